This design comes from an exercise in tuning for small area on the open sky130 flow, not from production work. RTL that was checked went through simulation tests only; none was proved equivalent to the original. Order is by start time. A run may have started before the one above it ended, and the first run may already hold edits. Not every run is shown, and edits may drop behaviour that the tests do not exercise. The RTL of run 5 was laid out without a check of its function. The flow treats the clock pin as an ideal source, which a real chip does not have. Power and IR drop assume default switching activity.

`flow/run.sh`:
```
#!/bin/bash
# synth_recipe.tcl (not shown) runs the flow's synth.tcl, then flattens the netlist and writes it again
# the make line also repeats each setting of config.mk as NAME=value (left out here)
make -C /OpenROAD-flow-scripts/flow DESIGN_CONFIG=/design/flow/config.mk WORK_HOME=/design/flow/orfs CLKGATE_MAP_FILE= SYNTH_SCRIPT=/design/flow/synth_recipe.tcl finish
```
`flow/config.mk`:
```
export PLATFORM = sky130hd
export DESIGN_NAME = ppm_image_stream_decoder_unit
export DESIGN_NICKNAME = ppm_image_stream_decoder_unit
export VERILOG_FILES = /design/flow/design.v
export SDC_FILE = /design/flow/constraint.sdc
export NUM_CORES = 4
export LEC_CHECK = 0
export CAP_MARGIN = 20
export CORE_MARGIN = 2
export CORE_UTILIZATION = 40
export SLEW_MARGIN = 20
```
`flow/constraint.sdc`:
```
create_clock -name core_clock -period 8.0 [get_ports {clk}]
set_input_delay 1.6000 -clock core_clock [delete_from_list [all_inputs] [get_ports {clk}]]
set_output_delay 1.6000 -clock core_clock [all_outputs]
set_load 0.01 [all_outputs]
```
`flow/design.v`:
```
`default_nettype none
package ppmdec_pkg;
  typedef struct packed {
    logic [7:0] data_byte;
    logic       start_of_file;
    logic       end_of_file;
  } ppmdec_in_t;
  typedef struct packed {
    logic [1:0]  result_kind;
    logic [7:0]  red;
    logic [7:0]  green;
    logic [7:0]  blue;
    logic [15:0] pixel_x;
    logic [15:0] pixel_y;
    logic [15:0] image_width;
    logic [15:0] image_height;
    logic [7:0]  max_value;
    logic [2:0]  error_code;
    logic        last_of_run;
  } ppmdec_out_t;
  typedef enum logic [2:0] {
    PH_MAGIC  = 3'd0,
    PH_WIDTH  = 3'd1,
    PH_HEIGHT = 3'd2,
    PH_MAXVAL = 3'd3,
    PH_PIXELS = 3'd4,
    PH_DONE   = 3'd5
  } phase_t;
  typedef enum logic [2:0] {
    ST_IDLE  = 3'd0,
    ST_BYTE  = 3'd1,
    ST_DIV   = 3'd2,
    ST_EOF   = 3'd3,
    ST_EOFD  = 3'd4,
    ST_EMIT  = 3'd5
  } seq_t;
  localparam logic [1:0] KIND_HDR_ASCII = 2'd0;
  localparam logic [1:0] KIND_HDR_BIN   = 2'd1;
  localparam logic [1:0] KIND_PIXEL     = 2'd2;
  localparam logic [1:0] KIND_ERROR     = 2'd3;
  localparam logic [2:0] ERR_MAGIC      = 3'd0;
  localparam logic [2:0] ERR_INTEGER    = 3'd1;
  localparam logic [2:0] ERR_SIZE       = 3'd2;
  localparam logic [2:0] ERR_MAXVAL     = 3'd3;
  localparam logic [2:0] ERR_RANGE      = 3'd4;
  localparam logic [2:0] ERR_INCOMPLETE = 3'd5;
  localparam logic [16:0] TOKEN_SAT = 17'h1FFFF;
  localparam logic [15:0] MAGIC_P3  = 16'h5033;
  localparam logic [15:0] MAGIC_P6  = 16'h5036;
endpackage
`default_nettype wire
`default_nettype none
module ppm_image_stream_decoder_unit
(
  input  wire logic        clk,
  input  wire logic        rst,
  input  wire logic        byte_valid,
  output logic             byte_stall,
  input  wire logic [9:0]  byte_data,
  output logic             result_valid,
  input  wire logic        result_stall,
  output logic [101:0]     result_data
);
  localparam logic [2:0] S_IDLE = 3'd0;
  localparam logic [2:0] S_BYTE = 3'd1;
  localparam logic [2:0] S_EOFS = 3'd2;
  localparam logic [2:0] S_DIV  = 3'd3;
  localparam logic [2:0] S_ACC  = 3'd4;
  localparam logic [2:0] S_EMIT = 3'd5;
  localparam logic [2:0] PH_MAGIC = 3'd0;
  localparam logic [2:0] PH_WIDTH = 3'd1;
  localparam logic [2:0] PH_HEIGHT = 3'd2;
  localparam logic [2:0] PH_MAXVAL = 3'd3;
  localparam logic [2:0] PH_PIXELS = 3'd4;
  localparam logic [2:0] PH_STOP  = 3'd5;
  localparam logic [1:0] R_NONE = 2'd0;
  localparam logic [1:0] R_HDR  = 2'd1;
  localparam logic [1:0] R_PIX  = 2'd2;
  localparam logic [1:0] R_ERR  = 2'd3;
  localparam logic [2:0] ERR_MAGIC      = 3'd0;
  localparam logic [2:0] ERR_INTEGER    = 3'd1;
  localparam logic [2:0] ERR_SIZE       = 3'd2;
  localparam logic [2:0] ERR_MAXVAL     = 3'd3;
  localparam logic [2:0] ERR_RANGE      = 3'd4;
  localparam logic [2:0] ERR_INCOMPLETE = 3'd5;
  logic [2:0]  st;
  logic        ev;            
  logic [2:0]  phase;
  logic        bin_fmt, in_comment, cr_seen;
  logic        tok_started, tok_neg, tok_invalid, tok_digits, tok_ovf;
  logic [15:0] tok_val;
  logic        size_zero;
  logic [15:0] width_reg, height_reg, column, row;
  logic [7:0]  maxv;
  logic [1:0]  comp;
  logic        range_fault;
  logic [23:0] rgb;
  logic [7:0]  div_rem;
  logic [3:0]  div_cnt;
  logic        samp_bad;
  logic [1:0]  res_k;
  logic [2:0]  ecode;
  wire [7:0] c   = byte_data[9:2];
  wire       sof = byte_data[1];
  wire       eof = byte_data[0];
  wire c_ws    = (c == 8'h20) || (c >= 8'h09 && c <= 8'h0D);
  wire c_lf    = (c == 8'h0A);
  wire c_cr    = (c == 8'h0D);
  wire c_hash  = (c == 8'h23);
  wire c_dig   = (c >= 8'h30 && c <= 8'h39);
  wire c_sign  = (c == 8'h2B) || (c == 8'h2D);
  wire c_minus = (c == 8'h2D);
  wire c_P     = (c == 8'h50);
  wire c_3or6  = (c == 8'h33) || (c == 8'h36);
  wire c_6     = (c == 8'h36);
  wire evs     = (st == S_EOFS);
  wire stopped = (phase == PH_STOP);
  wire tokz    = (phase != PH_PIXELS) || !bin_fmt;
  wire [19:0] acc = {4'b0, tok_val} * 20'd10 + {16'b0, c_dig ? c[3:0] : 4'd0};
  wire        t_hi   = |tok_val[15:8] || tok_ovf;    
  wire        t_lo0  = (tok_val[7:0] == 8'd0);
  wire        t_zero = t_lo0 && !t_hi;
  wire        t_good = tok_digits && !tok_invalid;
  wire [7:0]  v = bin_fmt ? c : tok_val[7:0];
  wire [8:0]  lo_d = {1'b0, 1'b0, maxv[7:1]} - {1'b0, v};
  wire [7:0]  hi_d = v - {7'b0, lo_d[8]};
  wire [15:0] num  = {hi_d, lo_d[7:0]};
  wire        nbit = num[~div_cnt];
  wire [8:0]  trial = {div_rem, nbit} - {1'b0, maxv};
  wire        qbit  = !trial[8];
  wire [15:0] col_inc = column + 16'd1;
  wire [15:0] row_inc = row + 16'd1;
  wire        wrap    = (col_inc == width_reg);
  wire        lastpix = wrap && (row_inc == height_reg);
  wire        inc_need = ev && !stopped && !(res_k == R_PIX && lastpix);
  assign byte_stall   = (st != S_ACC);
  assign result_valid = (st == S_EMIT);
  wire is_hdr = !res_k[1];
  wire is_pix = res_k[1] && !res_k[0];
  wire is_err = res_k[1] && res_k[0];
  assign result_data = {
    res_k[1], res_k[1] ? res_k[0] : bin_fmt,
    rgb & {24{is_pix}},
    column, row,
    width_reg & {16{is_hdr}}, height_reg & {16{is_hdr}}, maxv & {8{is_hdr}},
    ecode & {3{is_err}},
    !inc_need
  };
  logic fin, tokchar, samp, zero_pos;
  always_ff @(posedge clk) begin
    zero_pos = 1'b0;
    if (rst) begin
      st <= S_IDLE;
      phase <= PH_MAGIC;
      in_comment <= 1'b0;
      tok_started <= 1'b0;
      res_k <= R_NONE;
      div_cnt <= 4'd0;
      zero_pos = 1'b1;
    end else begin
      unique case (st)
        S_IDLE: begin
          ev <= 1'b0;
          if (byte_valid) begin
            st <= S_BYTE;
            if (sof) begin
              phase <= PH_MAGIC; in_comment <= 1'b0; tok_started <= 1'b0;
              zero_pos = 1'b1;
            end
          end
        end
        S_BYTE, S_EOFS: begin
          fin = 1'b0; tokchar = 1'b0; samp = 1'b0;
          if (!stopped) begin
            if (tokz) begin
              if (in_comment) begin
                if (!evs && c_lf) in_comment <= 1'b0;
              end else if (evs || c_ws) begin
                fin = tok_started;
              end else if (c_hash) begin
                fin = tok_started;
                in_comment <= 1'b1;
              end else begin
                tokchar = 1'b1;
              end
            end else if (!evs) begin
              if (in_comment) begin
                if (c_lf) in_comment <= 1'b0;
              end else if (cr_seen) begin
                cr_seen <= 1'b0;
                samp = !c_lf;
              end else begin
                samp = 1'b1;
              end
            end
          end
          if (tokchar) begin
            tok_started <= 1'b1;
            tok_val <= acc[15:0];
            if (!tok_started) begin
              tok_val <= c_dig ? {12'b0, c[3:0]} : 16'd0;
              tok_ovf <= 1'b0;
              tok_neg <= c_minus;
              tok_digits <= c_dig && (phase != PH_MAGIC);
              tok_invalid <= (phase == PH_MAGIC) ? !c_P : !(c_dig || c_sign);
            end else begin
              tok_ovf <= tok_ovf || (|acc[19:16]);
              if (phase == PH_MAGIC) begin
                tok_digits <= 1'b1;
                tok_invalid <= tok_invalid || tok_digits || !c_3or6;
                if (!tok_digits) bin_fmt <= c_6;
              end else begin
                tok_digits <= tok_digits || c_dig;
                tok_invalid <= tok_invalid || !c_dig;
              end
            end
          end
          if (fin) begin
            tok_started <= 1'b0;
            unique case (phase)
              PH_MAGIC: begin
                if (t_good) phase <= PH_WIDTH;
                else begin
                  res_k <= R_ERR; ecode <= ERR_MAGIC; phase <= PH_STOP; zero_pos = 1'b1;
                end
              end
              PH_WIDTH, PH_HEIGHT: begin
                if (!t_good) begin
                  res_k <= R_ERR; ecode <= ERR_INTEGER; phase <= PH_STOP; zero_pos = 1'b1;
                end else if (phase == PH_WIDTH) begin
                  width_reg <= (tok_neg || tok_ovf) ? 16'd0 : tok_val;
                  size_zero <= tok_neg || tok_ovf || (tok_val == 16'd0);
                  phase <= PH_HEIGHT;
                end else begin
                  height_reg <= (tok_neg || tok_ovf) ? 16'd0 : tok_val;
                  size_zero <= size_zero || tok_neg || tok_ovf || (tok_val == 16'd0);
                  phase <= PH_MAXVAL;
                end
              end
              PH_MAXVAL: begin
                if (!t_good) begin
                  res_k <= R_ERR; ecode <= ERR_INTEGER; phase <= PH_STOP; zero_pos = 1'b1;
                end else if (size_zero) begin
                  res_k <= R_ERR; ecode <= ERR_SIZE; phase <= PH_STOP; zero_pos = 1'b1;
                end else if (tok_neg || t_zero || t_hi) begin
                  res_k <= R_ERR; ecode <= ERR_MAXVAL; phase <= PH_STOP; zero_pos = 1'b1;
                end else begin
                  res_k <= R_HDR;
                  maxv <= tok_val[7:0];
                  comp <= 2'd0;
                  cr_seen <= !evs && c_cr && bin_fmt;
                  phase <= PH_PIXELS;
                end
              end
              default: begin
                if (!t_good) begin
                  res_k <= R_ERR; ecode <= ERR_INTEGER; phase <= PH_STOP; zero_pos = 1'b1;
                end else begin
                  samp = 1'b1;
                end
              end
            endcase
          end
          if (samp) begin
            st <= S_DIV;
            div_rem <= 8'd0;
            samp_bad <= !bin_fmt && ((tok_neg && !t_lo0) || t_hi);
          end else if (!ev && eof) begin
            st <= S_EOFS; ev <= 1'b1;
          end else begin
            st <= S_ACC;
          end
        end
        S_DIV: begin
          div_cnt <= div_cnt + 4'd1;
          div_rem <= qbit ? trial[7:0] : {div_rem[6:0], nbit};
          if (!div_cnt[3]) begin
            if (qbit) samp_bad <= 1'b1;
          end else begin
            rgb <= {rgb[22:0], qbit && !samp_bad};
          end
          if (div_cnt == 4'd15) begin
            if (!ev && eof) begin
              st <= S_EOFS; ev <= 1'b1;
            end else begin
              st <= S_ACC;
            end
            range_fault <= (range_fault && comp != 2'd0) || samp_bad;
            if (comp == 2'd2) begin
              comp <= 2'd0;
              if (range_fault || samp_bad) begin
                res_k <= R_ERR; ecode <= ERR_RANGE; phase <= PH_STOP; zero_pos = 1'b1;
              end else begin
                res_k <= R_PIX;
              end
            end else begin
              comp <= comp + 2'd1;
            end
          end
        end
        S_ACC: begin
          if (res_k != R_NONE) st <= S_EMIT;
          else if (inc_need) begin
            st <= S_EMIT;
            res_k <= R_ERR; ecode <= ERR_INCOMPLETE; phase <= PH_STOP; zero_pos = 1'b1;
          end else st <= S_IDLE;
        end
        S_EMIT: begin
          if (!result_stall) begin
            if (res_k == R_PIX) begin
              if (lastpix) phase <= PH_STOP;
            end
            if (inc_need) begin
              res_k <= R_ERR; ecode <= ERR_INCOMPLETE; phase <= PH_STOP; zero_pos = 1'b1;
            end else begin
              res_k <= R_NONE;
              st <= S_IDLE;
            end
          end
        end
        default: st <= S_IDLE;
      endcase
    end
    if (zero_pos) begin
      column <= 16'd0; row <= 16'd0;
    end else if (st == S_EMIT && !result_stall && res_k == R_PIX) begin
      column <= wrap ? 16'd0 : col_inc;
      if (lastpix) row <= 16'd0;
      else if (wrap) row <= row_inc;
    end
  end
endmodule
`default_nettype wire
```
==> results of run 1 <==
==> stage by stage <==
stage | worst slack, ps | power (W) | hold WS (ps) | util | std cells
4_1_cts | 615 | 0.00221 | 440 | 0.491 | 1576
5_1_grt | 208 | 0.00230 | 453 | 0.492 | 1576
6_report | 631 | 0.00220 | 441 | 0.492 | 1576
2_1_floorplan | 734 | 0.00122 | 417 | - | 1140
3_5_place_dp | 185 | 0.00137 | 426 | 0.467 | 1544
3_3_place_gp | 303 | 0.00137 | 421 | 0.467 | 1544
==> critical path, delay by kind of cell <==
family                     cells  cell delay, ps
xor gates and xnor gates       1             240
AOI/OAI and AO/OA             11            1740
adders and majority gates      6            1580
muxes                          2             460
buffers and inverters          4             860
and+or+nand+nor                7            1160
==> path summary, 6_finish.rpt <==
| kind | startpoint | to | slack, ps | cells after the start |
|---|---|---|---|---|
| min | rgb[0] | rgb[1] | 440 | 0 |
| min reg2reg | rgb[0] | rgb[1] | 440 | 0 |
| max | byte_data[2] | div_rem[1] | 630 | 31 |
| max reg2reg | tok_val[0] | div_rem[1] | 1740 | 30 |
==> power breakdown <==
group	switching [W]	internal [W]	leakage, nW
Sequential	0.0000519	0.000852	1.32
Clock	0.000370	0.000474	0.291
Combinational	0.000251	0.000202	2.80
==> final cells by class <==
cell class / instances / area, um^2
Inverter: 38 / 143
Clock inverter: 15 / 183
Tap cell: 330 / 413
Multi-Input combinational cell: 896 / 5960
Timing Repair Buffer: 131 / 1280
Sequential cell: 149 / 4020
Clock buffer: 17 / 425
Fill cell: 2422 / 12800
==> layer usage <==
metal,track usage,vias up
met2,0.305,247
met3,0.0294,21
met1,0.300,4197
li1,-,4345
met4,0.0538,0
met5,0,-
==> placed cells by master, fill, tap and decap left out, types with 8 or more instances in the layout <==
cell             count
clkdlybuf4s50_1    117
edfxtp_1           103
nor2_1             102
nand2_1             85
a21oi_1             73
o21ai_0             63
nor2b_1             54
ha_1                53
and2_1              50
dfxtp_1             45
xnor2_1             41
xor2_1              38
inv_1               35
nor3_1              34
nand3_1             32
mux2i_1             23
and3_1              20
nor4_1              20
clkbuf_16           17
nand4_1             15
a31oi_1             15
nand2b_1            14
buf_4               14
a21o_1              13
or3_1               12
nand3b_1            12
or4_1                9
nor3b_1              9
o211ai_1             8
==> kinds of logic after synthesis <==
family | after synthesis
AND/OR/NAND/NOR | 495
buffers and inverters | 95
XOR/XNOR | 79
AO/OA/AOI/OAI | 235
multiplexers | 29
flip-flops | 149
adder cells (fa/ha/maj) | 58
==> flow_summary_export.csv, run 1 <==
group,metric,value,unit
run_status,status,"finished clean",
logic_synthesis,synth_most_common_cell,"edfxtp_1",
logic_synthesis,synth_comb_area_leader,"simple AND/OR/NAND/NOR gates",
sta,final.setup.tns,0,ps
global_route,antenna_found_initial,0,
setup_path,arrival,7650,ps
logic_synthesis,synth.largest_area_cell,"edfxtp_1",
global_route,grt-ovfl-total,0,
clocking,cts-root-buf,"clkbuf_16",
route,vias,8810,
die,die_h,165,um
sta,fmax,136,MHz
finish,final_cell_area,12400,um^2
setup_path,end_kind,"flop",
route,drc,0,
setup_path,slowest_delay,490,ps
pwr,cellPowerDensity,177,nW/um^2
die,initial_core_util,0.409,
route,routed_wl,27400,um
sta,skew,17.7,ps
placed_design,io_buffers,117,
clocking,clk_pin_slew_worst_paths,70,ps
setup_path,startpoint_type,"input port",
route,first_iter_violations,693,
clocking,ctsResizeCount,0,
setup_path,cpMaxStageDelayCell,"clkdlybuf4s50_1",
pwr,leakagePower,4.41,nW
route,wl_met2,12200,um
setup_path,worstPathMaxFanout,9,
global_route,grt_max_degree,49,
die,io_pins,118,
logic_synthesis,synthFlopType,"edfxtp_1",
logic_synthesis,synth_simple_gate_area_frac,0.258,
sta,rsz0062_at_grt,"false",
placed_design,place_area,11800,um^2
sta,fin_crit_sh,0.921,
logic_synthesis,yosysTopAreaCellShare,0.299,
sta,maxSlewViolCount,0,
finish,largest_reg_flops,24,
sta,tightest_slew,1010,ps
global_route,grt_use_total,0.202,
route,wire_per_inst,17.4,um
die,coreArea,25300,um^2
clocking,cts_tree,"done",
logic_synthesis,synth_edf_count,103,
run,cap_violations,0,
logic_synthesis,netlist_instances,1140,
logic_synthesis,ys_async_sr_fraction,0,
logic_synthesis,synth_area_per_cell,9.07,um^2
sta,slew_headroom,0.321,
sta,fin_crit,7370,ps
clocking,ctsHoldBuffers,0,
route,drt_first_pass_iters,5,
finish,num_antenna_cells,0,
route,via_per_inst,5.59,
route,antenna_left,0,
logic_synthesis,synthAdderAreaFrac,0.0728,
logic_synthesis,yosys-top-cells-area,"edfxtp_1 30%, dfxtp_1 8.9%, ha_1 6.4%",
clocking,clk_path_buf_depth,2,
clocking,clk_latency,440,ps
die,die_w,165,um
setup_path,cp_data_required_time,8280,ps
finish,drive_gt1_frac,0.0602,
logic_synthesis,ys_warn_count,1,
logic_synthesis,synth_seq_cells,149,
finish,regMostFlops,"rgb",
logic_synthesis,synth_sequential_area_ratio,0.388,
logic_synthesis,ys_top_cells_by_count,"103 x edfxtp_1, 102 x nor2_1, 85 x nand2_1",
logic_synthesis,muxShareOfSynthArea,0.0288,
finish,syn2layout_area_growth,20.0,%
global_route,grt_pass1_vias,7913,
hold_path,hp-class,"reg2reg",
die,std_cell_rows,58,
route,met3_length,1300,um
sta,setup_viol,0,
clocking,cts_max_level,4,
sta,hold_viol_final,0,
clocking,numCtsBuffers,17,
logic_synthesis,synth-compound-area-share,0.147,
pwr,peakVddDrop,0.118,mV
route,routed.top_layer,"met4",
placed_design,dp_hpwl,20400,um
finish,final_net_count,1304,
global_route,grt_pass1_wl,43100,um
logic_synthesis,syn_nets,1211,
route,m1WireLength,13500,um
die,dieArea,27200,um^2
clocking,postCtsSetupBuffers,0,
logic_synthesis,yosys.area_share.xor_xnor,0.0669,
setup_path,critical_path_class,"in2reg",
logic_synthesis,yosysUniqueCellTypes,80,
placed_design,place.gp.congestion,0.855,
clocking,cts_sinks,149,
logic_synthesis,syn-cell-area,10300,um^2
==> run 2: changes to the inputs <==
==> flow/flow/run.sh (new file) <==
#!/bin/bash
# Standard layout, with the smallest buffer on the ports.
cp standard.sh standard_sh.txt
cp config.mk config_mk.txt
export BUFFER_PORTS_ARGS="-buffer_cell sky130_fd_sc_hd__buf_1"
bash standard.sh > standard.log 2>&1
==> flow/standard.sh (new file) <==
#!/bin/bash
# synth_recipe.tcl (not shown) runs the flow's synth.tcl, then flattens the netlist and writes it again
# the make line also repeats each setting of config.mk as NAME=value (left out here)
make -C /OpenROAD-flow-scripts/flow DESIGN_CONFIG=/design/flow/config.mk WORK_HOME=/design/flow/orfs CLKGATE_MAP_FILE= SYNTH_SCRIPT=/design/flow/synth_recipe.tcl "${@:-finish}"
removed: flow/run.sh
==> flow_summary_export.csv, run 2 <==
group,metric,value,unit
logic_synthesis,synthFlopType,"edfxtp_1",
clocking,ctsResizeCount,0,
die,die_w,165,um
sta,fmax,138,MHz
sta,hold_viol_final,0,
finish,drive_gt1_frac,0.0548,
die,coreArea,25300,um^2
pwr,power_frac_seq,0.423,
finish,layout_commonest_cell,"buf_1",
clocking,cts_tree,"done",
sta,rsz0062_at_grt,"false",
logic_synthesis,synth_most_common_cell,"edfxtp_1",
sta,tightest_slew,1040,ps
run_status,status,"finished clean",
logic_synthesis,synth.largest_area_cell,"edfxtp_1",
finish,regMostFlops,"rgb",
pwr,power_frac_comb,0.190,
pwr,peakVddDrop,0.123,mV
clocking,clk_path_buf_depth,2,
route,first_iter_violations,744,
route,routed_wl,26900,um
logic_synthesis,ys_async_sr_fraction,0,
logic_synthesis,synth_sequential_area_ratio,0.388,
finish,layout_common_cells,"117 x buf_1, 103 x edfxtp_1, 102 x nor2_1",
logic_synthesis,netlist_instances,1140,
clocking,postCtsSetupBuffers,0,
logic_synthesis,synth-compound-area-share,0.147,
pwr,leakagePower,4.10,nW
logic_synthesis,yosysTopAreaCellShare,0.299,
finish,syn2layout_area_growth,12.3,%
setup_path,arrival,7530,ps
clocking,numCtsBuffers,17,
setup_path,cpMaxStageDelayCell,"or4_1",
logic_synthesis,ys_top_cells_by_count,"103 x edfxtp_1, 102 x nor2_1, 85 x nand2_1",
finish,num_antenna_cells,0,
clocking,clk_pin_slew_worst_paths,70,ps
logic_synthesis,synthAdderAreaFrac,0.0728,
route,drc,0,
global_route,antenna_found_initial,0,
sta,hold_ws,435,ps
pwr,p_int,0.00149,W
logic_synthesis,synth_edf_count,103,
route,vias,8775,
sta,final.setup.tns,0,ps
clocking,clk_latency,430,ps
logic_synthesis,muxShareOfSynthArea,0.0288,
logic_synthesis,synth_comb_area_leader,"simple AND/OR/NAND/NOR gates",
die,io_pins,118,
finish,final_net_count,1298,
global_route,grt_pass1_vias,7987,
run,cap_violations,0,
pwr,power_switching,0.000648,W
die,std_cell_rows,58,
setup_path,r2r_slack,1490,ps
logic_synthesis,syn-cell-area,10300,um^2
die,initial_core_util,0.409,
route,wire_per_inst,17.1,um
global_route,grt_max_degree,49,
sta,maxSlewViolCount,0,
sta,slew_headroom,0.307,
setup_path,cp_data_required_time,8280,ps
global_route,grt_use_total,0.199,
setup_path,r2r.worst_path.cells,30,
setup_path,end_kind,"flop",
clocking,cts_max_level,4,
clocking,ctsHoldBuffers,0,
hold_path,min_from,"rgb[12]",
die,die_h,165,um
pwr,clockPowerShare,0.387,
setup_path,critical_path_class,"in2reg",
placed_design,place.gp.congestion,0.879,
logic_synthesis,ys_warn_count,1,
sta,skew,18.8,ps
pwr,cellPowerDensity,184,nW/um^2
hold_path,hp-class,"reg2reg",
finish,largest_reg_flops,24,
route,antenna_left,0,
route,drt_first_pass_iters,5,
global_route,grt_pass1_wl,42700,um
logic_synthesis,synth_area_per_cell,9.07,um^2
logic_synthesis,yosys.area_share.xor_xnor,0.0669,
logic_synthesis,yosys-top-cells-area,"edfxtp_1 30%, dfxtp_1 8.9%, ha_1 6.4%",
clocking,cts-root-buf,"clkbuf_16",
global_route,grt-ovfl-total,0,
sta,fin_crit_sh,0.907,
route,via_per_inst,5.59,
setup_path,startpoint_type,"input port",
logic_synthesis,synth_simple_gate_area_frac,0.258,
clocking,cts_sinks,149,
setup_path,rr_endpoint,"div_rem[1]",
setup_path,critPathCapture,"div_rem[1]",
logic_synthesis,synth_seq_cells,149,
pwr,total_power,0.00214,W
setup_path,r2r_start,"bin_fmt",
sta,fin_crit,7250,ps
logic_synthesis,syn_nets,1211,
pwr,p_sw_frac,0.303,
setup_path,worstPathMaxFanout,12,
placed_design,dp_hpwl,19800,um
placed_design,io_buffers,117,
setup_path,slowest_delay,500,ps
sta,setup_viol,0,
die,dieArea,27200,um^2
setup_path,timing.critical_path.from,"byte_data[2]",
logic_synthesis,yosysUniqueCellTypes,80,
==> run 2: cell counts after synthesis <==
No cell type changed its count.
==> run 2: power by group through the flow <==
stage | Clock [W] | Combinational (W) | Sequential, W
global route | 0.000872 | 0.000461 | 0.000909
finish | 0.000826 | 0.000406 | 0.000905
detailed placement | 0 | 0.000405 | 0.000920
global placement | 0 | 0.000401 | 0.000921
floorplan | 0 | 0.000335 | 0.000883
CTS | 0.000840 | 0.000408 | 0.000903
==> run 2: logic make-up (layout without fill, tap and decap cells) <==
kind of cell | after synthesis | count (layout)
and+or+nand+nor | 495 | 495
adders and majority gates | 58 | 58
muxes | 29 | 29
AOI/OAI and AO/OA | 235 | 235
DFF | 149 | 149
buffers and inverters | 95 | 195
xor gates and xnor gates | 79 | 79
==> run 2: area by class of cell <==
type                            instances  area [um^2]
Inverter                               38          143
Multi-Input combinational cell        896         5940
Timing Repair Buffer                  125          499
Sequential cell                       149         4020
Fill cell                            2476        13600
Tap cell                              330          413
Clock buffer                           18          439
Clock inverter                         14          159
==> run 2: through the flow <==
stage | setup WS, ps | utilization | instance area (um^2) | instances
2_1_floorplan | 734 | - | 10300 | 1140
3_3_place_gp | 459 | 0.436 | 11000 | 1538
3_5_place_dp | 280 | 0.436 | 11000 | 1538
4_1_cts | 726 | 0.460 | 11600 | 1570
5_1_grt | 258 | 0.460 | 11600 | 1570
6_report | 748 | 0.460 | 11600 | 1570
==> run 2: worst min path at each step <==
stage | end | slack (ps) | depth (start not counted)
after floorplan | rgb[10] | 420 | 0
after global placement | rgb[9] | 420 | 0
after detailed placement | rgb[22] | 430 | 0
after CTS | rgb[13] | 440 | 0
after global routing | rgb[13] | 450 | 0
final | rgb[13] | 440 | 0
==> run 2: metal layers <==
layer | routed length (um) | track usage
met5 | 0 | 0
met2 | 11900 | 0.298
met3 | 1160 | 0.0331
met4 | 440 | 0.0625
met1 | 13400 | 0.293
==> run 2: critical path: cells and delay by family <==
| family | cells | cell delay, ps |
|---|---|---|
| AO/OA/AOI/OAI | 11 | 1740 |
| XOR/XNOR | 1 | 150 |
| adder cells (fa/ha/maj) | 6 | 1570 |
| buffers and inverters | 4 | 740 |
| multiplexers | 2 | 560 |
| AND/OR/NAND/NOR | 7 | 1180 |
==> run 3: changes to the inputs <==
==> flow/design.v (replaced) <==
`default_nettype none
package ppmdec_pkg;
  typedef struct packed {
    logic [7:0] data_byte;
    logic       start_of_file;
    logic       end_of_file;
  } ppmdec_in_t;
  typedef struct packed {
    logic [1:0]  result_kind;
    logic [7:0]  red;
    logic [7:0]  green;
    logic [7:0]  blue;
    logic [15:0] pixel_x;
    logic [15:0] pixel_y;
    logic [15:0] image_width;
    logic [15:0] image_height;
    logic [7:0]  max_value;
    logic [2:0]  error_code;
    logic        last_of_run;
  } ppmdec_out_t;
  typedef enum logic [2:0] {
    PH_MAGIC  = 3'd0,
    PH_WIDTH  = 3'd1,
    PH_HEIGHT = 3'd2,
    PH_MAXVAL = 3'd3,
    PH_PIXELS = 3'd4,
    PH_DONE   = 3'd5
  } phase_t;
  typedef enum logic [2:0] {
    ST_IDLE  = 3'd0,
    ST_BYTE  = 3'd1,
    ST_DIV   = 3'd2,
    ST_EOF   = 3'd3,
    ST_EOFD  = 3'd4,
    ST_EMIT  = 3'd5
  } seq_t;
  localparam logic [1:0] KIND_HDR_ASCII = 2'd0;
  localparam logic [1:0] KIND_HDR_BIN   = 2'd1;
  localparam logic [1:0] KIND_PIXEL     = 2'd2;
  localparam logic [1:0] KIND_ERROR     = 2'd3;
  localparam logic [2:0] ERR_MAGIC      = 3'd0;
  localparam logic [2:0] ERR_INTEGER    = 3'd1;
  localparam logic [2:0] ERR_SIZE       = 3'd2;
  localparam logic [2:0] ERR_MAXVAL     = 3'd3;
  localparam logic [2:0] ERR_RANGE      = 3'd4;
  localparam logic [2:0] ERR_INCOMPLETE = 3'd5;
  localparam logic [16:0] TOKEN_SAT = 17'h1FFFF;
  localparam logic [15:0] MAGIC_P3  = 16'h5033;
  localparam logic [15:0] MAGIC_P6  = 16'h5036;
endpackage
`default_nettype wire
`default_nettype none
module ppm_image_stream_decoder_unit
(
  input  wire logic        clk,
  input  wire logic        rst,
  input  wire logic        byte_valid,
  output logic             byte_stall,
  input  wire logic [9:0]  byte_data,
  output logic             result_valid,
  input  wire logic        result_stall,
  output logic [101:0]     result_data
);
  localparam logic [3:0] S_IDLE  = 4'd0;
  localparam logic [3:0] S_BYTE  = 4'd1;
  localparam logic [3:0] S_EOFS  = 4'd2;
  localparam logic [3:0] S_ACC   = 4'd3;
  localparam logic [3:0] S_CHK   = 4'd4;
  localparam logic [3:0] S_EMIT  = 4'd5;
  localparam logic [3:0] S_MUL   = 4'd8;
  localparam logic [3:0] S_XFER  = 4'd9;
  localparam logic [3:0] S_DIV   = 4'd10;
  localparam logic [3:0] S_ZPRE  = 4'd11;
  localparam logic [3:0] S_ADV   = 4'd12;
  localparam logic [3:0] S_ZPOST = 4'd13;
  localparam logic [2:0] PH_MAGIC  = 3'd0;
  localparam logic [2:0] PH_WIDTH  = 3'd1;
  localparam logic [2:0] PH_HEIGHT = 3'd2;
  localparam logic [2:0] PH_MAXVAL = 3'd3;
  localparam logic [2:0] PH_PIXELS = 3'd4;
  localparam logic [2:0] PH_STOP   = 3'd5;
  localparam logic [1:0] R_NONE = 2'd0;
  localparam logic [1:0] R_HDR  = 2'd1;
  localparam logic [1:0] R_PIX  = 2'd2;
  localparam logic [1:0] R_ERR  = 2'd3;
  localparam logic [2:0] ERR_MAGIC      = 3'd0;
  localparam logic [2:0] ERR_INTEGER    = 3'd1;
  localparam logic [2:0] ERR_SIZE       = 3'd2;
  localparam logic [2:0] ERR_MAXVAL     = 3'd3;
  localparam logic [2:0] ERR_RANGE      = 3'd4;
  localparam logic [2:0] ERR_INCOMPLETE = 3'd5;
  logic [3:0]  st;
  logic [3:0]  cnt;
  logic        ev;            
  logic [2:0]  phase;
  logic        bin_fmt, in_comment, cr_seen;
  logic        tok_started, tok_neg, tok_invalid, tok_digits, tok_ovf;
  logic [15:0] tok_val;
  logic [2:0]  mul_dl;        
  logic [1:0]  mul_cy;
  logic        size_zero;
  logic [15:0] width_reg, height_reg, column, row;
  logic [7:0]  maxv;
  logic [1:0]  comp;
  logic        range_fault;
  logic [23:0] rgb;
  logic        samp_bad;
  logic        col_cy, row_cy, col_eq, row_eq;
  logic [1:0]  res_k;
  logic [2:0]  ecode;
  wire [7:0] c   = byte_data[9:2];
  wire       sof = byte_data[1];
  wire       eof = byte_data[0];
  wire c_ws    = (c == 8'h20) || (c >= 8'h09 && c <= 8'h0D);
  wire c_lf    = (c == 8'h0A);
  wire c_cr    = (c == 8'h0D);
  wire c_hash  = (c == 8'h23);
  wire c_dig   = (c >= 8'h30 && c <= 8'h39);
  wire c_sign  = (c == 8'h2B) || (c == 8'h2D);
  wire c_minus = (c == 8'h2D);
  wire c_P     = (c == 8'h50);
  wire c_3or6  = (c == 8'h33) || (c == 8'h36);
  wire c_6     = (c == 8'h36);
  wire evs     = (st == S_EOFS);
  wire stopped = (phase == PH_STOP);
  wire tokz    = (phase != PH_PIXELS) || !bin_fmt;
  wire last    = (cnt == 4'd15);
  wire t_hi   = |tok_val[15:8] || tok_ovf;    
  wire t_lo0  = (tok_val[7:0] == 8'd0);
  wire t_zero = t_lo0 && !t_hi;
  wire t_good = tok_digits && !tok_invalid;
  wire t_bad  = tok_neg || tok_ovf;           
  wire       mul_v   = tok_val[0] && tok_started;    
  wire       mul_d   = c_dig && (cnt[3:2] == 2'b00) && c[cnt[1:0]];
  wire [2:0] mul_sum = {2'b0, mul_dl[0]} + {2'b0, mul_dl[2]} + {2'b0, mul_d} + {1'b0, mul_cy};
  wire       mul_ovf = |mul_sum[2:1] || mul_v || mul_dl[0] || mul_dl[1];
  wire [7:0]  v       = tok_val[7:0];
  wire [7:0]  div_rem = tok_val[15:8];
  wire [8:0]  lo_d = {2'b0, maxv[7:1]} - {1'b0, v};
  wire [7:0]  hi_d = v - {7'b0, lo_d[8]};
  wire [15:0] num  = {hi_d, lo_d[7:0]};
  wire        nbit = num[~cnt];
  wire [8:0]  trial = {div_rem, nbit} - {1'b0, maxv};
  wire        qbit  = !trial[8];
  wire col_ib  = column[0] ^ col_cy;
  wire row_ib  = row[0] ^ row_cy;
  wire wrap    = col_eq;
  wire lastpix = col_eq && row_eq;
  wire inc_need = ev && !stopped && !(res_k == R_PIX && lastpix);
  assign byte_stall   = (st != S_ACC);
  assign result_valid = (st == S_EMIT);
  wire is_hdr = !res_k[1];
  wire is_pix = res_k[1] && !res_k[0];
  wire is_err = res_k[1] && res_k[0];
  assign result_data = {
    res_k[1], res_k[1] ? res_k[0] : bin_fmt,
    rgb[23:16] & {8{is_pix}}, rgb[15:0],
    column, row,
    width_reg & {16{is_hdr}}, height_reg & {16{is_hdr}}, maxv & {8{is_hdr}},
    ecode & {3{is_err}},
    !inc_need
  };
  logic fin, tokchar, samp;
  logic [3:0] after_step;
  always_comb begin
    after_step = (!ev && !evs && eof) ? S_EOFS : S_ACC;
  end
  always_ff @(posedge clk) begin
    cnt <= st[3] ? cnt + 4'd1 : 4'd0;
    if (rst) begin
      st <= S_IDLE;
      phase <= PH_MAGIC;
      in_comment <= 1'b0;
      tok_started <= 1'b0;
    end else begin
      unique case (st)
        S_IDLE: begin
          ev <= 1'b0;
          res_k <= R_NONE;
          if (byte_valid) begin
            st <= S_BYTE;
            if (sof) begin
              phase <= PH_MAGIC; in_comment <= 1'b0; tok_started <= 1'b0;
            end
          end
        end
        S_BYTE, S_EOFS: begin
          fin = 1'b0; tokchar = 1'b0; samp = 1'b0;
          st <= after_step;
          if (evs) ev <= 1'b1;
          if (!stopped) begin
            if (tokz) begin
              if (in_comment) begin
                if (!evs && c_lf) in_comment <= 1'b0;
              end else if (evs || c_ws) begin
                fin = tok_started;
              end else if (c_hash) begin
                fin = tok_started;
                in_comment <= 1'b1;
              end else begin
                tokchar = 1'b1;
              end
            end else if (!evs) begin
              if (in_comment) begin
                if (c_lf) in_comment <= 1'b0;
              end else if (cr_seen) begin
                cr_seen <= 1'b0;
                samp = !c_lf;
              end else begin
                samp = 1'b1;
              end
            end
          end
          if (tokchar) begin
            st <= S_MUL;
            if (!tok_started) begin
              tok_neg <= c_minus;
              tok_digits <= c_dig && (phase != PH_MAGIC);
              tok_invalid <= (phase == PH_MAGIC) ? !c_P : !(c_dig || c_sign);
            end else if (phase == PH_MAGIC) begin
              tok_digits <= 1'b1;
              tok_invalid <= tok_invalid || tok_digits || !c_3or6;
              if (!tok_digits) bin_fmt <= c_6;
            end else begin
              tok_digits <= tok_digits || c_dig;
              tok_invalid <= tok_invalid || !c_dig;
            end
          end
          if (fin) begin
            tok_started <= 1'b0;
            unique case (phase)
              PH_MAGIC: begin
                if (t_good) phase <= PH_WIDTH;
                else begin
                  res_k <= R_ERR; ecode <= ERR_MAGIC; phase <= PH_STOP; st <= S_ZPRE;
                end
              end
              PH_WIDTH, PH_HEIGHT: begin
                if (!t_good) begin
                  res_k <= R_ERR; ecode <= ERR_INTEGER; phase <= PH_STOP; st <= S_ZPRE;
                end else begin
                  st <= S_XFER;
                  size_zero <= (size_zero && phase == PH_HEIGHT) || t_bad || t_zero;
                  phase <= (phase == PH_WIDTH) ? PH_HEIGHT : PH_MAXVAL;
                end
              end
              PH_MAXVAL: begin
                st <= S_ZPRE;
                if (!t_good) begin
                  res_k <= R_ERR; ecode <= ERR_INTEGER; phase <= PH_STOP;
                end else if (size_zero) begin
                  res_k <= R_ERR; ecode <= ERR_SIZE; phase <= PH_STOP;
                end else if (tok_neg || t_zero || t_hi) begin
                  res_k <= R_ERR; ecode <= ERR_MAXVAL; phase <= PH_STOP;
                end else begin
                  res_k <= R_HDR;
                  maxv <= tok_val[7:0];
                  comp <= 2'd0;
                  cr_seen <= !evs && c_cr && bin_fmt;
                  phase <= PH_PIXELS;
                end
              end
              default: begin
                if (!t_good) begin
                  res_k <= R_ERR; ecode <= ERR_INTEGER; phase <= PH_STOP; st <= S_ZPRE;
                end else begin
                  samp = 1'b1;
                end
              end
            endcase
          end
          if (samp) begin
            st <= S_DIV;
            if (bin_fmt) tok_val <= {8'd0, c};
            samp_bad <= !bin_fmt && ((tok_neg && !t_lo0) || t_hi);
          end
        end
        S_MUL: begin
          if (last) begin
            st <= after_step;
            tok_started <= 1'b1;
            tok_ovf <= (tok_ovf && tok_started) || mul_ovf;
          end
        end
        S_XFER: begin
          if (last) begin
            st <= after_step;
          end
        end
        S_DIV: begin
          tok_val[15:8] <= qbit ? trial[7:0] : {div_rem[6:0], nbit};
          if (!cnt[3] && qbit) samp_bad <= 1'b1;
          if (last) begin
            st <= after_step;
            range_fault <= (range_fault && comp != 2'd0) || samp_bad;
            if (comp == 2'd2) begin
              comp <= 2'd0;
              if (range_fault || samp_bad) begin
                res_k <= R_ERR; ecode <= ERR_RANGE; phase <= PH_STOP; st <= S_ZPRE;
              end else begin
                res_k <= R_PIX;
              end
            end else begin
              comp <= comp + 2'd1;
            end
          end
        end
        S_ZPRE: begin
          if (last) begin
            st <= after_step;
          end
        end
        S_ACC: begin
          st <= (res_k != R_NONE) ? S_EMIT : S_CHK;
        end
        S_CHK: begin
          if (ev && !stopped) begin
            res_k <= R_ERR; ecode <= ERR_INCOMPLETE; phase <= PH_STOP;
            st <= S_ZPOST;
          end else begin
            st <= S_IDLE;
          end
        end
        S_ZPOST: begin
          if (last) st <= S_EMIT;
        end
        S_EMIT: begin
          if (!result_stall) begin
            if (res_k == R_PIX) st <= S_ADV;
            else begin
              res_k <= R_NONE;
              st <= S_CHK;
            end
          end
        end
        S_ADV: begin
          if (last) begin
            if (lastpix) phase <= PH_STOP;
            res_k <= R_NONE;
            st <= S_CHK;
          end
        end
        default: st <= S_IDLE;
      endcase
    end
    if (st == S_MUL || st == S_XFER) begin
      tok_val <= {mul_sum[0], tok_val[15:1]};
    end
    if (st == S_MUL) begin
      mul_dl <= {mul_dl[1:0], mul_v};
      mul_cy <= mul_sum[2:1];
    end
    if (st != S_MUL || last) begin
      mul_dl <= 3'd0;
      mul_cy <= 2'd0;
    end
    if ((st == S_XFER && phase == PH_HEIGHT) || st == S_DIV)
      width_reg <= {(st == S_DIV) ? width_reg[0] : (tok_val[0] && !t_bad), width_reg[15:1]};
    if ((st == S_XFER && phase == PH_MAXVAL) || st == S_DIV)
      height_reg <= {(st == S_DIV) ? height_reg[0] : (tok_val[0] && !t_bad), height_reg[15:1]};
    if (st == S_DIV) begin
      column <= {column[0], column[15:1]};
      row    <= {row[0], row[15:1]};
      col_eq <= (col_eq || cnt == 4'd0) && (col_ib == width_reg[0]);
      row_eq <= (row_eq || cnt == 4'd0) && (row_ib == height_reg[0]);
    end else if (st == S_ADV) begin
      column <= {!wrap && col_ib, column[15:1]};
      row    <= {!lastpix && (wrap ? row_ib : row[0]), row[15:1]};
    end else if (st == S_ZPRE || st == S_ZPOST) begin
      column <= {1'b0, column[15:1]};
      row    <= {1'b0, row[15:1]};
    end
    if (st == S_DIV || st == S_ADV) begin
      col_cy <= col_cy && column[0];
      row_cy <= row_cy && row[0];
    end else begin
      col_cy <= 1'b1;
      row_cy <= 1'b1;
    end
    if ((st == S_DIV && cnt[3]) || st == S_ZPRE || st == S_ZPOST)
      rgb <= {rgb[22:0], st == S_DIV && qbit && !samp_bad};
  end
endmodule
`default_nettype wire
==> flow/flow/run.sh (replaced) <==
#!/bin/bash
# The standard layout, except that the port buffers use the smallest
# buffer cell (sky130_fd_sc_hd__buf_1) instead of the one buffer_ports picks.
export BUFFER_PORTS_ARGS="-buffer_cell sky130_fd_sc_hd__buf_1"
bash standard.sh > standard.log 2>&1
--- a/flow/config.mk
+++ b/flow/config.mk
@@ -7,5 +7,5 @@
 export LEC_CHECK = 0
 export CAP_MARGIN = 20
 export CORE_MARGIN = 2
-export CORE_UTILIZATION = 40
+export CORE_UTILIZATION = 65
 export SLEW_MARGIN = 20
==> flow_summary_export.csv, run 3 <==
group,metric,value,unit
sta,fin_crit_sh,0.773,
setup_path,end_kind,"flop",
sta,fmax,162,MHz
sta,skew,7.59,ps
finish,layout_common_cells,"131 x edfxtp_1, 117 x buf_1, 59 x nor2_1",
route,wire_per_inst,19.1,um
sta,slew_headroom,0.385,
clocking,cts_max_level,4,
clocking,cts_tree,"done",
finish,final_cell_area,8840,um^2
sta,fin_crit,6180,ps
finish,syn2layout_area_growth,12.5,%
die,io_pins,118,
finish,final_net_count,854,
logic_synthesis,synth_sequential_area_ratio,0.551,
placed_design,place.gp.congestion,0.943,
global_route,grt-ovfl-total,0,
logic_synthesis,netlist_instances,726,
die,coreArea,11900,um^2
die,initial_core_util,0.660,
route,drc,0,
logic_synthesis,yosysTopAreaCellShare,0.500,
setup_path,arrival,6270,ps
sta,final.setup.tns,0,ps
pwr,cellPowerDensity,287,nW/um^2
sta,tightest_slew,918,ps
logic_synthesis,yosys-top-cells-area,"edfxtp_1 50%, dfxtp_1 5.1%, ha_1 3.8%",
sta,rsz0062_at_grt,"false",
logic_synthesis,synth_most_common_cell,"edfxtp_1",
finish,largest_reg_flops,24,
logic_synthesis,syn_nets,768,
global_route,grt_pass1_wl,29200,um
finish,regArea,4330,um^2
clocking,clk_latency,420,ps
placed_design,post-place-ws,1990,ps
clocking,ctsHoldBuffers,0,
clocking,clk_pin_slew_worst_paths,60,ps
clocking,numCtsBuffers,17,
sta,setup_viol,0,
run_status,status,"finished clean",
route,antenna_left,0,
global_route,top_usage_layer,"met2",
clocking,cts_sinks,151,
setup_path,r2r.worst_path.cells,26,
finish,drive_gt1_frac,0.0606,
sta,setup_ws,1820,ps
clocking,postCtsSetupBuffers,0,
logic_synthesis,ys_top_cells_by_count,"131 x edfxtp_1, 60 x nor2_1, 55 x nand2_1",
logic_synthesis,syn-cell-area,7860,um^2
global_route,antenna_found_initial,0,
route,drt_first_pass_iters,5,
die,std_cell_rows,40,
global_route,use_met2,0.452,
placed_design,place_area,8260,um^2
clocking,ctsResizeCount,0,
placed_design,dp_hpwl,13000,um
finish,multiInputGateArea,3120,um^2
global_route,grt_use_met3,0.0786,
die,die_h,114,um
setup_path,worstPathMaxFanout,10,
hold_path,min_path_cells,0,
setup_path,r2r_slack,1820,ps
placed_design,io_buffers,117,
setup_path,cp_data_required_time,8090,ps
finish,layout_commonest_cell,"edfxtp_1",
logic_synthesis,ys_async_sr_fraction,0,
logic_synthesis,synthFlopType,"edfxtp_1",
logic_synthesis,yosysUniqueCellTypes,72,
route,vias,6032,
global_route,grt_use_total,0.295,
route,routed_wl,18600,um
finish,regMostFlops,"rgb",
logic_synthesis,synth_area_per_cell,10.8,um^2
setup_path,startpoint_type,"flop",
finish,fill_cells,836,
global_route,grt_pass1_vias,5691,
hold_path,hp-class,"reg2reg",
route,via_per_inst,6.21,
logic_synthesis,synth_edf_count,131,
logic_synthesis,ys_warn_count,1,
die,die_w,114,um
sta,hold_viol_final,0,
pwr,peakVddDrop,0.169,mV
pwr,leakagePower,3.14,nW
finish,post-route-util,0.742,
logic_synthesis,synth.largest_area_cell,"edfxtp_1",
die,dieArea,13000,um^2
global_route,grt_max_degree,47,
clocking,cts-root-buf,"clkbuf_16",
run,cap_violations,0,
clocking,clk_path_buf_depth,2,
logic_synthesis,synth_seq_cells,151,
setup_path,critical_path_class,"reg2reg",
global_route,use_met1,0.406,
sta,maxSlewViolCount,0,
route,first_iter_violations,692,
finish,num_antenna_cells,0,
[run 3: routing by layer]
metal  wire [um]  vias up
met5           0        -
met4         354        0
met3        1710       42
met2        8750      336
met1        7770     2848
li1            -     2806
[run 3: through the flow]
step / hold WS (ps) / std cells / total power (W)
2_1_floorplan: 417 / 726 / 0.00154
3_3_place_gp: 423 / 940 / 0.00171
3_5_place_dp: 430 / 940 / 0.00173
4_1_cts: 445 / 972 / 0.00253
5_1_grt: 454 / 972 / 0.00265
6_report: 444 / 972 / 0.00253
[run 3: where the power goes]
part,internal [W],switching (W)
logic,0.000269,0.000436
clock network,0.000491,0.000314
registers,0.000926,0.0000983
total,0.00169,0.000848
[run 3: path summary, 6_finish.rpt]
kind,startpoint,end
worst min-delay path,height_reg[13],height_reg[12]
worst max register to register,maxv[1],samp_bad
worst max-delay path,maxv[1],samp_bad
worst min register to register,height_reg[13],height_reg[12]
[run 3: worst max-delay path: stages (launching register included)]
cell,delay (ps)
edfxtp_1,410
inv_1,120
ha_1,190
inv_1,60
fa_1,400
a211oi_1,340
o21bai_1,160
a21o_1,190
a21oi_1,170
or2_2,130
ha_1,220
ha_1,260
inv_1,70
a221o_1,340
a21oi_1,140
o21ai_0,80
and3b_1,180
o211a_1,130
ha_1,220
fa_1,430
nor2b_1,210
o2111ai_1,120
nand3_1,110
o41ai_1,100
xnor2_2,570
nand2_1,180
o41ai_1,330
[run 3: final cells by class]
class                           count  area share
Tap cell                          147      0.0208
Clock buffer                       21      0.0498
Sequential cell                   151       0.490
Multi-Input combinational cell    482       0.353
Inverter                           38      0.0161
Timing Repair Buffer              122      0.0539
Clock inverter                     11      0.0167
[run 3: kinds of logic after synthesis]
family | count (synthesis) | synth area share
and+or+nand+nor | 283 | 0.187
DFF | 151 | 0.551
AOI/OAI and AO/OA | 140 | 0.120
buffers and inverters | 93 | 0.0539
adders and majority gates | 28 | 0.0484
xor gates and xnor gates | 21 | 0.0243
muxes | 10 | 0.0145
==> run 4: changes to the inputs <==
--- a/flow/config.mk
+++ b/flow/config.mk
@@ -8,4 +8,6 @@
 export CAP_MARGIN = 20
 export CORE_MARGIN = 2
 export CORE_UTILIZATION = 65
+export CTS_BUF_LIST = sky130_fd_sc_hd__clkbuf_8
+export CTS_CLUSTER_SIZE = 30
 export SLEW_MARGIN = 20
==> flow_summary_export.csv, run 4 <==
group,metric,value,unit
finish,layout_common_cells,"131 x edfxtp_1, 117 x buf_1, 59 x nor2_1",
clocking,ctsResizeCount,0,
finish,final_net_count,854,
pwr,cellPowerDensity,267,nW/um^2
finish,fill_cells,864,
route,first_iter_violations,655,
finish,drive_gt1_frac,0.0606,
hold_path,hp-class,"reg2reg",
placed_design,io_buffers,117,
global_route,grt_max_degree,47,
global_route,grt_use_total,0.285,
hold_path,min_from,"rgb[22]",
setup_path,r2r_start,"maxv[1]",
finish,layout_commonest_cell,"edfxtp_1",
logic_synthesis,synth_seq_cells,151,
logic_synthesis,netlist_instances,726,
clocking,cts-root-buf,"clkbuf_8",
placed_design,dp_hpwl,13000,um
route,via_per_inst,6.17,
pwr,leakagePower,3.07,nW
logic_synthesis,yosys-top-cells-area,"edfxtp_1 50%, dfxtp_1 5.1%, ha_1 3.8%",
route,drc,0,
sta,fin_crit,6180,ps
clocking,postCtsSetupBuffers,0,
die,coreArea,11900,um^2
die,initial_core_util,0.660,
logic_synthesis,yosysTopAreaCellShare,0.500,
die,dieArea,13000,um^2
finish,num_antenna_cells,0,
setup_path,cpMaxStageDelayCell,"xnor2_2",
route,drt_first_pass_iters,6,
global_route,antenna_found_initial,0,
route,antenna_left,0,
clocking,clk_latency,450,ps
sta,setup_ws,1820,ps
logic_synthesis,synth_area_per_cell,10.8,um^2
logic_synthesis,yosysUniqueCellTypes,72,
sta,slew_headroom,0.406,
sta,setup_viol,0,
global_route,grt_pass1_wl,28500,um
logic_synthesis,ys_top_cells_by_count,"131 x edfxtp_1, 60 x nor2_1, 55 x nand2_1",
die,std_cell_rows,40,
run_status,status,"finished clean",
placed_design,place.gp.congestion,0.943,
finish,syn2layout_area_growth,10.0,%
logic_synthesis,syn-cell-area,7860,um^2
route,wire_per_inst,18.5,um
global_route,grt-ovfl-total,0,
sta,skew,11.6,ps
setup_path,cp_data_required_time,8130,ps
sta,hold_viol_final,0,
logic_synthesis,synth_edf_count,131,
setup_path,startpoint_type,"flop",
sta,fmax,162,MHz
clocking,clk_pin_slew_worst_paths,80,ps
die,die_w,114,um
setup_path,worstPathMaxFanout,10,
placed_design,post-place-ws,1990,ps
setup_path,timing.critical_path.from,"maxv[1]",
logic_synthesis,syn_nets,768,
setup_path,path_common_cell,"ha_1",
route,routed_wl,18000,um
sta,rsz0062_at_grt,"false",
logic_synthesis,ys_warn_count,1,
clocking,cts_tree,"done",
die,io_pins,118,
logic_synthesis,synth_sequential_area_ratio,0.551,
clocking,ctsHoldBuffers,0,
finish,largest_reg_flops,24,
pwr,peakVddDrop,0.160,mV
sta,fin_crit_sh,0.772,
logic_synthesis,synth.largest_area_cell,"edfxtp_1",
setup_path,slowest_delay,570,ps
global_route,grt_pass1_vias,5591,
sta,maxSlewViolCount,0,
run,cap_violations,0,
clocking,cts_sinks,151,
logic_synthesis,synthFlopType,"edfxtp_1",
logic_synthesis,synth_most_common_cell,"edfxtp_1",
die,die_h,114,um
pwr,total_power,0.00231,W
sta,final.setup.tns,0,ps
logic_synthesis,ys_async_sr_fraction,0,
sta,tightest_slew,887,ps
setup_path,arrival,6300,ps
clocking,clk_path_buf_depth,2,
setup_path,critical_path_class,"reg2reg",
clocking,numCtsBuffers,17,
finish,regMostFlops,"rgb",
route,vias,5995,
clocking,cts_max_level,4,
setup_path,end_kind,"flop",
==> run 4: cell counts after synthesis <==
Identical to the previous run, type by type.
==> run 4: cell type report <==
class                      count  area [um^2]  area share
inverter                      38          143      0.0165
tap                          147          184      0.0213
clock buffer                  17          234      0.0270
timing repair buffer         122          477      0.0551
sequential                   151         4330       0.501
clock inverter                15          163      0.0188
multi-input combinational    482         3120       0.360
==> run 4: per-stage QoR <==
stage	hold WS [ps]	instances	cell area (um^2)	util
finish	446	972	8650	0.726
global route	460	972	8650	0.726
CTS	450	972	8650	0.726
detailed placement	430	940	8260	0.693
global placement	423	940	8250	0.692
floorplan	417	726	7860	-
==> run 4: critical path, delay by kind of cell (launching register included) <==
family	cells	cell delay (ps)
and+or+nand+nor	5	820
buffers and inverters	3	240
DFF	1	420
adders and majority gates	6	1690
xor gates and xnor gates	1	570
AOI/OAI and AO/OA	11	2100
==> run 4: per-layer routing <==
layer | track usage | vias up | wire [um]
li1 | - | 2800 | -
met1 | 0.396 | 2852 | 7740
met2 | 0.442 | 303 | 8450
met3 | 0.0728 | 40 | 1490
met4 | 0.0935 | 0 | 335
met5 | 0 | - | 0
==> run 4: path summary, 6_finish.rpt <==
| kind | depth (start not counted) | endpoint | slack, ps |
|---|---|---|---|
| max | 26 | samp_bad | 1820 |
| min | 0 | rgb[23] | 450 |
| max reg2reg | 26 | samp_bad | 1820 |
| min reg2reg | 0 | rgb[23] | 450 |
==> run 4: kinds of logic (layout without fill, tap and decap cells) <==
kind of cell,count (synthesis),in the layout,synth area share
multiplexers,10,10,0.0145
flip-flops,151,151,0.551
AND/OR/NAND/NOR,283,283,0.187
XOR/XNOR,21,21,0.0243
adder cells (fa/ha/maj),28,28,0.0484
buffers and inverters,93,192,0.0539
AO/OA/AOI/OAI,140,140,0.120
==> run 4: report_power, final <==
part           internal, W  switching, W
Combinational     0.000269      0.000434
Sequential        0.000924     0.0000985
Clock             0.000304      0.000283
Total              0.00150      0.000815
==> run 5: changes to the inputs <==
--- a/flow/design.v
+++ b/flow/design.v
@@ -136,12 +136,33 @@
   wire       mul_ovf = |mul_sum[2:1] || mul_v || mul_dl[0] || mul_dl[1];
   wire [7:0]  v       = tok_val[7:0];
   wire [7:0]  div_rem = tok_val[15:8];
-  wire [8:0]  lo_d = {2'b0, maxv[7:1]} - {1'b0, v};
-  wire [7:0]  hi_d = v - {7'b0, lo_d[8]};
-  wire [15:0] num  = {hi_d, lo_d[7:0]};
+  function automatic logic [8:0] sub8(input logic [7:0] a, input logic [7:0] b);
+    logic br;
+    logic [7:0] d;
+    br = 1'b0;
+    for (int i = 0; i < 8; i++) begin
+      d[i] = a[i] ^ b[i] ^ br;
+      br = (!a[i] && b[i]) || (!(a[i] ^ b[i]) && br);
+    end
+    sub8 = {br, d};
+  endfunction
+  function automatic logic [8:0] dec8(input logic [7:0] a, input logic b);
+    logic br;
+    logic [7:0] d;
+    br = b;
+    for (int i = 0; i < 8; i++) begin
+      d[i] = a[i] ^ br;
+      br = !a[i] && br;
+    end
+    dec8 = {br, d};
+  endfunction
+  wire [8:0]  lo_d = sub8({1'b0, maxv[7:1]}, v);
+  wire [8:0]  hi_d = dec8(v, lo_d[8]);
+  wire [15:0] num  = {hi_d[7:0], lo_d[7:0]};
   wire        nbit = num[~cnt];
-  wire [8:0]  trial = {div_rem, nbit} - {1'b0, maxv};
-  wire        qbit  = !trial[8];
+  wire [8:0]  tlo   = sub8({div_rem[6:0], nbit}, maxv);
+  wire        qbit  = div_rem[7] || !tlo[8];
+  wire [7:0]  trial = tlo[7:0];
   wire col_ib  = column[0] ^ col_cy;
   wire row_ib  = row[0] ^ row_cy;
   wire wrap    = col_eq;
--- a/flow/config.mk
+++ b/flow/config.mk
@@ -7,7 +7,8 @@
 export LEC_CHECK = 0
 export CAP_MARGIN = 20
 export CORE_MARGIN = 2
-export CORE_UTILIZATION = 65
-export CTS_BUF_LIST = sky130_fd_sc_hd__clkbuf_8
-export CTS_CLUSTER_SIZE = 30
+export CORE_UTILIZATION = 75
+export CTS_BUF_LIST = sky130_fd_sc_hd__clkbuf_16
+export CTS_CLUSTER_DIAMETER = 150
+export CTS_CLUSTER_SIZE = 80
 export SLEW_MARGIN = 20
==> flow_summary_export.csv, run 5 <==
group,metric,value,unit
global_route,antenna_found_initial,0,
setup_path,cp_data_required_time,8150,ps
setup_path,startpoint_type,"flop",
logic_synthesis,yosysTopAreaCellShare,0.514,
finish,regMostFlops,"rgb",
logic_synthesis,synth_edf_count,131,
logic_synthesis,synth_most_common_cell,"edfxtp_1",
sta,fin_crit_sh,1.03,
finish,drive_gt1_frac,0.159,
die,dieArea,11000,um^2
sta,setup_viol,10,
route,antenna_left,0,
finish,regArea,4330,um^2
clocking,cts_sinks,151,
logic_synthesis,synth_sequential_area_ratio,0.566,
run,cap_violations,0,
logic_synthesis,yosysUniqueCellTypes,69,
logic_synthesis,netlist_instances,668,
logic_synthesis,yosys-top-cells-area,"edfxtp_1 51%, dfxtp_1 5.2%, nor2b_1 4.2%",
logic_synthesis,synth.largest_area_cell,"edfxtp_1",
finish,largest_reg_flops,24,
finish,syn2layout_area_growth,17.2,%
route,wire_per_inst,25.4,um
sta,tightest_slew,1060,ps
sta,hold_viol_final,0,
setup_path,r2r_slack,-280,ps
route,first_iter_violations,1380,
finish,final_cell_area,8980,um^2
run_status,status,"complete, but fails checks",
placed_design,post-place-ws,-367,ps
global_route,grt_pass1_wl,31500,um
logic_synthesis,syn-cell-area,7660,um^2
die,die_w,105,um
die,die_h,105,um
finish,layout_commonest_cell,"edfxtp_1",
pwr,cellPowerDensity,273,nW/um^2
setup_path,slowest_delay,410,ps
global_route,grt_pass1_vias,5727,
sta,setup_ws,-276,ps
clocking,cts_tree,"done",
finish,layout_common_cells,"131 x edfxtp_1, 117 x buf_1, 51 x nor2b_1",
clocking,cts-root-buf,"clkbuf_16",
clocking,ctsHoldBuffers,0,
logic_synthesis,ys_top_cells_by_count,"131 x edfxtp_1, 51 x nor2b_1, 50 x nand2_1, 50 x nor2_1, 41 x inv_1",
route,drc,0,
route,drt_first_pass_iters,6,
setup_path,critical_path_class,"reg2reg",
logic_synthesis,synth_seq_cells,151,
hold_path,hp-class,"reg2reg",
global_route,grt_use_total,0.380,
clocking,cts_max_level,4,
route,via_per_inst,7.02,
finish,fill_cells,377,
setup_path,worstPathMaxFanout,4,
clocking,clk_pin_slew_worst_paths,70,ps
setup_path,cpMaxStageDelayCell,"edfxtp_1",
setup_path,path_common_cell,"fa_2",
route,vias,6426,
finish,final_net_count,815,
sta,skew,13.1,ps
pwr,peakVddDrop,0.274,mV
logic_synthesis,synth_area_per_cell,11.5,um^2
run_status,so_faults,"setup timing",
die,io_pins,118,
global_route,grt-ovfl-total,0,
logic_synthesis,synthFlopType,"edfxtp_1",
logic_synthesis,ys_async_sr_fraction,0,
logic_synthesis,syn_nets,714,
placed_design,io_buffers,117,
clocking,clk_path_buf_depth,2,
placed_design,place_area,8140,um^2
route,routed_wl,23300,um
global_route,grt_max_degree,48,
pwr,leakagePower,3.09,nW
sta,fmax,121,MHz
setup_path,cp_num_buf_inv,4,
die,initial_core_util,0.777,
clocking,clk_latency,440,ps
die,std_cell_rows,36,
setup_path,arrival,8430,ps
clocking,numCtsBuffers,17,
sta,fin_crit,8280,ps
placed_design,place.gp.congestion,0.947,
die,coreArea,9860,um^2
sta,rsz0062_at_grt,"true",
setup_path,end_kind,"flop",
finish,num_antenna_cells,0,
sta,slew_headroom,0.292,
setup_path,crit_family,"adder cells",
sta,maxSlewViolCount,0,
sta,hold_ws,444,ps
finish,multiInputGateArea,3180,um^2
logic_synthesis,ys_warn_count,1,
placed_design,dp_hpwl,12800,um
run 5: cell count changes after synthesis, moves of 6 or more:
| cell | change |
|---|---|
| mux2_2 | +8 |
| buf_2 | -6 |
| ha_1 | -7 |
| and3_1 | -11 |
| nand3_1 | -14 |
| xnor2_1 | -10 |
| fa_1 | +11 |
| nor2_1 | -10 |
| nor2b_1 | +7 |
run 5: final cells by class:
type,instances,area share
sequential,151,0.483
multi-input combinational,424,0.354
clock inverter,15,0.0141
inverter,42,0.0176
tap,133,0.0185
timing repair buffer,133,0.0656
clock buffer,17,0.0474
run 5: where the power goes:
| group | internal [W] | leakage (nW) | switching (W) |
|---|---|---|---|
| clock network | 0.000428 | 0.267 | 0.000344 |
| logic | 0.000250 | 1.47 | 0.000437 |
| registers | 0.000910 | 1.35 | 0.0000837 |
| total | 0.00159 | 3.09 | 0.000865 |
run 5: timing repair:
| item | in CTS | in global routing |
|---|---|---|
| pin swaps | 2 | 6 |
| gates cloned | 0 | 1 |
| setup buffers | 1 | 1 |
| endpoints found under the setup margin | 10 | 10 |
| resized for setup | 26 | 39 |
run 5: per-stage QoR:
step / setup TNS, ps / power (W) / instances / util
after global placement: 0 / 0.00153 / 880 / 0.824
after detailed placement: -2710 / 0.00156 / 880 / 0.825
final: -1730 / 0.00245 / 915 / 0.910
after CTS: 0 / 0.00233 / 913 / 0.888
after global routing: -2510 / 0.00252 / 915 / 0.910
after floorplan: 0 / 0.00139 / 668 / -
run 5: cells by family (layout without fill, tap and decap cells):
kind of cell,count (synthesis),after routing,share of synthesized area
multiplexers,18,18,0.0315
adder cells (fa/ha/maj),32,32,0.0670
flip-flops,151,151,0.566
AND/OR/NAND/NOR,250,250,0.175
AO/OA/AOI/OAI,118,118,0.0983
XOR/XNOR,6,6,0.00686
buffers and inverters,93,207,0.0554
run 5: worst paths after layout:
kind,from,endpoint,cells after the start
hold reg to reg,column[7],column[6],0
setup / recovery,maxv[1],samp_bad,35
setup reg to reg,maxv[1],samp_bad,35
hold / removal,column[7],column[6],0
run 5: metal layers:
| layer | wire length (um) | part of all wire | up-vias | track usage |
|---|---|---|---|---|
| met5 | 0 | 0 | - | 0 |
| met4 | 1480 | 0.064 | 0 | 0.158 |
| met3 | 3120 | 0.13 | 168 | 0.102 |
| met2 | 10900 | 0.47 | 714 | 0.605 |
| met1 | 7780 | 0.33 | 2952 | 0.498 |
| li1 | - | - | 2592 | - |
==> run 6: changes to the inputs <==
--- a/flow/design.v
+++ b/flow/design.v
@@ -99,12 +99,12 @@
   logic [2:0]  mul_dl;        
   logic [1:0]  mul_cy;
   logic        size_zero;
-  logic [15:0] width_reg, height_reg, column, row;
-  logic [7:0]  maxv;
+  logic [15:0] width_n, height_n, column, row;
+  logic [7:0]  maxv_n;
+  wire  [7:0]  maxv = ~maxv_n;
   logic [1:0]  comp;
-  logic        range_fault;
+  logic        range_fault;   
   logic [23:0] rgb;
-  logic        samp_bad;
   logic        col_cy, row_cy, col_eq, row_eq;
   logic [1:0]  res_k;
   logic [2:0]  ecode;
@@ -146,19 +146,19 @@
     end
     sub8 = {br, d};
   endfunction
-  function automatic logic [8:0] dec8(input logic [7:0] a, input logic b);
-    logic br;
+  function automatic logic [7:0] dec8(input logic [7:0] a, input logic b);
+    logic z;
     logic [7:0] d;
-    br = b;
+    z = 1'b1;
     for (int i = 0; i < 8; i++) begin
-      d[i] = a[i] ^ br;
-      br = !a[i] && br;
+      d[i] = a[i] ^ (b && z);
+      z = z && !a[i];
     end
-    dec8 = {br, d};
+    dec8 = d;
   endfunction
   wire [8:0]  lo_d = sub8({1'b0, maxv[7:1]}, v);
-  wire [8:0]  hi_d = dec8(v, lo_d[8]);
-  wire [15:0] num  = {hi_d[7:0], lo_d[7:0]};
+  wire [7:0]  hi_d = dec8(v, lo_d[8]);
+  wire [15:0] num  = {hi_d, lo_d[7:0]};
   wire        nbit = num[~cnt];
   wire [8:0]  tlo   = sub8({div_rem[6:0], nbit}, maxv);
   wire        qbit  = div_rem[7] || !tlo[8];
@@ -177,7 +177,7 @@
     res_k[1], res_k[1] ? res_k[0] : bin_fmt,
     rgb[23:16] & {8{is_pix}}, rgb[15:0],
     column, row,
-    width_reg & {16{is_hdr}}, height_reg & {16{is_hdr}}, maxv & {8{is_hdr}},
+    ~(width_n | {16{!is_hdr}}), ~(height_n | {16{!is_hdr}}), ~(maxv_n | {8{!is_hdr}}),
     ecode & {3{is_err}},
     !inc_need
   };
@@ -275,7 +275,7 @@
                   res_k <= R_ERR; ecode <= ERR_MAXVAL; phase <= PH_STOP;
                 end else begin
                   res_k <= R_HDR;
-                  maxv <= tok_val[7:0];
+                  maxv_n <= ~tok_val[7:0];
                   comp <= 2'd0;
                   cr_seen <= !evs && c_cr && bin_fmt;
                   phase <= PH_PIXELS;
@@ -293,7 +293,7 @@
           if (samp) begin
             st <= S_DIV;
             if (bin_fmt) tok_val <= {8'd0, c};
-            samp_bad <= !bin_fmt && ((tok_neg && !t_lo0) || t_hi);
+            range_fault <= (range_fault && comp != 2'd0) || (!bin_fmt && ((tok_neg && !t_lo0) || t_hi));
           end
         end
         S_MUL: begin
@@ -310,13 +310,12 @@
         end
         S_DIV: begin
           tok_val[15:8] <= qbit ? trial[7:0] : {div_rem[6:0], nbit};
-          if (!cnt[3] && qbit) samp_bad <= 1'b1;
+          if (!cnt[3] && qbit) range_fault <= 1'b1;
           if (last) begin
             st <= after_step;
-            range_fault <= (range_fault && comp != 2'd0) || samp_bad;
             if (comp == 2'd2) begin
               comp <= 2'd0;
-              if (range_fault || samp_bad) begin
+              if (range_fault) begin
                 res_k <= R_ERR; ecode <= ERR_RANGE; phase <= PH_STOP; st <= S_ZPRE;
               end else begin
                 res_k <= R_PIX;
@@ -376,14 +375,14 @@
       mul_cy <= 2'd0;
     end
     if ((st == S_XFER && phase == PH_HEIGHT) || st == S_DIV)
-      width_reg <= {(st == S_DIV) ? width_reg[0] : (tok_val[0] && !t_bad), width_reg[15:1]};
+      width_n <= {(st == S_DIV) ? width_n[0] : !(tok_val[0] && !t_bad), width_n[15:1]};
     if ((st == S_XFER && phase == PH_MAXVAL) || st == S_DIV)
-      height_reg <= {(st == S_DIV) ? height_reg[0] : (tok_val[0] && !t_bad), height_reg[15:1]};
+      height_n <= {(st == S_DIV) ? height_n[0] : !(tok_val[0] && !t_bad), height_n[15:1]};
     if (st == S_DIV) begin
       column <= {column[0], column[15:1]};
       row    <= {row[0], row[15:1]};
-      col_eq <= (col_eq || cnt == 4'd0) && (col_ib == width_reg[0]);
-      row_eq <= (row_eq || cnt == 4'd0) && (row_ib == height_reg[0]);
+      col_eq <= (col_eq || cnt == 4'd0) && (col_ib != width_n[0]);
+      row_eq <= (row_eq || cnt == 4'd0) && (row_ib != height_n[0]);
     end else if (st == S_ADV) begin
       column <= {!wrap && col_ib, column[15:1]};
       row    <= {!lastpix && (wrap ? row_ib : row[0]), row[15:1]};
@@ -399,7 +398,7 @@
       row_cy <= 1'b1;
     end
     if ((st == S_DIV && cnt[3]) || st == S_ZPRE || st == S_ZPOST)
-      rgb <= {rgb[22:0], st == S_DIV && qbit && !samp_bad};
+      rgb <= {rgb[22:0], st == S_DIV && qbit && !range_fault};
   end
 endmodule
 `default_nettype wire
--- a/flow/config.mk
+++ b/flow/config.mk
@@ -7,8 +7,6 @@
 export LEC_CHECK = 0
 export CAP_MARGIN = 20
 export CORE_MARGIN = 2
-export CORE_UTILIZATION = 75
-export CTS_BUF_LIST = sky130_fd_sc_hd__clkbuf_16
-export CTS_CLUSTER_DIAMETER = 150
-export CTS_CLUSTER_SIZE = 80
+export CORE_UTILIZATION = 65
+export CTS_BUF_LIST = sky130_fd_sc_hd__clkbuf_4 sky130_fd_sc_hd__clkbuf_8
 export SLEW_MARGIN = 20
==> flow_summary_export.csv, run 6 <==
group,metric,value,unit
sta,maxSlewViolCount,0,
route,drc,0,
clocking,clk_latency,460,ps
finish,drive_gt1_frac,0.0725,
setup_path,cpMaxStageDelayCell,"edfxtp_1",
setup_path,r2r.worst_path.cells,30,
setup_path,worstPathMaxFanout,11,
die,io_pins,118,
global_route,grt-ovfl-total,0,
logic_synthesis,yosys-top-cells-area,"edfxtp_1 53%, dfxtp_1 5.4%, nor2_1 4.1%",
clocking,numCtsBuffers,17,
route,vias,5526,
sta,hold_viol_final,0,
finish,num_antenna_cells,0,
die,std_cell_rows,39,
setup_path,path_common_cell,"fa_1",
sta,fin_crit_sh,0.960,
pwr,total_power,0.00253,W
route,antenna_left,0,
logic_synthesis,synth_area_per_cell,11.3,um^2
finish,multiInputGateArea,2760,um^2
route,drt_first_pass_iters,5,
logic_synthesis,synth_seq_cells,150,
die,die_w,111,um
global_route,grt_pass1_vias,5246,
run_status,status,"finished clean",
logic_synthesis,syn_nets,696,
pwr,peakVddDrop,0.215,mV
logic_synthesis,synth_edf_count,130,
die,dieArea,12300,um^2
logic_synthesis,yosysTopAreaCellShare,0.526,
logic_synthesis,netlist_instances,655,
setup_path,rr_endpoint,"tok_val[10]",
logic_synthesis,yosysUniqueCellTypes,67,
sta,setup_viol,0,
global_route,grt_use_total,0.290,
sta,skew,17.6,ps
clocking,cts_tree,"done",
die,die_h,111,um
die,coreArea,11300,um^2
placed_design,dp_hpwl,12400,um
logic_synthesis,synth_most_common_cell,"edfxtp_1",
clocking,cts_max_level,4,
finish,fill_cells,790,
finish,regMostFlops,"rgb",
finish,final_net_count,787,
logic_synthesis,synth.largest_area_cell,"edfxtp_1",
hold_path,min_path_cells,1,
placed_design,place.gp.congestion,0.903,
hold_path,hp-class,"reg2reg",
logic_synthesis,syn-cell-area,7430,um^2
placed_design,place_area,7840,um^2
clocking,ctsHoldBuffers,0,
logic_synthesis,ys_top_cells_by_count,"130 x edfxtp_1, 81 x nor2_1, 50 x nand2_1",
pwr,leakagePower,2.85,nW
sta,rsz0062_at_grt,"false",
global_route,antenna_found_initial,0,
logic_synthesis,ys_warn_count,1,
sta,slew_headroom,0.394,
finish,layout_commonest_cell,"edfxtp_1",
die,initial_core_util,0.659,
finish,regArea,4300,um^2
finish,final_cell_area,8240,um^2
route,wire_per_inst,19.3,um
finish,largest_reg_flops,24,
pwr,cellPowerDensity,307,nW/um^2
finish,syn2layout_area_growth,11.0,%
logic_synthesis,synth_sequential_area_ratio,0.580,
finish,post-route-util,0.731,
setup_path,critical_path_class,"reg2reg",
route,first_iter_violations,581,
sta,fmax,130,MHz
clocking,cts-root-buf,"clkbuf_8",
setup_path,r2r_start,"maxv_n[1]",
logic_synthesis,synthFlopType,"edfxtp_1",
clocking,clk_pin_slew_worst_paths,90,ps
placed_design,io_buffers,117,
global_route,grt_max_degree,48,
setup_path,startpoint_type,"flop",
route,via_per_inst,6.13,
clocking,clk_path_buf_depth,2,
sta,tightest_slew,903,ps
global_route,grt_pass1_wl,27800,um
sta,final.setup.tns,0,ps
finish,layout_common_cells,"130 x edfxtp_1, 117 x buf_1, 81 x nor2_1",
hold_path,hold-path-endpoint,"mul_dl[2]",
hold_path,min_from,"mul_dl[1]",
setup_path,cp_data_required_time,8170,ps
logic_synthesis,ys_async_sr_fraction,0,
setup_path,r2r_slack,320,ps
run,cap_violations,0,
setup_path,end_kind,"flop",
sta,fin_crit,7680,ps
route,routed_wl,17400,um
clocking,cts_sinks,150,
setup_path,arrival,7850,ps
clocking,postCtsSetupBuffers,0,
placed_design,post-place-ws,279,ps
sta,setup_ws,317,ps
setup_path,slowest_delay,420,ps
[run 6: changes by cell type after synthesis, sizes merged, moves of 7 or more]
| cell | delta |
|---|---|
| nor2 | +30 |
| o21ai | +7 |
| mux2 | -9 |
| inv | -7 |
| nor2b | -36 |
| a21oi | -9 |
[run 6: how the worst max path moves through the flow]
| stage | startpoint | slack (ps) | end |
|---|---|---|---|
| finish | maxv_n[1] | 320 | tok_val[10] |
| detailed placement | maxv_n[1] | 280 | tok_val[13] |
| global placement | maxv_n[1] | 570 | tok_val[13] |
| CTS | maxv_n[1] | 150 | tok_val[10] |
| floorplan | tok_val[0] | 470 | tok_val[13] |
| global route | maxv_n[1] | 40 | tok_val[10] |
[run 6: power by group]
part | total [W] | internal (W) | leakage (nW) | switching, W
registers | 0.00112 | 0.000987 | 1.35 | 0.000138
clock network | 0.000558 | 0.000256 | 0.181 | 0.000301
logic | 0.000846 | 0.000298 | 1.32 | 0.000548
[run 6: kinds of logic (layout without fill, tap and decap cells)]
| family | after synthesis | count (layout) | synth area share |
|---|---|---|---|
| compound gates | 116 | 116 | 0.104 |
| flops | 150 | 150 | 0.580 |
| mux | 9 | 9 | 0.0172 |
| simple gates | 257 | 257 | 0.175 |
| xor+xnor | 10 | 10 | 0.0118 |
| fa+ha+maj | 27 | 27 | 0.0606 |
| buf+inv | 86 | 190 | 0.0527 |
[run 6: cell type report]
type | count | share of cell area
Clock inverter | 13 | 0.0150
Clock buffer | 19 | 0.0302
Sequential cell | 150 | 0.522
Tap cell | 143 | 0.0217
Multi-Input combinational cell | 419 | 0.335
Inverter | 35 | 0.0159
Timing Repair Buffer | 123 | 0.0597
[run 6: worst max-delay path: cells and delay by family (launching register included)]
family / cells / cell delay, ps
simple gates: 3 / 460
mux: 1 / 210
compound gates: 3 / 440
fa+ha+maj: 17 / 5280
flops: 1 / 420
buf+inv: 5 / 440
xor+xnor: 1 / 140
[run 6: what timing repair did]
action,in CTS,in global routing
setup endpoints to repair,0,7
resized for setup,0,8
hold endpoints to repair,0,0
[run 6: per-layer routing]
| layer | vias to the layer above | global-route usage | share of wire |
|---|---|---|---|
| met4 | 0 | 0.103 | 0.019 |
| met1 | 2724 | 0.404 | 0.43 |
| li1 | 2523 | - | - |
| met2 | 243 | 0.460 | 0.48 |
| met5 | - | 0 | 0 |
| met3 | 36 | 0.0618 | 0.066 |
[run 6: through the flow]
| stage | std cells | hold slack, ps |
|---|---|---|
| 3_3_place_gp | 870 | 426 |
| 2_1_floorplan | 655 | 417 |
| 3_5_place_dp | 870 | 435 |
| 6_report | 902 | 445 |
| 5_1_grt | 902 | 455 |
| 4_1_cts | 902 | 452 |
==> run 7: changes to the inputs <==
--- a/flow/config.mk
+++ b/flow/config.mk
@@ -8,5 +8,6 @@
 export CAP_MARGIN = 20
 export CORE_MARGIN = 2
 export CORE_UTILIZATION = 65
-export CTS_BUF_LIST = sky130_fd_sc_hd__clkbuf_4 sky130_fd_sc_hd__clkbuf_8
+export CTS_BUF_LIST = sky130_fd_sc_hd__clkbuf_8
+export CTS_CLUSTER_SIZE = 30
 export SLEW_MARGIN = 20
==> flow_summary_export.csv, run 7 <==
group,metric,value,unit
finish,num_antenna_cells,0,
route,routed_wl,17500,um
setup_path,cp_data_required_time,8170,ps
pwr,total_power,0.00252,W
global_route,antenna_found_initial,0,
logic_synthesis,synth_sequential_area_ratio,0.580,
die,initial_core_util,0.659,
pwr,power_switching,0.000987,W
sta,fmax,130,MHz
setup_path,slowest_delay,420,ps
sta,skew,17.2,ps
route,antenna_left,0,
logic_synthesis,netlist_instances,655,
sta,rsz0062_at_grt,"false",
finish,final_net_count,787,
run,cap_violations,0,
setup_path,path_common_cell,"fa_1",
pwr,p_sw_frac,0.392,
setup_path,end_kind,"flop",
sta,setup_viol,0,
die,die_w,111,um
clocking,ctsHoldBuffers,0,
route,drt_first_pass_iters,6,
die,std_cell_rows,39,
clocking,cts-root-buf,"clkbuf_8",
global_route,grt_pass1_wl,27700,um
die,coreArea,11300,um^2
logic_synthesis,syn_nets,696,
finish,regMostFlops,"rgb",
sta,tightest_slew,886,ps
hold_path,min_path_cells,1,
sta,slew_headroom,0.408,
pwr,peakVddDrop,0.214,mV
placed_design,place.gp.congestion,0.903,
finish,layout_common_cells,"130 x edfxtp_1, 117 x buf_1, 81 x nor2_1",
die,die_h,111,um
setup_path,r2r.worst_path.cells,30,
finish,regArea,4300,um^2
hold_path,hp-class,"reg2reg",
logic_synthesis,ys_async_sr_fraction,0,
placed_design,post-place-ws,279,ps
placed_design,io_buffers,117,
logic_synthesis,yosys-top-cells-area,"edfxtp_1 53%, dfxtp_1 5.4%, nor2_1 4.1%",
finish,multiInputGateArea,2760,um^2
route,wire_per_inst,19.4,um
placed_design,dp_hpwl,12400,um
finish,largest_reg_flops,24,
global_route,grt-ovfl-total,0,
clocking,numCtsBuffers,17,
sta,fin_crit_sh,0.960,
clocking,clk_path_buf_depth,2,
pwr,p_int,0.00153,W
clocking,clk_pin_slew_worst_paths,90,ps
clocking,cts_sinks,150,
setup_path,critical_path_class,"reg2reg",
setup_path,startpoint_type,"flop",
global_route,grt_max_degree,48,
die,io_pins,118,
logic_synthesis,synth_most_common_cell,"edfxtp_1",
setup_path,worstPathMaxFanout,11,
logic_synthesis,ys_top_cells_by_count,"130 x edfxtp_1, 81 x nor2_1, 50 x nand2_1",
route,via_per_inst,6.20,
pwr,clockPowerShare,0.218,
sta,fin_crit,7680,ps
pwr,power_frac_seq,0.446,
global_route,grt_use_total,0.289,
finish,layout_commonest_cell,"edfxtp_1",
logic_synthesis,syn-cell-area,7430,um^2
logic_synthesis,synthFlopType,"edfxtp_1",
route,vias,5591,
logic_synthesis,yosysTopAreaCellShare,0.526,
finish,drive_gt1_frac,0.0698,
setup_path,cpMaxStageDelayCell,"edfxtp_1",
clocking,postCtsSetupBuffers,0,
logic_synthesis,yosysUniqueCellTypes,67,
finish,syn2layout_area_growth,10.8,%
die,dieArea,12300,um^2
logic_synthesis,ys_warn_count,1,
pwr,power_frac_comb,0.336,
finish,fill_cells,787,
logic_synthesis,synth.largest_area_cell,"edfxtp_1",
route,first_iter_violations,689,
clocking,cts_max_level,4,
sta,setup_ws,324,ps
logic_synthesis,synth_area_per_cell,11.3,um^2
route,drc,0,
clocking,ctsResizeCount,0,
logic_synthesis,synth_seq_cells,150,
pwr,leakagePower,2.85,nW
sta,final.setup.tns,0,ps
global_route,grt_pass1_vias,5235,
logic_synthesis,synth_edf_count,130,
sta,hold_viol_final,0,
clocking,cts_tree,"done",
setup_path,arrival,7850,ps
run_status,status,"finished clean",
clocking,clk_latency,460,ps
sta,maxSlewViolCount,0,
pwr,cellPowerDensity,306,nW/um^2
==> run 7: cell counts after synthesis <==
No cell type changed its count.
==> run 7: cells by family after synthesis <==
group	Yosys count	share of synthesized area
buf+inv	86	0.0527
compound gates	116	0.104
xor+xnor	10	0.0118
mux	9	0.0172
flops	150	0.580
simple gates	257	0.175
fa+ha+maj	27	0.0606
==> run 7: routing by layer <==
| metal | up-vias | GRT usage | part of all wire |
|---|---|---|---|
| met5 | - | 0 | 0 |
| li1 | 2524 | - | - |
| met4 | 0 | 0.103 | 0.021 |
| met3 | 44 | 0.0596 | 0.077 |
| met2 | 286 | 0.459 | 0.48 |
| met1 | 2737 | 0.403 | 0.42 |
==> run 7: final cells by class <==
| cell class | count | share of cell area |
|---|---|---|
| flip-flops and latches | 150 | 0.523 |
| multi-input cells | 419 | 0.335 |
| repair buffers | 123 | 0.0597 |
| clock buffers | 17 | 0.0284 |
| well taps | 143 | 0.0217 |
| clock inverters | 15 | 0.0160 |
| inverters | 35 | 0.0160 |
==> run 7: worst max-delay path: cells and delay by family (launching register included) <==
kind	cells	cell delay, ps
compound gates	3	430
flops	1	420
fa+ha+maj	17	5300
simple gates	3	460
mux	1	210
buf+inv	5	440
xor+xnor	1	140
==> run 7: path summary, 6_finish.rpt <==
check | start | to | slack (ps)
worst min-delay path | mul_dl[1] | mul_dl[2] | 450
worst max-delay path | maxv_n[1] | tok_val[10] | 320
worst max register to register | maxv_n[1] | tok_val[10] | 320
worst min register to register | mul_dl[1] | mul_dl[2] | 450
==> run 7: stage by stage <==
step | cells | hold slack, ps | instance area (um^2) | utilization
after floorplan | 655 | 417 | 7430 | -
after global placement | 870 | 426 | 7830 | 0.695
after detailed placement | 870 | 435 | 7840 | 0.696
after CTS | 902 | 452 | 8210 | 0.728
after global routing | 902 | 455 | 8230 | 0.730
final | 902 | 447 | 8230 | 0.730
==> run 7: power by group through the flow <==
stage                     Combinational [W]  Sequential, W  Clock [W]
after floorplan                    0.000627        0.00107          0
after global placement             0.000801        0.00113          0
after detailed placement           0.000824        0.00113          0
after CTS                          0.000829        0.00112   0.000555
after global routing               0.000938        0.00114   0.000586
final                              0.000846        0.00112   0.000549
==> run 8: changes to the inputs <==
--- a/flow/design.v
+++ b/flow/design.v
@@ -79,10 +79,9 @@
   localparam logic [2:0] PH_MAXVAL = 3'd3;
   localparam logic [2:0] PH_PIXELS = 3'd4;
   localparam logic [2:0] PH_STOP   = 3'd5;
-  localparam logic [1:0] R_NONE = 2'd0;
-  localparam logic [1:0] R_HDR  = 2'd1;
-  localparam logic [1:0] R_PIX  = 2'd2;
-  localparam logic [1:0] R_ERR  = 2'd3;
+  localparam logic [3:0] R_NONE = 4'b0000;
+  localparam logic [3:0] R_HDR  = 4'b0001;
+  localparam logic [3:0] R_PIX  = 4'b0010;
   localparam logic [2:0] ERR_MAGIC      = 3'd0;
   localparam logic [2:0] ERR_INTEGER    = 3'd1;
   localparam logic [2:0] ERR_SIZE       = 3'd2;
@@ -96,8 +95,13 @@
   logic        bin_fmt, in_comment, cr_seen;
   logic        tok_started, tok_neg, tok_invalid, tok_digits, tok_ovf;
   logic [15:0] tok_val;
-  logic [2:0]  mul_dl;        
-  logic [1:0]  mul_cy;
+  logic [4:0]  aux;
+  wire  [2:0]  mul_dl = aux[2:0];
+  wire  [1:0]  mul_cy = aux[4:3];
+  wire         col_cy = !aux[0];
+  wire         row_cy = !aux[1];
+  wire         col_eq = aux[2];
+  wire         row_eq = aux[3];
   logic        size_zero;
   logic [15:0] width_n, height_n, column, row;
   logic [7:0]  maxv_n;
@@ -105,9 +109,7 @@
   logic [1:0]  comp;
   logic        range_fault;   
   logic [23:0] rgb;
-  logic        col_cy, row_cy, col_eq, row_eq;
-  logic [1:0]  res_k;
-  logic [2:0]  ecode;
+  logic [3:0]  rcode;
   wire [7:0] c   = byte_data[9:2];
   wire       sof = byte_data[1];
   wire       eof = byte_data[0];
@@ -167,18 +169,18 @@
   wire row_ib  = row[0] ^ row_cy;
   wire wrap    = col_eq;
   wire lastpix = col_eq && row_eq;
-  wire inc_need = ev && !stopped && !(res_k == R_PIX && lastpix);
+  wire inc_need = ev && !stopped && !(rcode == R_PIX && lastpix);
   assign byte_stall   = (st != S_ACC);
   assign result_valid = (st == S_EMIT);
-  wire is_hdr = !res_k[1];
-  wire is_pix = res_k[1] && !res_k[0];
-  wire is_err = res_k[1] && res_k[0];
+  wire is_hdr = !rcode[3] && !rcode[1];
+  wire is_pix = !rcode[3] && rcode[1];
+  wire is_err = rcode[3];
   assign result_data = {
-    res_k[1], res_k[1] ? res_k[0] : bin_fmt,
+    rcode[3] || rcode[1], rcode[3] || (rcode[0] && bin_fmt),
     rgb[23:16] & {8{is_pix}}, rgb[15:0],
     column, row,
     ~(width_n | {16{!is_hdr}}), ~(height_n | {16{!is_hdr}}), ~(maxv_n | {8{!is_hdr}}),
-    ecode & {3{is_err}},
+    rcode[2:0] & {3{is_err}},
     !inc_need
   };
   logic fin, tokchar, samp;
@@ -197,7 +199,7 @@
       unique case (st)
         S_IDLE: begin
           ev <= 1'b0;
-          res_k <= R_NONE;
+          rcode <= R_NONE;
           if (byte_valid) begin
             st <= S_BYTE;
             if (sof) begin
@@ -234,6 +236,7 @@
           end
           if (tokchar) begin
             st <= S_MUL;
+            aux[3:2] <= 2'b00;
             if (!tok_started) begin
               tok_neg <= c_minus;
               tok_digits <= c_dig && (phase != PH_MAGIC);
@@ -253,12 +256,12 @@
               PH_MAGIC: begin
                 if (t_good) phase <= PH_WIDTH;
                 else begin
-                  res_k <= R_ERR; ecode <= ERR_MAGIC; phase <= PH_STOP; st <= S_ZPRE;
+                  rcode <= {1'b1, ERR_MAGIC}; phase <= PH_STOP; st <= S_ZPRE;
                 end
               end
               PH_WIDTH, PH_HEIGHT: begin
                 if (!t_good) begin
-                  res_k <= R_ERR; ecode <= ERR_INTEGER; phase <= PH_STOP; st <= S_ZPRE;
+                  rcode <= {1'b1, ERR_INTEGER}; phase <= PH_STOP; st <= S_ZPRE;
                 end else begin
                   st <= S_XFER;
                   size_zero <= (size_zero && phase == PH_HEIGHT) || t_bad || t_zero;
@@ -268,13 +271,13 @@
               PH_MAXVAL: begin
                 st <= S_ZPRE;
                 if (!t_good) begin
-                  res_k <= R_ERR; ecode <= ERR_INTEGER; phase <= PH_STOP;
+                  rcode <= {1'b1, ERR_INTEGER}; phase <= PH_STOP;
                 end else if (size_zero) begin
-                  res_k <= R_ERR; ecode <= ERR_SIZE; phase <= PH_STOP;
+                  rcode <= {1'b1, ERR_SIZE}; phase <= PH_STOP;
                 end else if (tok_neg || t_zero || t_hi) begin
-                  res_k <= R_ERR; ecode <= ERR_MAXVAL; phase <= PH_STOP;
+                  rcode <= {1'b1, ERR_MAXVAL}; phase <= PH_STOP;
                 end else begin
-                  res_k <= R_HDR;
+                  rcode <= R_HDR;
                   maxv_n <= ~tok_val[7:0];
                   comp <= 2'd0;
                   cr_seen <= !evs && c_cr && bin_fmt;
@@ -283,7 +286,7 @@
               end
               default: begin
                 if (!t_good) begin
-                  res_k <= R_ERR; ecode <= ERR_INTEGER; phase <= PH_STOP; st <= S_ZPRE;
+                  rcode <= {1'b1, ERR_INTEGER}; phase <= PH_STOP; st <= S_ZPRE;
                 end else begin
                   samp = 1'b1;
                 end
@@ -316,9 +319,9 @@
             if (comp == 2'd2) begin
               comp <= 2'd0;
               if (range_fault) begin
-                res_k <= R_ERR; ecode <= ERR_RANGE; phase <= PH_STOP; st <= S_ZPRE;
+                rcode <= {1'b1, ERR_RANGE}; phase <= PH_STOP; st <= S_ZPRE;
               end else begin
-                res_k <= R_PIX;
+                rcode <= R_PIX;
               end
             end else begin
               comp <= comp + 2'd1;
@@ -331,11 +334,11 @@
           end
         end
         S_ACC: begin
-          st <= (res_k != R_NONE) ? S_EMIT : S_CHK;
+          st <= (rcode != R_NONE) ? S_EMIT : S_CHK;
         end
         S_CHK: begin
           if (ev && !stopped) begin
-            res_k <= R_ERR; ecode <= ERR_INCOMPLETE; phase <= PH_STOP;
+            rcode <= {1'b1, ERR_INCOMPLETE}; phase <= PH_STOP;
             st <= S_ZPOST;
           end else begin
             st <= S_IDLE;
@@ -346,9 +349,9 @@
         end
         S_EMIT: begin
           if (!result_stall) begin
-            if (res_k == R_PIX) st <= S_ADV;
+            if (rcode == R_PIX) st <= S_ADV;
             else begin
-              res_k <= R_NONE;
+              rcode <= R_NONE;
               st <= S_CHK;
             end
           end
@@ -356,7 +359,7 @@
         S_ADV: begin
           if (last) begin
             if (lastpix) phase <= PH_STOP;
-            res_k <= R_NONE;
+            rcode <= R_NONE;
             st <= S_CHK;
           end
         end
@@ -366,14 +369,6 @@
     if (st == S_MUL || st == S_XFER) begin
       tok_val <= {mul_sum[0], tok_val[15:1]};
     end
-    if (st == S_MUL) begin
-      mul_dl <= {mul_dl[1:0], mul_v};
-      mul_cy <= mul_sum[2:1];
-    end
-    if (st != S_MUL || last) begin
-      mul_dl <= 3'd0;
-      mul_cy <= 2'd0;
-    end
     if ((st == S_XFER && phase == PH_HEIGHT) || st == S_DIV)
       width_n <= {(st == S_DIV) ? width_n[0] : !(tok_val[0] && !t_bad), width_n[15:1]};
     if ((st == S_XFER && phase == PH_MAXVAL) || st == S_DIV)
@@ -381,8 +376,6 @@
     if (st == S_DIV) begin
       column <= {column[0], column[15:1]};
       row    <= {row[0], row[15:1]};
-      col_eq <= (col_eq || cnt == 4'd0) && (col_ib != width_n[0]);
-      row_eq <= (row_eq || cnt == 4'd0) && (row_ib != height_n[0]);
     end else if (st == S_ADV) begin
       column <= {!wrap && col_ib, column[15:1]};
       row    <= {!lastpix && (wrap ? row_ib : row[0]), row[15:1]};
@@ -390,12 +383,19 @@
       column <= {1'b0, column[15:1]};
       row    <= {1'b0, row[15:1]};
     end
-    if (st == S_DIV || st == S_ADV) begin
-      col_cy <= col_cy && column[0];
-      row_cy <= row_cy && row[0];
+    if (st == S_MUL) begin
+      aux <= {mul_sum[2:1], mul_dl[1:0], mul_v};
+    end else if (st == S_DIV || st == S_ADV) begin
+      aux[0] <= !(col_cy && column[0]);
+      aux[1] <= !(row_cy && row[0]);
+      aux[4] <= 1'b0;
+      if (st == S_DIV) begin
+        aux[2] <= (col_eq || cnt == 4'd0) && (col_ib != width_n[0]);
+        aux[3] <= (row_eq || cnt == 4'd0) && (row_ib != height_n[0]);
+      end
     end else begin
-      col_cy <= 1'b1;
-      row_cy <= 1'b1;
+      aux[1:0] <= 2'b00;
+      aux[4] <= 1'b0;
     end
     if ((st == S_DIV && cnt[3]) || st == S_ZPRE || st == S_ZPOST)
       rgb <= {rgb[22:0], st == S_DIV && qbit && !range_fault};
==> flow/flow/run.sh (replaced) <==
#!/bin/bash
# The standard layout with two changes: the port buffers use the smallest
# buffer cell, and synthesis maps the logic with flow/abc_map.script (an
# area-oriented ABC script) instead of ORFS's abc_speed.script. Everything
# else, including the rest of synthesis, is ORFS's own scripts, unchanged.
set -e
export BUFFER_PORTS_ARGS="-buffer_cell sky130_fd_sc_hd__buf_1"
rm -rf scripts_copy
cp -r "$FLOW_HOME/scripts" scripts_copy
cp flow/abc_map.script scripts_copy/abc_speed.script
sed "s|make -C |make SCRIPTS_DIR=$PWD/scripts_copy -C |" standard.sh > standard_abc.sh
bash standard_abc.sh > standard.log 2>&1
==> flow/flow/abc_map.script (new file) <==
&get -n
&st
&dch
&nf -p -R 1000
&st
&syn2
&if -g -K 6
&synch2
&nf -p -R 1000
&st
&dch -f
&nf -p -R 1000
&put
topo
--- a/flow/config.mk
+++ b/flow/config.mk
@@ -9,5 +9,4 @@
 export CORE_MARGIN = 2
 export CORE_UTILIZATION = 65
 export CTS_BUF_LIST = sky130_fd_sc_hd__clkbuf_8
-export CTS_CLUSTER_SIZE = 30
 export SLEW_MARGIN = 20
==> flow_summary_export.csv, run 8 <==
group,metric,value,unit
clocking,cts_sinks,145,
setup_path,r2r_slack,270,ps
die,die_h,107,um
die,coreArea,10300,um^2
sta,hold_viol_final,0,
clocking,clk_path_buf_depth,2,
pwr,clockPowerShare,0.233,
setup_path,r2r_start,"tok_val[0]",
setup_path,cpMaxStageDelayCell,"o32ai_2",
sta,setup_viol,0,
run_status,status,"finished clean",
finish,multiInputGateArea,2500,um^2
sta,fin_crit,7730,ps
finish,final_net_count,773,
logic_synthesis,synth_most_common_cell,"edfxtp_1",
sta,hold_ws,452,ps
die,die_w,107,um
pwr,power_frac_comb,0.322,
setup_path,rr_endpoint,"tok_val[14]",
clocking,clk_latency,450,ps
finish,layout_common_cells,"127 x edfxtp_1, 117 x buf_1, 97 x nor2_1",
setup_path,cp_data_required_time,8180,ps
route,drt_first_pass_iters,6,
setup_path,crit_family,"adder cells",
pwr,power_switching,0.000874,W
sta,fmax,129,MHz
clocking,numCtsBuffers,17,
pwr,p_int,0.00147,W
run,cap_violations,0,
setup_path,r2r.worst_path.cells,29,
sta,tightest_slew,1040,ps
global_route,grt-ovfl-total,0,
route,routed_wl,16200,um
setup_path,critical_path_class,"reg2reg",
setup_path,arrival,7910,ps
sta,slew_headroom,0.308,
global_route,grt_use_total,0.288,
finish,drive_gt1_frac,0.0752,
logic_synthesis,syn_nets,640,
hold_path,hp-class,"reg2reg",
pwr,p_sw_frac,0.372,
setup_path,end_kind,"flop",
logic_synthesis,ys_warn_count,1,
logic_synthesis,yosysTopAreaCellShare,0.555,
route,via_per_inst,6.04,
logic_synthesis,synthFlopType,"edfxtp_1",
finish,num_antenna_cells,0,
logic_synthesis,ys_async_sr_fraction,0,
route,first_iter_violations,616,
placed_design,io_buffers,117,
route,drc,0,
sta,maxSlewViolCount,0,
sta,setup_ws,272,ps
placed_design,place.gp.congestion,0.950,
logic_synthesis,netlist_instances,599,
placed_design,post-place-ws,-66.8,ps
clocking,cts-root-buf,"clkbuf_8",
logic_synthesis,synth_sequential_area_ratio,0.607,
logic_synthesis,syn-cell-area,6870,um^2
logic_synthesis,yosysUniqueCellTypes,56,
logic_synthesis,yosys-top-cells-area,"edfxtp_1 55%, nor2_1 5.3%, dfxtp_1 5.2%",
placed_design,dp_hpwl,11900,um
global_route,grt_max_degree,34,
route,wire_per_inst,18.3,um
global_route,grt_pass1_vias,4880,
logic_synthesis,synth_edf_count,127,
route,antenna_left,0,
pwr,cellPowerDensity,298,nW/um^2
finish,syn2layout_area_growth,14.6,%
clocking,cts_max_level,4,
die,std_cell_rows,37,
hold_path,min_path_cells,0,
setup_path,cp_num_buf_inv,5,
logic_synthesis,synth_area_per_cell,11.5,um^2
finish,regMostFlops,"rgb",
route,vias,5323,
setup_path,startpoint_type,"flop",
setup_path,timing.critical_path.from,"tok_val[0]",
setup_path,worstPathMaxFanout,6,
die,io_pins,118,
hold_path,hold-path-endpoint,"row[5]",
finish,layout_commonest_cell,"edfxtp_1",
die,initial_core_util,0.669,
global_route,antenna_found_initial,0,
finish,fill_cells,706,
sta,fin_crit_sh,0.966,
setup_path,slowest_delay,400,ps
global_route,grt_pass1_wl,24900,um
pwr,peakVddDrop,0.185,mV
setup_path,path_common_cell,"fa_2",
logic_synthesis,synth_seq_cells,145,
logic_synthesis,synth.largest_area_cell,"edfxtp_1",
die,dieArea,11400,um^2
pwr,leakagePower,2.64,nW
finish,largest_reg_flops,24,
pwr,power_frac_seq,0.445,
sta,skew,13.1,ps
clocking,cts_tree,"done",
hold_path,min_from,"row[6]",
finish,regArea,4170,um^2
clocking,clk_pin_slew_worst_paths,80,ps
logic_synthesis,ys_top_cells_by_count,"127 x edfxtp_1, 97 x nor2_1, 60 x nand2_1",
run 8: logic make-up after synthesis:
kind of cell               Yosys count  synth area share
and+or+nand+nor                    259             0.175
AOI/OAI and AO/OA                  110             0.101
DFF                                145             0.607
adders and majority gates           27            0.0655
buffers and inverters               49            0.0355
xor gates and xnor gates             5           0.00637
muxes                                4           0.00965
run 8: layout make-up:
type | instances | share of cell area
clock buffers | 17 | 0.0297
multi-input cells | 405 | 0.317
well taps | 136 | 0.0216
inverters | 33 | 0.0157
clock inverters | 15 | 0.0179
flip-flops and latches | 145 | 0.530
repair buffers | 130 | 0.0681
run 8: how the worst max path moves through the flow:
stage	to	slack [ps]	cells after the start
2_1_floorplan	tok_val[14]	260	30
3_3_place_gp	tok_val[14]	130	30
3_5_place_dp	tok_val[14]	-70	29
4_1_cts	tok_val[14]	40	29
5_1_grt	tok_val[14]	-40	29
6_report	tok_val[14]	270	29
run 8: stage by stage:
| step | setup TNS (ps) | power [W] | util | instance area [um^2] | std cells |
|---|---|---|---|---|---|
| 2_1_floorplan | 0 | 0.00151 | - | 6870 | 599 |
| 3_3_place_gp | 0 | 0.00175 | 0.726 | 7460 | 848 |
| 3_5_place_dp | -66.8 | 0.00178 | 0.726 | 7460 | 848 |
| 4_1_cts | 0 | 0.00233 | 0.763 | 7850 | 880 |
| 5_1_grt | -110 | 0.00247 | 0.766 | 7880 | 881 |
| 6_report | 0 | 0.00235 | 0.766 | 7880 | 881 |
run 8: routing by layer:
layer  vias to the layer above  global-route usage  routed length, um
met3                        27              0.0711               1350
li1                       2449                   -                  -
met5                         -                   0                  0
met2                       305               0.435               7540
met1                      2542               0.419               6980
met4                         0              0.0918                282
run 8: what timing repair did:
action,in CTS,in global routing
pin swaps,0,5
endpoints found under the setup margin,2,10
resized for setup,1,10
setup buffers,0,1
hold buffers,0,0
run 8: power by group through the flow:
stage                     clock network, W  registers [W]  logic (W)
after floorplan                          0        0.00103   0.000483
after global routing              0.000581        0.00106   0.000833
final                             0.000548        0.00104   0.000756
after detailed placement                 0        0.00106   0.000722
after CTS                         0.000555        0.00104   0.000733
after global placement                   0        0.00105   0.000704
==> run 9: changes to the inputs <==
==> flow/flow/run.sh (replaced) <==
#!/bin/bash
# The standard layout, except: the port buffers use the smallest buffer
# cell, and clock tree synthesis uses clkbuf_8 without dummy loads.
export BUFFER_PORTS_ARGS="-buffer_cell sky130_fd_sc_hd__buf_1"
export CTS_ARGS="-sink_clustering_enable -repair_clock_nets -dont_use_dummy_load -buf_list sky130_fd_sc_hd__clkbuf_8 -sink_clustering_size 30 -sink_clustering_max_diameter 100"
bash standard.sh > standard.log 2>&1
--- a/flow/config.mk
+++ b/flow/config.mk
@@ -8,5 +8,4 @@
 export CAP_MARGIN = 20
 export CORE_MARGIN = 2
 export CORE_UTILIZATION = 65
-export CTS_BUF_LIST = sky130_fd_sc_hd__clkbuf_8
 export SLEW_MARGIN = 20
removed: flow/flow/abc_map.script
==> flow_summary_export.csv, run 9 <==
group,metric,value,unit
setup_path,timing.critical_path.from,"tok_val[0]",
sta,fin_crit_sh,0.956,
die,std_cell_rows,38,
sta,skew,27.9,ps
placed_design,post-place-ws,-58.5,ps
finish,syn2layout_area_growth,9.96,%
setup_path,cp.depth,29,
logic_synthesis,netlist_instances,640,
pwr,leakagePower,2.77,nW
placed_design,placed_cells,857,
logic_synthesis,synth_seq_cells,145,
logic_synthesis,syn-cell-area,7300,um^2
clocking,cts_max_level,4,
die,dieArea,12100,um^2
sta,slew_headroom,0.384,
logic_synthesis,ys_top_cells_by_count,"127 x edfxtp_1, 76 x nor2_1, 38 x inv_1",
placed_design,dp_hpwl,12000,um
setup_path,r2r_start,"tok_val[0]",
route,met3_length,1360,um
logic_synthesis,synth_sequential_area_ratio,0.572,
global_route,grt_use_total,0.285,
finish,regMostFlops,"rgb",
setup_path,worstPathMaxFanout,5,
sta,rsz0062_at_grt,"false",
setup_path,cp_data_required_time,8150,ps
finish,layout_commonest_cell,"edfxtp_1",
finish,layout_common_cells,"127 x edfxtp_1, 117 x buf_1, 76 x nor2_1",
setup_path,r2r.worst_path.cells,29,
finish,drive_gt1_frac,0.0828,
pwr,cellPowerDensity,282,nW/um^2
sta,fmax,131,MHz
sta,setup_ws,352,ps
clocking,clk_path_buf_depth,2,
clocking,clk_latency,460,ps
logic_synthesis,synthFlopType,"edfxtp_1",
placed_design,io_buffers,117,
sta,fin_crit,7650,ps
logic_synthesis,ys_warn_count,1,
logic_synthesis,yosysUniqueCellTypes,71,
finish,largest_reg_flops,24,
logic_synthesis,synth_most_common_cell,"edfxtp_1",
route,via_per_inst,6.11,
finish,final_net_count,780,
sta,tightest_slew,923,ps
pwr,p_int,0.00142,W
logic_synthesis,synth_area_per_cell,11.4,um^2
setup_path,arrival,7800,ps
logic_synthesis,syn_nets,681,
die,die_w,110,um
logic_synthesis,synth_edf_count,127,
setup_path,critPathCapture,"tok_val[9]",
run,cap_violations,0,
clocking,clk_pin_slew_worst_paths,80,ps
clocking,cts-root-buf,"clkbuf_8",
die,coreArea,10900,um^2
setup_path,cpMaxStageDelayCell,"edfxtp_1",
logic_synthesis,synth.largest_area_cell,"edfxtp_1",
hold_path,min_from,"width_n[11]",
setup_path,critical_path_class,"reg2reg",
route,routed_wl,16500,um
die,initial_core_util,0.670,
setup_path,rr_endpoint,"tok_val[9]",
die,die_h,110,um
logic_synthesis,yosysTopAreaCellShare,0.523,
route,first_iter_violations,559,
sta,hold_viol_final,0,
setup_path,path_common_cell,"fa_1",
hold_path,hp-class,"reg2reg",
pwr,peakVddDrop,0.215,mV
setup_path,startpoint_type,"flop",
global_route,grt_pass1_vias,5026,
clocking,numCtsBuffers,17,
route,drt_first_pass_iters,6,
clocking,cts_sinks,145,
route,wl_met2,7780,um
sta,setup_viol,0,
finish,fin_cells,877,
sta,maxSlewViolCount,0,
route,drc,0,
setup_path,r2r_slack,350,ps
run_status,status,"finished clean",
setup_path,slowest_delay,400,ps
clocking,cts_tree,"done",
route,vias,5356,
route,antenna_left,0,
pwr,clockPowerShare,0.185,
logic_synthesis,ys_async_sr_fraction,0,
logic_synthesis,yosys-top-cells-area,"edfxtp_1 52%, dfxtp_1 4.9%, fa_1 4.1%",
die,io_pins,118,
pwr,power_frac_comb,0.340,
pwr,power_switching,0.000840,W
setup_path,cp_num_buf_inv,5,
setup_path,end_kind,"flop",
route,wire_per_inst,18.9,um
pwr,p_sw_frac,0.371,
route,m1WireLength,7070,um
global_route,antenna_found_initial,0,
setup_path,crit_family,"adder cells",
finish,num_antenna_cells,0,
global_route,grt-ovfl-total,0,
placed_design,place.gp.congestion,0.921,
pwr,power_frac_seq,0.475,
global_route,grt_pass1_wl,25500,um
clocking,ctsHoldBuffers,0,
route,routed.top_layer,"met4",
global_route,grt_max_degree,43,
==> run 9: power groups by stage <==
stage / registers (W) / clock network (W) / logic [W]
after floorplan: 0.00102 / 0 / 0.000569
after global placement: 0.00108 / 0 / 0.000723
after detailed placement: 0.00108 / 0 / 0.000747
after CTS: 0.00107 / 0.000423 / 0.000758
after global routing: 0.00109 / 0.000453 / 0.000859
final: 0.00107 / 0.000419 / 0.000770
==> run 9: cell type report <==
class                      instances  area (um^2)
tap                              140          175
inverter                          38          143
fill                             777         2870
multi-input combinational        408         2770
clock buffer                      17          234
timing repair buffer             129          531
sequential                       145         4170
==> run 9: stage by stage <==
| stage | hold slack [ps] | power, W | util | instance area, um^2 | setup TNS, ps |
|---|---|---|---|---|---|
| 2_1_floorplan | 417 | 0.00159 | - | 7300 | 0 |
| 3_3_place_gp | 424 | 0.00180 | 0.710 | 7730 | 0 |
| 3_5_place_dp | 434 | 0.00183 | 0.710 | 7730 | -217 |
| 4_1_cts | 439 | 0.00225 | 0.734 | 8000 | 0 |
| 5_1_grt | 442 | 0.00240 | 0.737 | 8020 | 0 |
| 6_report | 438 | 0.00226 | 0.737 | 8020 | 0 |
==> run 9: kinds of logic after synthesis <==
group	after synthesis	share of synthesized area
AO/OA/AOI/OAI	119	0.108
buffers and inverters	87	0.0532
AND/OR/NAND/NOR	237	0.167
flip-flops	145	0.572
XOR/XNOR	8	0.00960
adder cells (fa/ha/maj)	27	0.0617
multiplexers	17	0.0281
==> run 9: how the worst min path moves through the flow <==
| stage | to | slack, ps | depth (start not counted) |
|---|---|---|---|
| 6_report | width_n[10] | 440 | 0 |
| 5_1_grt | width_n[10] | 440 | 0 |
| 4_1_cts | width_n[10] | 440 | 0 |
| 3_5_place_dp | width_n[9] | 430 | 0 |
| 3_3_place_gp | rgb[23] | 420 | 0 |
| 2_1_floorplan | rgb[17] | 420 | 0 |
==> run 9: what timing repair did <==
action / in CTS / in global routing
gates cloned: 1 / 0
setup endpoints to repair: 7 / 10
resized for setup: 2 / 10
setup buffers: 1 / 1
pin swaps: 0 / 2
hold endpoints to repair: 0 / 0
==> run 9: routing by layer <==
| metal | track usage | up-vias |
|---|---|---|
| met4 | 0.116 | 0 |
| met2 | 0.448 | 255 |
| met3 | 0.0735 | 32 |
| li1 | - | 2487 |
| met1 | 0.379 | 2582 |
| met5 | 0 | - |
==> run 9: worst register-to-register path, delay by kind of cell, from the launching register on <==
kind	cells	cell delay [ps]
fa+ha+maj	17	5350
compound gates	4	690
buf+inv	5	410
flops	1	400
simple gates	1	190
mux	1	190
xor+xnor	1	150
==> run 10: changes to the inputs <==
==> flow/flow/run.sh (replaced) <==
#!/bin/bash
# The standard layout (standard.sh) with three changes:
#  - the port buffers use the smallest buffer cell (BUFFER_PORTS_ARGS);
#  - clock tree synthesis uses clkbuf_8 and no dummy loads (CTS_ARGS);
#  - synthesis maps the logic with flow/abc_map.script, an area-oriented ABC
#    script, in place of ORFS's abc_speed.script. All other scripts are
#    ORFS's own, copied unchanged.
# Each tool's output goes to standard.log (and ORFS's own logs under orfs/).
set -e
export BUFFER_PORTS_ARGS="-buffer_cell sky130_fd_sc_hd__buf_1"
export CTS_ARGS="-sink_clustering_enable -repair_clock_nets -dont_use_dummy_load -buf_list sky130_fd_sc_hd__clkbuf_8 -sink_clustering_size 64 -sink_clustering_max_diameter 200"
rm -rf scripts_copy
cp -r "$FLOW_HOME/scripts" scripts_copy
cp flow/abc_map.script scripts_copy/abc_speed.script
sed "s|make -C |make SCRIPTS_DIR=$PWD/scripts_copy -C |" standard.sh > standard_abc.sh
bash standard_abc.sh > standard.log 2>&1
==> flow/flow/abc_map.script (new file) <==
&get -n
&st
&dch
&nf -p -R 1000
&st
&syn2
&if -g -K 6
&synch2
&nf -p -R 1000
&st
&dch -f
&nf -p -R 1000
&put
topo
==> flow_summary_export.csv, run 10 <==
group,metric,value,unit
run_status,status,"finished clean",
setup_path,startpoint_type,"flop",
clocking,ctsHoldBuffers,0,
setup_path,end_kind,"flop",
route,via_per_inst,6.14,
die,initial_core_util,0.669,
global_route,grt_pass1_vias,4929,
global_route,grt_use_total,0.299,
hold_path,hp-class,"reg2reg",
logic_synthesis,ys_top_cells_by_count,"127 x edfxtp_1, 97 x nor2_1, 60 x nand2_1",
pwr,power_frac_comb,0.341,
logic_synthesis,synth_most_common_cell,"edfxtp_1",
finish,syn2layout_area_growth,12.6,%
run,cap_violations,0,
clocking,cts_max_level,4,
setup_path,path_common_cell,"fa_2",
logic_synthesis,ys_async_sr_fraction,0,
pwr,leakagePower,2.57,nW
sta,fmax,130,MHz
die,die_h,107,um
route,wl_met2,8010,um
hold_path,min_from,"rgb[7]",
finish,regArea,4170,um^2
route,first_iter_violations,552,
clocking,cts-root-buf,"clkbuf_8",
logic_synthesis,yosysUniqueCellTypes,56,
placed_design,place.gp.congestion,0.950,
finish,largest_reg_flops,24,
pwr,peakVddDrop,0.195,mV
global_route,grt-ovfl-total,0,
logic_synthesis,netlist_instances,599,
pwr,clockPowerShare,0.187,
global_route,grt_pass1_wl,25600,um
pwr,power_frac_seq,0.472,
pwr,p_sw_frac,0.375,
finish,layout_common_cells,"127 x edfxtp_1, 117 x buf_1, 97 x nor2_1",
logic_synthesis,yosys-top-cells-area,"edfxtp_1 55%, nor2_1 5.3%, dfxtp_1 5.2%",
clocking,clk_path_buf_depth,2,
finish,drive_gt1_frac,0.0603,
logic_synthesis,synth.largest_area_cell,"edfxtp_1",
logic_synthesis,synth_edf_count,127,
sta,fin_crit,7680,ps
route,antenna_left,0,
sta,setup_viol,0,
finish,layout_commonest_cell,"edfxtp_1",
setup_path,cp_data_required_time,8180,ps
setup_path,slowest_delay,390,ps
sta,tightest_slew,1030,ps
hold_path,min_path_cells,0,
die,die_w,107,um
route,routed_wl,16700,um
global_route,antenna_found_initial,0,
setup_path,cpMaxStageDelayCell,"edfxtp_1",
route,m1WireLength,6940,um
placed_design,io_buffers,117,
clocking,cts_tree,"done",
finish,final_net_count,773,
sta,maxSlewViolCount,0,
logic_synthesis,syn-cell-area,6870,um^2
logic_synthesis,ys_warn_count,1,
sta,final.setup.tns,0,ps
logic_synthesis,synth_seq_cells,145,
setup_path,r2r.worst_path.cells,29,
pwr,power_switching,0.000832,W
sta,fin_crit_sh,0.960,
pwr,cellPowerDensity,287,nW/um^2
route,drt_first_pass_iters,7,
route,met3_length,1430,um
setup_path,arrival,7850,ps
clocking,numCtsBuffers,17,
route,vias,5318,
route,drc,0,
sta,hold_ws,437,ps
die,coreArea,10300,um^2
finish,num_antenna_cells,0,
sta,skew,27.1,ps
setup_path,critical_path_class,"reg2reg",
clocking,cts_sinks,145,
sta,hold_viol_final,0,
die,dieArea,11400,um^2
logic_synthesis,synthFlopType,"edfxtp_1",
finish,multiInputGateArea,2500,um^2
die,std_cell_rows,37,
clocking,clk_latency,450,ps
global_route,grt_max_degree,34,
sta,slew_headroom,0.311,
clocking,clk_pin_slew_worst_paths,70,ps
logic_synthesis,syn_nets,640,
setup_path,worstPathMaxFanout,6,
finish,regMostFlops,"rgb",
route,routed.top_layer,"met4",
setup_path,r2r_start,"tok_val[0]",
logic_synthesis,synth_sequential_area_ratio,0.607,
finish,fill_cells,718,
setup_path,timing.critical_path.from,"tok_val[0]",
logic_synthesis,yosysTopAreaCellShare,0.555,
logic_synthesis,synth_area_per_cell,11.5,um^2
route,wire_per_inst,19.3,um
die,io_pins,118,
pwr,p_int,0.00139,W
placed_design,dp_hpwl,11900,um
==> run 10: cell types whose count changed after synthesis, sizes merged, moves of 5 or more <==
cell    previous run  this run
a22oi              1         7
a311oi             0         5
and2              18        13
clkbuf            32         0
clkinv             0        33
inv               38         0
mux2               8         1
mux2i              7         1
nand2             32        60
nor2              76        97
nor2b             16        11
o21ai             37        30
==> run 10: area by class of cell <==
class	count	area share
flip-flops and latches	145	0.540
multi-input cells	405	0.323
repair buffers	130	0.0694
clock buffers	17	0.0302
well taps	136	0.0220
inverters	33	0.0160
==> run 10: what timing repair did <==
action                                  CTS  global route
pin swaps                                 0             5
gates resized for setup                   1            10
endpoints found under the setup margin    2            10
setup buffers                             0             1
==> run 10: worst paths after layout <==
| kind | to | slack [ps] |
|---|---|---|
| min reg2reg | rgb[8] | 440 |
| max | tok_val[14] | 320 |
| min | rgb[8] | 440 |
| max reg2reg | tok_val[14] | 320 |
==> run 10: cell families (layout without fill, tap and decap cells) <==
logic type | after synthesis | count (layout) | share of synthesized area
compound gates | 110 | 110 | 0.101
xor+xnor | 5 | 5 | 0.00637
fa+ha+maj | 27 | 27 | 0.0655
buf+inv | 49 | 180 | 0.0355
flops | 145 | 145 | 0.607
mux | 4 | 4 | 0.00965
simple gates | 259 | 259 | 0.175
==> run 10: worst max-delay path: cells and delay by family, from the launching register on <==
| family | cells | cell delay (ps) |
|---|---|---|
| DFF | 1 | 390 |
| adders and majority gates | 17 | 5260 |
| buffers and inverters | 5 | 360 |
| and+or+nand+nor | 2 | 320 |
| xor gates and xnor gates | 1 | 140 |
| AOI/OAI and AO/OA | 4 | 950 |
==> run 10: per-layer routing <==
layer,vias to the layer above,GRT usage
met2,290,0.461
met3,31,0.0657
met4,0,0.115
met1,2557,0.422
met5,-,0
li1,2440,-
==> run 10: per-stage QoR <==
stage,instances,utilization,setup WS (ps),cell area (um^2),total power (W)
final,866,0.753,324,7740,0.00222
after global routing,866,0.753,-10.8,7740,0.00234
after CTS,865,0.750,41.3,7700,0.00220
after floorplan,599,-,263,6870,0.00151
after global placement,848,0.726,126,7460,0.00175
after detailed placement,848,0.726,-66.8,7460,0.00178
==> run 10: power by group through the flow <==
| stage | logic [W] | registers, W | clock network (W) |
|---|---|---|---|
| finish | 0.000756 | 0.00105 | 0.000415 |
| detailed placement | 0.000722 | 0.00106 | 0 |
| global route | 0.000832 | 0.00106 | 0.000446 |
| floorplan | 0.000483 | 0.00103 | 0 |
| CTS | 0.000736 | 0.00104 | 0.000421 |
| global placement | 0.000704 | 0.00105 | 0 |
==> run 11: changes to the inputs <==
==> flow/flow/run.sh (replaced) <==
#!/bin/bash
# The standard layout (standard.sh) with three changes:
#  - the port buffers use the smallest buffer cell (BUFFER_PORTS_ARGS);
#  - the clock tree is built by flow/manual_cts.tcl (sourced by ORFS's cts.tcl
#    as its PRE_CTS_TCL hook): a root buffer and one leaf buffer per region
#    of flip-flops, all flip-flops two buffers from the clock port;
#  - synthesis maps the logic with flow/abc_map.script, an area-oriented ABC
#    script, in place of ORFS's abc_speed.script. All other scripts are
#    ORFS's own, copied unchanged.
# Each tool's output goes to standard.log (and ORFS's own logs under orfs/).
set -e
export BUFFER_PORTS_ARGS="-buffer_cell sky130_fd_sc_hd__buf_1"
export PRE_CTS_TCL="$PWD/flow/manual_cts.tcl"
export MCTS_NX=3 MCTS_NY=3 MCTS_LEAF=sky130_fd_sc_hd__clkbuf_8 MCTS_ROOT=sky130_fd_sc_hd__clkbuf_8
rm -rf scripts_copy
cp -r "$FLOW_HOME/scripts" scripts_copy
cp flow/abc_map.script scripts_copy/abc_speed.script
sed "s|make -C |make SCRIPTS_DIR=$PWD/scripts_copy -C |" standard.sh > standard_abc.sh
bash standard_abc.sh > standard.log 2>&1
==> flow/flow/manual_cts.tcl (new file) <==
# Sourced by ORFS's cts.tcl before clock_tree_synthesis (PRE_CTS_TCL).
# Builds a two-level clock tree by hand: the clock port drives one root
# buffer, which drives one leaf buffer per region of the placed flip-flops
# (the flip-flops are split into MCTS_NX columns by x, each column into
# MCTS_NY groups by y). Every flip-flop is two buffers from the port, so the
# tree is balanced. clock_tree_synthesis is then told to skip these nets.
proc manual_cts { nx ny leafbuf rootbuf } {
  set db [ord::get_db]
  set block [ord::get_db_block]
  set clk [$block findNet clk]
  set leafm [$db findMaster $leafbuf]
  set rootm [$db findMaster $rootbuf]
  set sinks {}
  foreach it [$clk getITerms] {
    set bb [[$it getInst] getBBox]
    lappend sinks [list $it [expr {([$bb xMin] + [$bb xMax]) / 2}] \
                     [expr {([$bb yMin] + [$bb yMax]) / 2}]]
  }
  set n [llength $sinks]
  set byx [lsort -integer -index 1 $sinks]
  set groups {}
  for {set i 0} {$i < $nx} {incr i} {
    set col [lrange $byx [expr {$i * $n / $nx}] [expr {($i + 1) * $n / $nx - 1}]]
    set m [llength $col]
    set byy [lsort -integer -index 2 $col]
    for {set j 0} {$j < $ny} {incr j} {
      lappend groups [lrange $byy [expr {$j * $m / $ny}] [expr {($j + 1) * $m / $ny - 1}]]
    }
  }
  set rootnet [odb::dbNet_create $block clk_root]
  $rootnet setSigType CLOCK
  set root [odb::dbInst_create $block $rootm clkbuf_root]
  [$root findITerm A] connect $clk
  [$root findITerm X] connect $rootnet
  set skip [list clk clk_root]
  set k 0
  set sx 0
  set sy 0
  foreach g $groups {
    set net [odb::dbNet_create $block clk_leaf_$k]
    $net setSigType CLOCK
    lappend skip clk_leaf_$k
    set leaf [odb::dbInst_create $block $leafm clkbuf_leaf_$k]
    [$leaf findITerm A] connect $rootnet
    [$leaf findITerm X] connect $net
    set gx 0
    set gy 0
    foreach s $g {
      set it [lindex $s 0]
      $it disconnect
      $it connect $net
      incr gx [lindex $s 1]
      incr gy [lindex $s 2]
    }
    set gx [expr {$gx / [llength $g]}]
    set gy [expr {$gy / [llength $g]}]
    $leaf setLocation $gx $gy
    $leaf setPlacementStatus PLACED
    incr sx $gx
    incr sy $gy
    incr k
  }
  $root setLocation [expr {$sx / $k}] [expr {$sy / $k}]
  $root setPlacementStatus PLACED
  set_cts_config -skip_nets $skip
  set_propagated_clock [all_clocks]
  puts "manual_cts: $n flip-flops, $k leaf buffers ($leafbuf), root $rootbuf"
}
manual_cts $::env(MCTS_NX) $::env(MCTS_NY) $::env(MCTS_LEAF) $::env(MCTS_ROOT)
==> flow_summary_export.csv, run 11 <==
group,metric,value,unit
finish,drive_gt1_frac,0.0526,
die,initial_core_util,0.669,
setup_path,r2r_start,"tok_val[0]",
sta,setup_viol,0,
setup_path,path_common_cell,"fa_2",
pwr,cellPowerDensity,277,nW/um^2
sta,skew,22.3,ps
global_route,grt_pass1_vias,4848,
sta,fin_crit,7690,ps
route,drt_first_pass_iters,8,
die,die_h,107,um
placed_design,placed_cells,848,
sta,tightest_slew,1050,ps
die,coreArea,10300,um^2
logic_synthesis,synthFlopType,"edfxtp_1",
pwr,peakVddDrop,0.178,mV
logic_synthesis,ys_top_cells_by_count,"127 x edfxtp_1, 97 x nor2_1, 60 x nand2_1",
finish,layout_commonest_cell,"edfxtp_1",
setup_path,critical_path_class,"reg2reg",
global_route,grt_use_total,0.272,
logic_synthesis,synth_seq_cells,145,
setup_path,cp_data_required_time,8150,ps
hold_path,min_from,"rgb[17]",
logic_synthesis,yosysTopAreaCellShare,0.555,
global_route,antenna_found_initial,0,
finish,final_cell_area,7640,um^2
route,wire_per_inst,18.6,um
sta,hold_viol_final,0,
global_route,grt-ovfl-total,0,
setup_path,cpMaxStageDelayCell,"edfxtp_1",
route,via_per_inst,6.09,
finish,layout_common_cells,"127 x edfxtp_1, 117 x buf_1, 96 x nor2_1",
logic_synthesis,synth.largest_area_cell,"edfxtp_1",
logic_synthesis,yosysUniqueCellTypes,56,
logic_synthesis,synth_edf_count,127,
route,first_iter_violations,527,
route,routed_wl,16000,um
placed_design,place.gp.congestion,0.950,
logic_synthesis,ys_warn_count,1,
finish,largest_reg_flops,24,
logic_synthesis,syn_nets,640,
setup_path,arrival,7840,ps
sta,slew_headroom,0.302,
logic_synthesis,synth_sequential_area_ratio,0.607,
pwr,leakagePower,2.52,nW
die,die_w,107,um
setup_path,r2r.worst_path.cells,29,
die,std_cell_rows,37,
route,vias,5230,
placed_design,dp_hpwl,11900,um
logic_synthesis,synth_area_per_cell,11.5,um^2
setup_path,startpoint_type,"flop",
hold_path,hp-class,"reg2reg",
logic_synthesis,yosys-top-cells-area,"edfxtp_1 55%, nor2_1 5.3%, dfxtp_1 5.2%",
setup_path,timing.critical_path.from,"tok_val[0]",
finish,num_antenna_cells,0,
die,dieArea,11400,um^2
sta,fmax,130,MHz
logic_synthesis,syn-cell-area,6870,um^2
placed_design,io_buffers,117,
global_route,grt_max_degree,34,
logic_synthesis,ys_async_sr_fraction,0,
sta,fin_crit_sh,0.961,
setup_path,crit_family,"adder cells",
run_status,status,"finished clean",
setup_path,slowest_delay,400,ps
logic_synthesis,synth_most_common_cell,"edfxtp_1",
setup_path,worstPathMaxFanout,6,
clocking,clk_latency,410,ps
logic_synthesis,netlist_instances,599,
sta,maxSlewViolCount,0,
global_route,grt_pass1_wl,24600,um
run,cap_violations,0,
finish,fin_cells,859,
finish,regMostFlops,"rgb",
finish,fill_cells,755,
hold_path,min_path_cells,0,
route,drc,0,
setup_path,cp.depth,29,
clocking,clk_pin_slew_worst_paths,100,ps
die,io_pins,118,
setup_path,cp_num_buf_inv,5,
route,antenna_left,0,
setup_path,end_kind,"flop",
finish,syn2layout_area_growth,11.2,%
finish,final_net_count,766,
placed_design,place_area,7460,um^2
run 11: cell counts after synthesis:
No cell type changed its count.
run 11: per-layer routing:
metal | up-vias | global-route usage | share of wire
li1 | 2434 | - | -
met1 | 2476 | 0.419 | 0.43
met2 | 284 | 0.434 | 0.47
met3 | 36 | 0.0219 | 0.083
met4 | 0 | 0.0566 | 0.019
met5 | - | 0 | 0
run 11: path summary, 6_finish.rpt:
kind                  to  slack (ps)
max reg2reg  tok_val[14]         310
max          tok_val[14]         310
min              rgb[18]         460
min reg2reg      rgb[18]         460
run 11: layout make-up:
type | count | area [um^2] | area share
flip-flops and latches | 145 | 4170 | 0.546
plain buffers | 10 | 138 | 0.0180
well taps | 136 | 170 | 0.0223
repair buffers | 130 | 537 | 0.0702
inverters | 33 | 124 | 0.0162
multi-input cells | 405 | 2500 | 0.327
run 11: what timing repair did:
item	4_1_cts	5_1_grt
pin swaps	0	5
setup buffers	0	1
resized for setup	1	11
endpoints found under the setup margin	8	10
hold buffers	0	0
run 11: metrics by stage:
stage | total power, W | hold WS [ps] | utilization | TNS [ps] | setup WS (ps)
2_1_floorplan | 0.00151 | 419 | - | 0 | 263
4_1_cts | 0.00210 | 459 | 0.740 | 0 | 5.50
5_1_grt | 0.00224 | 468 | 0.744 | -61.9 | -56.1
3_5_place_dp | 0.00178 | 434 | 0.726 | -66.8 | -66.8
3_3_place_gp | 0.00175 | 425 | 0.726 | 0 | 126
6_report | 0.00212 | 455 | 0.744 | 0 | 310
run 11: worst register-to-register path, delay by kind of cell (launching register included):
| family | cells | cell delay (ps) |
|---|---|---|
| adders and majority gates | 17 | 5230 |
| buffers and inverters | 5 | 360 |
| AOI/OAI and AO/OA | 4 | 950 |
| DFF | 1 | 400 |
| and+or+nand+nor | 2 | 320 |
| xor gates and xnor gates | 1 | 140 |
run 11: kinds of logic after synthesis:
logic type	synth area share
mux	0.00965
simple gates	0.175
fa+ha+maj	0.0655
flops	0.607
compound gates	0.101
xor+xnor	0.00637
buf+inv	0.0355
run 11: report_power, final:
part / internal (W) / leakage (nW) / switching, W / total, W
registers: 0.000927 / 1.29 / 0.000118 / 0.00105
clock network: 0.000113 / 0.0719 / 0.000207 / 0.000320
logic: 0.000271 / 1.16 / 0.000482 / 0.000753
total: 0.00131 / 2.52 / 0.000807 / 0.00212
==> run 12: changes to the inputs <==
--- a/flow/flow/run.sh
+++ b/flow/flow/run.sh
@@ -11,7 +11,7 @@
 set -e
 export BUFFER_PORTS_ARGS="-buffer_cell sky130_fd_sc_hd__buf_1"
 export PRE_CTS_TCL="$PWD/flow/manual_cts.tcl"
-export MCTS_NX=3 MCTS_NY=3 MCTS_LEAF=sky130_fd_sc_hd__clkbuf_8 MCTS_ROOT=sky130_fd_sc_hd__clkbuf_8
+export MCTS_NX=4 MCTS_NY=3 MCTS_LEAF=sky130_fd_sc_hd__clkbuf_8 MCTS_ROOT=sky130_fd_sc_hd__clkbuf_8
 rm -rf scripts_copy
 cp -r "$FLOW_HOME/scripts" scripts_copy
 cp flow/abc_map.script scripts_copy/abc_speed.script
==> flow_summary_export.csv, run 12 <==
group,metric,value,unit
logic_synthesis,synth_seq_cells,145,
hold_path,hp-class,"reg2reg",
finish,num_antenna_cells,0,
sta,setup_viol,0,
route,drt_first_pass_iters,5,
finish,fill_cells,741,
logic_synthesis,yosysUniqueCellTypes,56,
setup_path,cp_num_buf_inv,5,
sta,fin_crit_sh,0.962,
route,vias,5234,
logic_synthesis,synth_area_per_cell,11.5,um^2
logic_synthesis,ys_warn_count,1,
die,std_cell_rows,37,
logic_synthesis,netlist_instances,599,
sta,hold_viol_final,0,
logic_synthesis,synth_edf_count,127,
global_route,grt-ovfl-total,0,
setup_path,r2r_start,"tok_val[0]",
pwr,peakVddDrop,0.168,mV
logic_synthesis,syn-cell-area,6870,um^2
route,first_iter_violations,516,
setup_path,critical_path_class,"reg2reg",
setup_path,cpMaxStageDelayCell,"edfxtp_1",
setup_path,worstPathMaxFanout,6,
run,cap_violations,0,
sta,fin_crit,7690,ps
sta,tightest_slew,1020,ps
logic_synthesis,ys_top_cells_by_count,"127 x edfxtp_1, 97 x nor2_1, 60 x nand2_1",
logic_synthesis,synth.largest_area_cell,"edfxtp_1",
finish,layout_commonest_cell,"edfxtp_1",
hold_path,min_path_cells,0,
finish,largest_reg_flops,24,
setup_path,crit_family,"adder cells",
hold_path,min_from,"rgb[17]",
global_route,grt_pass1_wl,24600,um
die,initial_core_util,0.669,
logic_synthesis,synth_most_common_cell,"edfxtp_1",
sta,slew_headroom,0.319,
route,via_per_inst,6.07,
die,die_h,107,um
die,dieArea,11400,um^2
sta,skew,16.8,ps
run_status,status,"finished clean",
placed_design,dp_hpwl,11900,um
setup_path,end_kind,"flop",
logic_synthesis,yosysTopAreaCellShare,0.555,
logic_synthesis,synth_sequential_area_ratio,0.607,
placed_design,io_buffers,117,
finish,drive_gt1_frac,0.0551,
finish,syn2layout_area_growth,11.8,%
setup_path,arrival,7860,ps
route,routed_wl,15900,um
global_route,grt_pass1_vias,4857,
finish,final_net_count,769,
global_route,grt_max_degree,34,
global_route,antenna_found_initial,0,
sta,setup_ws,308,ps
pwr,cellPowerDensity,280,nW/um^2
sta,fmax,130,MHz
finish,regMostFlops,"rgb",
placed_design,post-place-ws,-66.8,ps
setup_path,r2r.worst_path.cells,29,
placed_design,placed_cells,848,
sta,maxSlewViolCount,0,
setup_path,cp_data_required_time,8170,ps
logic_synthesis,syn_nets,640,
route,antenna_left,0,
clocking,clk_latency,430,ps
route,wire_per_inst,18.4,um
logic_synthesis,yosys-top-cells-area,"edfxtp_1 55%, nor2_1 5.3%, dfxtp_1 5.2%",
setup_path,path_common_cell,"fa_2",
pwr,leakagePower,2.54,nW
setup_path,startpoint_type,"flop",
route,drc,0,
die,die_w,107,um
finish,fin_cells,862,
logic_synthesis,ys_async_sr_fraction,0,
hold_path,hold-path-endpoint,"rgb[18]",
die,coreArea,10300,um^2
clocking,clk_pin_slew_worst_paths,80,ps
setup_path,timing.critical_path.from,"tok_val[0]",
finish,layout_common_cells,"127 x edfxtp_1, 117 x buf_1, 97 x nor2_1",
logic_synthesis,synthFlopType,"edfxtp_1",
setup_path,slowest_delay,390,ps
die,io_pins,118,
global_route,grt_use_total,0.271,
setup_path,r2r_slack,310,ps
setup_path,rr_endpoint,"tok_val[14]",
placed_design,place.gp.congestion,0.950,
run 12: cell counts after synthesis:
No cell type changed its count.
run 12: kinds of logic (layout without fill, tap and decap cells):
kind of cell,Yosys count,in the layout,share of synthesized area
simple gates,259,259,0.175
compound gates,110,110,0.101
flops,145,145,0.607
fa+ha+maj,27,27,0.0655
mux,4,4,0.00965
xor+xnor,5,5,0.00637
buf+inv,49,176,0.0355
run 12: worst max path at each step:
stage,slack (ps),endpoint,cells after the start
floorplan,260,tok_val[14],30
detailed placement,-70,tok_val[14],29
global route,-60,tok_val[14],29
finish,310,tok_val[14],29
CTS,20,tok_val[14],30
global placement,130,tok_val[14],30
run 12: stage by stage:
stage	power, W	utilization	cell area [um^2]	setup TNS [ps]	hold WS [ps]
final	0.00215	0.747	7680	0	453
after floorplan	0.00151	-	6870	0	419
after global placement	0.00175	0.726	7460	0	425
after CTS	0.00214	0.744	7650	0	452
after global routing	0.00228	0.747	7680	-244	457
after detailed placement	0.00178	0.726	7460	-66.8	434
run 12: metal layers:
layer	GRT usage	vias to the layer above	wire, um
li1	-	2433	-
met1	0.413	2483	6870
met2	0.433	286	7460
met3	0.0261	32	1230
met4	0.0575	0	323
met5	0	-	0
run 12: repair_timing:
action	CTS	global route
resized for setup	1	10
pin swaps	0	5
hold buffers	0	0
endpoints found under the setup margin	6	10
setup buffers	0	1
run 12: area by class of cell:
| cell class | instances | area [um^2] | share of cell area |
|---|---|---|---|
| Buffer | 13 | 179 | 0.0233 |
| Sequential cell | 145 | 4170 | 0.543 |
| Multi-Input combinational cell | 405 | 2500 | 0.325 |
| Inverter | 33 | 124 | 0.0161 |
| Timing Repair Buffer | 130 | 537 | 0.0699 |
| Tap cell | 136 | 170 | 0.0222 |
run 12: power by group:
part | leakage (nW) | switching, W | total, W | internal, W
clock | 0.0935 | 0.000212 | 0.000356 | 0.000144
combinational | 1.16 | 0.000478 | 0.000750 | 0.000271
sequential | 1.29 | 0.000116 | 0.00104 | 0.000928
total | 2.54 | 0.000807 | 0.00215 | 0.00134
==> run 13: changes to the inputs <==
--- a/flow/flow/run.sh
+++ b/flow/flow/run.sh
@@ -11,7 +11,7 @@
 set -e
 export BUFFER_PORTS_ARGS="-buffer_cell sky130_fd_sc_hd__buf_1"
 export PRE_CTS_TCL="$PWD/flow/manual_cts.tcl"
-export MCTS_NX=4 MCTS_NY=3 MCTS_LEAF=sky130_fd_sc_hd__clkbuf_8 MCTS_ROOT=sky130_fd_sc_hd__clkbuf_8
+export MCTS_NX=5 MCTS_NY=4 MCTS_LEAF=sky130_fd_sc_hd__clkbuf_4 MCTS_ROOT=sky130_fd_sc_hd__clkbuf_8
 rm -rf scripts_copy
 cp -r "$FLOW_HOME/scripts" scripts_copy
 cp flow/abc_map.script scripts_copy/abc_speed.script
==> flow_summary_export.csv, run 13 <==
group,metric,value,unit
run_status,status,"finished clean",
placed_design,dp_hpwl,11900,um
pwr,leakagePower,2.55,nW
sta,setup_viol,0,
clocking,clk_pin_slew_worst_paths,90,ps
die,io_pins,118,
setup_path,critical_path_class,"reg2reg",
hold_path,hp-class,"reg2reg",
route,first_iter_violations,490,
sta,slew_headroom,0.311,
finish,final_net_count,777,
logic_synthesis,synth_edf_count,127,
logic_synthesis,yosysTopAreaCellShare,0.555,
sta,tightest_slew,1030,ps
logic_synthesis,ys_warn_count,1,
hold_path,min_from,"rgb[17]",
run,cap_violations,0,
logic_synthesis,synth_area_per_cell,11.5,um^2
pwr,p_sw_frac,0.380,
finish,syn2layout_area_growth,11.5,%
setup_path,cp_data_required_time,8200,ps
pwr,clockPowerShare,0.161,
die,std_cell_rows,37,
die,die_h,107,um
pwr,p_int,0.00133,W
global_route,grt_pass1_vias,4937,
setup_path,cpMaxStageDelayCell,"edfxtp_1",
setup_path,slowest_delay,400,ps
logic_synthesis,ys_top_cells_by_count,"127 x edfxtp_1, 97 x nor2_1, 60 x nand2_1",
pwr,power_frac_seq,0.488,
logic_synthesis,syn_nets,640,
logic_synthesis,syn-cell-area,6870,um^2
sta,maxSlewViolCount,0,
global_route,grt_pass1_wl,24800,um
finish,num_antenna_cells,0,
hold_path,hold-path-endpoint,"rgb[18]",
hold_path,min_path_cells,0,
global_route,antenna_found_initial,0,
logic_synthesis,synth_seq_cells,145,
route,vias,5262,
sta,skew,19.6,ps
sta,fin_crit_sh,0.960,
finish,final_cell_area,7670,um^2
global_route,grt-ovfl-total,0,
sta,final.setup.tns,0,ps
logic_synthesis,netlist_instances,599,
die,dieArea,11400,um^2
finish,regArea,4170,um^2
logic_synthesis,synth.largest_area_cell,"edfxtp_1",
die,die_w,107,um
finish,layout_common_cells,"127 x edfxtp_1, 117 x buf_1, 97 x nor2_1",
placed_design,place_area,7460,um^2
sta,hold_ws,449,ps
logic_synthesis,synth_sequential_area_ratio,0.607,
clocking,clk_latency,450,ps
setup_path,end_kind,"flop",
logic_synthesis,yosys-top-cells-area,"edfxtp_1 55%, nor2_1 5.3%, dfxtp_1 5.2%",
placed_design,place.gp.congestion,0.950,
setup_path,rr_endpoint,"tok_val[14]",
pwr,peakVddDrop,0.161,mV
logic_synthesis,synthFlopType,"edfxtp_1",
route,routed_wl,16000,um
setup_path,r2r_slack,320,ps
sta,fin_crit,7680,ps
finish,post-route-util,0.746,
finish,drive_gt1_frac,0.0654,
logic_synthesis,synth_most_common_cell,"edfxtp_1",
die,initial_core_util,0.669,
pwr,power_switching,0.000812,W
logic_synthesis,yosysUniqueCellTypes,56,
route,drt_first_pass_iters,5,
pwr,cellPowerDensity,279,nW/um^2
finish,multiInputGateArea,2500,um^2
placed_design,io_buffers,117,
setup_path,worstPathMaxFanout,6,
setup_path,r2r_start,"tok_val[0]",
finish,largest_reg_flops,24,
global_route,grt_use_total,0.273,
setup_path,startpoint_type,"flop",
finish,layout_commonest_cell,"edfxtp_1",
finish,regMostFlops,"rgb",
route,drc,0,
logic_synthesis,ys_async_sr_fraction,0,
die,coreArea,10300,um^2
sta,fmax,130,MHz
route,via_per_inst,6.05,
sta,hold_viol_final,0,
setup_path,r2r.worst_path.cells,29,
route,wire_per_inst,18.4,um
finish,fill_cells,754,
global_route,grt_max_degree,34,
setup_path,arrival,7890,ps
route,antenna_left,0,
setup_path,path_common_cell,"fa_2",
pwr,power_frac_comb,0.350,
-- run 13: what timing repair did --
item	CTS	global route
pin swaps	0	5
hold buffers	0	0
setup buffers	0	1
resized for setup	1	10
endpoints found under the setup margin	4	10
-- run 13: kinds of logic (layout without fill, tap and decap cells) --
kind of cell / count (synthesis) / in the layout / share of synthesized area
AOI/OAI and AO/OA: 110 / 110 / 0.101
xor gates and xnor gates: 5 / 5 / 0.00637
adders and majority gates: 27 / 27 / 0.0655
buffers and inverters: 49 / 184 / 0.0355
DFF: 145 / 145 / 0.607
muxes: 4 / 4 / 0.00965
and+or+nand+nor: 259 / 259 / 0.175
-- run 13: worst max-delay path: cells and delay by family (launching register included) --
kind | cells | cell delay, ps
adder cells (fa/ha/maj) | 17 | 5240
AO/OA/AOI/OAI | 4 | 950
flip-flops | 1 | 400
buffers and inverters | 5 | 360
AND/OR/NAND/NOR | 2 | 330
XOR/XNOR | 1 | 140
-- run 13: metal layers --
layer / track usage / wire, um / share of wire
met3: 0.0274 / 1290 / 0.081
met1: 0.416 / 6930 / 0.43
met5: 0 / 0 / 0
met2: 0.432 / 7470 / 0.47
met4: 0.0622 / 320 / 0.020
-- run 13: power by group through the flow --
| stage | Sequential, W | Combinational, W | Clock, W |
|---|---|---|---|
| global route | 0.00106 | 0.000831 | 0.000378 |
| global placement | 0.00105 | 0.000704 | 0 |
| CTS | 0.00104 | 0.000731 | 0.000354 |
| finish | 0.00104 | 0.000749 | 0.000345 |
| detailed placement | 0.00106 | 0.000722 | 0 |
| floorplan | 0.00103 | 0.000483 | 0 |
-- run 13: worst max path at each step --
| stage | from | to | slack, ps | cells after the start |
|---|---|---|---|---|
| finish | tok_val[0] | tok_val[14] | 320 | 29 |
| global route | tok_val[0] | tok_val[14] | -40 | 29 |
| CTS | tok_val[0] | tok_val[14] | 30 | 30 |
| detailed placement | tok_val[0] | tok_val[14] | -70 | 29 |
| global placement | tok_val[0] | tok_val[14] | 130 | 30 |
| floorplan | tok_val[0] | tok_val[14] | 260 | 30 |
-- run 13: final cells by class --
cell class                 count  share of cell area
sequential                   145               0.544
multi-input combinational    405               0.326
timing repair buffer         130              0.0700
tap                          136              0.0222
buffer                        21              0.0214
inverter                      33              0.0162
-- run 13: through the flow --
stage	setup WS [ps]	cells	total power, W
2_1_floorplan	263	599	0.00151
3_3_place_gp	126	848	0.00175
3_5_place_dp	-66.8	848	0.00178
4_1_cts	30.2	869	0.00213
5_1_grt	-43.3	870	0.00227
6_report	318	870	0.00214
==> run 14: changes to the inputs <==
--- a/flow/flow/run.sh
+++ b/flow/flow/run.sh
@@ -11,7 +11,7 @@
 set -e
 export BUFFER_PORTS_ARGS="-buffer_cell sky130_fd_sc_hd__buf_1"
 export PRE_CTS_TCL="$PWD/flow/manual_cts.tcl"
-export MCTS_NX=5 MCTS_NY=4 MCTS_LEAF=sky130_fd_sc_hd__clkbuf_4 MCTS_ROOT=sky130_fd_sc_hd__clkbuf_8
+export MCTS_NX=4 MCTS_NY=4 MCTS_LEAF=sky130_fd_sc_hd__clkbuf_4 MCTS_ROOT=sky130_fd_sc_hd__clkbuf_8
 rm -rf scripts_copy
 cp -r "$FLOW_HOME/scripts" scripts_copy
 cp flow/abc_map.script scripts_copy/abc_speed.script
--- a/flow/config.mk
+++ b/flow/config.mk
@@ -8,4 +8,5 @@
 export CAP_MARGIN = 20
 export CORE_MARGIN = 2
 export CORE_UTILIZATION = 65
+export GPL_TIMING_DRIVEN = 0
 export SLEW_MARGIN = 20
==> flow_summary_export.csv, run 14 <==
group,metric,value,unit
run_status,status,"finished clean",
logic_synthesis,yosys-top-cells-area,"edfxtp_1 55%, nor2_1 5.3%, dfxtp_1 5.2%",
logic_synthesis,syn-cell-area,6870,um^2
route,drc,0,
die,coreArea,10300,um^2
route,vias,5350,
die,initial_core_util,0.669,
logic_synthesis,ys_async_sr_fraction,0,
route,first_iter_violations,622,
global_route,grt_pass1_wl,25600,um
setup_path,rr_endpoint,"tok_val[14]",
sta,fin_crit_sh,0.966,
logic_synthesis,ys_warn_count,1,
setup_path,r2r_slack,270,ps
placed_design,placed_cells,856,
setup_path,cp.depth,30,
logic_synthesis,synth_edf_count,127,
sta,fmax,129,MHz
logic_synthesis,synth_most_common_cell,"edfxtp_1",
sta,tightest_slew,1020,ps
finish,final_cell_area,7820,um^2
logic_synthesis,synth_sequential_area_ratio,0.607,
finish,regMostFlops,"rgb",
logic_synthesis,synthFlopType,"edfxtp_1",
finish,syn2layout_area_growth,13.8,%
setup_path,timing.critical_path.from,"tok_val[0]",
finish,layout_commonest_cell,"edfxtp_1",
finish,drive_gt1_frac,0.0941,
setup_path,worstPathMaxFanout,5,
sta,fin_crit,7730,ps
logic_synthesis,synth.largest_area_cell,"edfxtp_1",
setup_path,r2r_start,"tok_val[0]",
finish,num_antenna_cells,0,
clocking,clk_latency,450,ps
pwr,cellPowerDensity,274,nW/um^2
route,routed_wl,16300,um
pwr,peakVddDrop,0.186,mV
setup_path,cp_data_required_time,8170,ps
global_route,grt_max_degree,43,
setup_path,arrival,7900,ps
finish,final_net_count,787,
global_route,grt_use_total,0.284,
sta,hold_viol_final,0,
die,io_pins,118,
finish,fin_cells,880,
sta,setup_viol,0,
logic_synthesis,ys_top_cells_by_count,"127 x edfxtp_1, 97 x nor2_1, 60 x nand2_1",
die,die_w,107,um
clocking,clk_pin_slew_worst_paths,110,ps
finish,post-route-util,0.761,
setup_path,end_kind,"flop",
setup_path,crit_family,"adder cells",
sta,slew_headroom,0.322,
logic_synthesis,syn_nets,640,
logic_synthesis,synth_area_per_cell,11.5,um^2
placed_design,place_area,7570,um^2
placed_design,io_buffers,117,
sta,setup_ws,271,ps
sta,maxSlewViolCount,0,
global_route,antenna_found_initial,0,
hold_path,hp-class,"reg2reg",
global_route,grt-ovfl-total,0,
logic_synthesis,yosysUniqueCellTypes,56,
setup_path,startpoint_type,"flop",
logic_synthesis,synth_seq_cells,145,
pwr,leakagePower,2.61,nW
setup_path,critPathCapture,"tok_val[14]",
logic_synthesis,netlist_instances,599,
global_route,grt_pass1_vias,5076,
run,cap_violations,0,
setup_path,slowest_delay,440,ps
setup_path,r2r.worst_path.cells,30,
placed_design,dp_hpwl,12000,um
sta,skew,27.7,ps
finish,largest_reg_flops,24,
placed_design,place.gp.congestion,0.956,
die,die_h,107,um
route,drt_first_pass_iters,6,
route,wire_per_inst,18.5,um
route,via_per_inst,6.08,
setup_path,cpMaxStageDelayCell,"edfxtp_1",
logic_synthesis,yosysTopAreaCellShare,0.555,
setup_path,cp_num_buf_inv,4,
sta,rsz0062_at_grt,"false",
die,std_cell_rows,37,
setup_path,critical_path_class,"reg2reg",
placed_design,post-place-ws,-582,ps
route,antenna_left,0,
setup_path,path_common_cell,"fa_2",
die,dieArea,11400,um^2
finish,layout_common_cells,"127 x edfxtp_1, 117 x buf_1, 96 x nor2_1",
-- run 14: cell counts after synthesis --
No cell type changed its count.
-- run 14: layout make-up --
class,instances,area [um^2]
Inverter,33,124
Buffer,33,254
Tap cell,136,170
Fill cell,696,2460
Sequential cell,145,4170
Timing Repair Buffer,128,551
Multi-Input combinational cell,405,2550
-- run 14: worst min-delay path by stage --
stage,from,end,slack (ps),depth (start not counted)
final,rgb[19],rgb[20],450,0
after global routing,rgb[19],rgb[20],470,0
after CTS,column[11],column[10],460,0
after detailed placement,rgb[21],rgb[22],430,0
after global placement,rgb[20],rgb[21],430,0
after floorplan,rgb[16],rgb[17],420,0
-- run 14: cell families after synthesis --
kind of cell,count (synthesis),share of synthesized area
fa+ha+maj,27,0.0655
buf+inv,49,0.0355
simple gates,259,0.175
flops,145,0.607
xor+xnor,5,0.00637
compound gates,110,0.101
mux,4,0.00965
-- run 14: repair_timing --
action / 4_1_cts / 5_1_grt
hold buffers: 0 / 0
resized for setup: 9 / 10
cloned: 0 / 0
setup endpoints to repair: 10 / 9
pin swaps: 3 / 6
setup buffers: 4 / 3
-- run 14: per-layer routing --
| layer | up-vias | global-route usage | part of all wire |
|---|---|---|---|
| met2 | 311 | 0.448 | 0.47 |
| met5 | - | 0 | 0 |
| met4 | 0 | 0.0928 | 0.031 |
| li1 | 2468 | - | - |
| met1 | 2535 | 0.419 | 0.41 |
| met3 | 36 | 0.0328 | 0.092 |
-- run 14: stage by stage --
| stage | setup TNS, ps | hold slack [ps] | total power, W |
|---|---|---|---|
| floorplan | 0 | 419 | 0.00151 |
| global placement | -846 | 429 | 0.00173 |
| detailed placement | -3080 | 433 | 0.00177 |
| CTS | 0 | 455 | 0.00211 |
| global route | 0 | 465 | 0.00227 |
| finish | 0 | 452 | 0.00214 |
-- run 14: report_power, final --
group	internal [W]	switching, W	total (W)
registers	0.000927	0.000120	0.00105
clock network	0.000104	0.000219	0.000323
logic	0.000285	0.000486	0.000771
total	0.00132	0.000825	0.00214
==> run 15: changes to the inputs <==
--- a/flow/config.mk
+++ b/flow/config.mk
@@ -5,8 +5,8 @@
 export SDC_FILE = /design/flow/constraint.sdc
 export NUM_CORES = 4
 export LEC_CHECK = 0
-export CAP_MARGIN = 20
+export CAP_MARGIN = 0
 export CORE_MARGIN = 2
 export CORE_UTILIZATION = 65
 export GPL_TIMING_DRIVEN = 0
-export SLEW_MARGIN = 20
+export SLEW_MARGIN = 0
==> flow_summary_export.csv, run 15 <==
group,metric,value,unit
setup_path,slowest_delay,440,ps
route,vias,5356,
clocking,clk_latency,440,ps
logic_synthesis,synthAdderAreaFrac,0.0655,
global_route,grt_use_total,0.279,
sta,hold_ws,455,ps
pwr,p_sw_frac,0.384,
setup_path,cp_data_required_time,8170,ps
global_route,grt-ovfl-total,0,
pwr,power_frac_seq,0.491,
finish,fin_cells,878,
pwr,clockPowerShare,0.150,
logic_synthesis,ys_top_cells_by_count,"127 x edfxtp_1, 97 x nor2_1, 60 x nand2_1",
logic_synthesis,synth_sequential_area_ratio,0.607,
logic_synthesis,synth_seq_cells,145,
run,cap_violations,0,
finish,layout_commonest_cell,"edfxtp_1",
die,coreArea,10300,um^2
setup_path,path_common_cell,"fa_2",
logic_synthesis,yosysUniqueCellTypes,56,
pwr,leakagePower,2.59,nW
finish,drive_gt1_frac,0.0863,
pwr,cellPowerDensity,274,nW/um^2
pwr,peakVddDrop,0.227,mV
setup_path,startpoint_type,"flop",
hold_path,min_path_cells,0,
die,dieArea,11400,um^2
sta,fin_crit,7680,ps
sta,maxSlewViolCount,0,
setup_path,r2r_slack,320,ps
pwr,p_int,0.00132,W
placed_design,place.gp.congestion,0.956,
logic_synthesis,synth.largest_area_cell,"edfxtp_1",
run_status,status,"finished clean",
logic_synthesis,synth_area_per_cell,11.5,um^2
sta,slew_headroom,0.310,
finish,post-route-util,0.758,
hold_path,hp-class,"reg2reg",
placed_design,io_buffers,117,
global_route,grt_pass1_wl,25200,um
sta,fin_crit_sh,0.960,
pwr,power_frac_comb,0.359,
route,first_iter_violations,529,
pwr,power_switching,0.000820,W
logic_synthesis,yosys.area_share.xor_xnor,0.00637,
placed_design,dp_hpwl,11900,um
clocking,clk_pin_slew_worst_paths,120,ps
route,antenna_left,0,
route,routed_wl,16200,um
route,via_per_inst,6.10,
finish,fill_cells,726,
global_route,grt_pass1_vias,5003,
logic_synthesis,yosysTopAreaCellShare,0.555,
setup_path,worstPathMaxFanout,4,
logic_synthesis,synth-compound-area-share,0.101,
logic_synthesis,synth_most_common_cell,"edfxtp_1",
die,io_pins,118,
route,wire_per_inst,18.4,um
finish,num_antenna_cells,0,
setup_path,end_kind,"flop",
setup_path,critical_path_class,"reg2reg",
die,initial_core_util,0.669,
logic_synthesis,syn-cell-area,6870,um^2
logic_synthesis,synthFlopType,"edfxtp_1",
setup_path,cpMaxStageDelayCell,"edfxtp_1",
global_route,grt_max_degree,34,
logic_synthesis,synth_edf_count,127,
route,drt_first_pass_iters,9,
sta,fmax,130,MHz
setup_path,arrival,7850,ps
finish,syn2layout_area_growth,13.4,%
route,drc,0,
setup_path,r2r.worst_path.cells,29,
logic_synthesis,ys_warn_count,1,
logic_synthesis,yosys-top-cells-area,"edfxtp_1 55%, nor2_1 5.3%, dfxtp_1 5.2%",
logic_synthesis,syn_nets,640,
finish,largest_reg_flops,24,
clocking,ctsHoldBuffers,0,
sta,tightest_slew,1020,ps
finish,layout_common_cells,"127 x edfxtp_1, 117 x buf_1, 96 x nor2_1",
finish,regMostFlops,"rgb",
global_route,antenna_found_initial,0,
logic_synthesis,netlist_instances,599,
die,die_h,107,um
logic_synthesis,synth_simple_gate_area_frac,0.175,
sta,setup_viol,0,
sta,hold_viol_final,0,
logic_synthesis,ys_async_sr_fraction,0,
die,die_w,107,um
die,std_cell_rows,37,
logic_synthesis,muxShareOfSynthArea,0.00965,
logic_synthesis,synth_comb_area_leader,"simple AND/OR/NAND/NOR gates",
sta,final.setup.tns,0,ps
finish,final_net_count,785,
sta,skew,24.7,ps
placed_design,placed_cells,857,
run 15: what timing repair did:
action,4_1_cts,5_1_grt
hold endpoints to repair,0,0
setup endpoints to repair,10,9
setup buffers,2,2
pin swaps,3,9
gates resized for setup,8,10
run 15: routing by layer:
metal,global-route usage,share of wire,up-vias,routed length [um]
li1,-,-,2464,-
met4,0.0733,0.026,0,420
met5,0,0,-,0
met2,0.457,0.47,305,7650
met3,0.0292,0.080,48,1290
met1,0.407,0.42,2539,6820
run 15: layout make-up:
type,instances,area (um^2),share of cell area
Buffer,33,254,0.0326
Timing Repair Buffer,126,541,0.0694
Multi-Input combinational cell,405,2530,0.325
Inverter,33,124,0.0159
Tap cell,136,170,0.0218
Sequential cell,145,4170,0.536
run 15: through the flow:
step           cell area, um^2  power [W]  worst slack (ps)
4_1_cts                   7750    0.00212              7.31
6_report                  7790    0.00214               317
5_1_grt                   7790    0.00226             -9.14
2_1_floorplan             6870    0.00151               263
3_5_place_dp              7570    0.00179              -587
3_3_place_gp              7480    0.00173              -280
run 15: final timing paths:
check | endpoint | startpoint
worst max-delay path | tok_val[14] | maxv_n[1]
worst min-delay path | rgb[23] | rgb[22]
worst max register to register | tok_val[14] | maxv_n[1]
worst min register to register | rgb[23] | rgb[22]
run 15: worst max-delay path: cells and delay by family (launching register included):
family	cells	cell delay, ps
compound gates	4	920
xor+xnor	1	140
fa+ha+maj	17	5220
buf+inv	5	370
flops	1	440
simple gates	2	330
run 15: cells by family after synthesis:
| group | Yosys count |
|---|---|
| XOR/XNOR | 5 |
| multiplexers | 4 |
| adder cells (fa/ha/maj) | 27 |
| flip-flops | 145 |
| AND/OR/NAND/NOR | 259 |
| buffers and inverters | 49 |
| AO/OA/AOI/OAI | 110 |
run 15: power by group through the flow:
| stage | clock network [W] | logic [W] | registers (W) |
|---|---|---|---|
| 5_1_grt | 0.000350 | 0.000844 | 0.00106 |
| 3_5_place_dp | 0 | 0.000729 | 0.00106 |
| 4_1_cts | 0.000330 | 0.000745 | 0.00104 |
| 3_3_place_gp | 0 | 0.000670 | 0.00106 |
| 6_report | 0.000320 | 0.000768 | 0.00105 |
| 2_1_floorplan | 0 | 0.000483 | 0.00103 |
==> run 16: changes to the inputs <==
--- a/flow/config.mk
+++ b/flow/config.mk
@@ -5,8 +5,7 @@
 export SDC_FILE = /design/flow/constraint.sdc
 export NUM_CORES = 4
 export LEC_CHECK = 0
-export CAP_MARGIN = 0
+export CAP_MARGIN = 20
 export CORE_MARGIN = 2
 export CORE_UTILIZATION = 65
-export GPL_TIMING_DRIVEN = 0
-export SLEW_MARGIN = 0
+export SLEW_MARGIN = 20
==> flow_summary_export.csv, run 16 <==
group,metric,value,unit
finish,fill_cells,755,
route,drc,0,
die,die_h,107,um
setup_path,end_kind,"flop",
logic_synthesis,synth-compound-area-share,0.101,
hold_path,hold-path-endpoint,"rgb[18]",
hold_path,hp-class,"reg2reg",
clocking,clk_pin_slew_worst_paths,100,ps
logic_synthesis,ys_top_cells_by_count,"127 x edfxtp_1, 97 x nor2_1, 60 x nand2_1",
sta,maxSlewViolCount,0,
clocking,clk_latency,440,ps
finish,fin_cells,866,
logic_synthesis,synth.largest_area_cell,"edfxtp_1",
setup_path,rr_endpoint,"tok_val[14]",
sta,setup_viol,0,
setup_path,cp_data_required_time,8170,ps
logic_synthesis,synth_seq_cells,145,
logic_synthesis,ys_async_sr_fraction,0,
pwr,power_frac_seq,0.497,
route,via_per_inst,6.01,
setup_path,arrival,7850,ps
route,first_iter_violations,516,
route,antenna_left,0,
finish,post-route-util,0.743,
setup_path,slowest_delay,400,ps
placed_design,place.gp.congestion,0.950,
route,routed_wl,15800,um
logic_synthesis,yosysTopAreaCellShare,0.555,
clocking,ctsHoldBuffers,0,
setup_path,startpoint_type,"flop",
global_route,grt_use_total,0.271,
route,vias,5205,
logic_synthesis,yosys-top-cells-area,"edfxtp_1 55%, nor2_1 5.3%, dfxtp_1 5.2%",
pwr,p_int,0.00130,W
route,drt_first_pass_iters,6,
logic_synthesis,synthFlopType,"edfxtp_1",
sta,skew,25.4,ps
finish,layout_commonest_cell,"edfxtp_1",
sta,tightest_slew,1030,ps
pwr,peakVddDrop,0.173,mV
logic_synthesis,muxShareOfSynthArea,0.00965,
setup_path,r2r.worst_path.cells,29,
logic_synthesis,ys_warn_count,1,
logic_synthesis,synth_simple_gate_area_frac,0.175,
logic_synthesis,synth_edf_count,127,
logic_synthesis,synth_area_per_cell,11.5,um^2
finish,largest_reg_flops,24,
die,std_cell_rows,37,
setup_path,critical_path_class,"reg2reg",
placed_design,io_buffers,117,
hold_path,min_path_cells,0,
logic_synthesis,syn_nets,640,
finish,num_antenna_cells,0,
global_route,grt-ovfl-total,0,
run_status,status,"finished clean",
sta,hold_viol_final,0,
setup_path,worstPathMaxFanout,6,
route,wire_per_inst,18.2,um
global_route,antenna_found_initial,0,
finish,syn2layout_area_growth,11.1,%
logic_synthesis,synth_comb_area_leader,"simple AND/OR/NAND/NOR gates",
run,cap_violations,0,
placed_design,placed_cells,848,
pwr,cellPowerDensity,275,nW/um^2
setup_path,r2r_start,"tok_val[0]",
global_route,grt_max_degree,34,
logic_synthesis,netlist_instances,599,
sta,fin_crit,7680,ps
pwr,p_sw_frac,0.380,
pwr,power_frac_comb,0.355,
placed_design,place_area,7460,um^2
die,initial_core_util,0.669,
sta,hold_ws,455,ps
pwr,leakagePower,2.53,nW
logic_synthesis,synthAdderAreaFrac,0.0655,
hold_path,min_from,"rgb[17]",
global_route,grt_pass1_vias,4864,
finish,final_net_count,773,
logic_synthesis,syn-cell-area,6870,um^2
logic_synthesis,synth_most_common_cell,"edfxtp_1",
finish,multiInputGateArea,2500,um^2
setup_path,r2r_slack,320,ps
finish,regArea,4170,um^2
sta,fmax,130,MHz
pwr,power_switching,0.000799,W
die,dieArea,11400,um^2
sta,fin_crit_sh,0.961,
finish,layout_common_cells,"127 x edfxtp_1, 117 x buf_1, 97 x nor2_1",
logic_synthesis,synth_sequential_area_ratio,0.607,
setup_path,path_common_cell,"fa_2",
sta,slew_headroom,0.309,
logic_synthesis,yosys.area_share.xor_xnor,0.00637,
finish,regMostFlops,"rgb",
finish,final_cell_area,7640,um^2
logic_synthesis,yosysUniqueCellTypes,56,
die,coreArea,10300,um^2
placed_design,dp_hpwl,11900,um
pwr,clockPowerShare,0.149,
die,die_w,107,um
global_route,grt_pass1_wl,24600,um
finish,drive_gt1_frac,0.0603,
die,io_pins,118,
setup_path,cpMaxStageDelayCell,"edfxtp_1",
-- run 16: critical path, delay by kind of cell (launching register included) --
kind	cells	cell delay [ps]
AND/OR/NAND/NOR	2	320
adder cells (fa/ha/maj)	17	5230
buffers and inverters	5	360
XOR/XNOR	1	140
AO/OA/AOI/OAI	4	950
flip-flops	1	400
-- run 16: cell families after synthesis --
kind of cell / Yosys count
AOI/OAI and AO/OA: 110
xor gates and xnor gates: 5
adders and majority gates: 27
buffers and inverters: 49
DFF: 145
muxes: 4
and+or+nand+nor: 259
-- run 16: power groups by stage --
stage               Combinational (W)  Clock [W]  Sequential [W]
floorplan                    0.000483          0         0.00103
global placement             0.000704          0         0.00105
detailed placement           0.000722          0         0.00106
CTS                          0.000731   0.000321         0.00104
global route                 0.000829   0.000346         0.00106
finish                       0.000745   0.000312         0.00104
-- run 16: worst max path at each step --
stage,from,end,slack (ps)
floorplan,tok_val[0],tok_val[14],260
global placement,tok_val[0],tok_val[14],130
detailed placement,tok_val[0],tok_val[14],-70
CTS,tok_val[0],tok_val[14],9
global route,tok_val[0],tok_val[14],-70
finish,tok_val[0],tok_val[14],320
-- run 16: stage by stage --
stage | setup slack (ps) | power [W] | TNS [ps]
floorplan | 263 | 0.00151 | 0
global placement | 126 | 0.00175 | 0
detailed placement | -66.8 | 0.00178 | -66.8
CTS | 9.10 | 0.00209 | 0
global route | -65.4 | 0.00223 | -273
finish | 316 | 0.00210 | 0
-- run 16: final cells by class --
type	count	area share
buffer	17	0.0175
inverter	33	0.0162
multi-input combinational	405	0.327
sequential	145	0.547
tap	136	0.0223
timing repair buffer	130	0.0703
-- run 16: repair_timing --
| item | in CTS | in global routing |
|---|---|---|
| gates resized for setup | 1 | 10 |
| setup buffers | 0 | 1 |
| pin swaps | 0 | 5 |
| setup endpoints to repair | 8 | 10 |
-- run 16: metal layers --
layer  GRT usage  vias to the layer above  wire (um)  part of all wire
met2       0.428                      262       7260              0.46
met4      0.0612                        0        343             0.022
met5           0                        -          0                 0
met1       0.414                     2475       6870              0.44
li1            -                     2439          -                 -
met3      0.0286                       29       1290             0.082
==> run 17: changes to the inputs <==
--- a/flow/config.mk
+++ b/flow/config.mk
@@ -5,7 +5,7 @@
 export SDC_FILE = /design/flow/constraint.sdc
 export NUM_CORES = 4
 export LEC_CHECK = 0
-export CAP_MARGIN = 20
+export CAP_MARGIN = 0
 export CORE_MARGIN = 2
 export CORE_UTILIZATION = 65
-export SLEW_MARGIN = 20
+export SLEW_MARGIN = 0
==> flow_summary_export.csv, run 17 <==
group,metric,value,unit
run_status,status,"finished clean",
global_route,use_met1,0.414,
setup_path,end_kind,"flop",
sta,maxSlewViolCount,0,
sta,setup_ws,316,ps
global_route,use_met2,0.428,
finish,largest_reg_flops,24,
global_route,grt_use_total,0.271,
setup_path,startpoint_type,"flop",
route,routed_wl,15800,um
logic_synthesis,yosysTopAreaCellShare,0.555,
logic_synthesis,synth_edf_count,127,
placed_design,io_buffers,117,
die,std_cell_rows,37,
global_route,grt_pass1_vias,4864,
logic_synthesis,yosys-top-cells-area,"edfxtp_1 55%, nor2_1 5.3%, dfxtp_1 5.2%",
die,coreArea,10300,um^2
finish,layout_common_cells,"127 x edfxtp_1, 117 x buf_1, 97 x nor2_1",
setup_path,cpMaxStageDelayCell,"edfxtp_1",
finish,regMostFlops,"rgb",
finish,drive_gt1_frac,0.0603,
die,die_h,107,um
finish,num_antenna_cells,0,
placed_design,dp_hpwl,11900,um
pwr,leakagePower,2.53,nW
logic_synthesis,synth_area_per_cell,11.5,um^2
placed_design,place.gp.congestion,0.950,
placed_design,place_area,7460,um^2
logic_synthesis,synthFlopType,"edfxtp_1",
pwr,power_switching,0.000799,W
die,die_w,107,um
sta,fmax,130,MHz
route,via_per_inst,6.01,
sta,setup_viol,0,
route,antenna_left,0,
hold_path,hp-class,"reg2reg",
setup_path,slowest_delay,400,ps
global_route,grt_max_degree,34,
setup_path,critical_path_class,"reg2reg",
logic_synthesis,synth.largest_area_cell,"edfxtp_1",
logic_synthesis,netlist_instances,599,
global_route,grt_pass1_wl,24600,um
setup_path,crit_family,"adder cells",
setup_path,path_common_cell,"fa_2",
global_route,antenna_found_initial,0,
logic_synthesis,yosysUniqueCellTypes,56,
pwr,clockPowerShare,0.149,
route,drt_first_pass_iters,6,
logic_synthesis,ys_warn_count,1,
setup_path,cp_num_buf_inv,5,
sta,slew_headroom,0.309,
finish,final_cell_area,7640,um^2
pwr,power_frac_comb,0.355,
sta,hold_viol_final,0,
pwr,peakVddDrop,0.173,mV
sta,hold_ws,455,ps
clocking,ctsHoldBuffers,0,
pwr,power_frac_seq,0.497,
setup_path,arrival,7850,ps
pwr,p_int,0.00130,W
logic_synthesis,ys_top_cells_by_count,"127 x edfxtp_1, 97 x nor2_1, 60 x nand2_1",
logic_synthesis,syn-cell-area,6870,um^2
global_route,grt-ovfl-total,0,
route,drc,0,
setup_path,worstPathMaxFanout,6,
pwr,cellPowerDensity,275,nW/um^2
die,io_pins,118,
die,initial_core_util,0.669,
finish,syn2layout_area_growth,11.1,%
sta,tightest_slew,1030,ps
setup_path,cp_data_required_time,8170,ps
route,first_iter_violations,516,
global_route,top_usage_layer,"met2",
logic_synthesis,synth_most_common_cell,"edfxtp_1",
run,cap_violations,0,
clocking,clk_pin_slew_worst_paths,100,ps
sta,skew,25.4,ps
logic_synthesis,synth_sequential_area_ratio,0.607,
pwr,p_sw_frac,0.380,
route,wire_per_inst,18.2,um
finish,layout_commonest_cell,"edfxtp_1",
die,dieArea,11400,um^2
logic_synthesis,ys_async_sr_fraction,0,
route,vias,5205,
sta,fin_crit_sh,0.961,
finish,fill_cells,755,
pwr,total_power,0.00210,W
finish,final_net_count,773,
sta,fin_crit,7680,ps
logic_synthesis,syn_nets,640,
placed_design,post-place-ws,-66.8,ps
logic_synthesis,synth_seq_cells,145,
clocking,clk_latency,440,ps
global_route,grt_use_met3,0.0286,
## run 17: cell counts after synthesis
No cell type changed its count.
## run 17: worst paths after layout
path               from     endpoint  slack, ps  depth (start not counted)
min             rgb[17]      rgb[18]        460                          0
max          tok_val[0]  tok_val[14]        320                         29
min reg2reg     rgb[17]      rgb[18]        460                          0
max reg2reg  tok_val[0]  tok_val[14]        320                         29
## run 17: routing by layer
layer	up-vias	routed length, um
met1	2475	6870
met2	262	7260
met3	29	1290
met5	-	0
met4	0	343
li1	2439	-
## run 17: cell families (layout without fill, tap and decap cells)
family                     count (synthesis)  count (layout)  share of synthesized area
muxes                                      4               4                    0.00965
DFF                                      145             145                      0.607
and+or+nand+nor                          259             259                      0.175
buffers and inverters                     49             180                     0.0355
adders and majority gates                 27              27                     0.0655
AOI/OAI and AO/OA                        110             110                      0.101
xor gates and xnor gates                   5               5                    0.00637
## run 17: final cells by class
cell class | instances | area (um^2) | share of cell area
buffer | 17 | 134 | 0.0175
inverter | 33 | 124 | 0.0162
multi-input combinational | 405 | 2500 | 0.327
sequential | 145 | 4170 | 0.547
tap | 136 | 170 | 0.0223
timing repair buffer | 130 | 537 | 0.0703
## run 17: worst reg2reg max path: cells and delay by family, from the launching register on
family / cells / cell delay, ps
flip-flops: 1 / 400
buffers and inverters: 5 / 360
AO/OA/AOI/OAI: 4 / 950
XOR/XNOR: 1 / 140
adder cells (fa/ha/maj): 17 / 5230
AND/OR/NAND/NOR: 2 / 320
## run 17: power groups by stage
stage	Combinational, W	Sequential [W]	Clock [W]
after floorplan	0.000483	0.00103	0
after global placement	0.000704	0.00105	0
after detailed placement	0.000722	0.00106	0
after CTS	0.000731	0.00104	0.000321
after global routing	0.000829	0.00106	0.000346
final	0.000745	0.00104	0.000312
## run 17: what timing repair did
item | in CTS | in global routing
setup buffers | 0 | 1
pin swaps | 0 | 5
resized for setup | 1 | 10
setup endpoints to repair | 8 | 10
hold endpoints to repair | 0 | 0
## run 17: through the flow
step                      cells   util  TNS (ps)
final                       866  0.743         0
after global placement      848  0.726         0
after detailed placement    848  0.726     -66.8
after CTS                   865  0.740         0
after global routing        866  0.743      -273
after floorplan             599      -         0
==> run 18: changes to the inputs <==
--- a/flow/config.mk
+++ b/flow/config.mk
@@ -5,7 +5,7 @@
 export SDC_FILE = /design/flow/constraint.sdc
 export NUM_CORES = 4
 export LEC_CHECK = 0
-export CAP_MARGIN = 0
+export CAP_MARGIN = 20
 export CORE_MARGIN = 2
-export CORE_UTILIZATION = 65
-export SLEW_MARGIN = 0
+export CORE_UTILIZATION = 75
+export SLEW_MARGIN = 20
==> flow_summary_export.csv, run 18 <==
group,metric,value,unit
run_status,status,"finished clean",
finish,layout_common_cells,"127 x edfxtp_1, 117 x buf_1, 97 x nor2_1",
finish,regMostFlops,"rgb",
global_route,grt-ovfl-total,0,
placed_design,place.gp.congestion,0.966,
die,io_pins,118,
setup_path,arrival,7970,ps
setup_path,r2r_slack,220,ps
finish,post-route-util,0.865,
die,coreArea,8810,um^2
logic_synthesis,yosysTopAreaCellShare,0.555,
die,initial_core_util,0.780,
finish,final_net_count,772,
global_route,grt_pass1_vias,5162,
setup_path,critical_path_class,"reg2reg",
hold_path,hp-class,"reg2reg",
logic_synthesis,synth.largest_area_cell,"edfxtp_1",
clocking,ctsHoldBuffers,0,
setup_path,end_kind,"flop",
sta,maxSlewViolCount,0,
sta,fin_crit_sh,0.973,
sta,hold_viol_final,0,
die,std_cell_rows,34,
pwr,p_int,0.00131,W
sta,tightest_slew,1050,ps
finish,fill_cells,455,
global_route,antenna_found_initial,0,
placed_design,io_buffers,117,
route,routed_wl,17200,um
finish,drive_gt1_frac,0.0658,
setup_path,path_common_cell,"fa_2",
route,drc,0,
logic_synthesis,syn-cell-area,6870,um^2
run,cap_violations,0,
pwr,power_switching,0.000845,W
finish,syn2layout_area_growth,10.8,%
logic_synthesis,synthFlopType,"edfxtp_1",
global_route,grt_pass1_wl,26100,um
route,drt_first_pass_iters,5,
finish,largest_reg_flops,24,
pwr,p_sw_frac,0.392,
die,die_w,99.7,um
setup_path,cp_num_buf_inv,5,
sta,fin_crit,7780,ps
logic_synthesis,synth_sequential_area_ratio,0.607,
setup_path,worstPathMaxFanout,6,
pwr,leakagePower,2.52,nW
logic_synthesis,synth_area_per_cell,11.5,um^2
logic_synthesis,syn_nets,640,
pwr,power_frac_comb,0.365,
hold_path,min_from,"rgb[6]",
placed_design,post-place-ws,-272,ps
pwr,cellPowerDensity,283,nW/um^2
setup_path,cp_data_required_time,8190,ps
logic_synthesis,ys_top_cells_by_count,"127 x edfxtp_1, 97 x nor2_1, 60 x nand2_1",
logic_synthesis,synth_most_common_cell,"edfxtp_1",
clocking,clk_latency,440,ps
route,wire_per_inst,20.6,um
global_route,grt_use_total,0.335,
sta,setup_viol,0,
logic_synthesis,yosys-top-cells-area,"edfxtp_1 55%, nor2_1 5.3%, dfxtp_1 5.2%",
placed_design,dp_hpwl,12500,um
sta,final.setup.tns,0,ps
setup_path,startpoint_type,"flop",
die,die_h,99.7,um
pwr,clockPowerShare,0.147,
logic_synthesis,synth_edf_count,127,
setup_path,r2r.worst_path.cells,29,
setup_path,slowest_delay,410,ps
logic_synthesis,ys_warn_count,1,
route,antenna_left,0,
clocking,clk_pin_slew_worst_paths,110,ps
logic_synthesis,netlist_instances,599,
setup_path,cpMaxStageDelayCell,"edfxtp_1",
logic_synthesis,synth_seq_cells,145,
finish,layout_commonest_cell,"edfxtp_1",
route,first_iter_violations,613,
pwr,power_frac_seq,0.488,
hold_path,min_path_cells,0,
logic_synthesis,ys_async_sr_fraction,0,
sta,skew,27.6,ps
setup_path,r2r_start,"tok_val[0]",
pwr,peakVddDrop,0.181,mV
die,dieArea,9950,um^2
setup_path,crit_family,"adder cells",
route,vias,5557,
logic_synthesis,yosysUniqueCellTypes,56,
route,via_per_inst,6.64,
finish,num_antenna_cells,0,
global_route,grt_max_degree,34,
hold_path,hold-path-endpoint,"rgb[7]",
setup_path,rr_endpoint,"tok_val[14]",
sta,slew_headroom,0.301,
sta,setup_ws,219,ps
sta,fmax,129,MHz
[run 18: cell counts after synthesis]
Identical to the previous run, type by type.
[run 18: per-layer routing]
metal	vias to the layer above	wire length, um	track usage
met5	-	0	0
met4	0	663	0.112
met3	74	1900	0.0478
met2	463	8280	0.556
met1	2573	6400	0.466
li1	2447	-	-
[run 18: cell type report]
class,count,area [um^2],share of cell area
Sequential cell,145,4170,0.548
Multi-Input combinational cell,405,2520,0.331
Timing Repair Buffer,129,529,0.0695
Tap cell,108,135,0.0177
Buffer,17,134,0.0176
Inverter,33,124,0.0163
[run 18: cells by family after synthesis]
logic type / share of synthesized area
AND/OR/NAND/NOR: 0.175
AO/OA/AOI/OAI: 0.101
flip-flops: 0.607
multiplexers: 0.00965
XOR/XNOR: 0.00637
adder cells (fa/ha/maj): 0.0655
buffers and inverters: 0.0355
[run 18: what timing repair did]
action	in CTS	in global routing
endpoints found under the setup margin	8	10
setup buffers	1	2
resized for setup	6	11
gates cloned	0	0
pin swaps	3	4
[run 18: power by group through the flow]
stage | combinational, W | sequential, W | clock (W)
2_1_floorplan | 0.000483 | 0.00103 | 0
3_3_place_gp | 0.000684 | 0.00105 | 0
3_5_place_dp | 0.000726 | 0.00106 | 0
4_1_cts | 0.000744 | 0.00105 | 0.000320
5_1_grt | 0.000853 | 0.00106 | 0.000345
6_report | 0.000789 | 0.00105 | 0.000317
[run 18: worst max path at each step]
| stage | startpoint | endpoint | slack [ps] | cells after the start |
|---|---|---|---|---|
| after floorplan | tok_val[0] | tok_val[14] | 260 | 30 |
| after global placement | tok_val[0] | tok_val[14] | 160 | 30 |
| after detailed placement | tok_val[0] | tok_val[14] | -270 | 30 |
| after CTS | tok_val[0] | tok_val[14] | 10 | 29 |
| after global routing | maxv_n[1] | tok_val[14] | -60 | 30 |
| final | tok_val[0] | tok_val[14] | 220 | 29 |
[run 18: through the flow]
step / hold slack [ps] / total power, W / area (um^2) / instances
detailed placement: 429 / 0.00179 / 7410 / 817
floorplan: 419 / 0.00151 / 6870 / 599
global placement: 426 / 0.00174 / 7410 / 817
CTS: 450 / 0.00211 / 7570 / 835
finish: 451 / 0.00216 / 7610 / 837
global route: 467 / 0.00226 / 7610 / 837
==> run 19: changes to the inputs <==
--- a/flow/config.mk
+++ b/flow/config.mk
@@ -7,5 +7,5 @@
 export LEC_CHECK = 0
 export CAP_MARGIN = 20
 export CORE_MARGIN = 2
-export CORE_UTILIZATION = 75
+export CORE_UTILIZATION = 85
 export SLEW_MARGIN = 20
==> flow_summary_export.csv, run 19 <==
group,metric,value,unit
run_status,status,"did not finish",
run_status,failing_step,"clock tree synthesis (4_1_cts)",
run_status,error,"[ERROR DPL-0033] detailed placement checks failed during check placement.",
logic_synthesis,synthFlopType,"edfxtp_1",
placed_design,dp_hpwl,16100,um
placed_design,io_buffers,117,
logic_synthesis,synth_seq_cells,145,
logic_synthesis,yosys-top-cells-area,"edfxtp_1 55%, nor2_1 5.3%, dfxtp_1 5.2%",
die,die_w,93.9,um
logic_synthesis,syn-cell-area,6870,um^2
die,io_pins,118,
logic_synthesis,ys_top_cells_by_count,"127 x edfxtp_1, 97 x nor2_1, 60 x nand2_1",
clocking,ctsHoldBuffers,0,
logic_synthesis,yosysUniqueCellTypes,56,
logic_synthesis,synth_sequential_area_ratio,0.607,
die,std_cell_rows,32,
logic_synthesis,netlist_instances,599,
placed_design,place.gp.congestion,1.01,
logic_synthesis,synth_area_per_cell,11.5,um^2
placed_design,place_area,7390,um^2
clocking,ctsResizeCount,28,
logic_synthesis,ys_async_sr_fraction,0,
die,die_h,93.9,um
logic_synthesis,ys_warn_count,1,
logic_synthesis,synth.largest_area_cell,"edfxtp_1",
die,initial_core_util,0.885,
placed_design,post-place-ws,-784,ps
clocking,postCtsSetupBuffers,2,
logic_synthesis,synth_edf_count,127,
logic_synthesis,synth_most_common_cell,"edfxtp_1",
logic_synthesis,syn_nets,640,
logic_synthesis,yosysTopAreaCellShare,0.555,
==> run 19: worst min-delay path by stage <==
stage,startpoint,endpoint,depth (start not counted)
after floorplan,rgb[16],rgb[17],0
after global placement,rgb[22],rgb[23],0
after detailed placement,column[8],column[7],0
==> run 19: kinds of logic after synthesis <==
group,after synthesis,share of synthesized area
xor gates and xnor gates,5,0.00637
DFF,145,0.607
AOI/OAI and AO/OA,110,0.101
muxes,4,0.00965
adders and majority gates,27,0.0655
buffers and inverters,49,0.0355
and+or+nand+nor,259,0.175
==> run 19: power by group through the flow <==
stage	combinational [W]	clock, W	sequential (W)
3_3_place_gp	0.000673	0	0.00105
3_5_place_dp	0.000776	0	0.00107
2_1_floorplan	0.000483	0	0.00103
==> run 19: per-stage QoR <==
step | hold slack (ps) | total power [W] | util | instances
after floorplan | 419 | 0.00151 | - | 599
after global placement | 423 | 0.00172 | 0.952 | 810
after detailed placement | 433 | 0.00184 | 0.952 | 810

[separate check: timing with driven ports]
The results above use ideal ports. As a check the final layouts listed here were re-extracted and re-timed, cells and wires unchanged. Step 1 sets driving cells, clkbuf_16 on the clock port and buf_2 on the other inputs (assumed; they add their load-dependent delay and slew). Step 2 moves the port delays by t, midway between the first and last clock arrival at a register: inputs arrive t later, outputs are due t later. That takes back most of the time a late clock gives input paths. a / b / c = ideal / step 1 / step 2; a / b = the first two.
| run | t (ns) | setup WS [ns] | hold WS [ns] | pins driven straight from the clock port |
|---|---|---|---|---|
| run 1 | 0.477 | 0.631 / 0.643 / 0.166 | 0.441 / 0.441 / 0.441 | 1 |
| run 2 | 0.472 | 0.748 / 0.742 / 0.270 | 0.435 / 0.435 / 0.435 | 1 |
| run 3 | 0.460 | 1.819 / 1.819 / 1.819 | 0.444 / 0.444 / 0.444 | 1 |
| run 4 | 0.482 | 1.825 / 1.825 / 1.825 | 0.446 / 0.446 / 0.446 | 1 |
| run 5 | 0.471 | -0.276 / -0.276 / -0.276 | 0.444 / 0.444 / 0.444 | 1 |
| run 6 | 0.493 | 0.317 / 0.317 / 0.317 | 0.445 / 0.445 / 0.445 | 1 |
| run 7 | 0.491 | 0.324 / 0.324 / 0.324 | 0.447 / 0.447 / 0.447 | 1 |
| run 8 | 0.473 | 0.272 / 0.272 / 0.272 | 0.452 / 0.452 / 0.452 | 1 |
| run 9 | 0.478 | 0.352 / 0.352 / 0.352 | 0.438 / 0.438 / 0.438 | 1 |
| run 10 | 0.474 | 0.324 / 0.324 / 0.324 | 0.437 / 0.437 / 0.437 | 1 |
| run 11 | 0.434 | 0.310 / 0.310 / 0.310 | 0.455 / 0.455 / 0.455 | 1 |
| run 12 | 0.463 | 0.308 / 0.308 / 0.308 | 0.453 / 0.453 / 0.453 | 1 |
| run 13 | 0.478 | 0.318 / 0.318 / 0.318 | 0.449 / 0.449 / 0.449 | 1 |
| run 14 | 0.467 | 0.271 / 0.271 / 0.271 | 0.452 / 0.452 / 0.452 | 1 |
| run 15 | 0.464 | 0.317 / 0.317 / 0.317 | 0.455 / 0.455 / 0.455 | 1 |
| run 16 | 0.463 | 0.316 / 0.316 / 0.316 | 0.455 / 0.455 / 0.455 | 1 |
| run 17 | 0.463 | 0.316 / 0.316 / 0.316 | 0.455 / 0.455 / 0.455 | 1 |
| run 18 | 0.464 | 0.219 / 0.219 / 0.219 | 0.451 / 0.451 / 0.451 | 1 |
The setup slack of run 2, which loses most, moves by -0.006 ns with the drivers and by -0.478 ns with both steps.
